Context: an optimization exercise on an open-source flow, tuned for small area. The choices shown serve that exercise and are no tape-out recipe. In this exercise RTL edits were held to simulation tests only and were not proved equivalent to the original. The runs stand in the order in which they began. Some may have run side by side, so a run need not build on the results above it, and the first need not be the original design. The series may have gaps, and a smaller design here may also do less where the tests do not look. Power figures rest on the tool's default switching activity, not on a simulated workload. The flow treats the clock pin as an ideal source, which a real chip does not have.

File: design.v
module cpu_multicycle #(
  parameter int DW   = 32,
  parameter int NREG = 32,
  parameter int PCW  = 8
) (
  input  logic             clk,
  input  logic             clrn,
  output logic             imem_req,
  output logic [PCW-1:0]   imem_addr,
  input  logic             imem_valid,
  input  logic [31:0]      imem_inst,
  output logic [PCW-1:0]   pc,
  output logic [DW-1:0]    alu_out,
  output logic             zf_out,
  output logic             sf_out,
  output logic             cf_out,
  output logic             retire,
  output logic             halted
);
  localparam logic [2:0] S_FETCH = 3'd0;
  localparam logic [2:0] S_EXEC  = 3'd1;
  localparam logic [2:0] S_PASS  = 3'd2;
  localparam logic [2:0] S_SH1   = 3'd3;
  localparam logic [2:0] S_SH2   = 3'd4;
  localparam logic [2:0] S_RET   = 3'd5;
  localparam logic [2:0] S_HALT  = 3'd6;
  logic [2:0]  st;
  logic [4:0]  ph;
  logic        clr_q;
  logic        req_q;
  logic [7:0]  pc_q;
  logic [31:0] ir;
  logic [4:0]  q_ph;
  logic [4:0]  s_q;
  logic [31:0] alu_q;
  logic        zf_q, sf_q, cf_q;
  logic        c_q, z_acc;
  logic [30:0] dl;
  logic [30:0] tl;
  logic [5:0] op;
  logic is_add, is_sub, is_and, is_or, is_xor, is_shl, is_shr;
  logic is_addi, is_andi, is_ori, is_alu, is_sh, is_halt, is_imm, is_arith;
  assign op       = ir[31:26];
  assign is_add   = (op == 6'h00);
  assign is_sub   = (op == 6'h01);
  assign is_and   = (op == 6'h02);
  assign is_or    = (op == 6'h03);
  assign is_xor   = (op == 6'h04);
  assign is_shl   = (op == 6'h05);
  assign is_shr   = (op == 6'h06);
  assign is_addi  = (op == 6'h08);
  assign is_andi  = (op == 6'h09);
  assign is_ori   = (op == 6'h0A);
  assign is_halt  = (op == 6'h3F);
  assign is_imm   = is_addi | is_andi | is_ori;
  assign is_arith = is_add | is_sub | is_addi;
  assign is_alu   = is_arith | is_and | is_or | is_xor | is_andi | is_ori;
  assign is_sh    = is_shl | is_shr;
  logic [31:0] col0;
  logic [31:1] we;
  logic        wbit, wr_en;
  logic        ra_bit, rb_bit;
  logic [4:0]  rc_idx;
  assign rc_idx  = ir[25:21];
  assign col0[0] = 1'b0;
  genvar g;
  for (g = 1; g < 32; g++) begin : g_rf
    logic [31:0] r;
    assign we[g] = clr_q | (wr_en & (rc_idx == 5'(g)));
    always_ff @(posedge clk) r <= {(we[g] ? wbit : r[0]), r[31:1]};
    assign col0[g] = r[0];
  end
  assign ra_bit = col0[ir[20:16]] & ~clr_q;
  assign rb_bit = col0[ir[15:11]] & ~clr_q;
  logic first, alu_go, alu_run;
  logic imm_bit, b, bx, cin, sum, cout, alu_res;
  assign first   = (st == S_EXEC);
  assign alu_go  = first & is_alu & (ph == 5'd0);
  assign alu_run = alu_go | (st == S_PASS);
  assign imm_bit = ph[4] ? (is_addi & ir[15]) : ir[ph[3:0]];
  assign b       = is_imm ? imm_bit : rb_bit;
  assign bx      = b ^ is_sub;
  assign cin     = first ? is_sub : c_q;
  assign sum     = ra_bit ^ bx ^ cin;
  assign cout    = (ra_bit & bx) | (cin & (ra_bit ^ bx));
  always_comb begin
    if (is_and | is_andi)     alu_res = ra_bit & b;
    else if (is_or | is_ori)  alu_res = ra_bit | b;
    else if (is_xor)          alu_res = ra_bit ^ b;
    else                      alu_res = sum;
  end
  logic [4:0]  s_eff, d_a, d_b, jj;
  logic [31:0] taps;
  logic        nz, tap_a, tap_b, lt_a, lt_b, sh_a, sh_b, last;
  for (g = 0; g < 5; g++) begin : g_s
    assign s_eff[g] = (ph == 5'(g)) ? rb_bit : s_q[g];
  end
  assign nz    = |s_eff;
  assign d_a   = is_shl ? s_eff : (5'd0 - s_eff);
  assign d_b   = q_ph + d_a;
  assign jj    = ph - q_ph;
  assign taps  = {dl, ra_bit};
  assign tap_a = taps[d_a];
  assign tap_b = taps[d_b];
  assign lt_a  = (ph < d_a);
  assign lt_b  = (jj < d_a);
  assign sh_a  = tap_a & ~(is_shl ? lt_a : (nz & ~lt_a));
  assign sh_b  = tap_b & ~(is_shl ? lt_b : (nz & ~lt_b));
  assign last  = ((ph + 5'd1) == q_ph);
  logic res_a, res_b, sh_run;
  assign sh_run = (st == S_SH2);
  assign res_a  = is_sh ? sh_a : alu_res;
  assign res_b  = is_sh ? sh_b : alu_res;
  assign wr_en  = alu_run | sh_run;
  assign wbit   = res_a & ~clr_q;
  logic c_next, zcur, cf_val, commit;
  assign c_next = alu_run ? cout : ((sh_run & (ph == 5'd0)) ? (tap_a & nz) : c_q);
  assign zcur   = (first ? 1'b1 : z_acc) & ~res_b;
  assign cf_val = is_arith ? (cout ^ is_sub) : (is_shl & c_next);
  assign commit = ((st == S_PASS) & (ph == 5'd31)) | (sh_run & last);
  logic fetch_done, taken;
  logic [7:0] npc;
  assign fetch_done = (st == S_FETCH) & req_q & imem_valid;
  always_comb begin
    case (op)
      6'h10:   taken = 1'b1;
      6'h11:   taken = zf_q;
      6'h12:   taken = sf_q;
      6'h13:   taken = cf_q;
      default: taken = 1'b0;
    endcase
  end
  assign npc = taken ? ir[25:18] : (pc_q + 8'd1);
  always_ff @(posedge clk or negedge clrn) begin
    if (!clrn) begin
      st    <= S_FETCH;
      ph    <= 5'd0;
      clr_q <= 1'b1;
      req_q <= 1'b1;
      pc_q  <= 8'd0;
      alu_q <= 32'd0;
      zf_q  <= 1'b0;
      sf_q  <= 1'b0;
      cf_q  <= 1'b0;
    end else begin
      ph <= ph + 5'd1;
      if (ph == 5'd31) clr_q <= 1'b0;
      case (st)
        S_FETCH: if (fetch_done) begin
          req_q <= 1'b0;
          st    <= S_EXEC;
        end
        S_EXEC: begin
          if (is_halt)       st <= S_HALT;
          else if (is_sh)    st <= S_SH1;
          else if (is_alu)   begin if (ph == 5'd0) st <= S_PASS; end
          else               st <= S_RET;
        end
        S_PASS: if (ph == 5'd31) st <= S_RET;
        S_SH1:  if (last) st <= S_SH2;
        S_SH2:  if (last) st <= S_RET;
        S_RET: begin
          pc_q  <= npc;
          req_q <= 1'b1;
          st    <= S_FETCH;
        end
        default: st <= S_HALT;
      endcase
      if (commit) begin
        alu_q <= {res_b, tl};
        zf_q  <= zcur;
        sf_q  <= res_b;
        cf_q  <= cf_val;
      end
    end
  end
  always_ff @(posedge clk) begin
    if (fetch_done) begin
      ir   <= imem_inst;
      q_ph <= ph;
    end
    for (int k = 0; k < 5; k++) s_q[k] <= s_eff[k];
    c_q   <= c_next;
    z_acc <= (st == S_SH1) ? 1'b1 : zcur;
    dl    <= {dl[29:0], ra_bit};
    tl    <= {res_b, tl[30:1]};
  end
  assign imem_req  = req_q & clrn;
  assign imem_addr = pc_q;
  assign pc        = pc_q;
  assign alu_out   = alu_q;
  assign zf_out    = zf_q;
  assign sf_out    = sf_q;
  assign cf_out    = cf_q;
  assign retire    = (st == S_RET);
  assign halted    = (st == S_HALT);
endmodule
module cpu_top (
  input  logic        clk,
  input  logic        clrn,
  output logic        imem_req,
  output logic [7:0]  imem_addr,
  input  logic        imem_valid,
  input  logic [31:0] imem_inst,
  output logic [7:0]  pc,
  output logic [31:0] alu_out,
  output logic        zf_out,
  output logic        sf_out,
  output logic        cf_out,
  output logic        retire,
  output logic        halted
);
  cpu_multicycle #(.DW(32), .NREG(32), .PCW(8)) u_core (
    .clk       (clk),
    .clrn      (clrn),
    .imem_req  (imem_req),
    .imem_addr (imem_addr),
    .imem_valid(imem_valid),
    .imem_inst (imem_inst),
    .pc        (pc),
    .alu_out   (alu_out),
    .zf_out    (zf_out),
    .sf_out    (sf_out),
    .cf_out    (cf_out),
    .retire    (retire),
    .halted    (halted)
  );
endmodule
File: run.sh
#!/bin/bash
# synth_recipe.tcl (not shown) runs the flow's synth.tcl, then flattens the netlist and writes it again
# the make line also repeats each setting of config.mk as NAME=value (left out here)
make -C /OpenROAD-flow-scripts/flow DESIGN_CONFIG=/design/flow/config.mk WORK_HOME=/design/flow/orfs CLKGATE_MAP_FILE= SYNTH_SCRIPT=/design/flow/synth_recipe.tcl finish
File: config.mk
export PLATFORM = sky130hd
export DESIGN_NAME = cpu_top
export DESIGN_NICKNAME = cpu_top
export VERILOG_FILES = /design/flow/design.v
export SDC_FILE = /design/flow/constraint.sdc
export NUM_CORES = 4
export LEC_CHECK = 0
export CAP_MARGIN = 20
export CORE_MARGIN = 2
export CORE_UTILIZATION = 30
export SLEW_MARGIN = 20
File: constraint.sdc
create_clock -name core_clock -period 10.0 [get_ports {clk}]
set_input_delay 2.0000 -clock core_clock [delete_from_list [all_inputs] [get_ports {clk}]]
set_output_delay 2.0000 -clock core_clock [all_outputs]
set_load 0.01 [all_outputs]
==> results of run 1 <==
[path summary, 6_finish.rpt]
check,from,endpoint,slack [ps]
worst max-delay path,u_core.ir[11],u_core.g_rf[12].r[31],3310
worst min-delay path,u_core.g_rf[24].r[6],u_core.g_rf[24].r[5],300
worst max register to register,u_core.ir[11],u_core.g_rf[12].r[31],3310
worst min register to register,u_core.g_rf[24].r[6],u_core.g_rf[24].r[5],300
max in group asynchronous,clrn,u_core.alu_q[3],8010
min in group asynchronous,clrn,u_core.st[1],1490
[flip-flops by register name, indices dropped and copies added (netlist names), 3 cells and up]
name and flops:
u_core.g_rf.r 992, u_core.q_ph 5, u_core.ph 5, u_core.alu_q 32, u_core.ir 32, u_core.dl 31, u_core.st 3, u_core.tl 31
u_core.pc_q 8, u_core.s_q 5
[synth_stat cells (4+ instances only)]
cell	n	area share
ha_1	21	0.0092
nor2b_1	9	0.0020
xnor2_1	12	0.0037
nand4_1	4	0.00088
o211ai_1	7	0.0018
buf_6	9	0.0036
a21oi_1	58	0.010
dfxtp_1	1061	0.75
mux4_1	5	0.0046
a22oi_1	4	0.0011
nand2b_1	15	0.0033
xor2_1	8	0.0025
nand2_1	35	0.0046
and2_1	6	0.0013
buf_4	12	0.0032
mux2_2	36	0.014
o21ai_0	34	0.0060
inv_1	29	0.0038
nor2_1	43	0.0057
clkbuf_1	20	0.0026
a311oi_2	10	0.0053
a211o_1	8	0.0025
nor3_1	17	0.0030
dfrtp_1	50	0.044
a211oi_1	13	0.0034
a311oi_1	19	0.0059
nor3b_1	6	0.0016
nand3_1	23	0.0041
mux2i_1	17	0.0060
and3_1	15	0.0033
a31oi_1	6	0.0013
mux4_2	21	0.017
edfxtp_1	37	0.039
a21o_1	6	0.0016
dlygate4sd3_1	5	0.0018
[per-layer routing]
metal | GRT usage | vias up | wire length (µm)
met1 | 0.134 | 6298 | 22800
li1 | - | 6278 | -
met5 | 0 | - | 0
met3 | 0.0235 | 105 | 2430
met4 | 0.0369 | 0 | 1450
met2 | 0.138 | 344 | 19300
[cell type report]
| type | count | area [µm²] | area share |
|---|---|---|---|
| flip-flops and latches | 1150 | 23700 | 0.694 |
| multi-input cells | 527 | 4300 | 0.126 |
| clock buffers | 138 | 2940 | 0.0863 |
| well taps | 1254 | 1570 | 0.0460 |
| repair buffers | 97 | 963 | 0.0283 |
| clock inverters | 47 | 532 | 0.0156 |
| inverters | 29 | 109 | 0.00319 |
| diodes | 3 | 7.51 | 0.000220 |
[placed cells by master (no fill, tap or decap), drive strengths merged, types with 13 or more instances in the layout]
master         count
nor2              43
o21ai             34
inv               40
clkdlybuf4s50     87
mux2              39
and3              16
dfxtp           1061
edfxtp            37
clkbuf           138
mux2i             17
nand3             23
ha                21
a211oi            13
a21oi             59
nand2             35
clkinv            28
dfrtp             50
mux4              26
nand2b            15
a311oi            29
nor3              17
[critical path, cell delays in order (launching register included)]
cell and delay [ps]:
edfxtp_1 760, mux2i_1 200, a221oi_1 560, a221oi_4 190, a21oi_2 660, a21oi_1 220
ha_1 420, a22oi_1 110, buf_4 210, nand2_1 340, inv_1 190, ha_1 260
nand4b_1 160, o21ai_0 80, a21oi_1 70, maj3_2 350, maj3_2 320, mux2_4 310
a31oi_4 820, a311oi_1 240
[logic make-up (layout without fill, tap and decap cells)]
| logic type | count (synthesis) | in the layout |
|---|---|---|
| mux | 82 | 82 |
| compound gates | 205 | 205 |
| buf+inv | 82 | 311 |
| xor+xnor | 20 | 20 |
| simple gates | 192 | 192 |
| other cells | 0 | 3 |
| flops | 1150 | 1150 |
| fa+ha+maj | 28 | 28 |
[stage by stage]
step	instance area, µm²	worst slack (ps)
2_1_floorplan	28400	3840
3_3_place_gp	30600	3500
3_5_place_dp	30600	3330
4_1_cts	34000	3310
5_1_grt	34100	2790
6_report	34100	3310
==> metrics list, run 1 <==
- Hold-fix buffer count after cts: 0
- Hold slack final: 303 ps
* Number of flops mapped to enable cells by yosys: 37
- Area fraction in compound gates after synthesis: 0.0530
- H-tree levels: 3
- Detailed-route wire length per cell: 14.2 µm
- Per-instance average area after synthesis: 16.2 µm²
- Primary flip-flop cell chosen by synthesis mapping: dfxtp_1
- Across the run, the number of max-cap violations was 0.
- Critical path class: reg -> reg
- In this run the core area contains 112 standard-cell rows.
* Summed instance area of the synthesized netlist: 28400 µm²
- Count of endpoints failing hold in the final timing report: 0
* TritonCTS clock tree: done
- Post-detailed-route DRC marker count: 0
* Number of synthesis warnings: 1
- Clock tree synthesis found a total of 1150 sinks.
* Upper clock frequency limit: 0.149 GHz
- Routed wire length: 45900 µm
* Outcome: finished clean
- Routability-driven placement finished with a final weighted congestion of 0.828.
* Required time at the worst-slack endpoint: 10450 ps
* Area of the die: 97200 µm²
* Clock latency of the later-clocked register in the worst-skew pair: 670 ps
* Share of synthesized area occupied by flip-flops and latches: 0.832
- Main combinational cell family by area after synthesis: compound AO/OA/AOI/OAI gates
- Number of synthesized register bits: 1150
* Final setup vio count: 0
- Crit Path Max Fanout: 31
- The worst setup path is captured at a flop.
- Die extent in y: 312 µm
- Of the available clock period, the critical path in the final layout requires 0.669.
- Top-level port count: 89
- Entering global routing, the biggest net connects 54 pins.
- Worst Path Arrival: 7150 ps
* Fillcell total: 8818
- Die width: 312 µm
- Launching element type of the critical path: flop
- For this run, the total global-route usage over all layers was measured as 0.0945.
- Xor/xnor cell area share of the yosys netlist: 0.00616
- The initial antenna violation count is 0.
- In the synthesized netlist, the number of instances is 1759.
* Clock-pin transition on the worst setup and hold timing paths: 70 ps
- Number of iterations in the first detailed-routing pass: 5
- Floorplan Core Area: 93600 µm²
- For this run, the post-layout net count is 1965.
* Minimum clock period after layout: 6690 ps
* Number of buffers created by CTS: 101
- The total overflow left after global routing is 0.
- Net count after synthesis: 1818
* Final TNS setup: 0 ps
- Via density per instance: 4.01
- Once layout is complete, the utilization of the core stands at 0.364.
- Slew margin rel.: 0.305
- The initial utilization of the core area, before any placement, comes to 0.304.
* Simple-gate share of the synthesized area: 0.0355
- Setup repair after global routing missed its margin: false
- Longest Clk Path Bufs: 3
- Hold Path Stages: 0
- For this run, asynchronously set or reset flops after synthesis account for 0.0452.
* Vias in the first global route: 13106
- The count of final max-slew check failures is 0.
- First-pass GRT wire length: 73600 µm
- Number of port buffers: 88
* Total number of vias: 13025
- Area overhead of the layout relative to synthesis: 19.9%
* Final standard cell count with taps included and fillers excluded: 3245
- Detailed placement ended at an HPWL of 28900 µm.
* Multiplexer fraction of the synthesized cell area: 0.0431
* R2r worst-path depth: 19
- Share of final-layout standard cells stronger than drive strength 1: 0.136
- Clock root buffer: clkbuf_16
- Actual transition at the worst max-transition pin: 1040 ps
- The netlist uses 84 different library cells.
- Once the clock tree was built, the setup fixing pass inserted 0 buffers.
* Count of placed standard cells including taps: 3056
- Clock skew on the completed layout was measured at 51.7 ps.
- After the first detailed-routing iteration, the DRC count stood at 721.
* CTS-repair resized insts: 0
- Fraction of the mapped netlist area in adder cells: 0.0129
* Hold Path Class: reg -> reg
* Number of nets with antenna violations after routing: 0
Power of run 1 is not shown: the default activity estimate is doubtful for this run.
==> run 2: changes to the inputs <==
--- a/config.mk
+++ b/config.mk
@@ -5,6 +5,7 @@
 export SDC_FILE = /design/flow/constraint.sdc
 export NUM_CORES = 4
 export LEC_CHECK = 0
+export ABC_AREA = 1
 export CAP_MARGIN = 20
 export CORE_MARGIN = 2
 export CORE_UTILIZATION = 30
==> run 2 against run 1 <==
Still clean. Synthesized area increased by 0.26%. Via count increased by 7.4%. Cell count increased by 12%. Sequential cell count unchanged. Clock skew decreased by 29 ps. Synthesized cell count increased by 21%. Wire length decreased by 1.4%. Maximum frequency increased by 24%. First-iteration DRC count increased by 39%. Critical path depth decreased by 14. Sequential share of layout area decreased by 0.24 points. Largest cell class unchanged. Highest routed layer unchanged.
==> metrics list, run 2 <==
- Outcome: finished clean
- Slack of the worst reg-to-reg path: 4810 ps
* Final TNS setup: 0 ps
- The first routing iteration left 1002 violations.
* Hold Path Class: reg -> reg
- The H-tree generated during clock tree synthesis spans 3 levels.
- For this run, the slowest stage of the critical path takes 550 ps.
- The synthesized design contains 1150 register bits.
- In the final design database the tool counted 2333 nets.
* Share of final-layout standard cells stronger than drive strength 1: 0.104
* Crit Path Max Fanout: 53
* Area of the die: 97500 µm²
- Clock root buffer: clkbuf_16
- Proportion of synthesized flip-flops having asynchronous set or reset: 0.0452
- The detail route stage leaves a number of antenna-violating nets equal to 0.
- Post-route fraction of the period consumed by the critical path: 0.541
- Per-instance average area after synthesis: 13.4 µm²
* Crit path buf inv count: 4
* Area overhead of the layout relative to synthesis: 20.0%
- Total area of multi-input combinational cells: 4060 µm²
* Post-detailed-route DRC marker count: 0
- Primary flip-flop cell chosen by synthesis mapping: dfxtp_1
- Worst path slowest cell: buf_4
- Max-slew violation count: 0
* Critical path endpoint category: output port
* Clock-pin transition on the worst setup and hold timing paths: 60 ps
- The core region is 94600 µm².
- The library cell used most frequently in the layout, excluding fill and tap cells, is dfxtp_1.
- Pin placement for this block handled 89 I/O pins.
- TritonCTS clock tree: done
- In this run the post-CTS setup repair buffer count came out at 0.
* Via density per instance: 3.86
- Final RePlAce weighted congestion: 0.848
* Number of synthesis warnings: 1
- Die extent in y: 312 µm
* Share of the synthesized area in the top cell type: 0.745
- The tree built by TritonCTS fans out to 1150 sinks.
- Max-cap check violation count: 0
* Initial cell density of the core: 0.301
* First-pass GRT wire length: 72000 µm
- Dividing the detail-routed wire length by the instance count gives 12.5 µm.
- Launching element type of the critical path: input port
* Number of buffers created by CTS: 99
* Final setup vio count: 0
* Initial antenna violation count: 7
- At the worst endpoint, the arrival time is 3410 ps.
* Net count after synthesis: 2182
- Setup repair after global routing missed its margin: false
- Fillcell total: 8964
- R2r endpoint: u_core.alu_q[31]
- Total number of vias: 13994
- After global routing the overflow that remains totals 0.
* List of cells traversed by the critical path: buf_2 -> buf_4 -> nand2_1 -> inv_1 -> clkdlybuf4s50_1
- The first detailed-routing pass ran for 5 iterations.
- The worst path needs 5410 ps of the cycle, external delays included.
* Number of distinct library cells after synthesis: 54
- Worst hold endpoint: u_core.g_rf[29].r[3]
- Hold repair after CTS inserted 0 buffers.
- Based on the critical path, the design can be clocked at up to 0.185 GHz.
* Summed instance area of the synthesized netlist: 28500 µm²
- CTS-repair resized insts: 0
* Largest cells by area after synthesis: dfxtp_1 (75%), nand2_1 (4.5%), dfrtp_1 (4.4%)
- Commonest non-fill, non-tap cells in the layout: dfxtp_1 (1061), nand2_1 (340), inv_1 (132)
- Summed over all instances, the cell type with the most area after synthesis is dfxtp_1.
- Hold Path Stages: 0
* Routed wire length: 45300 µm
- Vias in the first global route: 13344
- Counting flops with a built-in enable in the synthesized netlist gives 37.
- The number of cells on the worst reg-to-reg path is 20.
- Critical path class: in -> out
* Pin count of the biggest net entering global routing: 54
- Hold_sp: u_core.g_rf[29].r[4]
* Number of port buffers: 88
- Share of synthesized area occupied by flip-flops and latches: 0.830
- Top register by number of flip-flops: u_core.g_rf.r
* Number of flip-flops in the largest register: 992
* Top Registers: u_core.g_rf.r: 992 flops, u_core.alu_q: 32 flops, u_core.ir: 32 flops
* Final worst clock skew: 23.0 ps
- The final hold violation count came to 0.
- FF+latch area: 23700 µm²
- Among cell families on the critical path, the largest total delay comes from buffers and inverters.
- In this run the tightest slew margin relative to its limit is 0.344.
- STA puts the critical path data required time at 8000 ps.
- Clock latency on the worst-skew pair, taken at its later pin, is 650 ps.
- Number of cell rows: 113
* Die width: 312 µm
- Gate count after technology mapping: 2123
* Most frequent cell after synthesis: dfxtp_1
- All-layer global routing usage: 0.0934
* DPL Wire Length: 29300 µm
- By count the netlist is led by dfxtp_1 (1061), nand2_1 (340), inv_1 (132).
- Longest Clk Path Bufs: 3
- At the pin with the least slew margin, the transition time is 981 ps.
- Origin of the critical flop-to-flop path: u_core.ph[0]
## run 2: changes by cell type after synthesis, moves of 21 or more
| cell | before | now |
|---|---|---|
| nand2_1 | 35 | 340 |
| inv_1 | 29 | 132 |
| nand3_1 | 23 | 93 |
| mux2_2 | 36 | 0 |
| nor2_1 | 43 | 78 |
| nand3_2 | 0 | 34 |
| mux4_2 | 21 | 0 |
## run 2: cell families after synthesis
family	after synthesis	synth area share
adders and majority gates	24	0.0113
buffers and inverters	185	0.0281
DFF	1150	0.830
xor gates and xnor gates	16	0.00492
and+or+nand+nor	588	0.0935
muxes	1	0.000351
AOI/OAI and AO/OA	159	0.0316
## run 2: per-layer routing
layer,GRT usage,share of wire
met5,0,0
met1,0.135,0.50
met4,0.0358,0.026
met2,0.133,0.41
met3,0.0233,0.065
## run 2: final cells by class
type | instances | share of cell area
Sequential cell | 1150 | 0.692
Multi-Input combinational cell | 788 | 0.119
Clock buffer | 140 | 0.0872
Tap cell | 1265 | 0.0463
Timing Repair Buffer | 95 | 0.0277
Inverter | 140 | 0.0154
Clock inverter | 46 | 0.0126
Antenna cell | 3 | 0.000220
## run 2: worst reg2reg max path, stage by stage (launching register included)
cell and delay [ps]:
dfrtp_1 620, clkinv_1 410, ha_1 330, inv_1 80, nor2_1 120, or2_2 350
nand2_8 210, ha_1 300, o21ai_2 500, fa_1 630, clkinv_1 240, a21oi_1 70
o21ai_0 130, a21oi_1 90, or3_1 360, o31ai_1 90, o21ai_0 160, nand4_1 180
nand2_1 90, nand2_1 60, nand2_1 50
## run 2: stage by stage
step	std cells	worst slack (ps)	utilization	cell area, µm²	hold slack, ps
6_report	3627	4590	0.361	34200	314
5_1_grt	3624	4250	0.361	34200	319
4_1_cts	3623	4530	0.361	34200	315
3_5_place_dp	3437	4530	0.325	30700	312
3_3_place_gp	3437	4590	0.325	30700	310
2_1_floorplan	2123	5520	-	28500	310
## run 2: worst max-delay path by stage
stage / start / to / slack [ps] / cells past startpoint
after CTS: clrn / imem_req / 4530 / 5
after floorplan: imem_valid / u_core.st[1] / 5520 / 7
after detailed placement: clrn / imem_req / 4530 / 5
final: clrn / imem_req / 4590 / 5
after global routing: u_core.ph[0] / u_core.z_acc / 4250 / 19
after global placement: clrn / imem_req / 4590 / 5
Power of run 2 is not shown: the default activity estimate is doubtful for this run.
==> run 3: changes to the inputs <==
==> flow/run.sh (new file) <==
#!/bin/bash
# Standard ORFS layout, with clock-tree synthesis told to use large sink
# clusters and no dummy loads. Each tool's output goes to its own log here.
set -euo pipefail
export BUFFER_PORTS_ARGS="-buffer_cell sky130_fd_sc_hd__buf_1"
export CTS_ARGS="-sink_clustering_enable -repair_clock_nets -dont_use_dummy_load -sink_clustering_size 25 -sink_clustering_max_diameter 50 -buf_list {sky130_fd_sc_hd__clkbuf_8 sky130_fd_sc_hd__clkbuf_16}"
bash standard.sh synth > synth.log 2>&1
bash standard.sh floorplan > floorplan.log 2>&1
bash standard.sh place > place.log 2>&1
bash standard.sh cts > cts.log 2>&1
bash standard.sh finish > finish.log 2>&1
==> standard.sh (new file) <==
#!/bin/bash
# synth_recipe.tcl (not shown) runs the flow's synth.tcl, then flattens the netlist and writes it again
# the make line also repeats each setting of config.mk as NAME=value (left out here)
make -C /OpenROAD-flow-scripts/flow DESIGN_CONFIG=/design/flow/config.mk WORK_HOME=/design/flow/orfs CLKGATE_MAP_FILE= SYNTH_SCRIPT=/design/flow/synth_recipe.tcl "${@:-finish}"
--- a/config.mk
+++ b/config.mk
@@ -5,7 +5,6 @@
 export SDC_FILE = /design/flow/constraint.sdc
 export NUM_CORES = 4
 export LEC_CHECK = 0
-export ABC_AREA = 1
 export CAP_MARGIN = 20
 export CORE_MARGIN = 2
 export CORE_UTILIZATION = 30
removed: run.sh
==> run 3 against run 2 <==
Still clean. Critical path depth grew 12. Cell count fell by 13%. First-iteration DRC count shrank 28%. Core utilization is 1.9 points lower. Cell area down 6.3%. Sequential share of layout area grew 4.6 points. Global-route usage fell by 0.19 points. Synthesized cell count down 17%. Synthesized area is 0.26% lower. Critical path type is now reg -> reg. Largest cell class unchanged.
==> metrics list, run 3 <==
* Synth top cells by count: dfxtp_1 (1061), a21oi_1 (58), dfrtp_1 (50)
- CTS saw 1150 sinks.
- The number of nets in the synthesized netlist is 1818.
* Number of cell rows: 112
* Top register by number of flip-flops: u_core.g_rf.r
* Share of synthesized area occupied by flip-flops and latches: 0.832
- Before antenna repair, the detailed router went through 5 iterations.
- The share of synthesized area in the top cell type comes to 0.747.
- The number of buffers and inverters on the critical path is 1.
- CP delay by family, top: compound AO/OA/AOI/OAI gates
* Area overhead of the layout relative to synthesis: 12.8%
- Final setup vio count: 0
* Die extent in y: 312 µm
- The via count of the first global-routing pass is 12679.
- Entering global routing, the biggest net connects 54 pins.
- The longest clock path from root to sink contains 3 buffers.
* TritonCTS clock tree: done
- Buffers placed on the I/O ports in this run total 88.
- Outcome: finished clean
* Minimum clock period after layout: 7420 ps
* Crit Path Max Fanout: 31
* Slew margin rel.: 0.279
- Summed over all instances, the cell type with the most area after synthesis is dfxtp_1.
- At the end of the flow, the number of nets in the layout was 1942.
- Via density per instance: 4.05
- After clock tree synthesis, the clock-pin slew on the worst setup and hold paths is 60 ps.
* Max-cap check violation count: 0
* Required time at the worst-slack endpoint: 10400 ps
- Dividing the detail-routed wire length by the instance count gives 14.2 µm.
- The clock tree synthesis step divided the H-tree into 3 levels.
- First-pass GRT wire length: 71100 µm
- The initial antenna violation count was 3.
* Critical path class: reg -> reg
- 89 I/O pins were placed.
- Clock root buffer: clkbuf_16
- In this run the mean area of a mapped cell was 16.2 µm².
- Worst path slowest cell: a31oi_4
- Total number of vias: 12722
- In the global route stage, overall resource usage came out at 0.0915.
- Number of buffers created by CTS: 80
- For this configuration, the core starts out at a cell density of 0.304.
* Commonest non-fill, non-tap cells in the layout: dfxtp_1 (1061), buf_1 (87), clkbuf_16 (80)
- Counting distinct cell types in the post-synthesis netlist gives 84.
- Die width: 312 µm
- Hold-fix buffer count after cts: 0
- Largest cells by area after synthesis: dfxtp_1 (75%), dfrtp_1 (4.4%), edfxtp_1 (3.9%)
- For this run, design rule violations remaining after detail routing come to 0.
- Summed over all layers, the global routing overflow is 0.
* Number of synthesis warnings: 1
* Count of endpoints failing hold in the final timing report: 0
- The register with the most flip-flops in the layout has 992 of them.
- Number of nets with antenna violations after routing: 0
- Largest incremental delay on the critical path: 840 ps
* Gate count after technology mapping: 1759
- For this block, the initial DRC count from the detailed router was 724.
* Fillcell total: 8972
- In the final layout, the share of cells above drive strength 1 is 0.0941.
* Number of synthesized register bits: 1150
* Setup repair after global routing missed its margin: false
- Leaving out fill and tap cells, the most frequent cell in the layout is dfxtp_1.
- DPL Wire Length: 28700 µm
- Of the available clock period, the critical path in the final layout requires 0.742.
- Counting flops with an async set or reset pin after synthesis yields a share of 0.0452.
- Critical path endpoint category: flop
- Clock skew on the completed layout was measured at 59.7 ps.
- Hold Path Class: reg -> reg
* Routed wire length: 44600 µm
- Summed instance area of the synthesized netlist: 28400 µm²
- The die covers 97200 µm².
- Launching element type of the critical path: flop
* Final RePlAce weighted congestion: 0.821
* Final TNS setup: 0 ps
- The later pin in the worst-skew pair is clocked with a latency of 620 ps.
* Post-CTS repair timing setup buffer count: 0
* Post-Route Utilization: 0.342
- Most frequent cell after synthesis: dfxtp_1
* List of cells traversed by the critical path: mux2i_1 -> a221oi_1 -> a221oi_4 -> a21oi_2 -> a21oi_1 -> ha_1 -> a22oi_1 -> nand2_1 -> inv_1 -> ha_1 -> o21ai_0 -> a21oi_1 -> maj3_2 -> maj3_2 -> mux2_4 -> a31oi_4 -> a311oi_1
- Number of flops mapped to enable cells by yosys: 37
- Floorplan Core Area: 93600 µm²
* Worst Path Arrival: 7810 ps
- Static timing analysis puts the maximum clock frequency at 0.135 GHz.
- In this run, post-CTS repair resized a total of 0 instances.
- Top Registers: u_core.g_rf.r: 992 flops, u_core.alu_q: 32 flops, u_core.ir: 32 flops
- The most used flip-flop cell after synthesis is dfxtp_1.
* Actual transition at the worst max-transition pin: 1080 ps
- The count of final max-slew check failures is 0.
==> run 3: changes by cell type in the layout (fill, tap and decap cells not counted), moves of 36 or more <==
cell | previous run | this run
nand2_1 | 340 | 35
inv_1 | 132 | 29
buf_1 | 0 | 87
clkdlybuf4s50_1 | 87 | 0
nand3_1 | 93 | 23
mux2_2 | 0 | 36
==> run 3: final timing paths <==
| kind | from | end | slack (ps) | cells after the start |
|---|---|---|---|---|
| min in group asynchronous | clrn | u_core.pc_q[2] | 1540 | 2 |
| worst min register to register | u_core.g_rf[22].r[20] | u_core.g_rf[22].r[19] | 290 | 0 |
| max in group asynchronous | clrn | u_core.cf_q | 7950 | 2 |
| worst max-delay path | u_core.ir[11] | u_core.g_rf[7].r[31] | 2580 | 17 |
| worst max register to register | u_core.ir[11] | u_core.g_rf[7].r[31] | 2580 | 17 |
| worst min-delay path | u_core.g_rf[22].r[20] | u_core.g_rf[22].r[19] | 290 | 0 |
==> run 3: per-stage QoR <==
step	hold slack [ps]	instances	cell area (µm²)	setup WS, ps
floorplan	310	1759	28400	3840
CTS	286	3134	32000	2670
finish	287	3138	32000	2580
detailed placement	312	3054	30000	2720
global placement	310	3054	30000	2910
global route	286	3135	32000	1900
==> run 3: per-layer routing <==
layer	vias up	wire length, µm	track usage
li1	6146	-	-
met1	6205	22500	0.131
met2	275	18500	0.132
met3	94	2270	0.0254
met4	2	1270	0.0318
met5	-	13	0
==> run 3: cells by family after synthesis <==
| group | count (synthesis) | synth area share |
|---|---|---|
| AO/OA/AOI/OAI | 205 | 0.0530 |
| XOR/XNOR | 20 | 0.00616 |
| adder cells (fa/ha/maj) | 28 | 0.0129 |
| buffers and inverters | 82 | 0.0170 |
| flip-flops | 1150 | 0.832 |
| multiplexers | 82 | 0.0431 |
| AND/OR/NAND/NOR | 192 | 0.0355 |
==> run 3: layout make-up <==
class / instances / area, µm² / area share
flip-flops and latches: 1150 / 23700 / 0.738
multi-input cells: 527 / 4300 / 0.134
clock buffers: 80 / 2000 / 0.0625
well taps: 1254 / 1570 / 0.0490
repair buffers: 95 / 404 / 0.0126
inverters: 29 / 109 / 0.00340
diodes: 3 / 7.51 / 0.000234
Power of run 3 is not shown: the default activity estimate is doubtful for this run.
==> run 4: changes to the inputs <==
==> flow/run.sh (replaced) <==
#!/bin/bash
# Standard ORFS layout, with clock-tree synthesis told to use large sink
# clusters and no dummy loads. Each tool's output goes to its own log here.
set -euo pipefail
export CTS_ARGS="-sink_clustering_enable -repair_clock_nets -dont_use_dummy_load -sink_clustering_size 30 -sink_clustering_max_diameter 60 -buf_list {sky130_fd_sc_hd__clkbuf_16}"
bash standard.sh synth > synth.log 2>&1
bash standard.sh floorplan > floorplan.log 2>&1
bash standard.sh place > place.log 2>&1
bash standard.sh cts > cts.log 2>&1
bash standard.sh finish > finish.log 2>&1
==> run 4 against run 3 <==
Hold slack got worse by 14 ps. Count of clock-buffer cells in the layout fell by 26. Maximum frequency rose by 11%. Die area did not move. Core utilization fell by 0.098 points. First-iteration DRC count fell by 0.28%. Critical path depth rose by 2. Synthesized area did not move. Via count fell by 1.1%.
==> metrics list, run 4 <==
- For the worst setup path, the data required time is 10420 ps.
- Between clock sinks in the finished design, the worst skew comes to 47.9 ps.
- Number of nets with antenna violations after routing: 0
- Among all stages on the critical path, the largest delay is contributed by a31oi_4.
- Summing every instance area after synthesis gives 28400 µm².
- Number of port buffers: 88
- In this run the critical register-to-register path is captured at u_core.g_rf[4].r[31].
- From bottom edge to top edge, the die measures 312 µm.
* Slack of the worst reg-to-reg path: 3290 ps
- Top-level port count: 89
- After filler insertion, the fill cell instance count of the layout stands at 9010.
- Top Registers: u_core.g_rf.r: 992 flops, u_core.alu_q: 32 flops, u_core.ir: 32 flops
* Top register by number of flip-flops: u_core.g_rf.r
* Number of iterations in the first detailed-routing pass: 4
- The register with the most flip-flops in the layout has 992 of them.
- Counting every sink on the clock net gives 1150.
- Simple-gate share of the synthesized area: 0.0355
- Multiplexer fraction of the synthesized cell area: 0.0431
- Post-CTS repair timing setup buffer count: 0
* Largest incremental delay on the critical path: 820 ps
- Clock latency on the worst-skew pair, taken at its later pin, is 630 ps.
- Clock tree synthesis inserted a total of 54 buffers.
- Initial cell density of the core: 0.304
* Crit Path Max Fanout: 31
* Cell taking the most area after synthesis: dfxtp_1
- From left edge to right edge, the die measures 312 µm.
- By area, the combinational part of the netlist is dominated by compound AO/OA/AOI/OAI gates.
- Counting flops with an async set or reset pin after synthesis yields a share of 0.0452.
* Slew margin rel.: 0.306
* Critical path endpoint category: flop
* Max-cap check violation count: 0
* Count of placed standard cells including taps: 3056
* List of cells traversed by the critical path: mux2i_1 -> a221oi_1 -> a221oi_4 -> a21oi_2 -> a21oi_1 -> ha_1 -> a22oi_1 -> buf_4 -> nand2_1 -> inv_1 -> ha_1 -> nand4b_1 -> o21ai_0 -> a21oi_1 -> maj3_2 -> maj3_2 -> mux2_4 -> a31oi_4 -> a311oi_1
* Detailed-route wire length per cell: 14.2 µm
- Setup repair after global routing left no endpoint under its margin.
- At the pin with the least slew margin, the transition time is 1040 ps.
- Floorplan Core Area: 93600 µm²
* Crit path buf inv count: 2
* First-pass GRT wire length: 70600 µm
* Fraction of the mapped netlist area in adder cells: 0.0129
- Number of distinct library cells after synthesis: 84
- Most frequent cell after synthesis: dfxtp_1
- For the worst flop-to-flop path, the logic depth is 19.
- The die covers 97200 µm².
* Final TNS setup: 0 ps
- Net count after synthesis: 1818
* Total number of vias: 12588
* Upper clock frequency limit: 0.149 GHz
- Along the worst hold path, the cell count comes to 0.
- Number of flops mapped to enable cells by yosys: 37
- Counting buffers and inverters, the worst setup path is 19 cells deep.
* Clock root buffer: clkbuf_16
* Gate count after technology mapping: 1759
- Post-route fraction of the period consumed by the critical path: 0.671
* Critical path class: reg -> reg
- Counting flops and latches in the post-synthesis netlist gives 1150.
- Clock-pin transition on the worst setup and hold timing paths: 90 ps
* Met3 routed WL: 2440 µm
- In this run the core area contains 112 standard-cell rows.
- Longest Clk Path Bufs: 3
* Share of synthesized area occupied by flip-flops and latches: 0.832
* Origin of the critical flop-to-flop path: u_core.ir[11]
- The initial antenna violation count was 1.
- Once the clock tree was built, the resizer swapped 0 gates to a different size.
- Synth top cells by count: dfxtp_1 (1061), a21oi_1 (58), dfrtp_1 (50)
- Routability-driven placement finished with a final weighted congestion of 0.828.
- Setup violations remaining at the end of the flow were counted as 0.
- Share of the synthesized area in the top cell type: 0.747
- Commonest non-fill, non-tap cells in the layout: dfxtp_1 (1061), clkdlybuf4s50_1 (87), a21oi_1 (57)
- For this run, the number of standard cells in the final layout without fillers is 3114.
* Hold_sp: u_core.g_rf[27].r[27]
- TritonCTS clock tree: done
* Per-instance average area after synthesis: 16.2 µm²
- Number of DRC markers in iteration 0: 722
- The library cell used most frequently in the layout, excluding fill and tap cells, is dfxtp_1.
- Across every metal layer, demand over resource in global routing totals 0.0902.
- Minimum clock period after layout: 6710 ps
- The path with the worst hold slack has its endpoint at u_core.g_rf[27].r[26].
- Once detailed placement completed, the half-perimeter wirelength came to 28900 µm.
- Gr ovfl total: 0
* Vias in the first global route: 12460
- Area fraction in compound gates after synthesis: 0.0530
* Routed wire length: 44200 µm
* Xor/xnor cell area share of the yosys netlist: 0.00616
- Wire segments on met2 add up to 18200 µm in the final route.
- Hold repair after CTS inserted 0 buffers.
- Count of endpoints failing hold in the final timing report: 0
* Hold Path Class: reg -> reg
* Primary flip-flop cell chosen by synthesis mapping: dfxtp_1
- For this run, design rule violations remaining after detail routing come to 0.
- Number of synthesis warnings: 1
- In the final layout, the share of cells above drive strength 1 is 0.0824.
- Pin count of the biggest net entering global routing: 54
- The cell family contributing the most delay on the critical path is compound AO/OA/AOI/OAI gates.
* Wire length the detailed router placed on met1: 22500 µm
- Dividing the detail-routed via count by the number of cells gives 4.04.
- The count of final max-slew check failures came to 0.
* Outcome: finished clean
* Launching element type of the critical path: flop
- DR top layer: met5
* Worst Path Arrival: 7130 ps
* Largest cells by area after synthesis: dfxtp_1 (75%), dfrtp_1 (4.4%), edfxtp_1 (3.9%)
- Total number of nets in the final design: 1918
- Area overhead of the layout relative to synthesis: 12.4%
- The H-tree generated during clock tree synthesis spans 2 levels.
## run 4: cell counts after synthesis
Identical to the previous run, type by type.
## run 4: how the worst max path moves through the flow
| stage | slack [ps] | start | to |
|---|---|---|---|
| after floorplan | 3840 | imem_valid | u_core.ir[0] |
| final | 3290 | u_core.ir[11] | u_core.g_rf[4].r[31] |
| after CTS | 3320 | u_core.ir[11] | u_core.g_rf[4].r[31] |
| after global placement | 3500 | u_core.ir[11] | u_core.g_rf[24].r[31] |
| after detailed placement | 3330 | u_core.ir[11] | u_core.g_rf[4].r[31] |
| after global routing | 2780 | u_core.ir[11] | u_core.g_rf[4].r[31] |
## run 4: cell families (layout without fill, tap and decap cells)
logic type                 after synthesis  count (layout)
other                                    0               3
buffers and inverters                   82             180
adders and majority gates               28              28
xor gates and xnor gates                20              20
and+or+nand+nor                        192             192
DFF                                   1150            1150
muxes                                   82              82
AOI/OAI and AO/OA                      205             205
## run 4: layer usage
layer	global-route usage	vias to the layer above
met2	0.132	300
li1	-	6099
met1	0.132	6101
met4	0.0276	2
met5	0	-
met3	0.0210	86
## run 4: cell type report
class / count / area (µm²) / share of cell area
antenna: 3 / 7.51 / 0.000235
clock buffer: 54 / 1350 / 0.0423
inverter: 29 / 109 / 0.00341
multi-input combinational: 527 / 4300 / 0.134
sequential: 1150 / 23700 / 0.740
tap: 1254 / 1570 / 0.0491
timing repair buffer: 97 / 963 / 0.0302
## run 4: worst register-to-register path, cell delays in order, from the launching register on
cell	delay [ps]
edfxtp_1	780
mux2i_1	190
a221oi_1	580
a221oi_4	190
a21oi_2	670
a21oi_1	230
ha_1	430
a22oi_1	120
buf_4	210
nand2_1	340
inv_1	190
ha_1	260
nand4b_1	160
o21ai_0	80
a21oi_1	70
maj3_2	350
maj3_2	320
mux2_4	310
a31oi_4	820
a311oi_1	240
## run 4: metrics by stage
| step | setup WS [ps] | hold WS, ps | utilization | instance area, µm² |
|---|---|---|---|---|
| floorplan | 3840 | 310 | - | 28400 |
| global placement | 3500 | 310 | 0.327 | 30600 |
| detailed placement | 3330 | 312 | 0.327 | 30600 |
| CTS | 3320 | 274 | 0.341 | 31900 |
| global route | 2780 | 273 | 0.341 | 31900 |
| finish | 3290 | 273 | 0.341 | 32000 |
Power of run 4 is not shown: the default activity estimate is doubtful for this run.
==> run 5: changes to the inputs <==
--- a/design.v
+++ b/design.v
@@ -32,6 +32,7 @@
   logic [31:0] ir;
   logic [4:0]  q_ph;
   logic [4:0]  s_q;
+  logic        inst_sh;
   logic [31:0] alu_q;
   logic        zf_q, sf_q, cf_q;
   logic        c_q, z_acc;
@@ -174,12 +175,17 @@
       end
     end
   end
+  assign inst_sh = (imem_inst[31:26] == 6'h05) | (imem_inst[31:26] == 6'h06);
+  assign q_ph    = ir[4:0];
+  assign s_q     = ir[9:5];
   always_ff @(posedge clk) begin
     if (fetch_done) begin
-      ir   <= imem_inst;
-      q_ph <= ph;
+      ir[31:10] <= imem_inst[31:10];
+      ir[4:0]   <= inst_sh ? ph : imem_inst[4:0];
     end
-    for (int k = 0; k < 5; k++) s_q[k] <= s_eff[k];
+    for (int k = 0; k < 5; k++)
+      if (fetch_done) ir[5+k] <= imem_inst[5+k];
+      else if (is_sh & (ph == 5'(k))) ir[5+k] <= rb_bit;
     c_q   <= c_next;
     z_acc <= (st == S_SH1) ? 1'b1 : zcur;
     dl    <= {dl[29:0], ra_bit};
==> flow/run.sh (replaced) <==
#!/bin/bash
# Standard ORFS layout with two changes: ports are buffered with the
# smallest buffer, and clock-tree synthesis uses large sink clusters without
# dummy loads. Each step's output goes to its own log in this folder.
set -euo pipefail
export BUFFER_PORTS_ARGS="-buffer_cell sky130_fd_sc_hd__buf_1"
export CTS_ARGS="-sink_clustering_enable -repair_clock_nets -dont_use_dummy_load -sink_clustering_size 40 -sink_clustering_max_diameter 60 -buf_list {sky130_fd_sc_hd__clkbuf_16}"
bash standard.sh synth > synth.log 2>&1
bash standard.sh floorplan > floorplan.log 2>&1
bash standard.sh place > place.log 2>&1
bash standard.sh cts > cts.log 2>&1
bash standard.sh finish > finish.log 2>&1
==> run 5 against run 4 <==
Core utilization fell by 0.63 points. Non-clock buffer count rose by 2. Synthesized area rose by 0.11%. Synthesized cell count rose by 3.7%. Count of clock-buffer cells in the layout fell by 5. Register-to-register slack improved by 460 ps. Sequential share of layout area rose by 0.60 points. Wire length rose by 5.2%. Cell area fell by 1.9%. Sequential cell count fell by 10. Cell count rose by 1.6%.
==> metrics list, run 5 <==
- For the worst setup path, the data required time is 10440 ps.
- In this run the number of H-tree levels came out at 2.
- dfxtp_1 is the most common cell in the netlist.
* Number of flip-flops in the largest register: 992
- Met3 routed WL: 2020 µm
- Worst Path Arrival: 6680 ps
* Summed instance area of the synthesized netlist: 28400 µm²
- Detailed-route wire length per cell: 14.7 µm
- For this design the ratio of total power to cell area is 246 nW/µm².
- Crit path buf inv count: 2
- Top-level port count: 89
- Clock-pin transition on the worst setup and hold timing paths: 90 ps
* Final TNS setup: 0 ps
- Cell depth of the worst setup path: 20
- The min-delay analysis places its worst path in the category reg -> reg.
- The total overflow left after global routing is 0.
- Net count after synthesis: 1884
- Initial antenna violation count: 5
- Number of synthesis warnings: 1
- The largest registers in the layout are u_core.g_rf.r: 992 flops, u_core.ir: 32 flops.
- Minimum clock period after layout: 6250 ps
- Counting along the longest clock path gives a buffer depth of 3.
* Top register by number of flip-flops: u_core.g_rf.r
- Post-detailed-route DRC marker count: 0
- Post-route cell area: 31400 µm²
- The count of final max-slew check failures came to 0.
- Slew margin rel.: 0.287
- Largest cells by area after synthesis: dfxtp_1 (74%), dfrtp_1 (4.4%), edfxtp_1 (3.4%)
- The flow ran to the end and the layout has no timing, DRC or antenna violations.
- Total number of vias: 12848
- Hold-fix buffer count after cts: 0
* Primary flip-flop cell chosen by synthesis mapping: dfxtp_1
- Static timing analysis puts the maximum clock frequency at 0.160 GHz.
- In the routed layout, each cell is associated on average with a via count of 4.06.
- Most frequent standard cell in the layout excluding fill and tap cells: dfxtp_1
- Launching element type of the critical path: flop
- Pin count of the biggest net entering global routing: 52
- DR top layer: met4
- Proportion of synthesized flip-flops having asynchronous set or reset: 0.0456
* Number of nets with antenna violations after routing: 0
* Capture point of the worst path: u_core.sf_q
* R2r worst-path depth: 20
- After the first detailed-routing iteration, the DRC count stood at 843.
- Clock Sink Count: 1140
* Area overhead of the layout relative to synthesis: 10.2%
- Share of the synthesized area in the top cell type: 0.743
- Die extent in y: 312 µm
- The critical path goes through mux4_1 -> o221ai_1 -> a41o_1 -> o21ai_4 -> inv_2 -> ha_1 -> a21oi_1 -> xnor2_1 -> nand2_1 -> o21a_1 -> nand2_1 -> inv_1 -> ha_1 -> a21oi_1 -> xor2_1 -> mux4_2 -> nor2b_1 -> nor3_1 -> a31o_2 -> mux2_2.
- VDD sags by at most 127 µV.
* Largest incremental delay on the critical path: 790 ps
- Crit Path Max Fanout: 15
* Critical Path Start: u_core.ir[11]
* DPL Wire Length: 30900 µm
* Clock root buffer: clkbuf_16
- Count of endpoints failing hold in the final timing report: 0
- Counting flops with a built-in enable in the synthesized netlist gives 32.
- Max-cap violations in this run came to 0.
- In the detailed route, the total length drawn on met2 is 19400 µm.
- Per-instance average area after synthesis: 15.6 µm²
- Number of distinct library cells after synthesis: 81
* Die width: 312 µm
- Area of the die: 97300 µm²
* Worst path slowest cell: edfxtp_1
* Final RePlAce weighted congestion: 0.860
* Wire length the detailed router placed on met1: 23900 µm
- Clock latency of the later-clocked register in the worst-skew pair: 620 ps
- Setup violations remaining at the end of the flow were counted as 0.
- Count of placed standard cells including taps: 3113
* Vias in the first global route: 12739
* Commonest non-fill, non-tap cells in the layout: dfxtp_1 (1056), buf_1 (87), nand2_1 (77)
- TritonCTS built the clock tree.
* Final Total Pwr: 7.71 mW
- First-pass GRT wire length: 73500 µm
* R2r endpoint: u_core.sf_q
* Total number of nets in the final design: 1970
- All-layer global routing usage: 0.0947
- Setup slack after placement: 3770 ps
- Summed over all cells, the static leakage comes to 12.5 nW.
- Among cell families on the critical path, the largest total delay comes from compound AO/OA/AOI/OAI gates.
* Floorplan Core Area: 93600 µm²
- Share of synthesized area occupied by flip-flops and latches: 0.823
* Critical path endpoint category: flop
- Of all cell types, the one taking the most synthesized area is dfxtp_1.
- Origin of the critical flop-to-flop path: u_core.ir[11]
* Gate count after technology mapping: 1824
* Post-CTS repair timing setup buffer count: 0
- Of the available clock period, the critical path in the final layout requires 0.625.
- Final standard cell count with taps included and fillers excluded: 3163
* Final Worst Setup Slack: 3750 ps
- Initial cell density of the core: 0.304
- Number of port buffers: 88
* Post-Place Cell Area: 30100 µm²
- After synthesis the netlist holds a flip-flop and latch count of 1140.
- Number of iterations in the first detailed-routing pass: 5
* Final worst clock skew: 68.4 ps
- Number of buffers created by CTS: 49
- CTS-repair resized insts: 0
- Summed over all layers, the routed wires come to 46500 µm.
* Setup repair after global routing missed its margin: false
- The initialized floorplan defines 112 standard-cell rows.
- Across all register-to-register paths, the minimum setup slack is 3750 ps.
* Critical path class: reg -> reg
- At the pin with the least slew margin, the transition time is 1070 ps.
- Synth top cells by count: dfxtp_1 (1056), nand2_1 (77), nor2_1 (59)
- Share of final-layout standard cells stronger than drive strength 1: 0.0765
## run 5: cell count changes in the layout (fill, tap and decap cells not counted), sizes merged, moves of 6 or more
cell,delta
buf,+88
clkdlybuf4s50,-87
nand2,+42
a41o,+30
mux2i,+29
a311oi,-26
nor2,+16
a21oi,-14
a211oi,-10
and3,-10
nand3,+9
nand2b,-7
a211o,-6
## run 5: final cells by class
| class | instances | area (µm²) |
|---|---|---|
| Tap cell | 1254 | 1570 |
| Timing Repair Buffer | 99 | 434 |
| Inverter | 27 | 101 |
| Antenna cell | 1 | 2.50 |
| Multi-Input combinational cell | 593 | 4620 |
| Fill cell | 9094 | 62300 |
| Clock buffer | 49 | 1230 |
| Sequential cell | 1140 | 23400 |
## run 5: metal layers
metal,global-route usage,up-vias
li1,-,6248
met1,0.140,6272
met2,0.139,255
met3,0.0161,73
met4,0.0315,0
met5,0,-
## run 5: worst min-delay path by stage
stage / cells after the start / from / to
2_1_floorplan: 0 / u_core.g_rf[10].r[1] / u_core.g_rf[10].r[0]
3_3_place_gp: 0 / u_core.g_rf[22].r[3] / u_core.g_rf[22].r[2]
3_5_place_dp: 0 / u_core.g_rf[11].r[10] / u_core.g_rf[11].r[9]
4_1_cts: 0 / u_core.g_rf[12].r[27] / u_core.g_rf[12].r[26]
5_1_grt: 0 / u_core.g_rf[29].r[27] / u_core.g_rf[29].r[26]
6_report: 0 / u_core.g_rf[12].r[27] / u_core.g_rf[12].r[26]
## run 5: where the power goes
group | internal, mW | switching [mW] | total, mW
clock | 0.878 | 1.23 | 2.10
sequential | 4.76 | 0.168 | 4.93
combinational | 0.260 | 0.423 | 0.683
total | 5.90 | 1.82 | 7.71
## run 5: cells by family after synthesis
| logic type | count (synthesis) | synth area share |
|---|---|---|
| buf+inv | 91 | 0.0162 |
| fa+ha+maj | 28 | 0.0129 |
| flops | 1140 | 0.823 |
| simple gates | 254 | 0.0442 |
| mux | 110 | 0.0522 |
| compound gates | 182 | 0.0459 |
| xor+xnor | 19 | 0.00585 |
## run 5: metrics by stage
stage                      util  hold slack, ps
after floorplan               -             310
after global placement    0.321             310
after detailed placement  0.322             312
after CTS                 0.335             258
after global routing      0.335             263
final                     0.335             266
## run 5: worst reg2reg max path: stages (launching register included)
cell and delay [ps]:
edfxtp_1 790, mux4_1 660, o221ai_1 230, a41o_1 590, o21ai_4 230, inv_2 170, ha_1 200, a21oi_1 70
xnor2_1 150, nand2_1 80, o21a_1 330, nand2_1 210, inv_1 240, ha_1 310, a21oi_1 160, xor2_1 330
mux4_2 560, nor2b_1 140, nor3_1 100, a31o_2 290, mux2_2 260
==> run 6: changes to the inputs <==
==> flow/run.sh (replaced) <==
#!/bin/bash
# Standard ORFS layout with two changes: ports are buffered with the
# smallest buffer, and clock-tree synthesis uses large sink clusters without
# dummy loads. Each step's output goes to its own log in this folder.
set -euo pipefail
export BUFFER_PORTS_ARGS="-buffer_cell sky130_fd_sc_hd__buf_1"
export CTS_ARGS="-sink_clustering_enable -repair_clock_nets -dont_use_dummy_load -sink_clustering_size 30 -sink_clustering_max_diameter 60 -buf_list {sky130_fd_sc_hd__clkbuf_16}"
bash standard.sh synth > synth.log 2>&1
bash standard.sh floorplan > floorplan.log 2>&1
bash standard.sh place > place.log 2>&1
bash standard.sh cts > cts.log 2>&1
bash standard.sh finish > finish.log 2>&1
--- a/config.mk
+++ b/config.mk
@@ -7,5 +7,6 @@
 export LEC_CHECK = 0
 export CAP_MARGIN = 20
 export CORE_MARGIN = 2
-export CORE_UTILIZATION = 30
+export CORE_UTILIZATION = 55
+export PLACE_DENSITY = 0.8
 export SLEW_MARGIN = 20
==> run 6 against run 5 <==
First-iteration DRC count rose by 6.9%. Die area fell by 45%. Critical path depth did not move. Synthesized cell count did not move. Cell count fell by 18%. Critical endpoint unchanged. Largest cell class unchanged.
==> metrics list, run 6 <==
* Clock latency of the later-clocked register in the worst-skew pair: 630 ps
- By instance count, the leading cell after synthesis is dfxtp_1.
* R2r endpoint: u_core.sf_q
- The detailed router placed 12798 vias in this run.
- The critical path ends at u_core.sf_q.
* Final Total Pwr: 7.69 mW
- The via count of the first global-routing pass is 12754.
- Critical Path Start: u_core.ir[11]
* Post-CTS repair timing setup buffer count: 0
- Max-cap check violation count: 0
- Number of flip-flops in the largest register: 992
- Entering global routing, the biggest net connects 54 pins.
* Per-instance average area after synthesis: 15.6 µm²
- For this run, the total global-route usage over all layers was measured as 0.169.
- In this run, post-CTS repair resized a total of 0 instances.
- The netlist uses 81 different library cells.
- After synthesis, the largest family of logic cells by area is multiplexers.
- Die width: 231 µm
- For this design the static power due to leakage is 12.5 nW.
* H-tree levels: 2
* Worst Path Arrival: 6680 ps
- In the final timing run, aggregate negative setup slack is 0 ps.
- Of the total synthesized cell area, the portion taken by full adders, half adders and majority gates is 0.0129.
- Clock tree synthesis inserted a total of 48 buffers.
- Gate count after technology mapping: 1824
* Final setup vio count: 0
- The library cells used most frequently in the layout, excluding fill and tap cells, are dfxtp_1 (1056), buf_1 (87), nand2_1 (77).
- Xor/xnor cell area share of the yosys netlist: 0.00585
- For this block, the routed nets add up to 44900 µm of wire.
- Post-route fraction of the period consumed by the critical path: 0.624
- Top register by number of flip-flops: u_core.g_rf.r
- The first detailed-routing pass ran for 7 iterations.
- The layout has 3716 filler cells.
* Number of nets with antenna violations after routing: 0
- In this run, synthesis produced a sequential element count of 1140.
- For this configuration, the core starts out at a cell density of 0.556.
- R2r worst-path depth: 20
* Via density per instance: 4.95
- Final Worst Setup Slack: 3760 ps
* Final worst clock skew: 85.7 ps
* Minimum clock period after layout: 6240 ps
- Area overhead of the layout relative to synthesis: 7.51%
- The min-delay analysis places its worst path in the category reg -> reg.
* Primary flip-flop cell chosen by synthesis mapping: dfxtp_1
- Setup repair after global routing missed its margin: false
- The worst register-to-register path begins at u_core.ir[11].
* DPL Wire Length: 28700 µm
* Number of port buffers: 88
* Floorplan Core Area: 51200 µm²
- Share of synthesized area occupied by flip-flops and latches: 0.823
- Gr ovfl total: 0
* Launching element type of the critical path: flop
* Number of flops mapped to enable cells by yosys: 32
- By area the synthesized netlist is led by dfxtp_1 (74%), dfrtp_1 (4.4%), edfxtp_1 (3.4%).
- Area of the die: 53600 µm²
* Longest Clk Path Bufs: 3
- Proportion of synthesized flip-flops having asynchronous set or reset: 0.0456
- The number of placed instances, taps included, is 2535.
* Slew margin rel.: 0.288
- Outcome: finished clean
* Summed instance area of the synthesized netlist: 28400 µm²
* Clock root buffer: clkbuf_16
- Required time at the worst-slack endpoint: 10450 ps
- After detailed routing, the average wire length per cell comes to 17.4 µm.
- The number of nets in the synthesized netlist is 1884.
* Total number of nets in the final design: 1965
- Measured along the y axis, the die boundary spans 231 µm.
* Post-detailed-route DRC marker count: 0
- Area fraction in compound gates after synthesis: 0.0459
* Count of endpoints failing hold in the final timing report: 0
- At the pin with the least slew margin, the transition time is 1070 ps.
- STA classifies the critical path endpoint as a flop.
* Most frequent standard cell in the layout excluding fill and tap cells: dfxtp_1
- After clock tree synthesis, the flow added hold-fix buffers numbering 0.
* Cell taking the most area after synthesis: dfxtp_1
- Clock-pin transition on the worst setup and hold timing paths: 100 ps
- At the end of routability-driven placement, the weighted congestion stood at 0.880.
- Max-slew violation count: 0
- Top Registers: u_core.g_rf.r: 992 flops, u_core.ir: 32 flops
- Number of DRC markers in iteration 0: 901
* Number of synthesis warnings: 1
- Antenna diode instance count: 0
- Of the cells placed in the final design, the portion with a size suffix greater than 1 is 0.0746.
- Top-level port count: 89
* Highest ir drop seen on vdd: 176 µV
- Of the total synthesized cell area, the portion taken by AND, OR, NAND and NOR gates is 0.0442.
- Clock tree synthesis found a total of 1140 sinks.
* Setup slack after placement: 3870 ps
- In this run the power density over the cells is 251 nW/µm².
* Multiplexer fraction of the synthesized cell area: 0.0522
* Final standard cell count with taps included and fillers excluded: 2583
- In this run the worst path has a maximum fanout of 15.
* Number of cell rows: 83
- In the synthesized netlist, the cells that appear most often are dfxtp_1 (1056), nand2_1 (77), nor2_1 (59).
- Upper clock frequency limit: 0.160 GHz
* Share of the synthesized area in the top cell type: 0.743
* First-pass GRT wire length: 70600 µm
* Initial antenna violation count: 1
- Across all register-to-register paths, the minimum setup slack is 3760 ps.
- Critical path class: reg -> reg
* TritonCTS clock tree: done
-- run 6: stage by stage --
| step | cell area, µm² | util | hold WS, ps |
|---|---|---|---|
| 3_3_place_gp | 29400 | 0.573 | 310 |
| 2_1_floorplan | 28400 | - | 310 |
| 5_1_grt | 30600 | 0.597 | 268 |
| 3_5_place_dp | 29400 | 0.574 | 312 |
| 4_1_cts | 30600 | 0.597 | 266 |
| 6_report | 30600 | 0.597 | 272 |
-- run 6: worst max-delay path, cell delays in order, from the launching register on --
cell	delay, ps
edfxtp_1	810
mux4_1	650
o221ai_1	240
a41o_1	530
o21ai_4	210
inv_2	160
ha_1	210
a21oi_1	80
xnor2_1	170
nand2_1	90
o21a_1	320
nand2_1	200
inv_1	230
ha_1	300
a21oi_1	170
xor2_1	330
mux4_2	550
nor2b_1	130
nor3_1	90
a31o_2	320
mux2_2	260
-- run 6: worst min-delay path by stage --
stage                           from  slack [ps]  cells past startpoint               endpoint
2_1_floorplan   u_core.g_rf[10].r[1]         310                      0   u_core.g_rf[10].r[0]
3_3_place_gp   u_core.g_rf[30].r[13]         310                      0  u_core.g_rf[30].r[12]
3_5_place_dp    u_core.g_rf[12].r[4]         310                      0   u_core.g_rf[12].r[3]
4_1_cts         u_core.g_rf[14].r[9]         270                      0   u_core.g_rf[14].r[8]
5_1_grt          u_core.g_rf[4].r[3]         270                      0    u_core.g_rf[4].r[2]
6_report        u_core.g_rf[14].r[9]         270                      0   u_core.g_rf[14].r[8]
-- run 6: final cells by class --
| cell class | count | area (µm²) | area share |
|---|---|---|---|
| Tap cell | 680 | 851 | 0.0278 |
| Clock buffer | 48 | 1200 | 0.0393 |
| Multi-Input combinational cell | 593 | 4620 | 0.151 |
| Sequential cell | 1140 | 23400 | 0.765 |
| Inverter | 27 | 101 | 0.00331 |
| Timing Repair Buffer | 95 | 404 | 0.0132 |
-- run 6: kinds of logic (layout without fill, tap and decap cells) --
kind of cell | after synthesis | after routing
AOI/OAI and AO/OA | 182 | 182
xor gates and xnor gates | 19 | 19
muxes | 110 | 110
DFF | 1140 | 1140
buffers and inverters | 91 | 170
adders and majority gates | 28 | 28
and+or+nand+nor | 254 | 254
-- run 6: per-layer routing --
| metal | global-route usage | wire (µm) | vias up |
|---|---|---|---|
| met5 | 0 | 12 | - |
| met1 | 0.242 | 21500 | 6113 |
| met4 | 0.0597 | 1230 | 2 |
| met2 | 0.264 | 19900 | 351 |
| li1 | - | - | 6246 |
| met3 | 0.0273 | 2320 | 86 |
-- run 6: power breakdown --
part           leakage (nW)  switching [mW]  internal (mW)  total [mW]
registers              9.50           0.151           4.76        4.91
logic                  2.37           0.417          0.259       0.676
clock network         0.592            1.24          0.862        2.10
total                  12.5            1.81           5.88        7.69
==> run 7: changes to the inputs <==
--- a/config.mk
+++ b/config.mk
@@ -5,6 +5,7 @@
 export SDC_FILE = /design/flow/constraint.sdc
 export NUM_CORES = 4
 export LEC_CHECK = 0
+export ABC_CLOCK_PERIOD_IN_PS = 100000
 export CAP_MARGIN = 20
 export CORE_MARGIN = 2
 export CORE_UTILIZATION = 55
==> run 7 against run 6 <==
Sequential share of layout area is the same. Power is the same. Synthesized area unchanged. Sequential cell count unchanged. Non-clock buffer count unchanged. Maximum frequency stayed put. Critical path type unchanged. Critical endpoint unchanged. Highest routed layer unchanged.
==> metrics list, run 7 <==
- The run finished with no timing, DRC or antenna violations.
* Gr ovfl total: 0
* Top register by number of flip-flops: u_core.g_rf.r
* Final setup vio count: 0
* Most frequent cell after synthesis: dfxtp_1
* Minimum clock period after layout: 6240 ps
* TritonCTS clock tree: done
- The share of the Yosys chip area taken by registers is 0.823.
- The cell sitting at the root of the clock tree is a clkbuf_16.
- The repair_antennas step left the layout with diodes totalling 0.
* Slew margin rel.: 0.288
- Crit Path Max Fanout: 15
- Routed wire length: 44900 µm
- In the final layout, the registers with the most flip-flops are u_core.g_rf.r: 992 flops, u_core.ir: 32 flops.
- Power spread over the standard cell area amounts to 251 nW/µm².
- Of the total synthesized cell area, the portion taken by XOR and XNOR cells is 0.00585.
* Number of DRC markers in iteration 0: 901
* Initial cell density of the core: 0.556
- Commonest non-fill, non-tap cells in the layout: dfxtp_1 (1056), buf_1 (87), nand2_1 (77)
- Number of cell rows: 83
- Pin count of the biggest net entering global routing: 54
* Actual transition at the worst max-transition pin: 1070 ps
- For the worst setup path, the data required time is 10450 ps.
* Max-cap check violation count: 0
- Proportion of synthesized flip-flops having asynchronous set or reset: 0.0456
- Number of flops mapped to enable cells by yosys: 32
* Origin of the critical flop-to-flop path: u_core.ir[11]
- Count of endpoints failing hold in the final timing report: 0
- In the finished design, the share of the clock period the worst path needs comes to 0.624.
* R2r endpoint: u_core.sf_q
* Slack of the worst reg-to-reg path: 3760 ps
* Share of final-layout standard cells stronger than drive strength 1: 0.0746
- Simple-gate share of the synthesized area: 0.0442
- R2r worst-path depth: 20
* Synth top cells by count: dfxtp_1 (1056), nand2_1 (77), nor2_1 (59)
- Gates resized during post-CTS repair numbered 0.
* Per-instance average area after synthesis: 15.6 µm²
- The share of the synthesized area in compound gates (AO/OA/AOI/OAI) came to 0.0459.
- Multiplexer fraction of the synthesized cell area: 0.0522
- Largest cells by area after synthesis: dfxtp_1 (74%), dfrtp_1 (4.4%), edfxtp_1 (3.4%)
- In this run the number of H-tree levels came out at 2.
- Final worst clock skew: 85.7 ps
- Share of the synthesized area in the top cell type: 0.743
- After technology mapping, the gate count stands at 1824.
- Along the worst hold path, the cell count comes to 0.
- In the final timing run, aggregate negative setup slack is 0 ps.
* Via density per instance: 4.95
- Total number of nets in the final design: 1965
- Number of buffers created by CTS: 48
- Hold Path Class: reg -> reg
* Summed instance area of the synthesized netlist: 28400 µm²
- Floorplan Core Area: 51200 µm²
* Post-Route Utilization: 0.597
- The detail route stage leaves a number of antenna-violating nets equal to 0.
- Hold_sp: u_core.g_rf[14].r[9]
* Die width: 231 µm
* Number of iterations in the first detailed-routing pass: 7
* Number of synthesized register bits: 1140
- Setup repair after global routing missed its margin: false
- The number of nets in the synthesized netlist is 1884.
- Initial antenna violation count: 1
- Summing over every cut layer, the via total after detailed routing is 12798.
* Final RePlAce weighted congestion: 0.880
- Hold-fix buffer count after cts: 0
- Post-Place Cell Area: 29400 µm²
* Post-CTS repair timing setup buffer count: 0
- The register with the most flip-flops in the layout has 992 of them.
- Detailed-route wire length per cell: 17.4 µm
- Area overhead of the layout relative to synthesis: 7.51%
- Measured along the y axis, the die boundary spans 231 µm.
* Clock-pin transition on the worst setup and hold timing paths: 100 ps
- Data on the critical path arrives at its endpoint at 6680 ps.
* Final Total Pwr: 7.69 mW
* Critical path endpoint category: flop
- Timing would allow up to 0.160 GHz.
- The worst setup path is launched from a flop.
- Fraction of the mapped netlist area in adder cells: 0.0129
- The first global-routing pass estimated 70600 µm of wire.
- Detailed placement finished with a half-perimeter wire length of 28700 µm.
* Leakage power of the design: 12.5 nW
- Number of distinct library cells after synthesis: 81
- The floorplan step defined a die boundary enclosing 53600 µm².
* Clock Sink Count: 1140
* Cell taking the most area after synthesis: dfxtp_1
- Critical path class: reg -> reg
- Number of port buffers: 88
* Most frequent standard cell in the layout excluding fill and tap cells: dfxtp_1
- Across every metal layer, demand over resource in global routing totals 0.169.
- The finished cells cover 30600 µm².
- Highest ir drop seen on vdd: 176 µV
- The critical path ends at u_core.sf_q.
- Final standard cell count with taps included and fillers excluded: 2583
- The longest clock path from root to sink contains 3 buffers.
* Top-level port count: 89
- Count of placed standard cells including taps: 2535
- Vias in the first global route: 12754
- For this run, the number of Yosys warnings is 1.
* Clock latency of the later-clocked register in the worst-skew pair: 630 ps
- Post-detailed-route DRC marker count: 0
* Max-slew violation count: 0
* Primary flip-flop cell chosen by synthesis mapping: dfxtp_1
- In this run the worst setup path begins at u_core.ir[11].
- Main combinational cell family by area after synthesis: multiplexers
run 7: cell counts after synthesis:
Identical to the previous run, type by type.
run 7: worst min path at each step:
| stage | to | slack (ps) |
|---|---|---|
| 2_1_floorplan | u_core.g_rf[10].r[0] | 310 |
| 3_3_place_gp | u_core.g_rf[30].r[12] | 310 |
| 3_5_place_dp | u_core.g_rf[12].r[3] | 310 |
| 4_1_cts | u_core.g_rf[14].r[8] | 270 |
| 5_1_grt | u_core.g_rf[4].r[2] | 270 |
| 6_report | u_core.g_rf[14].r[8] | 270 |
run 7: power breakdown:
part / internal, mW / switching (mW)
logic: 0.259 / 0.417
clock network: 0.862 / 1.24
registers: 4.76 / 0.151
total: 5.88 / 1.81
run 7: worst max-delay path, stage by stage (launching register included):
cell      delay [ps]
edfxtp_1         810
mux4_1           650
o221ai_1         240
a41o_1           530
o21ai_4          210
inv_2            160
ha_1             210
a21oi_1           80
xnor2_1          170
nand2_1           90
o21a_1           320
nand2_1          200
inv_1            230
ha_1             300
a21oi_1          170
xor2_1           330
mux4_2           550
nor2b_1          130
nor3_1            90
a31o_2           320
mux2_2           260
run 7: per-stage QoR:
stage / worst slack, ps / hold slack, ps
2_1_floorplan: 4910 / 310
3_3_place_gp: 4030 / 310
3_5_place_dp: 3870 / 312
4_1_cts: 3760 / 266
5_1_grt: 3320 / 268
6_report: 3760 / 272
run 7: layout make-up:
cell class	instances	area (µm²)
Sequential cell	1140	23400
Fill cell	3716	20600
Multi-Input combinational cell	593	4620
Clock buffer	48	1200
Tap cell	680	851
Timing Repair Buffer	95	404
Inverter	27	101
run 7: logic make-up (layout without fill, tap and decap cells):
kind of cell,Yosys count,count (layout)
flops,1140,1140
simple gates,254,254
compound gates,182,182
mux,110,110
buf+inv,91,170
fa+ha+maj,28,28
xor+xnor,19,19
run 7: per-layer routing:
metal | GRT usage | part of all wire | routed length [µm]
met5 | 0 | 0.00027 | 12
met1 | 0.242 | 0.48 | 21500
met4 | 0.0597 | 0.027 | 1230
met3 | 0.0273 | 0.052 | 2320
met2 | 0.264 | 0.44 | 19900
==> run 8: changes to the inputs <==
--- a/design.v
+++ b/design.v
@@ -35,7 +35,7 @@
   logic        inst_sh;
   logic [31:0] alu_q;
   logic        zf_q, sf_q, cf_q;
-  logic        c_q, z_acc;
+  logic        c_q, z_acc, mb_q;
   logic [30:0] dl;
   logic [30:0] tl;
   logic [5:0] op;
@@ -64,10 +64,16 @@
   logic [4:0]  rc_idx;
   assign rc_idx  = ir[25:21];
   assign col0[0] = 1'b0;
+  logic [3:0] pre_lo;
+  logic [7:0] pre_hi;
+  always_comb begin
+    for (int k = 0; k < 4; k++) pre_lo[k] = clr_q | (rc_idx[1:0] == 2'(k));
+    for (int k = 0; k < 8; k++) pre_hi[k] = clr_q | (wr_en & (rc_idx[4:2] == 3'(k)));
+  end
   genvar g;
   for (g = 1; g < 32; g++) begin : g_rf
     logic [31:0] r;
-    assign we[g] = clr_q | (wr_en & (rc_idx == 5'(g)));
+    assign we[g] = pre_lo[g % 4] & pre_hi[g / 4];
     always_ff @(posedge clk) r <= {(we[g] ? wbit : r[0]), r[31:1]};
     assign col0[g] = r[0];
   end
@@ -90,23 +96,22 @@
     else if (is_xor)          alu_res = ra_bit ^ b;
     else                      alu_res = sum;
   end
-  logic [4:0]  s_eff, d_a, d_b, jj;
+  logic [4:0]  s_eff, d_a, d_b;
   logic [31:0] taps;
-  logic        nz, tap_a, tap_b, lt_a, lt_b, sh_a, sh_b, last;
+  logic        nz, tap_a, tap_b, lt_a, mask_b, sh_a, sh_b, last;
   for (g = 0; g < 5; g++) begin : g_s
     assign s_eff[g] = (ph == 5'(g)) ? rb_bit : s_q[g];
   end
   assign nz    = |s_eff;
   assign d_a   = is_shl ? s_eff : (5'd0 - s_eff);
   assign d_b   = q_ph + d_a;
-  assign jj    = ph - q_ph;
   assign taps  = {dl, ra_bit};
   assign tap_a = taps[d_a];
   assign tap_b = taps[d_b];
   assign lt_a  = (ph < d_a);
-  assign lt_b  = (jj < d_a);
+  assign mask_b = (mb_q & nz) ^ ((ph == d_b) & nz);
   assign sh_a  = tap_a & ~(is_shl ? lt_a : (nz & ~lt_a));
-  assign sh_b  = tap_b & ~(is_shl ? lt_b : (nz & ~lt_b));
+  assign sh_b  = tap_b & ~mask_b;
   assign last  = ((ph + 5'd1) == q_ph);
   logic res_a, res_b, sh_run;
   assign sh_run = (st == S_SH2);
@@ -188,6 +193,7 @@
       else if (is_sh & (ph == 5'(k))) ir[5+k] <= rb_bit;
     c_q   <= c_next;
     z_acc <= (st == S_SH1) ? 1'b1 : zcur;
+    mb_q  <= (st == S_SH1) ? is_shl : mask_b;
     dl    <= {dl[29:0], ra_bit};
     tl    <= {res_b, tl[30:1]};
   end
==> flow/run.sh (replaced) <==
#!/bin/bash
# Standard ORFS layout with two changes: ports are buffered with the
# smallest buffer, and clock-tree synthesis uses large sink clusters without
# dummy loads. Each step's output goes to its own log in this folder.
set -euo pipefail
export BUFFER_PORTS_ARGS="-buffer_cell sky130_fd_sc_hd__buf_1"
export CTS_ARGS="-sink_clustering_enable -repair_clock_nets -dont_use_dummy_load -sink_clustering_size 20 -sink_clustering_max_diameter 40 -buf_list {sky130_fd_sc_hd__clkbuf_8}"
bash standard.sh synth > synth.log 2>&1
bash standard.sh floorplan > floorplan.log 2>&1
bash standard.sh place > place.log 2>&1
bash standard.sh cts > cts.log 2>&1
bash standard.sh finish > finish.log 2>&1
--- a/config.mk
+++ b/config.mk
@@ -5,7 +5,7 @@
 export SDC_FILE = /design/flow/constraint.sdc
 export NUM_CORES = 4
 export LEC_CHECK = 0
-export ABC_CLOCK_PERIOD_IN_PS = 100000
+export ABC_AREA = 1
 export CAP_MARGIN = 20
 export CORE_MARGIN = 2
 export CORE_UTILIZATION = 55
==> run 8 against run 7 <==
Still clean on timing, DRC and antenna. Die area is 1.5% lower. Synthesized area fell by 1.6%. Cell count grew 12%. Clock skew is 68 ps higher. Global-route usage is 0.86 points higher. Non-clock buffer count is 1 lower. Highest routed layer is now met4.
==> metrics list, run 8 <==
* Most frequent standard cell in the layout excluding fill and tap cells: dfxtp_1
- Share of final-layout standard cells stronger than drive strength 1: 0.0623
- Among all cell types in the netlist, the one instantiated most often is dfxtp_1.
- Cell taking the most area after synthesis: dfxtp_1
- The core region is 50200 µm².
- Minimum clock period after layout: 5530 ps
- Post-Route Utilization: 0.604
- TritonCTS clock tree: done
- Of all flip-flops after synthesis, the portion carrying an async set or reset was 0.0456.
- For this design, the sink count on the clock tree is 1141.
- The area growth from synthesis to layout is 8.13%.
* Initial cell density of the core: 0.558
* Number of cell rows: 82
* Number of flip-flops in the largest register: 992
* Clock root buffer: clkbuf_8
* Share of the synthesized area in the top cell type: 0.756
- After synthesis, the most frequently instantiated cells are dfxtp_1 (1057), nand2_1 (284), inv_1 (142).
- Launching element type of the critical path: flop
- Detailed-route wire length per cell: 15.8 µm
* H-tree levels: 3
- When the netlist entered floorplanning its net count stood at 2139.
- Final TNS setup: 0 ps
- Main combinational cell family by area after synthesis: simple AND/OR/NAND/NOR gates
* Post-route fraction of the period consumed by the critical path: 0.553
* Number of iterations in the first detailed-routing pass: 5
* Hold Path Class: reg -> reg
* Multiplexer fraction of the synthesized cell area: 0.000357
- Pin count of the biggest net entering global routing: 54
* Clock-pin transition on the worst setup and hold timing paths: 90 ps
- Area fraction in compound gates after synthesis: 0.0357
- For the worst-skew pair, the clock arrives at the later sink with an insertion delay of 710 ps.
- Synthesis instantiated 49 different standard cells from the library.
* Total number of nets in the final design: 2289
* Gr ovfl total: 0
* Longest Clk Path Bufs: 3
- Along the worst path, the maximum fanout reaches 18.
* Final Worst Setup Slack: 4470 ps
* Worst Path Arrival: 6000 ps
- Required time at the worst-slack endpoint: 10470 ps
- The die covers 52700 µm².
- Each instance of the synthesized netlist takes up on average 13.4 µm².
- Worst path slowest cell: fa_1
- Hold-fix buffer count after cts: 0
- Final setup vio count: 0
* Number of synthesized register bits: 1141
* Final worst clock skew: 154 ps
- Primary flip-flop cell chosen by synthesis mapping: dfxtp_1
* Number of flops mapped to enable cells by yosys: 32
* CTS-repair resized insts: 0
- Across every metal layer, demand over resource in global routing totals 0.178.
* Post-CTS repair timing setup buffer count: 0
- Post-detailed-route DRC marker count: 0
- The via count of the first global-routing pass came to 13929.
- Number of nets with antenna violations after routing: 0
- Of the total synthesized cell area, the portion taken by XOR and XNOR cells is 0.00567.
- Top Registers: u_core.g_rf.r: 992 flops, u_core.ir: 32 flops
- Once detailed placement completed, the half-perimeter wirelength came to 29900 µm.
- Simple-gate share of the synthesized area: 0.0835
* Largest incremental delay on the critical path: 860 ps
- Setup repair after global routing left no endpoint under its margin.
* Number of DRC markers in iteration 0: 894
* Critical path endpoint category: flop
- First-pass GRT wire length: 73500 µm
- Final RePlAce weighted congestion: 0.858
* Outcome: finished clean
- Share of synthesized area occupied by flip-flops and latches: 0.837
- Number of buffers created by CTS: 94
* Die extent in y: 230 µm
- Count of endpoints failing hold in the final timing report: 0
- Wires add up to 45800 µm.
- Die width: 230 µm
- Total number of vias: 13867
* Max-cap check violation count: 0
- Actual transition at the worst max-transition pin: 1220 ps
* Number of synthesis warnings: 1
- List of cells traversed by the critical path: clkinv_1 -> ha_1 -> inv_1 -> nor2_1 -> or2_2 -> nand2_4 -> ha_1 -> or2_2 -> nand2_1 -> fa_1 -> clkinv_1 -> nand2_1 -> nand4_1 -> a21oi_1 -> o221ai_1 -> a21oi_1 -> nand2_1 -> nand2_1 -> nand3_1 -> nand2_1 -> nand2_1 -> nand2_1 -> o21ai_0
- For this run, the top clock speed supported by timing is 0.181 GHz.
- Top-level port count: 89
* Hold Path Stages: 0
- Gate count after technology mapping: 2084
- In the routed layout, each cell is associated on average with a via count of 4.77.
- Before CTS, the worst setup slack after placement is 4550 ps.
- Commonest non-fill, non-tap cells in the layout: dfxtp_1 (1057), nand2_1 (284), inv_1 (142)
- Critical path class: reg -> reg
* Max-slew violation count: 0
* Number of port buffers: 88
- Summed instance area of the synthesized netlist: 28000 µm²
- Measured in cells, the most critical reg-to-reg path has a length of 23.
- Initial antenna violation count: 1
- Cell type with the highest occurrence count on the critical path: nand2_1
* Top register by number of flip-flops: u_core.g_rf.r
- Slew margin rel.: 0.186
- Of the total synthesized cell area, the portion taken by full adders, half adders and majority gates is 0.00947.
- After synthesis, the cell types taking the most area are dfxtp_1 (76%), dfrtp_1 (4.5%), nand2_1 (3.8%).
-- run 8: cell count changes after synthesis, sizes merged, moves of 10 or more --
cell,delta
a21o,-10
a21oi,+16
a41o,-30
clkbuf,-15
inv,+120
mux2,-38
mux2i,-45
mux4,-26
nand2,+213
nand3,+91
nor2,+20
nor2b,-11
o21ai,+67
-- run 8: layer usage --
| metal | vias up | track usage | part of all wire |
|---|---|---|---|
| li1 | 6829 | - | - |
| met1 | 6532 | 0.247 | 0.47 |
| met2 | 393 | 0.272 | 0.44 |
| met3 | 113 | 0.0380 | 0.059 |
| met4 | 0 | 0.0777 | 0.032 |
| met5 | - | 0 | 0 |
-- run 8: critical path, delay by kind of cell (launching register included) --
family                     cells  cell delay (ps)
adders and majority gates      3             1360
DFF                            1              720
and+or+nand+nor               13             1880
AOI/OAI and AO/OA              4              560
buffers and inverters          3              840
-- run 8: cell families after synthesis --
group	Yosys count
DFF	1141
and+or+nand+nor	529
buffers and inverters	190
AOI/OAI and AO/OA	187
adders and majority gates	20
xor gates and xnor gates	16
muxes	1
-- run 8: per-stage QoR --
step	std cells	hold WS [ps]	instance area [µm²]
finish	2905	242	30300
global route	2904	239	30300
CTS	2904	233	30300
detailed placement	2810	312	29000
global placement	2810	310	29000
floorplan	2084	310	28000
-- run 8: final cells by class --
type | count | area, µm²
timing repair buffer | 94 | 377
tap | 672 | 841
antenna | 1 | 2.50
fill | 3740 | 19900
sequential | 1141 | 23400
clock buffer | 94 | 1290
multi-input combinational | 753 | 3770
inverter | 150 | 566
-- run 8: path summary, 6_finish.rpt --
kind	from	to	slack, ps
min in group asynchronous	clrn	u_core.pc_q[4]	1450
max in group asynchronous	clrn	u_core.ph[2]	8030
max reg2reg	u_core.ph[0]	u_core.sf_q	4470
min reg2reg	u_core.g_rf[17].r[30]	u_core.g_rf[17].r[29]	240
max	u_core.ph[0]	u_core.sf_q	4470
min	u_core.g_rf[17].r[30]	u_core.g_rf[17].r[29]	240
Power of run 8 is not shown: the default activity estimate is doubtful for this run.
==> run 9: changes to the inputs <==
==> flow/run.sh (replaced) <==
#!/bin/bash
# Standard ORFS layout with two changes: ports are buffered with the
# smallest buffer, and clock-tree synthesis uses large sink clusters without
# dummy loads. Each step's output goes to its own log in this folder.
set -euo pipefail
export BUFFER_PORTS_ARGS="-buffer_cell sky130_fd_sc_hd__buf_1"
export CTS_ARGS="-sink_clustering_enable -repair_clock_nets -dont_use_dummy_load -sink_clustering_size 35 -sink_clustering_max_diameter 60 -buf_list {sky130_fd_sc_hd__clkbuf_16}"
bash standard.sh synth > synth.log 2>&1
bash standard.sh floorplan > floorplan.log 2>&1
bash standard.sh place > place.log 2>&1
bash standard.sh cts > cts.log 2>&1
bash standard.sh finish > finish.log 2>&1
==> run 9 against run 8 <==
Count of clock-buffer cells in the layout is 48 lower. Worst setup slack lost 51 ps. Register-to-register slack got worse by 50 ps. Sequential cell count did not move. Cell area is 0.47% lower. Global-route usage is 0.053 points higher. Wire length is 1.4% higher. Clock skew down 56 ps. Sequential share of layout area increased by 0.37 points. Highest routed layer unchanged.
==> metrics list, run 9 <==
- Total number of vias: 13644
- In the finished design, the share of the clock period the worst path needs comes to 0.558.
- In this run the core area contains 82 standard-cell rows.
* Worst path slowest cell: fa_1
- Number of DRC markers in iteration 0: 920
- Critical path endpoint category: flop
- The synthesized netlist contains 49 unique library cells.
* Share of synthesized area occupied by flip-flops and latches: 0.837
- The most used flip-flop cell after synthesis is dfxtp_1.
- The H-tree generated during clock tree synthesis spans 2 levels.
- The die is 230 µm tall.
* Gate count after technology mapping: 2084
- Final worst clock skew: 97.9 ps
- The critical path is of the reg -> reg type.
- STA classifies the critical path startpoint as a flop.
- Area of the die: 52700 µm²
- Final Worst Setup Slack: 4420 ps
* R2r worst-path depth: 26
- Dividing the detail-routed wire length by the instance count gives 16.3 µm.
* Synth top cells by count: dfxtp_1 (1057), nand2_1 (284), inv_1 (142)
- Max-slew violation count: 0
- For this run, the detailed router's first-pass iteration total came to 5.
- Final RePlAce weighted congestion: 0.858
* Count of endpoints failing hold in the final timing report: 0
- The critical path contains buffers and inverters numbering 2 combined.
- Outcome: finished clean
- Minimum clock period after layout: 5580 ps
* Number of flip-flops in the largest register: 992
- At the later pin of the worst-skew pair, clock insertion delay measures 640 ps.
- Slack of the worst reg-to-reg path: 4420 ps
- Routed wire length: 46400 µm
* Number of flops mapped to enable cells by yosys: 32
- Yosys instantiated no cell more often than dfxtp_1.
- Dividing the synthesized area by the synthesized cell count gives 13.4 µm².
* Floorplan Core Area: 50200 µm²
- Die width: 230 µm
- DPL Wire Length: 29900 µm
- In this run the post-CTS setup repair buffer count came out at 0.
- In this design, the stage delay of the slowest critical-path cell is 860 ps.
- Summed over all failing endpoints, the final setup total negative slack is 0 ps.
- Cell type with the highest occurrence count on the critical path: nand2_1
* Post-detailed-route DRC marker count: 0
* Number of buffers created by CTS: 46
- Share of the synthesized area in the top cell type: 0.756
* Crit Path Max Fanout: 17
- For this run, the number of standard cells in the final layout without fillers is 2857.
* Number of nets with antenna violations after routing: 0
* Proportion of synthesized flip-flops having asynchronous set or reset: 0.0456
* Hold_sp: u_core.g_rf[26].r[8]
- Worst Path Arrival: 6000 ps
- Via density per instance: 4.78
- Top-level port count: 89
* Clock root buffer: clkbuf_16
- In the final layout, the share of cells above drive strength 1 is 0.0417.
* TritonCTS clock tree: done
- Input and output buffers added on the ports amount to 88.
- Gr ovfl total: 0
- The initial antenna violation count came to 0.
* Setup slack after placement: 4550 ps
- Vias in the first global route: 13514
- The path with the worst hold slack has its endpoint at u_core.g_rf[26].r[7].
* Clock Sink Count: 1141
- Number of synthesized register bits: 1141
* Number of synthesis warnings: 1
- Most frequent standard cell in the layout excluding fill and tap cells: dfxtp_1
- Broken down by cell family, the worst path's largest delay share belongs to simple AND/OR/NAND/NOR gates.
* Cell taking the most area after synthesis: dfxtp_1
- The initial utilization of the core area, before any placement, comes to 0.558.
* Top register by number of flip-flops: u_core.g_rf.r
- Required time at the worst-slack endpoint: 10420 ps
- Commonest non-fill, non-tap cells in the layout: dfxtp_1 (1057), nand2_1 (284), inv_1 (142)
* Max-cap check violation count: 0
* Net count after synthesis: 2139
- Origin of the critical flop-to-flop path: u_core.ir[11]
- Hold-fix buffer count after cts: 0
- Actual transition at the worst max-transition pin: 1150 ps
- Area overhead of the layout relative to synthesis: 7.62%
* First-pass GRT wire length: 73500 µm
- The number of placed instances, taps included, is 2810.
* Final setup vio count: 0
- The worst pin sits at a relative slew slack of 0.235.
* R2r endpoint: u_core.sf_q
- Pin count of the biggest net entering global routing: 54
- Ranked by total cell area, the synthesized netlist is headed by dfxtp_1 (76%), dfrtp_1 (4.5%), nand2_1 (3.8%).
* Hold Path Class: reg -> reg
* CTS-repair resized insts: 0
- Summed instance area of the synthesized netlist: 28000 µm²
- The longest clock path from root to sink contains 3 buffers.
- In the global route stage, overall resource usage came out at 0.179.
* Setup repair after global routing missed its margin: false
* Clock-pin transition on the worst setup and hold timing paths: 120 ps
- Based on the critical path, the design can be clocked at up to 0.179 GHz.
- Top Registers: u_core.g_rf.r: 992 flops, u_core.ir: 32 flops
- Counting instances, the worst hold path has a depth of 0.
* Total number of nets in the final design: 2241
run 9: per-stage QoR:
stage                      util  cell area [µm²]  hold WS, ps
after floorplan               -            28000          310
after global placement    0.578            29000          310
after detailed placement  0.578            29000          312
after CTS                 0.601            30100          255
after global routing      0.601            30100          249
final                     0.601            30100          248
run 9: cell families (layout without fill, tap and decap cells):
logic type	count (synthesis)	in the layout	share of synthesized area
simple gates	529	529	0.0835
buf+inv	190	290	0.0287
flops	1141	1141	0.837
mux	1	1	0.000357
fa+ha+maj	20	20	0.00947
compound gates	187	187	0.0357
other cells	0	1	0
xor+xnor	16	16	0.00567
run 9: cell type report:
cell class                      count  area (µm²)
Antenna cell                        1        2.50
Clock buffer                       46        1150
Fill cell                        3736       20000
Inverter                          150         566
Multi-Input combinational cell    753        3770
Sequential cell                  1141       23400
Tap cell                          672         841
Timing Repair Buffer               94         377
run 9: metal layers:
metal	vias to the layer above	track usage	share of wire
met5	-	0	0
met1	6422	0.249	0.46
li1	6747	-	-
met2	378	0.279	0.45
met3	97	0.0315	0.056
met4	0	0.0712	0.034
run 9: how the worst max path moves through the flow:
stage                  startpoint     endpoint  slack [ps]  depth (start not counted)
global route         u_core.ph[0]  u_core.sf_q        3940                         23
floorplan            u_core.ph[1]  u_core.sf_q        5500                         31
global placement    u_core.ir[11]  u_core.sf_q        4660                         26
detailed placement   u_core.ph[0]  u_core.sf_q        4550                         23
CTS                 u_core.ir[11]  u_core.sf_q        4520                         26
finish              u_core.ir[11]  u_core.sf_q        4420                         26
Power of run 9 is not shown: the default activity estimate is doubtful for this run.
==> run 10: changes to the inputs <==
==> flow/run.sh (replaced) <==
#!/bin/bash
# Standard ORFS layout with two changes: ports are buffered with the
# smallest buffer, and clock-tree synthesis uses large sink clusters without
# dummy loads. Each step's output goes to its own log in this folder.
set -euo pipefail
export BUFFER_PORTS_ARGS="-buffer_cell sky130_fd_sc_hd__buf_1"
export CTS_ARGS="-sink_clustering_enable -repair_clock_nets -dont_use_dummy_load -sink_clustering_size 35 -sink_clustering_max_diameter 50 -buf_list {sky130_fd_sc_hd__clkbuf_16}"
bash standard.sh synth > synth.log 2>&1
bash standard.sh floorplan > floorplan.log 2>&1
bash standard.sh place > place.log 2>&1
bash standard.sh cts > cts.log 2>&1
bash standard.sh finish > finish.log 2>&1
==> run 10 against run 9 <==
Sequential cell count unchanged. Global-route usage up 0.46 points. Hold slack better by 13 ps. Cell area up 1.1%. Synthesized cell count unchanged. Sequential share of layout area down 0.82 points. Largest cell class unchanged.
==> metrics list, run 10 <==
- The run finished with no timing, DRC or antenna violations.
- In this run the remaining antenna-violating nets after routing total 0.
- Clock-pin transition on the worst setup and hold timing paths: 70 ps
- The worst path in the final design needs a cycle of 5550 ps, including I/O delays and setup.
- In this run, CTS created clock tree buffers numbering 59.
- Post-CTS repair timing setup buffer count: 0
- CTS-repair resized insts: 0
- Number of synthesis warnings: 1
- The worst setup path is launched from a flop.
* Final setup vio count: 0
- Area overhead of the layout relative to synthesis: 8.78%
- The share of synthesized area in the top cell type comes to 0.756.
- For this configuration, the core starts out at a cell density of 0.558.
* Post-route cell area: 30500 µm²
- Pin count of the biggest net entering global routing: 54
- Across the routed clock network, the largest skew measured is 124 ps.
- TritonCTS clock tree: done
- Max-slew violation count: 0
* Number of distinct library cells after synthesis: 49
- Number of flip-flops in the largest register: 992
* Top-level port count: 89
* Crit path buf inv count: 3
- First-pass GRT wire length: 75500 µm
* List of cells traversed by the critical path: clkinv_1 -> ha_1 -> inv_1 -> nor2_1 -> or2_2 -> nand2_4 -> ha_1 -> or2_2 -> nand2_1 -> fa_1 -> clkinv_1 -> nand2_1 -> nand4_1 -> a21oi_1 -> o221ai_1 -> a21oi_1 -> nand2_1 -> nand2_1 -> nand3_1 -> nand2_1 -> nand2_1 -> nand2_1 -> o21ai_0
- In this run the tightest slew margin relative to its limit is 0.198.
* DPL Wire Length: 29900 µm
- The floorplan step defined a die boundary enclosing 52700 µm².
* Gr ovfl total: 0
- For this design, the CTS-stage hold fixing added 0 buffers.
* Post-Place Cell Area: 29000 µm²
* Proportion of synthesized flip-flops having asynchronous set or reset: 0.0456
- Worst path slowest cell: fa_1
* Final TNS setup: 0 ps
- Port buffering added 88 buffers.
- After detailed routing, the average wire length per cell comes to 16.6 µm.
- The number of antenna diodes in the final layout is 0.
- The initial antenna violation count was 0.
- Clock Sink Count: 1141
* Floorplan Core Area: 50200 µm²
- For this run, the total global-route usage over all layers was measured as 0.183.
- In this run the vertical extent of the chip is 230 µm.
- Yosys instantiated no cell more often than dfxtp_1.
- H-tree levels: 2
* Crit Path Max Fanout: 18
- Number of iterations in the first detailed-routing pass: 5
- Using the TritonRoute via totals, the vias-per-cell ratio works out to 4.79.
* Max-cap check violation count: 0
- Of the synthesized area, sequential elements account for 0.837.
* Net count after synthesis: 2139
- Counting stages on the worst path, the most repeated cell is nand2_1.
- Largest cells by area after synthesis: dfxtp_1 (76%), dfrtp_1 (4.5%), nand2_1 (3.8%)
* Share of final-layout standard cells stronger than drive strength 1: 0.0473
- The multi-input combinational cells in the finished layout cover a total of 3770 µm².
- In this run, the number of DRC markers left after iteration 0 of detailed routing was 932.
- Leaving out fill and tap cells, the most frequent cell in the layout is dfxtp_1.
- Synthesis produced 2084 cells.
- Top Registers: u_core.g_rf.r: 992 flops, u_core.ir: 32 flops
- Based on the critical path, the design can be clocked at up to 0.180 GHz.
- Primary flip-flop cell chosen by synthesis mapping: dfxtp_1
* Vias in the first global route: 13857
- Critical path endpoint category: flop
* Summed instance area of the synthesized netlist: 28000 µm²
- For the pin with the worst max-slew slack, the measured transition is 1200 ps.
* Post-route fraction of the period consumed by the critical path: 0.555
- Number of synthesized register bits: 1141
- Clock root buffer: clkbuf_16
* Setup repair after global routing missed its margin: false
* FF+latch area: 23400 µm²
- Per-instance average area after synthesis: 13.4 µm²
- Number of flops mapped to enable cells by yosys: 32
- Required time at the worst-slack endpoint: 10430 ps
- Of all cell types, the one taking the most synthesized area is dfxtp_1.
* Total number of nets in the final design: 2254
- Clock latency of the later-clocked register in the worst-skew pair: 650 ps
* Commonest non-fill, non-tap cells in the layout: dfxtp_1 (1057), nand2_1 (284), inv_1 (142)
- Hold Path Class: reg -> reg
- Counting flops per register, the top entry is u_core.g_rf.r.
- For this run, design rule violations remaining after detail routing come to 0.
* Routed wire length: 47700 µm
- The critical path is of the reg -> reg type.
* Synth top cells by count: dfxtp_1 (1057), nand2_1 (284), inv_1 (142)
* Longest Clk Path Bufs: 3
- Detailed routing inserted a total of 13750 vias.
* Worst Path Arrival: 5990 ps
- Fillcell total: 3712
* Number of cell rows: 82
- The kind of cell with the highest combined delay along the critical path is simple AND/OR/NAND/NOR gates.
- Count of endpoints failing hold in the final timing report: 0
- From left edge to right edge, the die measures 230 µm.
- For this run, the slowest stage of the critical path takes 870 ps.
- At the end of routability-driven placement, the weighted congestion stood at 0.858.
[run 10: cell counts after synthesis]
No cell type changed its count.
[run 10: area by class of cell]
cell class,instances,area share
inverter,150,0.0186
clock buffer,59,0.0485
sequential,1141,0.769
multi-input combinational,753,0.124
timing repair buffer,94,0.0124
tap,672,0.0276
[run 10: cell families after synthesis]
group	Yosys count	synth area share
flops	1141	0.837
simple gates	529	0.0835
buf+inv	190	0.0287
compound gates	187	0.0357
fa+ha+maj	20	0.00947
xor+xnor	16	0.00567
mux	1	0.000357
[run 10: layer usage]
| metal | global-route usage | vias to the layer above | routed length, µm | part of all wire |
|---|---|---|---|---|
| li1 | - | 6759 | - | - |
| met1 | 0.252 | 6526 | 21800 | 0.46 |
| met2 | 0.293 | 368 | 22000 | 0.46 |
| met3 | 0.0319 | 97 | 2460 | 0.052 |
| met4 | 0.0666 | 0 | 1360 | 0.028 |
| met5 | 0 | - | 0 | 0 |
[run 10: final timing paths]
kind	slack, ps	startpoint	cells after the start	to
worst max-delay path	4450	u_core.ph[0]	23	u_core.sf_q
worst min-delay path	260	u_core.g_rf[9].r[31]	0	u_core.g_rf[9].r[30]
worst max register to register	4450	u_core.ph[0]	23	u_core.sf_q
worst min register to register	260	u_core.g_rf[9].r[31]	0	u_core.g_rf[9].r[30]
max in group asynchronous	8020	clrn	2	u_core.alu_q[4]
min in group asynchronous	1520	clrn	2	u_core.alu_q[16]
[run 10: stage by stage]
step	hold WS [ps]	instances	utilization	setup WS (ps)
final	262	2869	0.607	4450
after detailed placement	312	2810	0.578	4550
after floorplan	310	2084	-	5500
after global placement	310	2810	0.578	4660
after global routing	269	2869	0.607	3930
after CTS	264	2869	0.607	4540
Power of run 10 is not shown: the default activity estimate is doubtful for this run.
==> run 11: changes to the inputs <==
==> flow/run.sh (replaced) <==
#!/bin/bash
# Standard ORFS layout with two changes: ports are buffered with the
# smallest buffer, and clock-tree synthesis uses large sink clusters without
# dummy loads. Each step's output goes to its own log in this folder.
set -euo pipefail
export BUFFER_PORTS_ARGS="-buffer_cell sky130_fd_sc_hd__buf_1"
export CTS_ARGS="-sink_clustering_enable -repair_clock_nets -dont_use_dummy_load -sink_clustering_size 32 -sink_clustering_max_diameter 60 -buf_list {sky130_fd_sc_hd__clkbuf_16}"
bash standard.sh synth > synth.log 2>&1
bash standard.sh floorplan > floorplan.log 2>&1
bash standard.sh place > place.log 2>&1
bash standard.sh cts > cts.log 2>&1
bash standard.sh finish > finish.log 2>&1
==> run 11 against run 10 <==
Still clean on timing, DRC and antenna. Register-to-register slack hardly changed. Clock skew is 24 ps lower. Cell count is 0.42% lower. Non-clock buffer count stayed put. Synthesized cell count stayed put. Wire length is 0.53% lower. Via count is 0.64% lower. First-iteration DRC count is 2.0% lower. Largest cell class unchanged.
==> metrics list, run 11 <==
- Share of the synthesized area in the top cell type: 0.756
- Initial cell density of the core: 0.558
- Gr ovfl total: 0
* DPL Wire Length: 29900 µm
* Gate count after technology mapping: 2084
- STA classifies the critical path endpoint as a flop.
- The global routing stage identified its most utilized layer as met2.
- FF+latch area: 23400 µm²
- Counting I/O delays and the setup requirement, the final critical path takes 5550 ps.
* Setup repair after global routing missed its margin: false
- Primary flip-flop cell chosen by synthesis mapping: dfxtp_1
* Summed instance area of the synthesized netlist: 28000 µm²
- Global Route met1 Usage: 0.251
- In this run the remaining antenna-violating nets after routing total 0.
- Number of iterations in the first detailed-routing pass: 5
- Counting flops per register, the top entry is u_core.g_rf.r.
- Across the run, the number of max-cap violations was 0.
* Top-level port count: 89
- Yosys instantiated no cell more often than dfxtp_1.
- Longest Clk Path Bufs: 3
- Post-route fraction of the period consumed by the critical path: 0.555
* TritonCTS clock tree: done
- Number of port buffers: 88
- The run finished with no timing, DRC or antenna violations.
- The die covers 52700 µm².
- The via count of the first global-routing pass was 13575.
- For this run, design rule violations remaining after detail routing come to 0.
- At the end of routability-driven placement, the weighted congestion stood at 0.858.
- For this run, the post-layout net count is 2242.
- First-pass GRT wire length: 74700 µm
* Clock-pin transition on the worst setup and hold timing paths: 110 ps
- Critical path class: reg -> reg
- Initial antenna violation count: 0
* Number of distinct library cells after synthesis: 49
- Share of final-layout standard cells stronger than drive strength 1: 0.0421
- In the global route stage, met3 resource usage came out at 0.0334.
* Hold-fix buffer count after cts: 0
* Fraction of met2 tracks used by global routing: 0.290
- The clock net in this run drives a total of 1141 sinks.
- Die width: 230 µm
- Cell taking the most area after synthesis: dfxtp_1
- In the final layout, the registers with the most flip-flops are u_core.g_rf.r: 992 flops, u_core.ir: 32 flops.
- In the post-synthesis netlist, the biggest area contributors are dfxtp_1 (76%), dfrtp_1 (4.5%), nand2_1 (3.8%).
- Number of synthesis warnings: 1
* Upper clock frequency limit: 0.180 GHz
* Launching element type of the critical path: flop
- The synthesized design contains 1141 register bits.
- For the worst-skew pair, the clock arrives at the later sink with an insertion delay of 640 ps.
- Crit Path Max Fanout: 17
- At the worst endpoint, the arrival time is 5970 ps.
- 0 antenna diodes ended up in the layout.
- Slew margin rel.: 0.193
- At the pin with the least slew margin, the transition time is 1210 ps.
- In the layout the commonest cells are dfxtp_1 (1057), nand2_1 (284), inv_1 (142).
* Count of endpoints failing hold in the final timing report: 0
- Number of DRC markers in iteration 0: 913
- The tightest hold path in the finished design has a slack of 272 ps.
- After clock tree synthesis, the setup repair step added 0 buffers.
- Clock skew on the completed layout was measured at 99.9 ps.
- Total area of multi-input combinational cells: 3770 µm²
- Routed wire length: 47400 µm
- H-tree levels: 2
- Share of synthesized area occupied by flip-flops and latches: 0.837
- Entering global routing, the biggest net connects 54 pins.
- Leaving out fill and tap cells, the most frequent cell in the layout is dfxtp_1.
- Detailed-route wire length per cell: 16.6 µm
- Final setup vio count: 0
* Max-slew violation count: 0
* Via density per instance: 4.78
- From bottom edge to top edge, the die measures 230 µm.
- After routing, the total negative slack on setup checks comes to 0 ps.
* CTS-repair resized insts: 0
- By count the netlist is led by dfxtp_1 (1057), nand2_1 (284), inv_1 (142).
- From synthesis to final layout, the design area changed by 7.70%.
- Yosys mapped a number of flops with a built-in enable equal to 32.
- Total number of vias: 13662
- Number of flip-flops in the largest register: 992
- Counting every net in the synthesized netlist gives 2139.
* Clock root buffer: clkbuf_16
- Per-instance average area after synthesis: 13.4 µm²
- Floorplan Core Area: 50200 µm²
- All-layer global routing usage: 0.182
- Number of cell rows: 82
* Fillcell total: 3727
- Counting the buffers created by CTS gives 47.
* Proportion of synthesized flip-flops having asynchronous set or reset: 0.0456
* Hold Path Class: reg -> reg
* Required time at the worst-slack endpoint: 10410 ps
-- run 11: final cells by class --
cell class / instances / share of cell area
repair buffers: 94 / 0.0125
multi-input cells: 753 / 0.125
flip-flops and latches: 1141 / 0.777
inverters: 150 / 0.0188
well taps: 672 / 0.0279
clock buffers: 47 / 0.0390
-- run 11: cell families (layout without fill, tap and decap cells) --
family | count (synthesis) | count (layout) | synth area share
DFF | 1141 | 1141 | 0.837
and+or+nand+nor | 529 | 529 | 0.0835
adders and majority gates | 20 | 20 | 0.00947
muxes | 1 | 1 | 0.000357
xor gates and xnor gates | 16 | 16 | 0.00567
AOI/OAI and AO/OA | 187 | 187 | 0.0357
buffers and inverters | 190 | 291 | 0.0287
-- run 11: worst paths after layout --
kind	slack (ps)	cells after the start	from	endpoint
max	4450	26	u_core.ir[11]	u_core.sf_q
min	270	0	u_core.g_rf[9].r[31]	u_core.g_rf[9].r[30]
max reg2reg	4450	26	u_core.ir[11]	u_core.sf_q
min reg2reg	270	0	u_core.g_rf[9].r[31]	u_core.g_rf[9].r[30]
max in group asynchronous	8000	2	clrn	u_core.ph[1]
min in group asynchronous	1550	2	clrn	u_core.alu_q[16]
-- run 11: worst max-delay path: stages (launching register included) --
cell,delay (ps)
edfxtp_1,800
inv_4,210
nand2_1,120
nand3_1,80
nand3_1,120
nand3_1,130
nand3_2,150
nand3_4,140
nand2_4,170
nand2_4,150
ha_1,330
or2_2,100
nand2_1,290
fa_1,860
clkinv_1,350
nand2_1,150
nand4_1,90
a21oi_1,130
o221ai_1,130
a21oi_1,190
nand2_1,70
nand2_1,50
nand3_1,80
nand2_1,70
nand2_1,50
nand2_1,160
o21ai_0,100
-- run 11: metal layers --
metal | vias to the layer above | part of all wire
li1 | 6736 | -
met1 | 6484 | 0.46
met2 | 363 | 0.46
met3 | 79 | 0.052
met4 | 0 | 0.029
met5 | - | 0
-- run 11: per-stage QoR --
| step | utilization | cell area [µm²] | cells | worst slack, ps |
|---|---|---|---|---|
| final | 0.601 | 30200 | 2857 | 4450 |
| after global placement | 0.578 | 29000 | 2810 | 4660 |
| after global routing | 0.601 | 30200 | 2857 | 3920 |
| after CTS | 0.601 | 30200 | 2857 | 4520 |
| after detailed placement | 0.578 | 29000 | 2810 | 4550 |
| after floorplan | - | 28000 | 2084 | 5500 |
Power of run 11 is not shown: the default activity estimate is doubtful for this run.
==> run 12: changes to the inputs <==
--- a/design.v
+++ b/design.v
@@ -65,16 +65,17 @@
   assign rc_idx  = ir[25:21];
   assign col0[0] = 1'b0;
   logic [3:0] pre_lo;
-  logic [7:0] pre_hi;
+  logic [7:0] pre_hi, wb_hi;
   always_comb begin
     for (int k = 0; k < 4; k++) pre_lo[k] = clr_q | (rc_idx[1:0] == 2'(k));
     for (int k = 0; k < 8; k++) pre_hi[k] = clr_q | (wr_en & (rc_idx[4:2] == 3'(k)));
+    for (int k = 0; k < 8; k++) wb_hi[k]  = pre_hi[k] & wbit;
   end
   genvar g;
   for (g = 1; g < 32; g++) begin : g_rf
     logic [31:0] r;
     assign we[g] = pre_lo[g % 4] & pre_hi[g / 4];
-    always_ff @(posedge clk) r <= {(we[g] ? wbit : r[0]), r[31:1]};
+    always_ff @(posedge clk) r <= {((r[0] & ~we[g]) | (pre_lo[g % 4] & wb_hi[g / 4])), r[31:1]};
     assign col0[g] = r[0];
   end
   assign ra_bit = col0[ir[20:16]] & ~clr_q;
==> flow/run.sh (replaced) <==
#!/bin/bash
# Standard ORFS layout with two changes: ports are buffered with the
# smallest buffer, and clock-tree synthesis uses large sink clusters without
# dummy loads. Each step's output goes to its own log in this folder.
set -euo pipefail
export BUFFER_PORTS_ARGS="-buffer_cell sky130_fd_sc_hd__buf_1"
export CTS_ARGS="-sink_clustering_enable -repair_clock_nets -dont_use_dummy_load -sink_clustering_size 35 -sink_clustering_max_diameter 60 -buf_list {sky130_fd_sc_hd__clkbuf_16}"
bash standard.sh synth > synth.log 2>&1
bash standard.sh floorplan > floorplan.log 2>&1
bash standard.sh place > place.log 2>&1
bash standard.sh cts > cts.log 2>&1
bash standard.sh finish > finish.log 2>&1
--- a/config.mk
+++ b/config.mk
@@ -5,7 +5,6 @@
 export SDC_FILE = /design/flow/constraint.sdc
 export NUM_CORES = 4
 export LEC_CHECK = 0
-export ABC_AREA = 1
 export CAP_MARGIN = 20
 export CORE_MARGIN = 2
 export CORE_UTILIZATION = 55
==> run 12 against run 11 <==
Largest cell class unchanged. Cell count decreased by 13%. Synthesized area decreased by 0.59%. Cell area decreased by 0.70%. Maximum frequency decreased by 12%. Critical path depth decreased by 9.
==> metrics list, run 12 <==
* Outcome: finished clean
- The share of the Yosys chip area taken by registers is 0.841.
* Via density per instance: 4.90
- TritonCTS clock tree: done
- Hold timing on the final database bottoms out at a slack of 237 ps.
- Final Worst Setup Slack: 3680 ps
* Number of iterations in the first detailed-routing pass: 5
- Count of endpoints failing hold in the final timing report: 0
- For this design the ratio of total power to cell area is 269 nW/µm².
* Number of flip-flops in the largest register: 992
* Area of the die: 52400 µm²
- Between clock sinks in the finished design, the worst skew comes to 107 ps.
- The cell family contributing the most delay on the critical path is compound AO/OA/AOI/OAI gates.
- Across every metal layer, demand over resource in global routing totals 0.170.
- Synth top cells by count: dfxtp_1 (1057), o21ai_0 (62), nand2_1 (53)
* DPL Wire Length: 28700 µm
- Number of DRC markers in iteration 0: 735
- First-pass GRT wire length: 69300 µm
* Proportion of synthesized flip-flops having asynchronous set or reset: 0.0456
- Setup violations remaining at the end of the flow were counted as 0.
* Number of nets with antenna violations after routing: 0
- By instance count, the leading cell after synthesis is dfxtp_1.
- Counting every net in the synthesized netlist gives 1784.
- At the end of the flow the core is filled with cells to 0.598.
- Of the total synthesized cell area, the portion taken by AND, OR, NAND and NOR gates is 0.0317.
- Share of the synthesized area in the top cell type: 0.760
* Top-level port count: 89
* Cell depth of the worst setup path: 17
- Detailed-route wire length per cell: 17.9 µm
- FF+latch area: 23400 µm²
- Top register by number of flip-flops: u_core.g_rf.r
* Post-CTS repair timing setup buffer count: 0
- Post-CTS repair changed the size of 0 cells.
- Subtracting the final worst setup slack from the clock period gives 6320 ps.
* Clock Sink Count: 1141
- Setup slack after placement: 3820 ps
- Including well taps, the total number of placed cells is 2440.
- The setup check on the worst reg-to-reg path leaves a slack of 3680 ps.
* Origin of the critical flop-to-flop path: u_core.ir[11]
- Largest cells by area after synthesis: dfxtp_1 (76%), dfrtp_1 (4.5%), edfxtp_1 (3.5%)
* Cell taking the most area after synthesis: dfxtp_1
- Post-route cell area: 29900 µm²
* Total area of multi-input combinational cells: 4050 µm²
- The most critical setup path has its endpoint at u_core.sf_q.
- Max-cap violations in this run came to 0.
- Commonest non-fill, non-tap cells in the layout: dfxtp_1 (1057), buf_1 (87), o21ai_0 (62)
* Final Total Pwr: 8.05 mW
- Multiplexer fraction of the synthesized cell area: 0.0492
- STA classifies the critical path startpoint as a flop.
* Number of flops mapped to enable cells by yosys: 32
- Setup repair after global routing missed its margin: false
- Of the cells placed in the final design, the portion with a size suffix greater than 1 is 0.0766.
- The mapped netlist covers 27800 µm².
- Data on the critical path arrives at its endpoint at 6740 ps.
- R2r endpoint: u_core.sf_q
* Per-instance average area after synthesis: 16.1 µm²
- In this run the worst setup path begins at u_core.ir[11].
- The tree is rooted in a clkbuf_16.
- For the final routed database, the setup TNS stands at 0 ps.
- In this run, CTS created clock tree buffers numbering 46.
- The share of the synthesized area in compound gates (AO/OA/AOI/OAI) came to 0.0475.
- In the synthesized netlist the dominant register cell turns out to be dfxtp_1.
- Post-route fraction of the period consumed by the critical path: 0.632
- The analysis attributes to cell leakage a power of 11.9 nW.
- The filler cells instantiated in the layout total 3679.
* Hold_sp: u_core.g_rf[5].r[1]
- Worst path slowest cell: edfxtp_1
- No sink is reached through more buffers than the 3 on the longest clock path.
* Gr ovfl total: 0
* List of cells traversed by the critical path: mux4_2 -> mux2_2 -> a221oi_2 -> nor2_1 -> a21oi_4 -> ha_1 -> a21oi_1 -> nand2_1 -> o2111ai_2 -> ha_1 -> xor2_1 -> xor2_1 -> nand4_1 -> or3_1 -> a21o_1 -> a22o_1 -> mux2_2
* Number of port buffers: 88
* Antenna diode instance count: 0
- Total number of nets in the final design: 1872
* Post-Place Cell Area: 28800 µm²
* Final standard cell count with taps included and fillers excluded: 2487
- Vias in the first global route: 12314
- Of the total synthesized cell area, the portion taken by XOR and XNOR cells is 0.00751.
* Highest ir drop seen on vdd: 235 µV
- Number of synthesized register bits: 1141
* Area overhead of the layout relative to synthesis: 7.58%
- STA classifies the critical path endpoint as a flop.
- Largest incremental delay on the critical path: 760 ps
- R2r worst-path depth: 17
- At the worst endpoint, the required time is 10420 ps.
- In this run the number of H-tree levels came out at 2.
- Final RePlAce weighted congestion: 0.876
- Entering global routing, the biggest net connects 54 pins.
* Max-slew violation count: 0
* Post-detailed-route DRC marker count: 0
- Fraction of the mapped netlist area in adder cells: 0.00953
* Number of cell rows: 82
- Crit path buf inv count: 0
- For this configuration, the core starts out at a cell density of 0.556.
- Routed wire length: 44500 µm
- Total number of vias: 12188
- Upper clock frequency limit: 0.158 GHz
- For this run, the number of Yosys warnings is 1.
* Most frequent standard cell in the layout excluding fill and tap cells: dfxtp_1
- Clock-pin transition on the worst setup and hold timing paths: 110 ps
- The floorplan step set the die width to 229 µm.
- In this run the standard cell core region covers 50100 µm².
- In the synthesized netlist, the number of instances is 1729.
- Number of distinct library cells after synthesis: 75
- Die extent in y: 229 µm
- In the final layout, the registers with the most flip-flops are u_core.g_rf.r: 992 flops, u_core.ir: 32 flops.
- Initial antenna violation count: 1
* Actual transition at the worst max-transition pin: 949 ps
- Slew margin rel.: 0.359
- Clock latency of the later-clocked register in the worst-skew pair: 620 ps
* Hold Path Class: reg -> reg
* Critical path class: reg -> reg
- Main combinational cell family by area after synthesis: multiplexers
- Crit Path Max Fanout: 14
* Hold-fix buffer count after cts: 0
run 12: report_power, final:
part	total [mW]	internal [mW]	switching, mW	leakage [nW]
Combinational	0.866	0.347	0.519	1.79
Clock	2.05	0.828	1.22	0.567
Sequential	5.13	4.91	0.228	9.52
Total	8.05	6.08	1.97	11.9
run 12: worst register-to-register path, cell delays in order, from the launching register on:
cell,delay (ps)
edfxtp_1,760
mux4_2,580
mux2_2,280
a221oi_2,430
nor2_1,140
a21oi_4,470
ha_1,260
a21oi_1,130
nand2_1,150
o2111ai_2,440
ha_1,540
xor2_1,570
xor2_1,200
nand4_1,120
or3_1,360
a21o_1,190
a22o_1,230
mux2_2,280
run 12: logic make-up after synthesis:
logic type,Yosys count
buffers and inverters,79
XOR/XNOR,23
AO/OA/AOI/OAI,191
flip-flops,1141
multiplexers,105
adder cells (fa/ha/maj),20
AND/OR/NAND/NOR,170
run 12: worst min-delay path by stage:
stage / to / slack (ps) / depth (start not counted)
2_1_floorplan: u_core.g_rf[10].r[0] / 310 / 0
3_3_place_gp: u_core.g_rf[4].r[7] / 310 / 0
3_5_place_dp: u_core.g_rf[16].r[10] / 310 / 0
4_1_cts: u_core.g_rf[5].r[0] / 240 / 0
5_1_grt: u_core.g_rf[4].r[0] / 240 / 0
6_report: u_core.g_rf[5].r[0] / 240 / 0
run 12: metal layers:
metal	track usage	share of wire	up-vias	wire length (µm)
li1	-	-	5938	-
met1	0.233	0.46	5891	20700
met2	0.275	0.46	282	20600
met3	0.0279	0.044	77	1960
met4	0.0617	0.030	0	1330
met5	0	0	-	0
run 12: cell type report:
class	count	share of cell area
Sequential cell	1141	0.782
Multi-Input combinational cell	509	0.135
Clock buffer	46	0.0384
Tap cell	672	0.0281
Timing Repair Buffer	97	0.0133
Inverter	22	0.00276
==> run 13: changes to the inputs <==
--- a/config.mk
+++ b/config.mk
@@ -5,6 +5,7 @@
 export SDC_FILE = /design/flow/constraint.sdc
 export NUM_CORES = 4
 export LEC_CHECK = 0
+export ABC_AREA = 1
 export CAP_MARGIN = 20
 export CORE_MARGIN = 2
 export CORE_UTILIZATION = 55
==> run 13 against run 12 <==
Cell area grew 0.46%. Count of clock-buffer cells in the layout rose by 1. Largest cell class unchanged. Cell count is 14% higher. Critical endpoint unchanged. Register-to-register slack better by 790 ps.
==> metrics list, run 13 <==
* Synth top cells by count: dfxtp_1 (1057), nand2_1 (307), inv_1 (126)
- Floorplan Core Area: 50200 µm²
* Largest incremental delay on the critical path: 860 ps
- Number of flip-flops in the largest register: 992
- In the finished design, the share of the clock period the worst path needs comes to 0.552.
* TritonCTS clock tree: done
- Minimum clock period after layout: 5520 ps
* Multiplexer fraction of the synthesized cell area: 0.000359
- Max-cap violations in this run came to 0.
* Number of cell rows: 82
* H-tree levels: 2
- Top-level port count: 89
- Area of the die: 52600 µm²
- Share of final-layout standard cells stronger than drive strength 1: 0.0435
- For this run, the number of Yosys warnings is 1.
* Slew margin rel.: 0.249
- Worst hold endpoint: u_core.g_rf[29].r[22]
- After detailed routing, the number of vias per cell comes to 4.76.
- Clock latency of the later-clocked register in the worst-skew pair: 650 ps
- In this run, placement finished with an instance count of 2785.
- In this run, post-CTS hold repair placed 0 buffers.
* Cell type with the highest occurrence count on the critical path: nand2_1
* Origin of the critical flop-to-flop path: u_core.ph[0]
- Entering global routing, the biggest net connects 54 pins.
- The flow ran to the end and the layout has no timing, DRC or antenna violations.
- In this run the horizontal extent of the chip is 229 µm.
* Critical path endpoint category: flop
- Initial cell density of the core: 0.556
- On the final layout, the worst clock skew is 108 ps.
- By area the synthesized netlist is led by dfxtp_1 (76%), dfrtp_1 (4.5%), nand2_1 (4.1%).
- Xor/xnor cell area share of the yosys netlist: 0.00569
- Share of the synthesized area in the top cell type: 0.758
- Longest Clk Path Bufs: 3
- For this run, asynchronously set or reset flops after synthesis account for 0.0456.
- The placed instances occupy a cell area of 28900 µm².
- In this run the most critical hold path is launched from u_core.g_rf[29].r[23].
- Top register by number of flip-flops: u_core.g_rf.r
- At the worst endpoint, the arrival time is 5970 ps.
- R2r endpoint: u_core.sf_q
* Number of distinct library cells after synthesis: 46
- Fillcell total: 3748
* R2r worst-path depth: 24
* Fraction of the mapped netlist area in adder cells: 0.00951
- Along the worst hold path, the cell count comes to 0.
- Max-slew violation count: 0
* Setup repair after global routing missed its margin: false
- Critical path class: reg -> reg
* Number of iterations in the first detailed-routing pass: 6
- The top cell types in the final layout, fill and taps aside, are dfxtp_1 (1057), nand2_1 (307), inv_1 (126).
- Post-CTS repair timing setup buffer count: 0
- Measured on the finished design, the core utilization comes to 0.600.
- Share of synthesized area occupied by flip-flops and latches: 0.839
- The congestion estimate from routability-driven global placement came to 0.865.
* Number of DRC markers in iteration 0: 1026
* Number of buffers created by CTS: 47
- Actual transition at the worst max-transition pin: 1130 ps
- Number of synthesized register bits: 1141
- Slack of the worst reg-to-reg path: 4480 ps
- The routed design has 47500 µm of wire.
- Gr ovfl total: 0
- In this run the worst hold path is classified as reg -> reg.
- The number of nets in the synthesized netlist is 2114.
* Initial antenna violation count: 0
* Total number of nets in the final design: 2218
- Yosys mapped a number of flops with a built-in enable equal to 32.
- The share of the synthesized area in compound gates (AO/OA/AOI/OAI) is 0.0391.
* Number of port buffers: 88
* Simple-gate share of the synthesized area: 0.0799
* Post-detailed-route DRC marker count: 0
- Vias in the first global route: 13344
- Clock root buffer: clkbuf_16
- The die is 229 µm tall.
* Count of endpoints failing hold in the final timing report: 0
* Final standard cell count with taps included and fillers excluded: 2834
- Timing would allow up to 0.181 GHz.
- For this design, the slowest cell found on the critical path is fa_1.
* Cell taking the most area after synthesis: dfxtp_1
- Clock-pin slew was measured on the worst setup and hold paths at 110 ps.
- Leaving out fill and tap cells, the most frequent cell in the layout is dfxtp_1.
* Final TNS setup: 0 ps
- Post-route cell area: 30100 µm²
- Traced cell by cell, the critical path runs through inv_1 -> ha_1 -> nand2_1 -> inv_1 -> nand2_2 -> nand2_4 -> ha_1 -> or2_2 -> nand2_1 -> fa_1 -> clkinv_1 -> a21oi_1 -> o21ai_0 -> o21ai_0 -> inv_1 -> nor2_1 -> o21ai_0 -> nand2_1 -> nor2_1 -> a31oi_1 -> nand2_1 -> nand2_1 -> nand2_1 -> o21ai_1.
- By area, the combinational part of the netlist is dominated by simple AND/OR/NAND/NOR gates.
* First-pass GRT wire length: 73800 µm
- Total number of vias: 13488
- Summed instance area of the synthesized netlist: 27900 µm²
- Counting every instance in the synthesized netlist gives 2059.
- Primary flip-flop cell chosen by synthesis mapping: dfxtp_1
- The largest registers in the layout are u_core.g_rf.r: 992 flops, u_core.ir: 32 flops.
- Launching element type of the critical path: flop
- In this run the mean area of a mapped cell was 13.6 µm².
- Along the worst path, the maximum fanout reaches 19.
- All-layer global routing usage: 0.182
* Final setup vio count: 0
* DPL Wire Length: 30900 µm
* Number of nets with antenna violations after routing: 0
- Area overhead of the layout relative to synthesis: 7.82%
- dfxtp_1 is the most common cell in the netlist.
* Clock Sink Count: 1141
* Detailed-route wire length per cell: 16.8 µm
- CTS-repair resized insts: 0
- At the worst endpoint, the required time is 10450 ps.
-- run 13: area by class of cell --
| class | instances | area, µm² | area share |
|---|---|---|---|
| Sequential cell | 1141 | 23400 | 0.779 |
| Inverter | 133 | 504 | 0.0168 |
| Tap cell | 672 | 841 | 0.0279 |
| Multi-Input combinational cell | 746 | 3760 | 0.125 |
| Antenna cell | 1 | 2.50 | 0.0000832 |
| Clock buffer | 47 | 1180 | 0.0391 |
| Timing Repair Buffer | 94 | 374 | 0.0124 |
-- run 13: worst max-delay path, delay by kind of cell (launching register included) --
kind | cells | cell delay [ps]
adder cells (fa/ha/maj) | 3 | 1520
AND/OR/NAND/NOR | 11 | 1410
buffers and inverters | 4 | 840
AO/OA/AOI/OAI | 6 | 840
flip-flops | 1 | 780
-- run 13: routing by layer --
metal,vias to the layer above,wire (µm),track usage
met2,340,21800,0.294
met1,6365,21900,0.250
met4,0,1400,0.0556
met5,-,0,0
met3,107,2450,0.0359
li1,6676,-,-
-- run 13: stage by stage --
stage               worst slack [ps]  hold slack, ps
floorplan                       5750             310
global placement                4730             310
detailed placement              4560             312
CTS                             4550             260
global route                    3910             263
finish                          4480             262
-- run 13: how the worst max path moves through the flow --
stage / from / to / depth (start not counted)
after floorplan: u_core.ph[0] / u_core.z_acc / 32
after global placement: u_core.ph[0] / u_core.z_acc / 25
after detailed placement: u_core.ph[0] / u_core.sf_q / 24
after CTS: u_core.ph[0] / u_core.sf_q / 24
after global routing: u_core.ir[11] / u_core.sf_q / 27
final: u_core.ph[0] / u_core.sf_q / 24
-- run 13: cells by family after synthesis --
| family | Yosys count |
|---|---|
| buffers and inverters | 172 |
| muxes | 1 |
| AOI/OAI and AO/OA | 205 |
| xor gates and xnor gates | 16 |
| DFF | 1141 |
| adders and majority gates | 20 |
| and+or+nand+nor | 504 |
Power of run 13 is not shown: the default activity estimate is doubtful for this run.
==> run 14: changes to the inputs <==
==> flow/run.sh (replaced) <==
#!/bin/bash
# ORFS layout with three changes from the standard one:
#  - synthesis is the standard synthesis script, except that Yosys's abc
#    pass maps the logic with the area-oriented ABC script flow/area.abc;
#  - ports are buffered with the smallest buffer;
#  - clock-tree synthesis uses large sink clusters and no dummy loads.
# Each step's full output goes to its own log file in this folder.
set -euo pipefail
here=$(pwd)
export BUFFER_PORTS_ARGS="-buffer_cell sky130_fd_sc_hd__buf_1"
export CTS_ARGS="-sink_clustering_enable -repair_clock_nets -dont_use_dummy_load -sink_clustering_size 35 -sink_clustering_max_diameter 60 -buf_list {sky130_fd_sc_hd__clkbuf_16}"
export AREA_ABC_SCRIPT="$here/flow/area.abc"
{
  echo 'proc abc {args} { set i [lsearch -exact $args -script]; if {$i >= 0} { lset args [expr {$i + 1}] $::env(AREA_ABC_SCRIPT) }; yosys abc {*}$args }'
  cat synth_recipe.tcl
} > area_synth.tcl
sed "s#SYNTH_SCRIPT=[^ ]*#SYNTH_SCRIPT=$here/area_synth.tcl#" standard.sh > area_standard.sh
bash area_standard.sh synth > synth.log 2>&1
bash standard.sh floorplan > floorplan.log 2>&1
bash standard.sh place > place.log 2>&1
bash standard.sh cts > cts.log 2>&1
bash standard.sh finish > finish.log 2>&1
==> flow/area.abc (new file) <==
strash
fraig
dch -f
amap
topo
--- a/config.mk
+++ b/config.mk
@@ -5,7 +5,6 @@
 export SDC_FILE = /design/flow/constraint.sdc
 export NUM_CORES = 4
 export LEC_CHECK = 0
-export ABC_AREA = 1
 export CAP_MARGIN = 20
 export CORE_MARGIN = 2
 export CORE_UTILIZATION = 55
==> run 14 against run 13 <==
Still clean on timing, DRC and antenna. Die area shrank 3.3%. Synthesized area down 3.4%. Cell area decreased by 3.0%. Cell count fell by 12%. Via count decreased by 7.4%. Non-clock buffer count is 1 higher. Sequential share of layout area rose by 2.4 points. Hold slack improved by 31 ps. Wire length shrank 7.6%. Clock skew decreased by 33 ps. Critical path type unchanged.
==> metrics list, run 14 <==
- The first global-routing pass estimated 67500 µm of wire.
- Setup repair after global routing left no endpoint under its margin.
- Post-route cell area: 29200 µm²
- In the synthesized netlist, the cells that appear most often are dfxtp_1 (1057), o21ai_0 (103), clkinv_1 (97).
- The placed instances occupy a cell area of 28100 µm².
- The path with the worst hold slack has its endpoint at u_core.g_rf[28].r[3].
- Pin count of the biggest net entering global routing: 53
* Number of synthesis warnings: 1
- Cell taking the most area after synthesis: dfxtp_1
* Final RePlAce weighted congestion: 0.859
* Die width: 225 µm
- In the final timing run, aggregate negative setup slack is 0 ps.
- Counting distinct cell types in the post-synthesis netlist gives 36.
- Clock root buffer: clkbuf_16
* DR top layer: met4
* Largest cells by area after synthesis: dfxtp_1 (78%), dfrtp_1 (4.6%), edfxtp_1 (3.6%)
- TritonCTS built the clock tree.
- Counting the buffers created by CTS gives 44.
- Across the routed clock network, the largest skew measured is 75.1 ps.
* Worst Path Arrival: 7980 ps
* Count of endpoints failing hold in the final timing report: 0
* Share of the synthesized area in the top cell type: 0.785
- Highest ir drop seen on vdd: 212 µV
- Crit Path Max Fanout: 18
* Number of iterations in the first detailed-routing pass: 5
- Slack of the worst reg-to-reg path: 2450 ps
- Prior to clock tree synthesis, the placed netlist has a worst setup slack of 2720 ps.
- Detailed-route wire length per cell: 17.6 µm
- Hold-fix buffer count after cts: 0
- Number of flops mapped to enable cells by yosys: 32
- On the critical path, the stage with the largest delay is an instance of o22ai_1.
* Area of the die: 50800 µm²
- Summed instance area of the synthesized netlist: 27000 µm²
* Primary flip-flop cell chosen by synthesis mapping: dfxtp_1
- The flow ran to the end and the layout has no timing, DRC or antenna violations.
* Post-Route Utilization: 0.600
- The count of final max-slew check failures was 0.
- Top register by number of flip-flops: u_core.g_rf.r
* Number of flip-flops in the largest register: 992
* Clock latency of the later-clocked register in the worst-skew pair: 620 ps
- Summed over all nets, wire length on met3 after detailed routing comes to 1830 µm.
* Critical path class: reg -> reg
- For the pin with the worst max-slew slack, the measured transition is 1120 ps.
- For this block, the initial DRC count from the detailed router was 816.
- The library cell used most frequently in the layout, excluding fill and tap cells, is dfxtp_1.
- Area overhead of the layout relative to synthesis: 8.20%
- Post-CTS repair timing setup buffer count: 0
- Summed over all layers, the global routing overflow is 0.
* Post-detailed-route DRC marker count: 0
- The clock tree synthesis step divided the H-tree into 2 levels.
- The initial antenna violation count is 0.
- Counting stages on the worst path, the most repeated cell is clkinv_1.
* Initial cell density of the core: 0.554
- The worst hold path was traced through 0 stages.
- Counting flops with an async set or reset pin after synthesis yields a share of 0.0456.
* Clock Sink Count: 1141
- Die extent in y: 225 µm
- The largest registers in the layout are u_core.g_rf.r: 992 flops, u_core.ir: 32 flops.
* Slew margin rel.: 0.252
- Summed over all nets, wire length on met2 after detailed routing comes to 19900 µm.
- In this run the worst hold path is classified as reg -> reg.
- Max-cap violations in this run came to 0.
- P per Cell Area: 268 nW/µm²
* All-layer global routing usage: 0.172
* Share of final-layout standard cells stronger than drive strength 1: 0.0310
- Clock-pin transition on the worst setup and hold timing paths: 110 ps
- Share of synthesized area occupied by flip-flops and latches: 0.869
* Routed wire length: 43900 µm
- The most common cell in the synthesized netlist is dfxtp_1.
* Floorplan Core Area: 48600 µm²
- Final setup vio count: 0
- Commonest non-fill, non-tap cells in the layout: dfxtp_1 (1057), o21ai_0 (103), clkinv_1 (97)
- The final layout contains 1928 nets.
- Leakage power of the design: 11.2 nW
* Wire length the detailed router placed on met1: 21100 µm
* Final Worst Setup Slack: 2450 ps
- Net count after synthesis: 1796
- Antenna diode instance count: 0
- In this run the count of I/O pins placed on the die edge is 89.
* Vias in the first global route: 12238
- Longest Clk Path Bufs: 3
* Final standard cell count with taps included and fillers excluded: 2493
* Number of cell rows: 81
- The worst register-to-register path ends at u_core.zf_q.
- For the worst setup path, the data required time is 10430 ps.
- Dividing the detail-routed via count by the number of cells gives 5.01.
* Number of synthesized register bits: 1141
- In the finished design, the share of the clock period the worst path needs comes to 0.755.
- Gate count after technology mapping: 1741
- Upper clock frequency limit: 0.132 GHz
- Once detailed placement completed, the half-perimeter wirelength came to 28100 µm.
- Hold_sp: u_core.g_rf[28].r[4]
* Total number of vias: 12495
- CTS-repair resized insts: 0
* Largest incremental delay on the critical path: 860 ps
- Launching element type of the critical path: flop
- Origin of the critical flop-to-flop path: u_core.ir[11]
- Count of placed standard cells including taps: 2449
- Number of nets with antenna violations after routing: 0
* Critical path endpoint category: flop
- Number of port buffers: 88
* R2r worst-path depth: 28
* Minimum clock period after layout: 7550 ps
* Per-instance average area after synthesis: 15.5 µm²
-- run 14: cell type report --
class | count | area, µm²
flip-flops and latches | 1141 | 23400
clock buffers | 44 | 1100
fillers | 3613 | 19500
repair buffers | 95 | 384
well taps | 622 | 778
inverters | 97 | 364
multi-input cells | 494 | 3130
-- run 14: critical path: cells and delay by family (launching register included) --
family | cells | cell delay [ps]
flip-flops | 1 | 690
adder cells (fa/ha/maj) | 2 | 720
AND/OR/NAND/NOR | 5 | 390
AO/OA/AOI/OAI | 15 | 3600
buffers and inverters | 6 | 1940
-- run 14: through the flow --
step / total power [mW] / hold slack (ps)
2_1_floorplan: 5.61 / 310
3_3_place_gp: 5.86 / 310
3_5_place_dp: 5.89 / 312
4_1_cts: 7.87 / 296
5_1_grt: 8.12 / 299
6_report: 7.82 / 292
-- run 14: cells by family (layout without fill, tap and decap cells) --
logic type,Yosys count,count (layout),share of synthesized area
buffers and inverters,106,236,0.0160
AND/OR/NAND/NOR,143,143,0.0238
AO/OA/AOI/OAI,331,331,0.0817
adder cells (fa/ha/maj),20,20,0.00984
flip-flops,1141,1141,0.869
-- run 14: power by group --
group          internal, mW  switching, mW
registers              4.92          0.191
clock network         0.796           1.23
logic                 0.257          0.428
-- run 14: worst max-delay path by stage --
stage                     slack (ps)  cells after the start           to          start
after floorplan                 3550                     27  u_core.zf_q  u_core.ir[11]
after global placement          2930                     28  u_core.zf_q  u_core.ir[11]
after detailed placement        2720                     28  u_core.zf_q  u_core.ir[11]
after CTS                       2650                     28  u_core.zf_q  u_core.ir[11]
after global routing            1650                     28  u_core.zf_q  u_core.ir[11]
final                           2450                     28  u_core.zf_q  u_core.ir[11]
-- run 14: layer usage --
layer | vias to the layer above | track usage
met5 | - | 0
met4 | 0 | 0.0587
met3 | 69 | 0.0261
met2 | 281 | 0.271
met1 | 6028 | 0.246
li1 | 6117 | -
==> run 15: changes to the inputs <==
--- a/flow/run.sh
+++ b/flow/run.sh
@@ -8,7 +8,7 @@
 set -euo pipefail
 here=$(pwd)
 export BUFFER_PORTS_ARGS="-buffer_cell sky130_fd_sc_hd__buf_1"
-export CTS_ARGS="-sink_clustering_enable -repair_clock_nets -dont_use_dummy_load -sink_clustering_size 35 -sink_clustering_max_diameter 60 -buf_list {sky130_fd_sc_hd__clkbuf_16}"
+export CTS_ARGS="-sink_clustering_enable -repair_clock_nets -dont_use_dummy_load -sink_clustering_size 33 -sink_clustering_max_diameter 100 -buf_list {sky130_fd_sc_hd__clkbuf_16}"
 export AREA_ABC_SCRIPT="$here/flow/area.abc"
 {
   echo 'proc abc {args} { set i [lsearch -exact $args -script]; if {$i >= 0} { lset args [expr {$i + 1}] $::env(AREA_ABC_SCRIPT) }; yosys abc {*}$args }'
==> run 15 against run 14 <==
Synthesized area is the same. Largest power group unchanged. Sequential share of layout area increased by 0.28 points. Cell area decreased by 0.34%. Clock power down 4%. Core utilization shrank 0.21 points. Global-route usage is essentially flat. Combinational power hardly changed. Highest routed layer unchanged. Still clean on timing, DRC and antenna. First-iteration DRC count grew 6.0%. Non-clock buffer count unchanged. Via count shrank 0.17%. Critical endpoint unchanged. Die area did not move.
==> metrics list, run 15 <==
- Outcome: finished clean
- Hold Path Class: reg -> reg
* Final worst clock skew: 65.0 ps
* R2r worst-path depth: 28
- In this run the count of I/O pins placed on the die edge is 89.
- Data on the critical path is required at its endpoint by 10430 ps.
- STA classifies the critical path endpoint as a flop.
- Primary flip-flop cell chosen by synthesis mapping: dfxtp_1
- Number of port buffers: 88
- Initial antenna violation count: 0
- In this run the critical register-to-register path is launched from u_core.ir[11].
- For this configuration, the core starts out at a cell density of 0.554.
- For this run, the top clock speed supported by timing is 0.133 GHz.
* Critical path class: reg -> reg
- Most frequent cell after synthesis: dfxtp_1
* Slew margin rel.: 0.277
- R2r endpoint: u_core.zf_q
- Clock-pin slew was measured on the worst setup and hold paths at 120 ps.
- The area growth from synthesis to layout is 7.83%.
- Of the cells placed in the final design, the portion with a size suffix greater than 1 is 0.0289.
- Synth top cells by count: dfxtp_1 (1057), o21ai_0 (103), clkinv_1 (97)
- Post-route fraction of the period consumed by the critical path: 0.750
- Number of distinct library cells after synthesis: 36
- Clock Sink Count: 1141
- Area of the die: 50800 µm²
* Share of the synthesized area in the top cell type: 0.785
- Post-Place Cell Area: 28100 µm²
- The count of final max-slew check failures came to 0.
- Setup slack after placement: 2720 ps
- The first global-routing pass estimated 67700 µm of wire.
* Net count after synthesis: 1796
- Number of iterations in the first detailed-routing pass: 5
- Slack of the worst reg-to-reg path: 2500 ps
- Final TNS setup: 0 ps
- Number of buffers created by CTS: 40
- Synthesis produced 1741 cells.
* DPL Wire Length: 28100 µm
- Top Registers: u_core.g_rf.r: 992 flops, u_core.ir: 32 flops
- After synthesis the cells add up to 27000 µm².
- Vias in the first global route: 12282
- For this run, design rule violations remaining after detail routing come to 0.
* Crit Path Max Fanout: 18
* P per Cell Area: 266 nW/µm²
- Number of synthesis warnings: 1
- H-tree levels: 2
- After synthesis, the share of flip-flops with an asynchronous set or reset is 0.0456.
- Number of nets with antenna violations after routing: 0
- Routed wire length: 43900 µm
- Die width: 225 µm
- Hold Path Stages: 0
* Minimum clock period after layout: 7500 ps
* Number of cell rows: 81
* Post-route cell area: 29100 µm²
- In this run the most critical hold path is launched from u_core.g_rf[12].r[6].
* Antenna diode instance count: 0
- After global routing the overflow that remains totals 0.
- In this run the static leakage power is 11.1 nW.
- Post-CTS repair changed the size of 0 cells.
- Floorplan Core Area: 48600 µm²
* Pin count of the biggest net entering global routing: 53
* Cell taking the most area after synthesis: dfxtp_1
- Cell type with the highest occurrence count on the critical path: clkinv_1
- Setup repair after global routing left no endpoint under its margin.
* Number of synthesized register bits: 1141
- Number of DRC markers in iteration 0: 865
- Buffers added to address setup during post-CTS repair amount to 0.
- For this run, the register share of the synthesized area comes to 0.869.
- All-layer global routing usage: 0.173
- Most frequent standard cell in the layout excluding fill and tap cells: dfxtp_1
- Clock root buffer: clkbuf_16
* Via density per instance: 5.01
- The tool flagged a number of max-cap violations equal to 0.
- Top register by number of flip-flops: u_core.g_rf.r
* Final RePlAce weighted congestion: 0.859
* Number of flops mapped to enable cells by yosys: 32
- Largest cells by area after synthesis: dfxtp_1 (78%), dfrtp_1 (4.6%), edfxtp_1 (3.6%)
* Detailed-route wire length per cell: 17.6 µm
* TritonCTS clock tree: done
* Worst Path Arrival: 7930 ps
* Commonest non-fill, non-tap cells in the layout: dfxtp_1 (1057), o21ai_0 (103), clkinv_1 (97)
- Among all stages on the critical path, the largest delay is contributed by o22ai_1.
- Count of endpoints failing hold in the final timing report: 0
* Total number of vias: 12474
* Actual transition at the worst max-transition pin: 1080 ps
- Number of flip-flops in the largest register: 992
- Final setup vio count: 0
- Hold-fix buffer count after cts: 0
- Final Worst Setup Slack: 2500 ps
* Longest Clk Path Bufs: 3
* Die extent in y: 225 µm
- Clock latency of the later-clocked register in the worst-skew pair: 610 ps
- Largest incremental delay on the critical path: 830 ps
* Total number of nets in the final design: 1924
* Worst hold endpoint: u_core.g_rf[12].r[5]
* Launching element type of the critical path: flop
- Per-instance average area after synthesis: 15.5 µm²
- VDD sags by at most 236 µV.
==> run 15: layout make-up <==
type / count / area [µm²]
flip-flops and latches: 1141 / 23400
fillers: 3612 / 19600
multi-input cells: 494 / 3130
clock buffers: 40 / 1000
well taps: 622 / 778
repair buffers: 95 / 384
inverters: 97 / 364
==> run 15: cells by family after synthesis <==
logic type / count (synthesis) / synth area share
fa+ha+maj: 20 / 0.00984
compound gates: 331 / 0.0817
flops: 1141 / 0.869
simple gates: 143 / 0.0238
buf+inv: 106 / 0.0160
==> run 15: worst max path at each step <==
stage / to / start / slack, ps / cells after the start
detailed placement: u_core.zf_q / u_core.ir[11] / 2720 / 28
global route: u_core.zf_q / u_core.ir[11] / 1650 / 28
finish: u_core.zf_q / u_core.ir[11] / 2500 / 28
global placement: u_core.zf_q / u_core.ir[11] / 2930 / 28
CTS: u_core.zf_q / u_core.ir[11] / 2630 / 28
floorplan: u_core.zf_q / u_core.ir[11] / 3550 / 27
==> run 15: worst max-delay path, delay by kind of cell (launching register included) <==
family | cells | cell delay (ps)
AOI/OAI and AO/OA | 15 | 3580
adders and majority gates | 2 | 720
buffers and inverters | 6 | 1910
DFF | 1 | 680
and+or+nand+nor | 5 | 390
==> run 15: stage by stage <==
step	hold WS, ps	power (mW)	instances	util
after global routing	314	8.04	2489	0.598
after detailed placement	312	5.89	2449	0.577
after floorplan	310	5.61	1741	-
after global placement	310	5.86	2448	0.577
final	317	7.73	2489	0.598
after CTS	307	7.79	2489	0.598
==> run 15: where the power goes <==
group | total, mW | internal, mW | switching, mW
Combinational | 0.685 | 0.257 | 0.427
Sequential | 5.11 | 4.92 | 0.190
Clock | 1.94 | 0.729 | 1.21
==> run 15: layer usage <==
metal,global-route usage,routed length [µm],vias up
met5,0,0,-
met4,0.0583,1160,0
met3,0.0250,1810,66
met2,0.272,19800,312
met1,0.248,21100,5988
li1,-,-,6108
==> run 16: changes to the inputs <==
--- a/design.v
+++ b/design.v
@@ -29,7 +29,7 @@
   logic        clr_q;
   logic        req_q;
   logic [7:0]  pc_q;
-  logic [31:0] ir;
+  logic [29:0] ir;
   logic [4:0]  q_ph;
   logic [4:0]  s_q;
   logic        inst_sh;
@@ -41,18 +41,18 @@
   logic [5:0] op;
   logic is_add, is_sub, is_and, is_or, is_xor, is_shl, is_shr;
   logic is_addi, is_andi, is_ori, is_alu, is_sh, is_halt, is_imm, is_arith;
-  assign op       = ir[31:26];
-  assign is_add   = (op == 6'h00);
-  assign is_sub   = (op == 6'h01);
-  assign is_and   = (op == 6'h02);
-  assign is_or    = (op == 6'h03);
-  assign is_xor   = (op == 6'h04);
-  assign is_shl   = (op == 6'h05);
-  assign is_shr   = (op == 6'h06);
-  assign is_addi  = (op == 6'h08);
-  assign is_andi  = (op == 6'h09);
-  assign is_ori   = (op == 6'h0A);
-  assign is_halt  = (op == 6'h3F);
+  assign op       = {2'b00, ir[29:26]};
+  assign is_add   = (op[3:0] == 4'h0);
+  assign is_sub   = (op[3:0] == 4'h1);
+  assign is_and   = (op[3:0] == 4'h2);
+  assign is_or    = (op[3:0] == 4'h3);
+  assign is_xor   = (op[3:0] == 4'h4);
+  assign is_shl   = (op[3:0] == 4'h5);
+  assign is_shr   = (op[3:0] == 4'h6);
+  assign is_addi  = (op[3:0] == 4'h8);
+  assign is_andi  = (op[3:0] == 4'h9);
+  assign is_ori   = (op[3:0] == 4'hA);
+  assign is_halt  = (op[3:0] == 4'hB);
   assign is_imm   = is_addi | is_andi | is_ori;
   assign is_arith = is_add | is_sub | is_addi;
   assign is_alu   = is_arith | is_and | is_or | is_xor | is_andi | is_ori;
@@ -129,11 +129,11 @@
   logic [7:0] npc;
   assign fetch_done = (st == S_FETCH) & req_q & imem_valid;
   always_comb begin
-    case (op)
-      6'h10:   taken = 1'b1;
-      6'h11:   taken = zf_q;
-      6'h12:   taken = sf_q;
-      6'h13:   taken = cf_q;
+    case (op[3:0])
+      4'hC:    taken = 1'b1;
+      4'hD:    taken = zf_q;
+      4'hE:    taken = sf_q;
+      4'hF:    taken = cf_q;
       default: taken = 1'b0;
     endcase
   end
@@ -181,12 +181,19 @@
       end
     end
   end
+  function automatic logic [3:0] cls_of(input logic [5:0] o);
+    if (o[5:4] == 2'b00 && o[3:0] != 4'h7 && o[3:0] <= 4'hA) cls_of = o[3:0];
+    else if (o[5:2] == 4'b0100) cls_of = {2'b11, o[1:0]};
+    else if (o == 6'h3F) cls_of = 4'hB;
+    else cls_of = 4'h7;
+  endfunction
   assign inst_sh = (imem_inst[31:26] == 6'h05) | (imem_inst[31:26] == 6'h06);
   assign q_ph    = ir[4:0];
   assign s_q     = ir[9:5];
   always_ff @(posedge clk) begin
     if (fetch_done) begin
-      ir[31:10] <= imem_inst[31:10];
+      ir[29:26] <= cls_of(imem_inst[31:26]);
+      ir[25:10] <= imem_inst[25:10];
       ir[4:0]   <= inst_sh ? ph : imem_inst[4:0];
     end
     for (int k = 0; k < 5; k++)
==> run 16 against run 15 <==
Synthesized area shrank 0.13%. Still clean on timing, DRC and antenna. Non-clock buffer count decreased by 3. Sequential cell count fell by 2. Wire length up 1.6%. Clock power hardly changed. Largest cell class unchanged. Critical path depth shrank 6. Largest power group unchanged. Core utilization down 0.11 points. Critical path type unchanged. Die area shrank 0.12%.
==> metrics list, run 16 <==
* Outcome: finished clean
* Net count after synthesis: 1798
* Minimum clock period after layout: 7060 ps
- Max-slew violation count: 0
* Synth top cells by count: dfxtp_1 (1057), o21ai_0 (105), clkinv_1 (96)
- Post-Route Utilization: 0.597
- For this design the static power due to leakage is 11.1 nW.
* Number of iterations in the first detailed-routing pass: 5
- The finished layout holds 2488 standard cells, fillers aside.
* Slack of the worst reg-to-reg path: 2940 ps
- Number of nets with antenna violations after routing: 0
* Hold slack final: 311 ps
- The largest total area in the synthesized netlist belongs to dfxtp_1.
- Fillcell total: 3552
- In this run the worst setup path terminates at u_core.g_rf[7].r[31].
* TritonCTS clock tree: done
* Number of port buffers: 88
- Setup repair after global routing left no endpoint under its margin.
- After detailed routing, the average wire length per cell comes to 17.9 µm.
- Origin of the critical flop-to-flop path: u_core.ir[11]
- Total power for the finished layout comes to 7.73 mW.
- Vias in the first global route: 12227
- Final setup vio count: 0
- Sw Pwr: 1.85 mW
* First-pass GRT wire length: 68300 µm
- Area of the die: 50800 µm²
- Clock root buffer: clkbuf_16
- Counting the buffers created by CTS gives 40.
- Clock-pin transition on the worst setup and hold timing paths: 120 ps
* Net switching share of the total power: 0.239
- Post-detailed-route DRC marker count: 0
- Seq pwr share: 0.660
* Crit Path Max Fanout: 18
* Top register by number of flip-flops: u_core.g_rf.r
* Clock Sink Count: 1139
- Pin count of the biggest net entering global routing: 54
- Most frequent standard cell in the layout excluding fill and tap cells: dfxtp_1
- Number of distinct library cells after synthesis: 41
* Fraction of met2 tracks used by global routing: 0.272
- The clock reaches the later pin of the worst-skew pair after 600 ps.
- The final route contains 12467 vias.
- At the pin with the least slew margin, the transition time is 1130 ps.
* Peak-usage layer in the global routing report: met2
- The HPWL after detailed placement is 28200 µm.
- Routed wire length: 44600 µm
* Critical path endpoint category: flop
- In this run the deepest clock path goes through 3 buffers.
* Total number of nets in the final design: 1923
* H-tree levels: 2
- For this run, the top clock speed supported by timing is 0.142 GHz.
* Combinational power share: 0.090
- Of the cells placed in the final design, the portion with a size suffix greater than 1 is 0.0279.
- The initial utilization of the core area, before any placement, comes to 0.554.
* Launching element type of the critical path: flop
- The total overflow left after global routing is 0.
- Row generation in the floorplan step produced 81 rows.
- In this run the tightest slew margin relative to its limit is 0.236.
- R2r worst-path depth: 22
- Initial antenna violation count: 2
- Between clock sinks in the finished design, the worst skew comes to 52.7 ps.
* Cell-internal power: 5.88 mW
- Post-CTS repair timing setup buffer count: 0
- Measured along the x axis, the die boundary spans 225 µm.
- The synthesized netlist occupies a cell area of 26900 µm².
* Antenna diode instance count: 0
* Count of endpoints failing hold in the final timing report: 0
- For met1 alone, demand over resource in global routing was 0.249.
- The cell count after synthesis came out at 1743.
- Hold repair after CTS inserted 0 buffers.
- From bottom edge to top edge, the die measures 225 µm.
- Pin placement for this block handled 89 I/O pins.
- Post-route fraction of the period consumed by the critical path: 0.706
- Max-cap check violation count: 0
- All-layer global routing usage: 0.175
- Largest cells by area after synthesis: dfxtp_1 (79%), dfrtp_1 (4.6%), edfxtp_1 (3.3%)
- Of the post-synthesis cell area, the dominant cell type holds 0.786.
- Required time at the worst-slack endpoint: 10510 ps
* Number of DRC markers in iteration 0: 907
- Final RePlAce weighted congestion: 0.878
* Critical Path Start: u_core.ir[11]
- Floorplan Core Area: 48600 µm²
* P per Cell Area: 266 nW/µm²
* Met3 track demand over resource: 0.0287
- Worst Path Arrival: 7570 ps
- Critical path class: reg -> reg
- Across the VDD grid, the largest voltage drop is 196 µV.
* Number of synthesis warnings: 1
* Primary flip-flop cell chosen by synthesis mapping: dfxtp_1
* Proportion of synthesized flip-flops having asynchronous set or reset: 0.0457
* Clock power share: 0.251
- Per-instance average area after synthesis: 15.5 µm²
- Synthesis inferred 1139 register bits.
- Number of flip-flops in the largest register: 992
- Of the synthesized area, sequential elements account for 0.868.
- Hold Path Class: reg -> reg
- Post-CTS repair changed the size of 0 cells.
- In this run the critical register-to-register path is captured at u_core.g_rf[7].r[31].
* Area overhead of the layout relative to synthesis: 7.76%
- Count of placed standard cells including taps: 2448
- Commonest non-fill, non-tap cells in the layout: dfxtp_1 (1057), o21ai_0 (105), clkinv_1 (95)
- Number of flops mapped to enable cells by yosys: 30
- Via density per instance: 5.01
- In the final timing run, aggregate negative setup slack is 0 ps.
- Among all cell types in the netlist, the one instantiated most often is dfxtp_1.
-- run 16: metrics by stage --
step | cell area [µm²] | setup slack, ps
after CTS | 29000 | 2960
after detailed placement | 28000 | 3010
final | 29000 | 2940
after floorplan | 26900 | 3530
after global placement | 28000 | 3260
after global routing | 29000 | 2200
-- run 16: layout make-up --
class / instances / area (µm²) / share of cell area
Clock buffer: 40 / 1000 / 0.0345
Sequential cell: 1139 / 23400 / 0.805
Inverter: 96 / 360 / 0.0124
Timing Repair Buffer: 92 / 362 / 0.0125
Tap cell: 622 / 778 / 0.0268
Multi-Input combinational cell: 499 / 3160 / 0.109
-- run 16: critical path: stages, from the launching register on --
cell and delay, ps:
edfxtp_1 740, clkinv_1 530, o221a_1 390, a311oi_1 260, o32ai_1 130, o221ai_1 390
o22ai_1 130, buf_4 220, clkinv_1 310, ha_1 230, nor2_1 60, a21oi_1 430
clkinv_1 280, ha_1 360, a21oi_1 130, nor2_1 50, a2111oi_0 630, nor2_1 80
a221o_1 340, a21oi_1 120, o21ai_0 410, or3_1 530, o21ai_0 210
-- run 16: kinds of logic (layout without fill, tap and decap cells) --
logic type | after synthesis | after routing | synth area share
AO/OA/AOI/OAI | 336 | 336 | 0.0836
adder cells (fa/ha/maj) | 20 | 20 | 0.00985
buffers and inverters | 105 | 228 | 0.0159
flip-flops | 1139 | 1139 | 0.868
AND/OR/NAND/NOR | 143 | 143 | 0.0231
-- run 16: power groups by stage --
stage / Sequential [mW] / Combinational (mW) / Clock (mW)
after floorplan: 5.15 / 0.442 / 0
after global placement: 5.17 / 0.670 / 0
after detailed placement: 5.19 / 0.685 / 0
after CTS: 5.10 / 0.693 / 1.99
after global routing: 5.13 / 0.769 / 2.14
final: 5.10 / 0.694 / 1.94
-- run 16: metal layers --
| metal | vias to the layer above | part of all wire |
|---|---|---|
| met3 | 93 | 0.043 |
| met2 | 288 | 0.45 |
| li1 | 6111 | - |
| met1 | 5973 | 0.47 |
| met4 | 2 | 0.035 |
| met5 | - | 0.00029 |
-- run 16: worst min-delay path by stage --
stage                          start                     to  depth (start not counted)
6_report       u_core.g_rf[14].r[24]  u_core.g_rf[14].r[23]                          0
5_1_grt        u_core.g_rf[18].r[23]  u_core.g_rf[18].r[22]                          0
4_1_cts         u_core.g_rf[24].r[2]   u_core.g_rf[24].r[1]                          0
3_5_place_dp    u_core.g_rf[21].r[8]   u_core.g_rf[21].r[7]                          0
3_3_place_gp    u_core.g_rf[13].r[2]   u_core.g_rf[13].r[1]                          0
2_1_floorplan   u_core.g_rf[10].r[1]   u_core.g_rf[10].r[0]                          0
==> run 17: changes to the inputs <==
--- a/design.v
+++ b/design.v
@@ -27,14 +27,14 @@
   logic [2:0]  st;
   logic [4:0]  ph;
   logic        clr_q;
-  logic        req_q;
   logic [7:0]  pc_q;
   logic [29:0] ir;
+  logic [3:0]  f_cls;
   logic [4:0]  q_ph;
   logic [4:0]  s_q;
   logic        inst_sh;
   logic [31:0] alu_q;
-  logic        zf_q, sf_q, cf_q;
+  logic        zf_q, cf_q;
   logic        c_q, z_acc, mb_q;
   logic [30:0] dl;
   logic [30:0] tl;
@@ -83,7 +83,7 @@
   logic first, alu_go, alu_run;
   logic imm_bit, b, bx, cin, sum, cout, alu_res;
   assign first   = (st == S_EXEC);
-  assign alu_go  = first & is_alu & (ph == 5'd0);
+  assign alu_go  = first & (ph == 5'd0);    
   assign alu_run = alu_go | (st == S_PASS);
   assign imm_bit = ph[4] ? (is_addi & ir[15]) : ir[ph[3:0]];
   assign b       = is_imm ? imm_bit : rb_bit;
@@ -127,12 +127,12 @@
   assign commit = ((st == S_PASS) & (ph == 5'd31)) | (sh_run & last);
   logic fetch_done, taken;
   logic [7:0] npc;
-  assign fetch_done = (st == S_FETCH) & req_q & imem_valid;
+  assign fetch_done = (st == S_FETCH) & imem_valid;
   always_comb begin
     case (op[3:0])
       4'hC:    taken = 1'b1;
       4'hD:    taken = zf_q;
-      4'hE:    taken = sf_q;
+      4'hE:    taken = alu_q[31];
       4'hF:    taken = cf_q;
       default: taken = 1'b0;
     endcase
@@ -143,32 +143,26 @@
       st    <= S_FETCH;
       ph    <= 5'd0;
       clr_q <= 1'b1;
-      req_q <= 1'b1;
       pc_q  <= 8'd0;
       alu_q <= 32'd0;
       zf_q  <= 1'b0;
-      sf_q  <= 1'b0;
       cf_q  <= 1'b0;
     end else begin
       ph <= ph + 5'd1;
       if (ph == 5'd31) clr_q <= 1'b0;
       case (st)
         S_FETCH: if (fetch_done) begin
-          req_q <= 1'b0;
-          st    <= S_EXEC;
+          if (f_cls == 4'hB)                        st <= S_HALT;
+          else if (f_cls == 4'h5 || f_cls == 4'h6)  st <= S_SH1;
+          else if (f_cls == 4'h7 || f_cls[3:2] == 2'b11) st <= S_RET;
+          else                                      st <= S_EXEC;
         end
-        S_EXEC: begin
-          if (is_halt)       st <= S_HALT;
-          else if (is_sh)    st <= S_SH1;
-          else if (is_alu)   begin if (ph == 5'd0) st <= S_PASS; end
-          else               st <= S_RET;
-        end
+        S_EXEC: if (ph == 5'd0) st <= S_PASS;
         S_PASS: if (ph == 5'd31) st <= S_RET;
         S_SH1:  if (last) st <= S_SH2;
         S_SH2:  if (last) st <= S_RET;
         S_RET: begin
           pc_q  <= npc;
-          req_q <= 1'b1;
           st    <= S_FETCH;
         end
         default: st <= S_HALT;
@@ -176,7 +170,6 @@
       if (commit) begin
         alu_q <= {res_b, tl};
         zf_q  <= zcur;
-        sf_q  <= res_b;
         cf_q  <= cf_val;
       end
     end
@@ -187,12 +180,13 @@
     else if (o == 6'h3F) cls_of = 4'hB;
     else cls_of = 4'h7;
   endfunction
+  assign f_cls   = cls_of(imem_inst[31:26]);
   assign inst_sh = (imem_inst[31:26] == 6'h05) | (imem_inst[31:26] == 6'h06);
   assign q_ph    = ir[4:0];
   assign s_q     = ir[9:5];
   always_ff @(posedge clk) begin
     if (fetch_done) begin
-      ir[29:26] <= cls_of(imem_inst[31:26]);
+      ir[29:26] <= f_cls;
       ir[25:10] <= imem_inst[25:10];
       ir[4:0]   <= inst_sh ? ph : imem_inst[4:0];
     end
@@ -205,12 +199,12 @@
     dl    <= {dl[29:0], ra_bit};
     tl    <= {res_b, tl[30:1]};
   end
-  assign imem_req  = req_q & clrn;
+  assign imem_req  = (st == S_FETCH) & clrn;
   assign imem_addr = pc_q;
   assign pc        = pc_q;
   assign alu_out   = alu_q;
   assign zf_out    = zf_q;
-  assign sf_out    = sf_q;
+  assign sf_out    = alu_q[31];
   assign cf_out    = cf_q;
   assign retire    = (st == S_RET);
   assign halted    = (st == S_HALT);
--- a/flow/run.sh
+++ b/flow/run.sh
@@ -8,7 +8,7 @@
 set -euo pipefail
 here=$(pwd)
 export BUFFER_PORTS_ARGS="-buffer_cell sky130_fd_sc_hd__buf_1"
-export CTS_ARGS="-sink_clustering_enable -repair_clock_nets -dont_use_dummy_load -sink_clustering_size 33 -sink_clustering_max_diameter 100 -buf_list {sky130_fd_sc_hd__clkbuf_16}"
+export CTS_ARGS="-sink_clustering_enable -repair_clock_nets -dont_use_dummy_load -sink_clustering_size 30 -sink_clustering_max_diameter 100 -buf_list {sky130_fd_sc_hd__clkbuf_16}"
 export AREA_ABC_SCRIPT="$here/flow/area.abc"
 {
   echo 'proc abc {args} { set i [lsearch -exact $args -script]; if {$i >= 0} { lset args [expr {$i + 1}] $::env(AREA_ABC_SCRIPT) }; yosys abc {*}$args }'
==> run 17 against run 16 <==
Critical endpoint is now u_core.zf_q. Count of clock-buffer cells in the layout increased by 3. Clock skew increased by 8.5 ps. Sequential cell count decreased by 1. Maximum frequency decreased by 4.1%. Synthesized area decreased by 0.38%.
==> metrics list, run 17 <==
- Origin of the critical flop-to-flop path: u_core.ir[11]
- Share of the synthesized area in the top cell type: 0.789
* Summed instance area of the synthesized netlist: 26800 µm²
- Number of DRC markers in iteration 0: 873
- At the end of the flow, the number of nets in the layout was 1916.
- Die extent in y: 225 µm
- Number of buffers created by CTS: 43
- Proportion of synthesized flip-flops having asynchronous set or reset: 0.0448
- Hold_sp: u_core.g_rf[25].r[27]
- Per-instance average area after synthesis: 15.5 µm²
- Crit Path Max Fanout: 18
* Critical path class: reg -> reg
* Number of nets with antenna violations after routing: 0
- Initial cell density of the core: 0.560
* Worst hold endpoint: u_core.g_rf[25].r[26]
- Die width: 225 µm
* DPL Wire Length: 29100 µm
- Top-level port count: 89
- The worst pin sits at a relative slew slack of 0.249.
* Area overhead of the layout relative to synthesis: 8.18%
- In the layout the commonest cells are dfxtp_1 (1057), o21ai_0 (104), buf_1 (87).
* Upper clock frequency limit: 0.136 GHz
- Longest Clk Path Bufs: 3
- Number of synthesis warnings: 1
- Antenna diode instance count: 0
- Outcome: finished clean
* Gate count after technology mapping: 1731
* Final RePlAce weighted congestion: 0.902
- Max-cap check violation count: 0
* Number of synthesized register bits: 1138
* Share of synthesized area occupied by flip-flops and latches: 0.870
- Across all layers, the routed design uses 12419 vias.
* Worst path slowest cell: o22ai_1
- Counting flops with a built-in enable in the synthesized netlist gives 30.
- Worst Path Arrival: 7850 ps
- In the routed layout, each cell is associated on average with a via count of 5.02.
- Port buffering added 88 buffers.
* Slack of the worst reg-to-reg path: 2640 ps
- Routed wire length: 45400 µm
* Required time at the worst-slack endpoint: 10480 ps
- Number of distinct library cells after synthesis: 40
- The worst setup path is launched from a flop.
* Detailed-route wire length per cell: 18.3 µm
* Post-detailed-route DRC marker count: 0
* Hold Path Class: reg -> reg
- TritonCTS clock tree: done
- Max-slew violation count: 0
* Pin count of the biggest net entering global routing: 53
* Critical path endpoint category: flop
* Cell taking the most area after synthesis: dfxtp_1
- Counting instances, the worst hold path has a depth of 0.
- Among cell families on the critical path, the largest total delay comes from compound AO/OA/AOI/OAI gates.
* Minimum clock period after layout: 7360 ps
* CTS-repair resized insts: 0
- First-pass GRT wire length: 69900 µm
- Clock-pin slew was measured on the worst setup and hold paths at 110 ps.
- Vias in the first global route: 12323
* Top register by number of flip-flops: u_core.g_rf.r
* R2r endpoint: u_core.zf_q
* Number of flip-flops in the largest register: 992
* Synth top cells by count: dfxtp_1 (1057), o21ai_0 (105), clkinv_1 (84)
* R2r worst-path depth: 25
- Final worst clock skew: 61.2 ps
- Largest cells by area after synthesis: dfxtp_1 (79%), dfrtp_1 (4.7%), edfxtp_1 (3.4%)
- Clock tree synthesis found a total of 1138 sinks.
* Top Registers: u_core.g_rf.r: 992 flops, u_core.alu_q: 32 flops
* Final TNS setup: 0 ps
* Actual transition at the worst max-transition pin: 1130 ps
- Floorplan Core Area: 47900 µm²
* Post-route fraction of the period consumed by the critical path: 0.736
* All-layer global routing usage: 0.181
- Clock latency of the later-clocked register in the worst-skew pair: 610 ps
- Global routing finished with a remaining overflow of 0.
- Number of cell rows: 80
- Among all flip-flop cells after synthesis, the most frequent one is dfxtp_1.
- Hold-fix buffer count after cts: 0
- By instance count, the leading cell after synthesis is dfxtp_1.
* Share of final-layout standard cells stronger than drive strength 1: 0.0301
- Once the clock tree was built, the setup fixing pass inserted 0 buffers.
- CTS placed an instance of clkbuf_16 at the clock tree root.
* H-tree levels: 2
- Area of the die: 50600 µm²
* Largest incremental delay on the critical path: 830 ps
- The critical path contains buffers and inverters numbering 4 combined.
- The number of nets in the synthesized netlist is 1786.
* Setup repair after global routing missed its margin: false
* Most frequent standard cell in the layout excluding fill and tap cells: dfxtp_1
- The initial antenna violation count came to 1.
- Number of iterations in the first detailed-routing pass: 6
- Setup violations remaining at the end of the flow were counted as 0.
* Count of endpoints failing hold in the final timing report: 0
-- run 17: changes by cell type in the layout (fill, tap and decap cells not counted), sizes merged, moves of 2 or more --
| cell | previous run | this run |
|---|---|---|
| o32ai | 6 | 4 |
| nor2 | 70 | 67 |
| a211oi | 3 | 1 |
| a22oi | 46 | 39 |
| o22a | 54 | 47 |
| nor4 | 3 | 6 |
| a221oi | 9 | 12 |
| o221ai | 12 | 14 |
| nor2b | 1 | 3 |
| clkbuf | 41 | 45 |
| a21oi | 26 | 40 |
| clkinv | 95 | 84 |
| a22o | 2 | 0 |
-- run 17: logic make-up (layout without fill, tap and decap cells) --
family | Yosys count | in the layout | synth area share
buffers and inverters | 93 | 221 | 0.0143
AOI/OAI and AO/OA | 336 | 336 | 0.0823
and+or+nand+nor | 144 | 144 | 0.0237
adders and majority gates | 20 | 20 | 0.00989
DFF | 1138 | 1138 | 0.870
-- run 17: worst max path at each step --
stage,depth (start not counted),from,slack (ps),end
floorplan,25,u_core.ir[11],3720,u_core.zf_q
global placement,25,u_core.ir[11],3230,u_core.zf_q
detailed placement,25,u_core.ir[11],2770,u_core.zf_q
CTS,25,u_core.ir[11],2710,u_core.zf_q
global route,25,u_core.ir[11],1810,u_core.zf_q
finish,25,u_core.ir[11],2640,u_core.zf_q
-- run 17: cell type report --
cell class                      instances  area, µm²
Sequential cell                      1138      23300
Fill cell                            3400      18900
Multi-Input combinational cell        500       3130
Clock buffer                           43       1080
Tap cell                              615        769
Timing Repair Buffer                   94        394
Inverter                               84        315
-- run 17: worst reg2reg max path, delay by kind of cell, from the launching register on --
| kind | cells | cell delay (ps) |
|---|---|---|
| DFF | 1 | 740 |
| and+or+nand+nor | 3 | 340 |
| buffers and inverters | 4 | 1560 |
| adders and majority gates | 2 | 720 |
| AOI/OAI and AO/OA | 16 | 3900 |
-- run 17: through the flow --
stage,util,cell area (µm²),hold slack [ps],cells,setup WS (ps)
3_5_place_dp,0.582,27900,312,2430,2770
6_report,0.605,29000,304,2474,2640
5_1_grt,0.605,29000,319,2474,1810
3_3_place_gp,0.582,27900,310,2430,3230
2_1_floorplan,-,26800,310,1731,3720
4_1_cts,0.605,29000,308,2473,2710
-- run 17: layer usage --
layer | part of all wire | wire length (µm) | vias to the layer above | GRT usage
met5 | 0 | 0 | - | 0
met4 | 0.028 | 1290 | 0 | 0.0632
met3 | 0.037 | 1660 | 75 | 0.0248
met2 | 0.46 | 20900 | 284 | 0.288
met1 | 0.47 | 21500 | 5978 | 0.257
li1 | - | - | 6082 | -
Power of run 17 is not shown: the default activity estimate is doubtful for this run.
==> run 18: changes to the inputs <==
--- a/flow/run.sh
+++ b/flow/run.sh
@@ -8,7 +8,7 @@
 set -euo pipefail
 here=$(pwd)
 export BUFFER_PORTS_ARGS="-buffer_cell sky130_fd_sc_hd__buf_1"
-export CTS_ARGS="-sink_clustering_enable -repair_clock_nets -dont_use_dummy_load -sink_clustering_size 30 -sink_clustering_max_diameter 100 -buf_list {sky130_fd_sc_hd__clkbuf_16}"
+export CTS_ARGS="-sink_clustering_enable -repair_clock_nets -dont_use_dummy_load -sink_clustering_size 31 -sink_clustering_max_diameter 100 -buf_list {sky130_fd_sc_hd__clkbuf_16}"
 export AREA_ABC_SCRIPT="$here/flow/area.abc"
 {
   echo 'proc abc {args} { set i [lsearch -exact $args -script]; if {$i >= 0} { lset args [expr {$i + 1}] $::env(AREA_ABC_SCRIPT) }; yosys abc {*}$args }'
==> run 18 against run 17 <==
Still clean. Synthesized area unchanged. First-iteration DRC count shrank 3.6%. Sequential share of layout area is 0.080 points higher.
==> metrics list, run 18 <==
* Share of the synthesized area in the top cell type: 0.789
- The die covers 50600 µm².
- In the global route stage, met2 resource usage came out at 0.284.
* Final worst clock skew: 69.3 ps
- Die extent in y: 225 µm
- H-tree levels: 2
- Setup repair after global routing missed its margin: false
- Number of nets with antenna violations after routing: 0
* DPL Wire Length: 29100 µm
* FF+latch area: 23300 µm²
- TritonCTS clock tree: done
- Slew margin rel.: 0.247
* Number of flops mapped to enable cells by yosys: 30
* Summed instance area of the synthesized netlist: 26800 µm²
- In this run the post-CTS setup repair buffer count came out at 0.
- Upper clock frequency limit: 0.136 GHz
- Critical path class: reg -> reg
- Count of endpoints failing hold in the final timing report: 0
* Cell taking the most area after synthesis: dfxtp_1
* Synth top cells by count: dfxtp_1 (1057), o21ai_0 (105), clkinv_1 (84)
* Net count after synthesis: 1786
* Top register by number of flip-flops: u_core.g_rf.r
* Actual transition at the worst max-transition pin: 1130 ps
- Leaving out fill and tap cells, the most frequent cell in the layout is dfxtp_1.
- Averaged over all synthesized cells, the footprint is 15.5 µm².
- Initial cell density of the core: 0.560
* Number of buffers created by CTS: 42
- Synthesis handed over a netlist of 1731 instances.
* Number of DRC markers in iteration 0: 842
- Max-slew violation count: 0
- Clock-pin slew was measured on the worst setup and hold paths at 110 ps.
* Vias in the first global route: 12245
- The clock reaches the later pin of the worst-skew pair after 620 ps.
* Final setup vio count: 0
- Compared with the post-synthesis result, the final layout area differs by 8.07%.
* Detailed-route wire length per cell: 18.3 µm
- After routing the design area is 29000 µm².
* Antenna diode instance count: 0
- Die width: 225 µm
- CTS-repair resized insts: 0
* Number of flip-flops in the largest register: 992
- Required time at the worst-slack endpoint: 10490 ps
- In this run, distinct cell masters in the synthesized netlist total 40.
- The core region is 47900 µm².
- The largest registers in the layout are u_core.g_rf.r: 992 flops, u_core.alu_q: 32 flops.
* Crit Path Max Fanout: 18
* Post-Place Cell Area: 27900 µm²
- For this run, the post-layout net count is 1915.
- Final RePlAce weighted congestion: 0.902
- Sorting the synthesized cells by area gives the leading types as dfxtp_1 (79%), dfrtp_1 (4.7%), edfxtp_1 (3.4%).
- Using the TritonRoute via totals, the vias-per-cell ratio works out to 5.04.
- The largest single stage delay on the critical path is 830 ps.
* Met3 track demand over resource: 0.0255
- Top-level port count: 89
- Commonest non-fill, non-tap cells in the layout: dfxtp_1 (1057), o21ai_0 (104), buf_1 (87)
- Summed over all failing endpoints, the final setup total negative slack is 0 ps.
- Worst path slowest cell: o22ai_1
- The initial antenna violation count was 1.
* Clock Sink Count: 1138
- For this design, the CTS-stage hold fixing added 0 buffers.
- Data arrives at the worst endpoint at 7840 ps.
- For this run, the leading register cell type out of synthesis is dfxtp_1.
* Total number of vias: 12473
- For this run, the number of Yosys warnings is 1.
* Share of synthesized area occupied by flip-flops and latches: 0.870
* Number of cell rows: 80
- Minimum clock period after layout: 7350 ps
- Before antenna repair, the detailed router went through 5 iterations.
- Clock root buffer: clkbuf_16
* Post-route fraction of the period consumed by the critical path: 0.735
- The tool flagged a number of max-cap violations equal to 0.
- Fillcell total: 3400
- Number of port buffers: 88
- Of the cells placed in the final design, the portion with a size suffix greater than 1 is 0.0291.
* Routed wire length: 45400 µm
- Number of synthesized register bits: 1138
- First-pass GRT wire length: 69900 µm
- Global Route met1 Usage: 0.260
- Hold Path Class: reg -> reg
* Critical path endpoint category: flop
- dfxtp_1 is the most common cell in the netlist.
- For this run, asynchronously set or reset flops after synthesis account for 0.0448.
* Outcome: finished clean
* Post-detailed-route DRC marker count: 0
- Peak-usage layer in the global routing report: met2
- Pin count of the biggest net entering global routing: 53
* Total area of multi-input combinational cells: 3130 µm²
- For this run, the total global-route usage over all layers was measured as 0.181.
- Longest Clk Path Bufs: 3
- The total overflow left after global routing is 0.
- STA classifies the critical path startpoint as a flop.
## run 18: cell count changes in the layout (fill, tap and decap cells not counted)
cell	change
a21oi_1	+1
a21oi_2	-1
clkbuf_16	-1
## run 18: worst paths after layout
| kind | slack [ps] | cells past startpoint | startpoint | to |
|---|---|---|---|---|
| max | 2650 | 25 | u_core.ir[11] | u_core.zf_q |
| min | 290 | 0 | u_core.g_rf[29].r[29] | u_core.g_rf[29].r[28] |
| max reg2reg | 2650 | 25 | u_core.ir[11] | u_core.zf_q |
| min reg2reg | 290 | 0 | u_core.g_rf[29].r[29] | u_core.g_rf[29].r[28] |
| max in group asynchronous | 7980 | 2 | clrn | u_core.pc_q[5] |
| min in group asynchronous | 1540 | 2 | clrn | u_core.ph[1] |
## run 18: kinds of logic (layout without fill, tap and decap cells)
group                    count (synthesis)  in the layout  synth area share
AND/OR/NAND/NOR                        144            144            0.0237
flip-flops                            1138           1138             0.870
AO/OA/AOI/OAI                          336            336            0.0823
adder cells (fa/ha/maj)                 20             20           0.00989
buffers and inverters                   93            220            0.0143
## run 18: per-layer routing
metal / part of all wire / vias to the layer above
met3: 0.039 / 80
met4: 0.028 / 0
met1: 0.48 / 5987
met2: 0.46 / 319
li1: - / 6087
met5: 0 / -
## run 18: worst max-delay path, delay by kind of cell, from the launching register on
| kind | cells | cell delay, ps |
|---|---|---|
| AND/OR/NAND/NOR | 3 | 340 |
| AO/OA/AOI/OAI | 16 | 3890 |
| flip-flops | 1 | 730 |
| buffers and inverters | 4 | 1540 |
| adder cells (fa/ha/maj) | 2 | 700 |
## run 18: per-stage QoR
step / setup WS, ps / instances / util / hold WS (ps)
after global routing: 1790 / 2473 / 0.605 / 289
after global placement: 3230 / 2430 / 0.582 / 310
after floorplan: 3720 / 1731 / - / 310
final: 2650 / 2473 / 0.605 / 287
after CTS: 2690 / 2472 / 0.604 / 279
after detailed placement: 2770 / 2430 / 0.582 / 312
## run 18: area by class of cell
class / instances / area share
flip-flops and latches: 1138 / 0.805
well taps: 615 / 0.0265
inverters: 84 / 0.0109
clock buffers: 42 / 0.0362
multi-input cells: 500 / 0.108
repair buffers: 94 / 0.0136
Power of run 18 is not shown: the default activity estimate is doubtful for this run.
==> run 19: changes to the inputs <==
--- a/flow/run.sh
+++ b/flow/run.sh
@@ -8,7 +8,7 @@
 set -euo pipefail
 here=$(pwd)
 export BUFFER_PORTS_ARGS="-buffer_cell sky130_fd_sc_hd__buf_1"
-export CTS_ARGS="-sink_clustering_enable -repair_clock_nets -dont_use_dummy_load -sink_clustering_size 31 -sink_clustering_max_diameter 100 -buf_list {sky130_fd_sc_hd__clkbuf_16}"
+export CTS_ARGS="-sink_clustering_enable -repair_clock_nets -dont_use_dummy_load -sink_clustering_size 32 -sink_clustering_max_diameter 100 -buf_list {sky130_fd_sc_hd__clkbuf_16}"
 export AREA_ABC_SCRIPT="$here/flow/area.abc"
 {
   echo 'proc abc {args} { set i [lsearch -exact $args -script]; if {$i >= 0} { lset args [expr {$i + 1}] $::env(AREA_ABC_SCRIPT) }; yosys abc {*}$args }'
==> run 19 against run 18 <==
Sequential cell count unchanged. Maximum frequency increased by 1.2%. Die area is the same. Core utilization about the same. Critical path type unchanged. Still clean on timing, DRC and antenna. Wire length grew 0.35%. Register-to-register slack gained 90 ps. Via count is 0.51% lower. Critical endpoint unchanged. Synthesized area stayed put. Synthesized cell count did not move. Cell area about the same. Highest routed layer unchanged. Global-route usage rose by 0.080 points. Critical path depth unchanged.
==> metrics list, run 19 <==
* Outcome: finished clean
- Once layout is complete, the utilization of the core stands at 0.604.
- Hold Path Class: reg -> reg
- First-pass GRT wire length: 70100 µm
- Gr ovfl total: 0
- Counting flops with a built-in enable in the synthesized netlist gives 30.
- Slew margin rel.: 0.268
- Summing all flip-flop and latch instances after layout gives 23300 µm².
- Post-route fraction of the period consumed by the critical path: 0.726
* Clock Sink Count: 1138
- The cell count after synthesis came out at 1731.
- Number of DRC markers in iteration 0: 855
- Largest cells by area after synthesis: dfxtp_1 (79%), dfrtp_1 (4.7%), edfxtp_1 (3.4%)
- Commonest non-fill, non-tap cells in the layout: dfxtp_1 (1057), o21ai_0 (104), buf_1 (87)
- At the pin with the least slew margin, the transition time is 1100 ps.
- Measured along the y axis, the die boundary spans 225 µm.
- Floorplan Core Area: 47900 µm²
- In the final layout, the share of cells above drive strength 1 is 0.0291.
- In this design, the stage delay of the slowest critical-path cell is 800 ps.
* Initial cell density of the core: 0.560
- Yosys instantiated no cell more often than dfxtp_1.
- Routed wire length: 45500 µm
* Worst path slowest cell: o22ai_1
- For the worst-skew pair, the clock arrives at the later sink with an insertion delay of 620 ps.
* Synth top cells by count: dfxtp_1 (1057), o21ai_0 (105), clkinv_1 (84)
* Post-detailed-route DRC marker count: 0
- Minimum clock period after layout: 7260 ps
- Area of the die: 50600 µm²
- Number of synthesized register bits: 1138
- For this run, the register share of the synthesized area comes to 0.870.
- Along the worst path, the maximum fanout reaches 18.
- Number of flip-flops in the largest register: 992
- The clock passes through at most 3 buffers.
* Critical path class: reg -> reg
- Final RePlAce weighted congestion: 0.902
- Number of iterations in the first detailed-routing pass: 5
* Area overhead of the layout relative to synthesis: 7.99%
- Detailed routing inserted a total of 12409 vias.
- Launching element type of the critical path: flop
* Top-level port count: 89
- Final worst clock skew: 63.5 ps
- Pin count of the biggest net entering global routing: 53
- Number of port buffers: 88
- The wire-length estimate of the detail-placed layout is 29100 µm.
- TritonCTS clock tree: done
* Summed instance area of the synthesized netlist: 26800 µm²
- For this run, the top clock speed supported by timing is 0.138 GHz.
* Most frequent standard cell in the layout excluding fill and tap cells: dfxtp_1
- Using the TritonRoute via totals, the vias-per-cell ratio works out to 5.02.
* Total area of multi-input combinational cells: 3130 µm²
* Max-slew violation count: 0
- The H-tree was split into 2 levels.
- Max-cap violations in this run came to 0.
* Net count after synthesis: 1786
- Final TNS setup: 0 ps
- Vias in the first global route: 12338
* Count of endpoints failing hold in the final timing report: 0
- Critical path endpoint category: flop
- After clock tree synthesis, the flow added hold-fix buffers numbering 0.
- Final setup vio count: 0
- After clock tree synthesis, the clock-pin slew on the worst setup and hold paths is 110 ps.
* Die width: 225 µm
* Clock root buffer: clkbuf_16
- CTS-repair resized insts: 0
- Number of distinct library cells after synthesis: 40
- All-layer global routing usage: 0.182
- Number of synthesis warnings: 1
* Primary flip-flop cell chosen by synthesis mapping: dfxtp_1
* Share of the synthesized area in the top cell type: 0.789
- In the final design database the tool counted 1914 nets.
* Number of buffers created by CTS: 41
* Top Registers: u_core.g_rf.r: 992 flops, u_core.alu_q: 32 flops
- For the worst setup path, the data arrival time is 7760 ps.
* Number of cell rows: 80
* Post-CTS repair timing setup buffer count: 0
* Detailed-route wire length per cell: 18.4 µm
- Top register by number of flip-flops: u_core.g_rf.r
- The initial antenna violation count is 1.
- Fillcell total: 3402
- The number of antenna diodes in the final layout is 0.
- Once detail routing completed, the nets flagged for antenna violations numbered 0.
- Setup repair after global routing left no endpoint under its margin.
- Averaged over all synthesized cells, the footprint is 15.5 µm².
- Proportion of synthesized flip-flops having asynchronous set or reset: 0.0448
- At the worst endpoint, the required time is 10500 ps.
- Summed over all instances, the cell type with the most area after synthesis is dfxtp_1.
run 19: cell types whose count changed in the layout (fill, tap and decap cells not counted), sizes merged:
cell / before / now
clkbuf: 44 / 43
run 19: metrics by stage:
stage	std cells	setup slack (ps)	area (µm²)	hold slack (ps)
final	2472	2740	29000	282
after global placement	2430	3230	27900	310
after detailed placement	2430	2770	27900	312
after global routing	2472	1840	29000	301
after CTS	2471	2740	28900	279
after floorplan	1731	3720	26800	310
run 19: path summary, 6_finish.rpt:
path	startpoint	slack (ps)	cells past startpoint	endpoint
min in group asynchronous	clrn	1540	2	u_core.ph[1]
max reg2reg	u_core.ir[11]	2740	25	u_core.zf_q
min reg2reg	u_core.g_rf[25].r[27]	280	0	u_core.g_rf[25].r[26]
max in group asynchronous	clrn	7980	2	u_core.pc_q[4]
max	u_core.ir[11]	2740	25	u_core.zf_q
min	u_core.g_rf[25].r[27]	280	0	u_core.g_rf[25].r[26]
run 19: kinds of logic (layout without fill, tap and decap cells):
logic type | after synthesis | in the layout | synth area share
compound gates | 336 | 336 | 0.0823
fa+ha+maj | 20 | 20 | 0.00989
buf+inv | 93 | 219 | 0.0143
flops | 1138 | 1138 | 0.870
simple gates | 144 | 144 | 0.0237
run 19: cell type report:
class,count,share of cell area
inverter,84,0.0109
tap,615,0.0266
clock buffer,41,0.0354
timing repair buffer,94,0.0136
multi-input combinational,500,0.108
sequential,1138,0.805
run 19: routing by layer:
layer  up-vias  share of wire  track usage
met3        89          0.042       0.0280
met4         0          0.031       0.0632
met5         -              0            0
met2       311           0.46        0.289
li1       6071              -            -
met1      5938           0.47        0.256
run 19: critical path, delay by kind of cell (launching register included):
family | cells | cell delay [ps]
compound gates | 16 | 3840
flops | 1 | 730
buf+inv | 4 | 1520
fa+ha+maj | 2 | 700
simple gates | 3 | 340
Power of run 19 is not shown: the default activity estimate is doubtful for this run.
==> run 20: changes to the inputs <==
--- a/config.mk
+++ b/config.mk
@@ -7,6 +7,6 @@
 export LEC_CHECK = 0
 export CAP_MARGIN = 20
 export CORE_MARGIN = 2
-export CORE_UTILIZATION = 55
-export PLACE_DENSITY = 0.8
+export CORE_UTILIZATION = 65
+export PLACE_DENSITY = 0.9
 export SLEW_MARGIN = 20
==> run 20 against run 19 <==
Count of clock-buffer cells in the layout is the same. Global-route usage grew 4.3 points. Maximum frequency grew 4.4%. Still clean on timing, DRC and antenna. Sequential share of layout area grew 0.26 points. Die area shrank 15%. Worst setup slack gained 300 ps. Largest cell class unchanged. Via count grew 2.5%. Hold slack gained 23 ps.
==> metrics list, run 20 <==
- Of the post-synthesis cell area, the dominant cell type holds 0.789.
* Hold-fix buffer count after cts: 0
- Detailed routing placed a total of 2570 µm of wire on met3.
* Initial cell density of the core: 0.657
* Top-level port count: 89
* Most frequent cell after synthesis: dfxtp_1
* Slew margin rel.: 0.297
- Area overhead of the layout relative to synthesis: 7.64%
- After synthesis, the cell types taking the most area are dfxtp_1 (79%), dfrtp_1 (4.7%), edfxtp_1 (3.4%).
- The initial antenna violation count is 3.
* Max-cap check violation count: 0
* Total number of vias: 12718
- Counting flops per register, the top entry is u_core.g_rf.r.
- The total area inside the core boundary comes to 40800 µm².
* Clock latency of the later-clocked register in the worst-skew pair: 610 ps
* Routed wire length: 48200 µm
- The tightest min-delay check is of the reg -> reg type.
- Of the available clock period, the critical path in the final layout requires 0.696.
* Clock-pin transition on the worst setup and hold timing paths: 110 ps
- The final layout contains 1913 nets.
* Crit Path Max Fanout: 18
* Via density per instance: 5.32
- Of all flip-flops after synthesis, the portion carrying an async set or reset was 0.0448.
- Setup repair after global routing left no endpoint under its margin.
* Number of synthesized register bits: 1138
- No sink is reached through more buffers than the 3 on the longest clock path.
- The register with the most flip-flops in the layout has 992 of them.
* Actual transition at the worst max-transition pin: 1050 ps
- The clock drives 1138 sinks.
- Slack of the worst reg-to-reg path: 3040 ps
- In this run, post-CTS repair resized a total of 0 instances.
* Number of DRC markers in iteration 0: 1048
- Final setup vio count: 0
- The number of nets handed over by synthesis was 1786.
* Final RePlAce weighted congestion: 0.920
* Max-slew violation count: 0
- Count of endpoints failing hold in the final timing report: 0
- Gate count after technology mapping: 1731
* Pin count of the biggest net entering global routing: 53
- Number of distinct library cells after synthesis: 40
* FF+latch area: 23300 µm²
- Launching element type of the critical path: flop
* Number of nets with antenna violations after routing: 0
* Post-detailed-route DRC marker count: 0
- The worst setup path is of the reg -> reg kind.
* DPL Wire Length: 31400 µm
* All-layer global routing usage: 0.224
* Post-CTS repair timing setup buffer count: 0
* Final TNS setup: 0 ps
- CTS placed an instance of clkbuf_16 at the clock tree root.
- CTS built an H-tree with a depth of 2.
- DR top layer: met4
- Die extent in y: 207 µm
- Most frequent standard cell in the layout excluding fill and tap cells: dfxtp_1
* Synth top cells by count: dfxtp_1 (1057), o21ai_0 (105), clkinv_1 (84)
- Summed instance area of the synthesized netlist: 26800 µm²
- First-pass GRT wire length: 73600 µm
- Per-instance average area after synthesis: 15.5 µm²
* Wire length the detailed router placed on met1: 20800 µm
* Fillcell total: 2465
- The first detailed-routing pass ran for 8 iterations.
* Final worst clock skew: 45.1 ps
* Number of flops mapped to enable cells by yosys: 30
* Detailed-route wire length per cell: 20.2 µm
- The flow ran to the end and the layout has no timing, DRC or antenna violations.
* Count of placed standard cells including taps: 2346
- Number of cell rows: 74
- Critical path endpoint category: flop
- Final standard cell count with taps included and fillers excluded: 2390
- Number of synthesis warnings: 1
* TritonCTS clock tree: done
- TritonCTS created 41 clock buffers.
- Upper clock frequency limit: 0.144 GHz
- At the worst endpoint, the arrival time is 7480 ps.
* Die width: 207 µm
- Minimum clock period after layout: 6960 ps
* Required time at the worst-slack endpoint: 10520 ps
* Cell taking the most area after synthesis: dfxtp_1
- The floorplan step defined a die boundary enclosing 42900 µm².
* Vias in the first global route: 12800
- Wire length on met2: 23400 µm
* Share of final-layout standard cells stronger than drive strength 1: 0.0296
- Number of port buffers: 88
* Share of synthesized area occupied by flip-flops and latches: 0.870
- In the layout the commonest cells are dfxtp_1 (1057), o21ai_0 (104), buf_1 (87).
* Top Registers: u_core.g_rf.r: 992 flops, u_core.alu_q: 32 flops
- Summing all multi-input logic gate instances after layout gives 3140 µm².
* Gr ovfl total: 0
- Primary flip-flop cell chosen by synthesis mapping: dfxtp_1
[run 20: cell counts after synthesis]
No cell type changed its count.
[run 20: area by class of cell]
type	instances	share of cell area
Clock buffer	41	0.0355
Inverter	84	0.0109
Timing Repair Buffer	93	0.0135
Antenna cell	2	0.000173
Multi-Input combinational cell	500	0.109
Sequential cell	1138	0.808
Tap cell	532	0.0230
[run 20: routing by layer]
| layer | vias to the layer above | global-route usage |
|---|---|---|
| li1 | 6077 | - |
| met1 | 6079 | 0.297 |
| met2 | 438 | 0.376 |
| met3 | 124 | 0.0444 |
| met4 | 0 | 0.0700 |
| met5 | - | 0 |
[run 20: worst paths after layout]
| kind | start | end | cells after the start |
|---|---|---|---|
| max in group asynchronous | clrn | u_core.pc_q[7] | 2 |
| worst min register to register | u_core.g_rf[27].r[16] | u_core.g_rf[27].r[15] | 0 |
| worst max register to register | u_core.ir[11] | u_core.g_rf[8].r[31] | 22 |
| min in group asynchronous | clrn | u_core.st[0] | 2 |
| worst max-delay path | u_core.ir[11] | u_core.g_rf[8].r[31] | 22 |
| worst min-delay path | u_core.g_rf[27].r[16] | u_core.g_rf[27].r[15] | 0 |
[run 20: per-stage QoR]
step / worst slack (ps) / hold slack (ps) / utilization / area (µm²)
3_3_place_gp: 3240 / 310 / 0.681 / 27800
3_5_place_dp: 2790 / 312 / 0.681 / 27800
5_1_grt: 2340 / 310 / 0.707 / 28900
4_1_cts: 2700 / 309 / 0.706 / 28800
6_report: 3040 / 305 / 0.707 / 28900
2_1_floorplan: 3720 / 310 / - / 26800
[run 20: kinds of logic (layout without fill, tap and decap cells)]
group                    count (synthesis)  after routing  synth area share
AND/OR/NAND/NOR                        144            144            0.0237
other                                    0              2                 0
flip-flops                            1138           1138             0.870
buffers and inverters                   93            218            0.0143
adder cells (fa/ha/maj)                 20             20           0.00989
AO/OA/AOI/OAI                          336            336            0.0823
[run 20: critical path, stage by stage, from the launching register on]
cell       delay (ps)
edfxtp_1          710
clkinv_1          500
o22a_1            340
a221oi_1          300
o32ai_1           150
o221ai_1          350
clkinv_1          220
o22ai_1           210
buf_4             250
clkinv_1          470
o31ai_1           450
nor2_1             70
a21oi_1           310
ha_1              290
nand2_1            80
nor2_1             50
a2111oi_0         540
nor2_1             90
a221o_1           340
a21oi_1           130
o21ai_1           320
or3_1             500
o21ai_0           250
Power of run 20 is not shown: the default activity estimate is doubtful for this run.
==> run 21: changes to the inputs <==
--- a/config.mk
+++ b/config.mk
@@ -7,6 +7,6 @@
 export LEC_CHECK = 0
 export CAP_MARGIN = 20
 export CORE_MARGIN = 2
-export CORE_UTILIZATION = 65
-export PLACE_DENSITY = 0.9
+export CORE_UTILIZATION = 45
+export PLACE_DENSITY = 0.7
 export SLEW_MARGIN = 20
==> run 21 against run 20 <==
Via count fell by 2.7%. Cell area rose by 1.1%. Core utilization fell by 21 points. Global-route usage fell by 8.6 points. Critical path depth rose by 3. Count of clock-buffer cells in the layout did not move. Critical endpoint is now u_core.zf_q.
==> metrics list, run 21 <==
- The kind of cell with the highest combined delay along the critical path is compound AO/OA/AOI/OAI gates.
- For this design, the slowest cell found on the critical path is edfxtp_1.
- The worst setup path is launched from a flop.
- Fraction of the mapped netlist area in adder cells: 0.00989
* Minimum clock period after layout: 7000 ps
* Pin count of the biggest net entering global routing: 53
- After synthesis, the largest family of logic cells by area is compound AO/OA/AOI/OAI gates.
* Post-CTS repair timing setup buffer count: 0
* Largest incremental delay on the critical path: 740 ps
- Via density per instance: 4.70
- After detailed routing, the total wire length is 43100 µm.
* Fillcell total: 4931
- The number of buffers and inverters on the critical path is 6.
- Synth top cells by count: dfxtp_1 (1057), o21ai_0 (105), clkinv_1 (84)
- Leaving out fill and tap cells, the most frequent cells in the layout are dfxtp_1 (1057), o21ai_0 (104), buf_1 (87).
- The clock reaches the later pin of the worst-skew pair after 610 ps.
- CTS-repair resized insts: 0
* Number of flip-flops in the largest register: 992
* Summed instance area of the synthesized netlist: 26800 µm²
- At the end of the flow the core is filled with cells to 0.495.
- For this run, the top clock speed supported by timing is 0.143 GHz.
- Share of synthesized area occupied by flip-flops and latches: 0.870
- Total number of nets in the final design: 1916
* DPL Wire Length: 28100 µm
- The first routing iteration left 742 violations.
- Cell taking the most area after synthesis: dfxtp_1
- The first global-routing pass estimated 66000 µm of wire.
- Registers take 23300 µm².
- At the end of routability-driven placement, the weighted congestion stood at 0.864.
- The library cell used most frequently in the layout, excluding fill and tap cells, is dfxtp_1.
- For this design, the CTS-stage hold fixing added 0 buffers.
- Initial antenna violation count: 0
- The path class of the tightest hold or removal check is reg -> reg.
- Final worst clock skew: 69.3 ps
- Max-cap check violation count: 0
* Clock-pin transition on the worst setup and hold timing paths: 110 ps
* Number of port buffers: 88
* Final Worst Setup Slack: 3000 ps
* Number of synthesis warnings: 1
- Number of iterations in the first detailed-routing pass: 5
* Longest Clk Path Bufs: 3
- Pin placement for this block handled 89 I/O pins.
- Area fraction in compound gates after synthesis: 0.0823
- Die extent in y: 248 µm
- Critical path endpoint category: flop
* Crit Path Max Fanout: 18
- Post-route fraction of the period consumed by the critical path: 0.700
* Clock root buffer: clkbuf_16
* H-tree levels: 2
* TritonCTS clock tree: done
* Number of distinct library cells after synthesis: 40
- Vias in the first global route: 12031
- Max-slew violation count: 0
- The flow ran to the end and the layout has no timing, DRC or antenna violations.
- CTS saw 1138 sinks.
* Share of the synthesized area in the top cell type: 0.789
* Area overhead of the layout relative to synthesis: 8.81%
* Number of flops mapped to enable cells by yosys: 30
- Dividing the detail-routed wire length by the instance count gives 16.4 µm.
- In the synthesized netlist the dominant register cell turns out to be dfxtp_1.
- Top register by number of flip-flops: u_core.g_rf.r
- The initial utilization of the core area, before any placement, comes to 0.455.
- For this run the aggregate overflow at the end of global routing stands at 0.
- Data on the critical path is required at its endpoint by 10490 ps.
- Counting flops with an async set or reset pin after synthesis yields a share of 0.0448.
* Actual transition at the worst max-transition pin: 1010 ps
* Gate count after technology mapping: 1731
* Count of endpoints failing hold in the final timing report: 0
- The highest layer touched by signal routing is met4.
* Met3 routed WL: 1550 µm
- Multiplexer fraction of the synthesized cell area: 0
* Final TNS setup: 0 ps
* Net count after synthesis: 1786
- Of the cells placed in the final design, the portion with a size suffix greater than 1 is 0.0301.
- Wire length on met2: 18700 µm
* Simple-gate share of the synthesized area: 0.0237
* Critical path class: reg -> reg
- Floorplan Core Area: 59000 µm²
- Setup slack after placement: 2540 ps
- Die width: 248 µm
- Area of the die: 61600 µm²
* Most frequent cell after synthesis: dfxtp_1
- Total number of vias: 12369
- Slew margin rel.: 0.329
- Wire length the detailed router placed on met1: 21500 µm
* Xor/xnor cell area share of the yosys netlist: 0
* Number of cell rows: 89
* Post-detailed-route DRC marker count: 0
- Total area of multi-input combinational cells: 3130 µm²
- A synthesized cell averages 15.5 µm².
- Setup repair after global routing left no endpoint under its margin.
* Number of buffers created by CTS: 41
* Number of nets with antenna violations after routing: 0
* All-layer global routing usage: 0.138
- Number of synthesized register bits: 1138
- Largest cells by area after synthesis: dfxtp_1 (79%), dfrtp_1 (4.7%), edfxtp_1 (3.4%)
- The largest registers in the layout are u_core.g_rf.r: 992 flops, u_core.alu_q: 32 flops.
- For the worst setup path, the data arrival time is 7480 ps.
* Final setup vio count: 0
* Cell type with the highest occurrence count on the critical path: clkinv_1
[run 21: routing by layer]
| layer | vias to the layer above | GRT usage |
|---|---|---|
| met3 | 83 | 0.0226 |
| met2 | 269 | 0.212 |
| met5 | - | 0 |
| met4 | 0 | 0.0520 |
| li1 | 6075 | - |
| met1 | 5942 | 0.197 |
[run 21: cell families after synthesis]
family,after synthesis
DFF,1138
AOI/OAI and AO/OA,336
and+or+nand+nor,144
buffers and inverters,93
adders and majority gates,20
[run 21: path summary, 6_finish.rpt]
path	cells past startpoint	to	from	slack, ps
setup / recovery	25	u_core.zf_q	u_core.ir[11]	3000
hold / removal	0	u_core.g_rf[23].r[3]	u_core.g_rf[23].r[4]	310
setup reg to reg	25	u_core.zf_q	u_core.ir[11]	3000
hold reg to reg	0	u_core.g_rf[23].r[3]	u_core.g_rf[23].r[4]	310
max in group asynchronous	2	u_core.pc_q[4]	clrn	7960
min in group asynchronous	2	u_core.ph[3]	clrn	1520
[run 21: per-stage QoR]
stage / instances / hold WS [ps] / cell area [µm²]
after floorplan: 1731 / 310 / 26800
after global placement: 2589 / 310 / 28100
after detailed placement: 2590 / 312 / 28100
after CTS: 2631 / 318 / 29200
after global routing: 2632 / 321 / 29200
final: 2633 / 310 / 29200
[run 21: final cells by class]
type / count / area share
Sequential cell: 1138 / 0.799
Multi-Input combinational cell: 500 / 0.107
Clock buffer: 41 / 0.0351
Tap cell: 773 / 0.0331
Timing Repair Buffer: 96 / 0.0141
Inverter: 84 / 0.0108
Antenna cell: 1 / 0.0000857
Power of run 21 is not shown: the default activity estimate is doubtful for this run.

[static timing again, ports no longer ideal]
Ports are ideal in the flow. The routed layouts listed here were re-timed in OpenROAD. Step 1 (the two cells are an assumption about what drives the block):
set clk [get_ports {clk}]
set_driving_cell -lib_cell sky130_fd_sc_hd__clkbuf_16 $clk
set_driving_cell -lib_cell sky130_fd_sc_hd__buf_2 [delete_from_list [all_inputs] $clk]
Step 2 adds t to the input delays and takes it off the output delays; t is the mean of the earliest and latest rising clock arrival at the registers after step 1. Input paths then give back, and output paths get back, about the clock's delay inside the block. a / b / c = ideal / step 1 / step 2; a / b = the first two.
run	shift t [ns]	setup slack, ns	worst register clock-pin slew, ns	worst slew at a driven data input, ns
run 1	0.701	3.306 / 3.306 / 3.306	0.07 / 0.07	0.10
run 2	0.690	4.590 / 4.568 / 4.568	0.07 / 0.07	0.04
run 3	0.651	2.583 / 2.583 / 2.583	0.09 / 0.09	0.14
run 4	0.650	3.290 / 3.290 / 3.290	0.10 / 0.10	0.08
run 5	0.654	3.754 / 3.754 / 3.754	0.13 / 0.13	0.08
run 6	0.645	3.762 / 3.762 / 3.762	0.11 / 0.11	0.09
run 7	0.645	3.762 / 3.762 / 3.762	0.11 / 0.11	0.09
run 8	0.706	4.475 / 4.475 / 4.475	0.11 / 0.11	0.07
run 9	0.652	4.423 / 4.423 / 4.423	0.12 / 0.12	0.08
run 10	0.655	4.449 / 4.449 / 4.449	0.12 / 0.12	0.07
run 11	0.646	4.449 / 4.449 / 4.449	0.11 / 0.11	0.07
run 12	0.625	3.684 / 3.684 / 3.684	0.12 / 0.12	0.08
run 13	0.648	4.478 / 4.478 / 4.478	0.12 / 0.12	0.05
run 14	0.641	2.451 / 2.451 / 2.451	0.12 / 0.12	0.05
run 15	0.642	2.499 / 2.499 / 2.499	0.12 / 0.12	0.05
run 16	0.633	2.938 / 2.938 / 2.938	0.12 / 0.12	0.05
run 17	0.637	2.639 / 2.639 / 2.639	0.11 / 0.11	0.04
run 18	0.647	2.650 / 2.650 / 2.650	0.12 / 0.12	0.05
run 19	0.645	2.740 / 2.740 / 2.740	0.12 / 0.12	0.04
run 20	0.648	3.043 / 3.043 / 3.043	0.12 / 0.12	0.04
run 21	0.639	3.002 / 3.002 / 3.002	0.11 / 0.11	0.04
After both steps setup and hold are still met in every run listed. For run 2, which loses most, drivers alone change the setup slack by -0.022 ns; drivers and shift together by -0.022 ns.
